This is an optimization exercise on Yosys and OpenROAD, whose aim is small area, a short achievable clock period and few clock cycles, not a production implementation.
In this exercise RTL edits were held to simulation tests only and were not proved equivalent to the original.
Order is by start time. A run may have started before the one above it ended, and the first run may already hold edits.
Some runs may be left out. An edit can pass the tests and still lose a function that they never use.
Power and IR drop assume default switching activity.

<file path="design/flow/run.sh">
#!/bin/bash
# synth_recipe.tcl (not shown) runs the flow's synth.tcl, then flattens the netlist and writes it again
# the make line also repeats each setting of config.mk as NAME=value (left out here)
make -C /OpenROAD-flow-scripts/flow DESIGN_CONFIG=/design/flow/config.mk WORK_HOME=/design/flow/orfs CLKGATE_MAP_FILE= SYNTH_SCRIPT=/design/flow/synth_recipe.tcl finish
</file>
<file path="design/flow/config.mk">
export PLATFORM = sky130hd
export DESIGN_NAME = fp_mod_issuer
export DESIGN_NICKNAME = fp_mod_issuer
export VERILOG_FILES = /design/flow/design.v
export SDC_FILE = /design/flow/constraint.sdc
export NUM_CORES = 4
export LEC_CHECK = 0
export CAP_MARGIN = 20
export CORE_MARGIN = 2
export CORE_UTILIZATION = 40
export PLACE_DENSITY = 0.6
export SLEW_MARGIN = 20
</file>
<file path="design/flow/constraint.sdc">
create_clock -name core_clock -period 6.0 [get_ports {clk}]
set_input_delay 1.2000 -clock core_clock [delete_from_list [all_inputs] [get_ports {clk}]]
set_output_delay 1.2000 -clock core_clock [all_outputs]
set_load 0.01 [all_outputs]
</file>
<file path="design/flow/design.v">
package fp_pkg;
    localparam int W = 64;
    localparam logic [W-1:0] P = 64'd10997031918897188677;
    typedef enum logic [1:0] {
        OP_ADD = 2'd0,
        OP_SUB = 2'd1,
        OP_MUL = 2'd2,
        OP_RED = 2'd3
    } fp_op_e;
    typedef enum logic [2:0] {
        S_IDLE,
        S_MUL,
        S_ISSUE,
        S_WAIT,
        S_RESP
    } fp_state_e;
endpackage
import fp_pkg::*;
module fp_shiftadd_mul
(
    input  logic           clk,
    input  logic           rst_n,
    input  logic           start,
    input  logic [W-1:0]   x,
    input  logic [W-1:0]   y,
    output logic           done,
    output logic [2*W-1:0] product
);
    localparam int CW = $clog2(W);
    logic           busy;
    logic [2*W-1:0] mcand;
    logic [W-1:0]   mplier;
    logic [2*W-1:0] acc;
    logic [CW-1:0]  cnt;
    logic [2*W-1:0] acc_next;
    assign acc_next = acc + (mplier[0] ? mcand : '0);
    assign done     = busy && (cnt == CW'(W - 1));
    assign product  = acc_next;
    always_ff @(posedge clk) begin
        if (!rst_n) begin
            busy   <= 1'b0;
            mcand  <= '0;
            mplier <= '0;
            acc    <= '0;
            cnt    <= '0;
        end else if (start) begin
            busy   <= 1'b1;
            mcand  <= {{W{1'b0}}, x};
            mplier <= y;
            acc    <= '0;
            cnt    <= '0;
        end else if (busy) begin
            acc    <= acc_next;
            mcand  <= mcand << 1;
            mplier <= mplier >> 1;
            cnt    <= cnt + 1'b1;
            if (done) begin
                busy <= 1'b0;
            end
        end
    end
endmodule
import fp_pkg::*;
module fp_mod_issuer
(
    input  logic           clk,
    input  logic           rst_n,
    input  logic           req_valid,
    output logic           req_ready,
    input  logic [1:0]     req_op,
    input  logic [W-1:0]   req_x,
    input  logic [W-1:0]   req_y,
    output logic           rsp_valid,
    input  logic           rsp_ready,
    output logic [W-1:0]   rsp_data,
    output logic           mod_enable,
    output logic [2*W-1:0] mod_a,
    output logic           mod_a_sign,
    input  logic           mod_done,
    input  logic [W-1:0]   mod_result
);
    fp_pkg::fp_state_e state, state_d;
    logic           a_load;
    logic [2*W-1:0] a_d;
    logic           rsp_load;
    logic           mul_start;
    logic           mul_done;
    logic [2*W-1:0] mul_product;
    logic [W:0]     sum;
    logic [W:0]     diff;
    function automatic logic [W-1:0] fp_normalise(input logic [W-1:0] r);
        fp_normalise = (r >= P) ? (r - P) : r;
    endfunction
    assign sum  = {1'b0, req_x} + {1'b0, req_y};
    assign diff = {1'b0, req_x} - {1'b0, req_y};
    fp_shiftadd_mul u_mul (
        .clk     (clk),
        .rst_n   (rst_n),
        .start   (mul_start),
        .x       (req_x),
        .y       (req_y),
        .done    (mul_done),
        .product (mul_product)
    );
    always_comb begin
        state_d    = state;
        req_ready  = 1'b0;
        rsp_valid  = 1'b0;
        mod_enable = 1'b0;
        a_load     = 1'b0;
        a_d        = mod_a;
        rsp_load   = 1'b0;
        mul_start  = 1'b0;
        unique case (state)
            S_IDLE: begin
                req_ready = 1'b1;
                if (req_valid) begin
                    unique case (req_op)
                        OP_ADD: begin
                            a_load  = 1'b1;
                            a_d     = {{(W-1){1'b0}}, sum};
                            state_d = S_ISSUE;
                        end
                        OP_SUB: begin
                            a_load  = 1'b1;
                            a_d     = {{(W-1){diff[W]}}, diff};
                            state_d = S_ISSUE;
                        end
                        OP_RED: begin
                            a_load  = 1'b1;
                            a_d     = {1'b0, req_x[W-2:0], req_y};
                            state_d = S_ISSUE;
                        end
                        OP_MUL: begin
                            mul_start = 1'b1;
                            state_d   = S_MUL;
                        end
                        default: ;
                    endcase
                end
            end
            S_MUL: begin
                if (mul_done) begin
                    a_load  = 1'b1;
                    a_d     = mul_product;
                    state_d = S_ISSUE;
                end
            end
            S_ISSUE: begin
                mod_enable = 1'b1;
                state_d    = S_WAIT;
            end
            S_WAIT: begin
                if (mod_done) begin
                    rsp_load = 1'b1;
                    state_d  = S_RESP;
                end
            end
            S_RESP: begin
                rsp_valid = 1'b1;
                if (rsp_ready) begin
                    state_d = S_IDLE;
                end
            end
            default: state_d = S_IDLE;
        endcase
    end
    always_ff @(posedge clk) begin
        if (!rst_n) begin
            state    <= S_IDLE;
            mod_a    <= '0;
            rsp_data <= '0;
        end else begin
            state <= state_d;
            if (a_load) begin
                mod_a <= a_d;
            end
            if (rsp_load) begin
                rsp_data <= fp_normalise(mod_result);
            end
        end
    end
    assign mod_a_sign = mod_a[2*W-1];
endmodule
</file>
==> impl_metrics.ini, run 1 <==
[outcome]
outcome = no timing/DRC/antenna violations

[layout]
final_cell_area_sq_um = 48500
fin_nets = 6082
syn_to_final_growth_pct = 19.9
drive_gt1_share_pct = 6.53
final_core_util_pct = 48.4

[timing]
finalSetupViolCount = 0
timing_hold_violations_final = 0
setup_tns_ns = 0
period_share_pct = 93.5
tightest_slew_ns = 1.21
rsz0062_at_grt = false
slew_viol_final = 0
slew-limit-headroom_pct = 19.2
clock_skew_ns = 0.0301
hold_slack_ns = 0.453
fmax_ghz = 0.178
period_minus_slack_ns = 5.61

[placed_design]
place_congestion = 1.00
place_hpwl_mm = 138
dpl_cell_area_sq_um = 46000
portBuffers = 394

[route]
drc_errors = 0
dr_total_vias = 42300
post_drt_wl_per_cell_um = 25.6
routed_wirelength_mm = 179
firstDrtPassIters = 6
drt-initial-drc-count = 4284
postRouteAntennaNets = 0
vias_per_cell = 6.06

[critical_path]
critical_path.top_delay_family = compound AO/OA/AOI/OAI gates
worst-path-stages = 15
path_class = flip-flop to flip-flop
path_buf_inv = 1
r2r_cells = 15
cp.arrival_ns = 6.18
cp_data_required_time_ns = 6.57
end_kind = flip-flop
slowest_delay_ns = 0.75
cp_max_fo = 58
cp_slowest_cell = dfxtp_4
crit_top_cell = a21oi_1
path_cells = buf_4 > and2_1 > ha_1 > a21oi_1 > o21ai_0 > a21oi_1 > a21oi_1 > a211oi_1 > o41ai_1 > a31oi_1 > o21ai_1 > a21oi_1 > o21ai_0 > a311oi_1 > mux2i_1
cp-start-kind = flip-flop

[logic_synthesis]
ys_seq_area_share_pct = 25.9
synth_common_cells = nor2_1, a21oi_1, dfxtp_1
synth_top_cell_by_area = dfxtp_1
synth_cells = 5362
syn_nets = 5823
synth_cell_type_count = 101
synth_top_area_share_pct = 25.9
syn-cell-area_sq_um = 40400
synthMostInstantiatedCell = nor2_1
synthTopCellsByArea = dfxtp_1, ha_1, mux2i_1
synthFlopType = dfxtp_1
synth-seq-cells = 522
synth_warnings = 2
synth_edf_count = 0
syn_area_per_cell_sq_um = 7.54
ys_async_sr_fraction_pct = 0

[min_path]
min_path_cells = 2
hp-class = flip-flop to flip-flop

[floorplan]
floorplan.initialDensity_pct = 40.4
fp.dieW_um = 322
die_area_sq_um = 104000
pin_count = 395
core-area_sq_um = 100000
die_h_um = 322
placementRows = 116

[global_routing]
grt_max_degree = 137
grt_pass1_wl_mm = 264
antenna_found_initial = 11
grt_overflow = 0
grt_pass1_vias = 40100
grt_usage_pct = 33.4

[pwr]
p_leak_nw = 18.4
vdd_drop_max_mv = 0.179
pwr_density_cell_nw_per_um2 = 236
power_mw = 11.5

[clocking]
cts.sinks = 522
clkTransAtPathRegs_ns = 0.06
htreeDepth = 3
cts_tree = built
cts_resized = 0
clockBufferDepth = 3
cts_buffers = 69
root_buffer = clkbuf_16
cts_setup_buffers = 0
cts_hold_buf = 0
clkLatencyLatePin_ns = 0.67

[job]
cap_violations = 0
==> area by class of cell <==
class	count	area, sq um
diodes	3	7.51
clock inverters	30	460
multi-input cells	4276	27900
flip-flops and latches	522	10500
inverters	187	707
repair buffers	565	5360
fillers	10000	51700
well taps	1298	1620
clock buffers	98	1990
==> through the flow <==
stage          cells  setup slack [ns]
2_1_floorplan   5362              1.72
3_3_place_gp    6848            0.0107
3_5_place_dp    6848          -0.00493
4_1_cts         6976             0.661
5_1_grt         6978             0.188
6_report        6979             0.388
==> final timing paths <==
| kind | from | to | slack, ns |
|---|---|---|---|
| setup / recovery | u_mul.mplier[0] | u_mul.acc[127] | 0.39 |
| hold reg to reg | rsp_data[1] | rsp_data[1] | 0.45 |
| hold / removal | rsp_data[1] | rsp_data[1] | 0.45 |
| setup reg to reg | u_mul.mplier[0] | u_mul.acc[127] | 0.39 |
==> cells in the final DEF (no fill, tap or decap), types with 16 or more instances in the layout <==
cell type        netlist  final
nor2_1               675    671
xor2_1                81     81
nor2b_1               34     34
dfxtp_1              522    520
or2_2                 19     19
inv_1                180    180
clkdlybuf4s50_1        0    391
o22ai_1               22     22
nand4_1              115    115
nor3_1                99     97
nand2b_1              16     16
mux2i_1              303    303
nand3_1               81     80
buf_4                  2    162
o21ai_1               20     20
nor4_1                42     42
a21o_1                85     85
a31oi_1               41     40
o21bai_1              91     91
xnor2_1              208    208
o31ai_1               62     62
a221oi_1              27     27
o21ai_0              293    293
clkbuf_16              0     70
o211ai_1              80     80
nand2_1              386    384
o21a_1                30     30
or3_1                 21     19
and2_1               152    151
ha_1                 259    259
o221ai_1              23     23
a21oi_1              564    564
a211oi_1             191    191
and3_1                24     24
==> worst min-delay path: cells and delay by family (launching register included) <==
family           cells  cell delay, ns
AO/OA/AOI/OAI        1            0.05
flip-flops           1            0.31
AND/OR/NAND/NOR      1            0.05
==> power breakdown <==
group          internal (mW)  leakage (nW)  total [mW]  switching [mW]
sequential              3.67          4.23        3.89           0.217
combinational           1.18          12.9        3.02            1.85
clock                   2.72          1.19        4.55            1.82
==> sequential cells by signal (all words and copies together) (netlist names) <==
| name | flops |
|---|---|
| u_mul.acc | 128 |
| state | 3 |
| rsp_data | 64 |
| mod_a | 128 |
| u_mul.busy | 1 |
| u_mul.mcand | 128 |
| u_mul.mplier | 64 |
| u_mul.cnt | 6 |
==> layer usage <==
layer	routed length, um	track usage (%)	up-vias
met5	74	0	-
met4	6140	11.2	12
met3	15200	6.68	329
met2	78600	52.4	1746
met1	78600	45.5	20300
li1	-	-	19900
==> cells by family (layout without fill, tap and decap cells) <==
| kind of cell | Yosys count | count (layout) | share of synthesized area [%] |
|---|---|---|---|
| compound gates | 1717 | 1717 | 27.3 |
| simple gates | 1703 | 1703 | 19.5 |
| buf+inv | 564 | 880 | 5.36 |
| flops | 522 | 522 | 25.9 |
| mux | 304 | 304 | 7.53 |
| xor+xnor | 290 | 290 | 6.32 |
| fa+ha+maj | 262 | 262 | 8.17 |
| other cells | 0 | 3 | 0 |
Testbench counts, summed over its fixed seeds: cycles 61,705.
==> run 2, diff against run 1 <==
==> design/flow/design.v (replaced) <==
package fp_pkg;
    localparam int W = 64;
    localparam logic [W-1:0] P = 64'd10997031918897188677;
    typedef enum logic [1:0] {
        OP_ADD = 2'd0,
        OP_SUB = 2'd1,
        OP_MUL = 2'd2,
        OP_RED = 2'd3
    } fp_op_e;
    typedef enum logic [2:0] {
        S_IDLE,
        S_MUL,
        S_ISSUE,
        S_WAIT,
        S_RESP
    } fp_state_e;
endpackage
import fp_pkg::*;
module fp_csa #(
    parameter int N = 72
) (
    input  logic [N-1:0] a,
    input  logic [N-1:0] b,
    input  logic [N-1:0] c,
    output logic [N-1:0] s,
    output logic [N-1:0] cy
);
    assign s  = a ^ b ^ c;
    assign cy = {((a[N-2:0] & b[N-2:0]) | (a[N-2:0] & c[N-2:0]) | (b[N-2:0] & c[N-2:0])), 1'b0};
endmodule
import fp_pkg::*;
module fp_mod_issuer
(
    input  logic           clk,
    input  logic           rst_n,
    input  logic           req_valid,
    output logic           req_ready,
    input  logic [1:0]     req_op,
    input  logic [W-1:0]   req_x,
    input  logic [W-1:0]   req_y,
    output logic           rsp_valid,
    input  logic           rsp_ready,
    output logic [W-1:0]   rsp_data,
    output logic           mod_enable,
    output logic [2*W-1:0] mod_a,
    output logic           mod_a_sign,
    input  logic           mod_done,
    input  logic [W-1:0]   mod_result
);
    localparam int K  = 8;           
    localparam int NS = W / K;       
    localparam int AW = W + K;       
    logic           s0v;             
    logic [1:0]     s0op;
    logic [W-1:0]   xr, yr;
    logic [2:0]     cnt;             
    logic           fpend;           
    logic [AW-1:0]  acc_s, acc_c;
    logic           cy;
    logic [W-K-1:0] res;             
    logic           mv;              
    logic           busy;            
    logic           av, bv;          
    logic [W-1:0]   araw;
    logic s0_mul, step_go, f_fire, x_fire, moda_free, a_move;
    assign mod_enable = mv & ~busy & ~(av & bv);
    assign moda_free  = ~mv | mod_enable;
    assign s0_mul     = (s0op == OP_MUL);
    assign f_fire     = fpend & moda_free;
    assign x_fire     = s0v & ~s0_mul & ~fpend & moda_free;
    assign step_go    = s0v & s0_mul & ((cnt != 3'd0) | ~fpend | f_fire);
    assign req_ready  = ~s0v | (s0_mul & (cnt == 3'(NS - 1))) | x_fire;
    assign a_move     = av & (~bv | rsp_ready);
    assign rsp_valid  = bv;
    assign mod_a_sign = mod_a[2*W-1];
    logic [AW-1:0] s_in, c_in;
    logic [AW-1:0] pp [K];
    assign s_in = (cnt == 3'd0) ? '0 : AW'(acc_s[AW-1:K]);
    assign c_in = (cnt == 3'd0) ? '0 : AW'(acc_c[AW-1:K]);
    for (genvar b = 0; b < K; b++) begin : g_pp
        assign pp[b] = AW'(xr & {W{yr[b]}}) << b;
    end
    logic [AW-1:0] l1s0, l1c0, l1s1, l1c1, l1s2, l1c2;
    fp_csa #(AW) u_l1a (.a(pp[0]), .b(pp[1]), .c(pp[2]), .s(l1s0), .cy(l1c0));
    fp_csa #(AW) u_l1b (.a(pp[3]), .b(pp[4]), .c(pp[5]), .s(l1s1), .cy(l1c1));
    fp_csa #(AW) u_l1c (.a(pp[6]), .b(pp[7]), .c(s_in),  .s(l1s2), .cy(l1c2));
    logic [AW-1:0] l2s0, l2c0, l2s1, l2c1;
    fp_csa #(AW) u_l2a (.a(l1s0), .b(l1c0), .c(l1s1), .s(l2s0), .cy(l2c0));
    fp_csa #(AW) u_l2b (.a(l1c1), .b(l1s2), .c(l1c2), .s(l2s1), .cy(l2c1));
    logic [AW-1:0] l3s0, l3c0;
    fp_csa #(AW) u_l3a (.a(l2s0), .b(l2c0), .c(l2s1), .s(l3s0), .cy(l3c0));
    logic [AW-1:0] l4s0, l4c0;
    fp_csa #(AW) u_l4a (.a(l3s0), .b(l3c0), .c(l2c1), .s(l4s0), .cy(l4c0));
    logic [AW-1:0] ns, nc;
    fp_csa #(AW) u_l5a (.a(l4s0), .b(l4c0), .c(c_in), .s(ns), .cy(nc));
    logic [K:0] lo;
    assign lo = {1'b0, acc_s[K-1:0]} + {1'b0, acc_c[K-1:0]} + {{K{1'b0}}, cy};
    logic [AW-1:0] fsum;
    logic [W:0]    addsub;
    logic          sub;
    assign fsum   = acc_s + acc_c + {{(AW-1){1'b0}}, cy};
    assign sub    = (s0op == OP_SUB);
    assign addsub = {1'b0, xr} + ({1'b0, yr} ^ {(W+1){sub}}) + {{W{1'b0}}, sub};
    logic [2*W-1:0] x_val;
    always_comb begin
        if (s0op == OP_RED) x_val = {1'b0, xr[W-2:0], yr};
        else                x_val = {{(W-1){sub & addsub[W]}}, addsub};
    end
    function automatic logic [W-1:0] fp_normalise(input logic [W-1:0] r);
        fp_normalise = (r >= P) ? (r - P) : r;
    endfunction
    always_ff @(posedge clk) begin
        if (!rst_n) begin
            s0v   <= 1'b0;
            cnt   <= '0;
            fpend <= 1'b0;
            mv    <= 1'b0;
            busy  <= 1'b0;
            av    <= 1'b0;
            bv    <= 1'b0;
        end else begin
            if (req_valid && req_ready) begin
                s0v <= 1'b1;
            end else if (x_fire || (step_go && cnt == 3'(NS - 1))) begin
                s0v <= 1'b0;
            end
            if (step_go) begin
                cnt <= cnt + 3'd1;
            end
            if (step_go && cnt == 3'(NS - 1)) begin
                fpend <= 1'b1;
            end else if (f_fire) begin
                fpend <= 1'b0;
            end
            if (f_fire || x_fire) begin
                mv <= 1'b1;
            end else if (mod_enable) begin
                mv <= 1'b0;
            end
            if (mod_enable) begin
                busy <= 1'b1;
            end else if (mod_done) begin
                busy <= 1'b0;
            end
            if (mod_done) begin
                av <= 1'b1;
            end else if (a_move) begin
                av <= 1'b0;
            end
            if (a_move) begin
                bv <= 1'b1;
            end else if (rsp_ready) begin
                bv <= 1'b0;
            end
        end
    end
    always_ff @(posedge clk) begin
        if (req_valid && req_ready) begin
            s0op <= req_op;
            xr   <= req_x;
            yr   <= req_y;
        end else if (step_go) begin
            yr   <= yr >> K;
        end
        if (step_go) begin
            acc_s <= ns;
            acc_c <= nc;
            if (cnt == 3'd0) begin
                cy <= 1'b0;
            end else begin
                cy  <= lo[K];
                res <= {lo[K-1:0], res[W-K-1:K]};
            end
        end
        if (f_fire) begin
            mod_a <= {fsum, res};
        end else if (x_fire) begin
            mod_a <= x_val;
        end
        if (mod_done) begin
            araw <= mod_result;
        end
        if (a_move) begin
            rsp_data <= fp_normalise(araw);
        end
    end
endmodule
==> run 2 against run 1 <==
Sequential share of layout area is 11 points higher. Non-clock buffer count down 116. Critical endpoint is now mod_a[113]. Total power grew 66%. Highest routed layer unchanged. Largest cell class unchanged. Still clean. Clock power is 4.6% lower. Critical path type unchanged.
==> impl_metrics.ini, run 2 <==
[layout]
seq_area_sq_um = 17800
syn_to_final_growth_pct = 16.8
num-fill-cells = 10800
regMostFlops = mod_a
final_cell_mix = edfxtp_1, fa_1, nand2_1
drive_gt1_share_pct = 5.70
largest_registers = mod_a (128), acc_s (72), acc_c (71)
multi_input_area_sq_um = 26400
fin_nets = 5458
layout_commonest_cell = edfxtp_1
final_cell_area_sq_um = 54300
largest_reg_flops = 128

[pwr]
netSwitchingPower_mw = 7.37
vdd_drop_max_mv = 0.182
power_frac_seq_pct = 30.8
clkPwrFrac_pct = 22.7
cellInternalPower_mw = 11.7
power_frac_comb_pct = 46.5
power_mw = 19.1
power.share.switching_pct = 38.6
pwr_density_cell_nw_per_um2 = 351
p_leak_nw = 21.0

[critical_path]
slowest_delay_ns = 0.47
cp.arrival_ns = 6.02
crit_top_cell = buf_4
r2r_start = s0op[1]
startpoint = s0op[1]
cp_max_fo = 15
path_cells = nand2b_4 > buf_4 > xnor2_1 > ha_1 > nand2_1 > nor4_1 > buf_4 > nand2b_1 > o211ai_1 > a221oi_1 > buf_4 > o311ai_1 > a41oi_1 > nor2b_1 > o21ai_0 > nand2_1 > o21ai_0 > ha_1 > and2_2 > or2_2 > buf_4 > a21oi_1 > a21oi_1
reg2reg_slack_ns = 0.32
cp_slowest_cell = edfxtp_1
path_class = flip-flop to flip-flop
cp-start-kind = flip-flop
cp_data_required_time_ns = 6.34
end_kind = flip-flop
r2r_cells = 23
r2r_end = mod_a[113]
critPathCapture = mod_a[113]

[logic_synthesis]
ys_async_sr_fraction_pct = 0
synthTopCellsByArea = edfxtp_1, fa_1, and2_1
synth_top_cell_by_area = edfxtp_1
synth_edf_count = 586
ys_seq_area_share_pct = 38.2
syn-cell-area_sq_um = 46500
synth-seq-cells = 595
synth_top_area_share_pct = 37.9
syn_area_per_cell_sq_um = 10.9
synthMostInstantiatedCell = edfxtp_1
synth_common_cells = edfxtp_1, nand2_1, fa_1
syn_nets = 5143
synthFlopType = edfxtp_1
synth_cells = 4270
synth_cell_type_count = 93
synth_warnings = 3

[clocking]
cts.sinks = 595
cts_tree = built
root_buffer = clkbuf_16
clkTransAtPathRegs_ns = 0.06
cts_hold_buf = 0
clkLatencyLatePin_ns = 0.68
htreeDepth = 3
clockBufferDepth = 3
cts_setup_buffers = 0
cts_buffers = 70
cts_resized = 0

[route]
dr_total_vias = 33700
routed_wirelength_mm = 151
postRouteAntennaNets = 0
drc_errors = 0
firstDrtPassIters = 6
drt-initial-drc-count = 2619
vias_per_cell = 5.46
post_drt_wl_per_cell_um = 24.5

[floorplan]
pin_count = 395
fp.dieW_um = 345
die_area_sq_um = 119000
die_h_um = 345
placementRows = 125
floorplan.initialDensity_pct = 40.2
core-area_sq_um = 116000

[outcome]
outcome = no timing/DRC/antenna violations

[timing]
slew-limit-headroom_pct = 25.4
clock_skew_ns = 0.0421
rsz0062_at_grt = false
period_minus_slack_ns = 5.68
timing_hold_violations_final = 0
setup_ws_ns = 0.320
slew_viol_final = 0
hold_slack_ns = 0.443
setup_tns_ns = 0
period_share_pct = 94.7
finalSetupViolCount = 0
tightest_slew_ns = 1.11
fmax_ghz = 0.176

[placed_design]
place_congestion = 0.935
dp_slack_ns = 0.290
dpl_cell_area_sq_um = 52000
portBuffers = 394
place_hpwl_mm = 115

[global_routing]
grt_max_degree = 79
grt_pass1_wl_mm = 222
grt_usage_pct = 25.3
grt_pass1_vias = 34200
grt_overflow = 0
antenna_found_initial = 19

[min_path]
hp-class = flip-flop to flip-flop

[job]
cap_violations = 0
run 2: routing by layer:
metal | vias to the layer above | GRT usage [%] | part of all wire, %
met5 | - | 0 | 0.0093
met4 | 2 | 9.10 | 3.8
met3 | 240 | 3.33 | 5.9
met2 | 1171 | 43.4 | 50
met1 | 17100 | 32.7 | 40
li1 | 15100 | - | -
run 2: layout make-up:
| cell class | count | area share [%] |
|---|---|---|
| Sequential cell | 595 | 32.8 |
| Timing Repair Buffer | 449 | 8.13 |
| Multi-Input combinational cell | 3070 | 48.6 |
| Clock inverter | 32 | 0.770 |
| Clock buffer | 90 | 3.40 |
| Inverter | 399 | 2.77 |
| Tap cell | 1524 | 3.51 |
| Antenna cell | 9 | 0.0415 |
run 2: kinds of logic after synthesis:
group	Yosys count	share of synthesized area, %
AND/OR/NAND/NOR	1295	13.7
XOR/XNOR	247	4.65
multiplexers	59	1.42
flip-flops	595	38.2
adder cells (fa/ha/maj)	674	26.2
buffers and inverters	605	5.16
AO/OA/AOI/OAI	795	10.6
run 2: worst min-delay path by stage:
stage | end | slack [ns] | from | cells after the start
after floorplan | res[43] | 0.42 | res[51] | 0
after global placement | res[1] | 0.43 | res[9] | 0
after detailed placement | res[35] | 0.43 | res[43] | 0
after CTS | res[26] | 0.44 | res[34] | 0
after global routing | res[29] | 0.45 | res[37] | 0
final | res[26] | 0.44 | res[34] | 0
run 2: critical path, delay by kind of cell (launching register included):
| kind | cells | cell delay [ns] |
|---|---|---|
| AND/OR/NAND/NOR | 8 | 1.78 |
| AO/OA/AOI/OAI | 8 | 1.42 |
| adder cells (fa/ha/maj) | 2 | 0.65 |
| buffers and inverters | 4 | 0.87 |
| flip-flops | 1 | 0.47 |
| XOR/XNOR | 1 | 0.12 |
run 2: power by group through the flow:
stage                     logic [mW]  registers, mW  clock network (mW)
after floorplan                 5.99           5.83                   0
after global placement          8.81           5.95                   0
after detailed placement        8.90           5.96                   0
after CTS                       8.96           5.87                4.41
after global routing            10.0           5.90                4.54
final                           8.86           5.87                4.34
run 2: metrics by stage:
stage | cells | utilization [%]
2_1_floorplan | 4270 | -
4_1_cts | 6159 | 46.9
6_report | 6168 | 46.9
5_1_grt | 6168 | 46.9
3_3_place_gp | 6037 | 44.9
3_5_place_dp | 6037 | 44.9
Testbench counts for the RTL of run 2, summed over its fixed seeds: cycles 8,739.
==> run 3, diff against run 2 <==
--- a/design/flow/design.v
+++ b/design/flow/design.v
@@ -48,15 +48,19 @@
     input  logic [W-1:0]   mod_result
 );
-    localparam int K  = 8;           
-    localparam int NS = W / K;       
-    localparam int AW = W + K;       
+    localparam int K  = 14;          
+    localparam int D  = K / 2;       
+    localparam int NS = 5;           
+    localparam int AW = W + K + 2;   
+    localparam int FW = 2*W - (NS-1)*K;  
+    localparam logic [AW-1:0] KROW = AW'((AW'(1) << (K)) - 1) / 3 << (W + 2);
     logic           s0v;             
     logic [1:0]     s0op;
     logic [W-1:0]   xr, yr;
     logic [2:0]     cnt;             
+    logic [D-1:0]   b_one, b_two, b_neg;  
     logic           fpend;           
     logic [AW-1:0]  acc_s, acc_c;
     logic           cy;
-    logic [W-K-1:0] res;             
+    logic [(NS-1)*K-1:0] res;        
     logic           mv;              
     logic           busy;            
@@ -74,15 +78,38 @@
     assign rsp_valid  = bv;
     assign mod_a_sign = mod_a[2*W-1];
-    logic [AW-1:0] s_in, c_in;
-    logic [AW-1:0] pp [K];
-    assign s_in = (cnt == 3'd0) ? '0 : AW'(acc_s[AW-1:K]);
+    logic [K:0]   bwin;              
+    logic [D-1:0] e_one, e_two, e_neg;
+    assign bwin = (req_valid && req_ready) ? {req_y[K-1:0], 1'b0}
+                                           : {yr[2*K-1:K], yr[K-1]};
+    always_comb begin
+        for (int i = 0; i < D; i++) begin
+            e_one[i] = bwin[2*i+1] ^ bwin[2*i];
+            e_two[i] = (bwin[2*i+2] & ~bwin[2*i+1] & ~bwin[2*i]) |
+                       (~bwin[2*i+2] & bwin[2*i+1] & bwin[2*i]);
+            e_neg[i] = bwin[2*i+2];
+        end
+    end
+    logic [AW-1:0] s_in, c_in, krow;
+    logic [AW-1:0] row [D];
+    assign s_in = (cnt == 3'd0) ? (AW'(1) << (W + 1)) : AW'(acc_s[AW-1:K]);
     assign c_in = (cnt == 3'd0) ? '0 : AW'(acc_c[AW-1:K]);
-    for (genvar b = 0; b < K; b++) begin : g_pp
-        assign pp[b] = AW'(xr & {W{yr[b]}}) << b;
-    end
+    assign krow = KROW | (AW'(b_neg[D-1]) << (2*(D-1)));
+    for (genvar i = 0; i < D; i++) begin : g_row
+        logic [W:0]   m;
+        logic [W+1:0] e;
+        assign m = ({1'b0, xr} & {(W+1){b_one[i]}}) | ({xr, 1'b0} & {(W+1){b_two[i]}});
+        assign e = {~b_neg[i], m ^ {(W+1){b_neg[i]}}};
+        if (i == 0) begin : g_first
+            assign row[i] = AW'(e);
+        end else begin : g_rest
+            assign row[i] = (AW'(e) << (2*i)) | (AW'(b_neg[i-1]) << (2*(i-1)));
+        end
+    end
+    logic [AW-1:0] ps, pc;
+    fp_csa #(AW) u_la (.a(s_in), .b(c_in), .c(krow), .s(ps), .cy(pc));
     logic [AW-1:0] l1s0, l1c0, l1s1, l1c1, l1s2, l1c2;
-    fp_csa #(AW) u_l1a (.a(pp[0]), .b(pp[1]), .c(pp[2]), .s(l1s0), .cy(l1c0));
-    fp_csa #(AW) u_l1b (.a(pp[3]), .b(pp[4]), .c(pp[5]), .s(l1s1), .cy(l1c1));
-    fp_csa #(AW) u_l1c (.a(pp[6]), .b(pp[7]), .c(s_in),  .s(l1s2), .cy(l1c2));
+    fp_csa #(AW) u_l1a (.a(row[0]), .b(row[1]), .c(row[2]), .s(l1s0), .cy(l1c0));
+    fp_csa #(AW) u_l1b (.a(row[3]), .b(row[4]), .c(row[5]), .s(l1s1), .cy(l1c1));
+    fp_csa #(AW) u_l1c (.a(row[6]), .b(ps),     .c(pc),     .s(l1s2), .cy(l1c2));
     logic [AW-1:0] l2s0, l2c0, l2s1, l2c1;
     fp_csa #(AW) u_l2a (.a(l1s0), .b(l1c0), .c(l1s1), .s(l2s0), .cy(l2c0));
@@ -90,14 +117,12 @@
     logic [AW-1:0] l3s0, l3c0;
     fp_csa #(AW) u_l3a (.a(l2s0), .b(l2c0), .c(l2s1), .s(l3s0), .cy(l3c0));
-    logic [AW-1:0] l4s0, l4c0;
-    fp_csa #(AW) u_l4a (.a(l3s0), .b(l3c0), .c(l2c1), .s(l4s0), .cy(l4c0));
     logic [AW-1:0] ns, nc;
-    fp_csa #(AW) u_l5a (.a(l4s0), .b(l4c0), .c(c_in), .s(ns), .cy(nc));
+    fp_csa #(AW) u_l4a (.a(l3s0), .b(l3c0), .c(l2c1), .s(ns), .cy(nc));
     logic [K:0] lo;
     assign lo = {1'b0, acc_s[K-1:0]} + {1'b0, acc_c[K-1:0]} + {{K{1'b0}}, cy};
-    logic [AW-1:0] fsum;
+    logic [FW-1:0] fsum;
     logic [W:0]    addsub;
     logic          sub;
-    assign fsum   = acc_s + acc_c + {{(AW-1){1'b0}}, cy};
+    assign fsum   = acc_s[FW-1:0] + acc_c[FW-1:0] + {{(FW-1){1'b0}}, cy};
     assign sub    = (s0op == OP_SUB);
     assign addsub = {1'b0, xr} + ({1'b0, yr} ^ {(W+1){sub}}) + {{W{1'b0}}, sub};
@@ -126,5 +151,5 @@
             end
             if (step_go) begin
-                cnt <= cnt + 3'd1;
+                cnt <= (cnt == 3'(NS - 1)) ? 3'd0 : cnt + 3'd1;
             end
             if (step_go && cnt == 3'(NS - 1)) begin
@@ -163,4 +188,9 @@
             yr   <= yr >> K;
         end
+        if ((req_valid && req_ready) || step_go) begin
+            b_one <= e_one;
+            b_two <= e_two;
+            b_neg <= e_neg;
+        end
         if (step_go) begin
             acc_s <= ns;
@@ -170,5 +200,5 @@
             end else begin
                 cy  <= lo[K];
-                res <= {lo[K-1:0], res[W-K-1:K]};
+                res <= {lo[K-1:0], res[(NS-1)*K-1:K]};
             end
         end
--- a/design/flow/config.mk
+++ b/design/flow/config.mk
@@ -6,7 +6,9 @@
 export NUM_CORES = 4
 export LEC_CHECK = 0
+export ABC_CLOCK_PERIOD_IN_PS = 3000
 export CAP_MARGIN = 20
 export CORE_MARGIN = 2
-export CORE_UTILIZATION = 40
-export PLACE_DENSITY = 0.6
+export CORE_UTILIZATION = 50
+export PLACE_DENSITY = 0.65
+export SETUP_SLACK_MARGIN = 3.0
 export SLEW_MARGIN = 20
==> run 3 against run 2 <==
Critical path depth down 2. Non-clock buffer count rose by 349. Final area is 27% higher. Sequential power grew 21%. Worst hold slack improved by 0.0051 ns. Area after synthesis increased by 14%. Sequential cell count grew 27. Via count rose by 29%. Cell count grew 12%. Clock power rose by 12%. First-iteration DRC count rose by 110%. Clock-buffer cell count is 3 lower. Critical path type unchanged.
==> impl_metrics.ini, run 3 <==
[timing]
rsz0062_at_grt = true
period_minus_slack_ns = 4.70
finalSetupViolCount = 0
tightest_slew_ns = 1.23
timing_hold_violations_final = 0
slew_viol_final = 0
setup_tns_ns = 0
period_share_pct = 78.3
clock_skew_ns = 0.0356
slew-limit-headroom_pct = 18.0
fmax_ghz = 0.213

[logic_synthesis]
ys_async_sr_fraction_pct = 0
syn-cell-area_sq_um = 52900
synth_warnings = 3
ys_seq_area_share_pct = 35.1
syn_nets = 5856
syn_area_per_cell_sq_um = 10.7
synthFlopType = edfxtp_1
synth_cells = 4960
synthTopCellsByArea = edfxtp_1, fa_1, xnor2_1
synth_common_cells = edfxtp_1, xnor2_1, inv_1
synth-seq-cells = 622
synth_top_area_share_pct = 34.8
synth_cell_type_count = 93
synth_top_cell_by_area = edfxtp_1
synth_edf_count = 613
synthMostInstantiatedCell = edfxtp_1

[layout]
regMostFlops = mod_a
num-fill-cells = 8065
largest_reg_flops = 128
drive_gt1_share_pct = 26.1
syn_to_final_growth_pct = 30.4
layout_commonest_cell = edfxtp_1
largest_registers = mod_a (128), acc_s (79), acc_c (77)
fin_nets = 6382
final_cell_mix = edfxtp_1, xnor2_1, a22oi_1
final_cell_area_sq_um = 69000

[critical_path]
path_class = flip-flop to flip-flop
cp_data_required_time_ns = 6.37
r2r_cells = 21
r2r_start = s0op[1]
cp.arrival_ns = 5.07
reg2reg_slack_ns = 1.30
cp_max_fo = 7
end_kind = flip-flop
r2r_end = mod_a[85]
cp-start-kind = flip-flop

[route]
vias_per_cell = 6.26
firstDrtPassIters = 7
postRouteAntennaNets = 0
post_drt_wl_per_cell_um = 29.5
dr_total_vias = 43400
routed_wirelength_mm = 205
drt-initial-drc-count = 5473
drc_errors = 0

[placed_design]
place_congestion = 0.935
dpl_cell_area_sq_um = 58700
place_hpwl_mm = 132
portBuffers = 394

[clocking]
root_buffer = clkbuf_16
htreeDepth = 3
cts.sinks = 622
clockBufferDepth = 3
clkLatencyLatePin_ns = 0.69
clkTransAtPathRegs_ns = 0.06
cts_buffers = 76
cts_tree = built

[floorplan]
pin_count = 395
fp.dieW_um = 329
placementRows = 119
core-area_sq_um = 105000
floorplan.initialDensity_pct = 50.3
die_h_um = 329
die_area_sq_um = 108000

[global_routing]
grt_pass1_wl_mm = 291
grt_pass1_vias = 43400
antenna_found_initial = 10
grt_usage_pct = 36.7
grt_overflow = 0
grt_max_degree = 135

[pwr]
vdd_drop_max_mv = 0.319
pwr_density_cell_nw_per_um2 = 459
p_leak_nw = 26.2

[outcome]
outcome = no timing/DRC/antenna violations

[min_path]
min_path_cells = 0
hp-class = flip-flop to flip-flop
min-delay-start = res[48]
whs_endpoint = res[34]

[job]
cap_violations = 0
==> run 3: changes by cell type after synthesis, sizes merged, moves of 25 or more <==
cell    change
nand2     -293
buf        +68
xnor2     +396
fa         -50
a21oi      -25
and2      -230
ha         +73
xor2       +67
edfxtp     +27
clkbuf     +85
a22oi     +440
inv       +125
==> run 3: kinds of logic (layout without fill, tap and decap cells) <==
logic type,Yosys count,count (layout),synth area share (%)
AO/OA/AOI/OAI,1212,1213,15.4
XOR/XNOR,710,710,11.8
adder cells (fa/ha/maj),697,697,22.8
buffers and inverters,882,1455,6.30
flip-flops,622,622,35.1
multiplexers,57,57,1.18
other,1,3,0.00709
AND/OR/NAND/NOR,779,786,7.39
==> run 3: cell type report <==
class	instances	area (sq um)	share of cell area [%]
Timing Repair Buffer	798	8920	12.9
Antenna cell	2	5.00	0.00726
Sequential cell	622	18600	27.0
Clock buffer	87	1970	2.86
Inverter	524	2020	2.93
Tap cell	1391	1740	2.52
Multi-Input combinational cell	3464	35100	50.9
Clock inverter	46	633	0.918
==> run 3: worst max path at each step <==
stage / start / end / slack [ns]
6_report: s0op[1] / mod_a[85] / 1.30
5_1_grt: s0op[1] / mod_a[125] / 1.17
3_3_place_gp: s0op[0] / mod_a[107] / 0.80
4_1_cts: s0op[1] / mod_a[85] / 1.31
3_5_place_dp: s0op[0] / mod_a[107] / 0.75
2_1_floorplan: mv / b_neg[0] / 0.74
==> run 3: per-layer routing <==
layer | wire (um) | vias to the layer above | track usage (%)
met2 | 92600 | 2822 | 57.5
met4 | 13300 | 6 | 18.7
met5 | 54 | - | 0
met3 | 22700 | 679 | 9.20
met1 | 76100 | 21600 | 47.2
li1 | - | 18300 | -
==> run 3: worst max-delay path, stage by stage, from the launching register on <==
cell,delay (ns)
edfxtp_1,0.43
or2b_4,0.35
buf_12,0.18
buf_16,0.16
buf_12,0.15
buf_4,0.13
xnor2_1,0.12
ha_1,0.41
and3_1,0.29
nand3_1,0.23
nor2_2,0.28
a21oi_2,0.11
o41ai_2,0.26
a21o_1,0.18
a21oi_2,0.08
ha_2,0.17
and2_4,0.16
buf_12,0.14
buf_12,0.15
buf_16,0.15
a211oi_2,0.16
a21oi_1,0.07
==> run 3: per-stage QoR <==
stage | hold WS [ns] | utilization, % | cells | setup WS, ns | total power [mW]
CTS | 0.448 | 63.9 | 6863 | 1.31 | 30.6
global placement | 0.430 | 55.8 | 6506 | 0.796 | 23.5
detailed placement | 0.434 | 55.8 | 6507 | 0.746 | 23.9
finish | 0.448 | 65.6 | 6934 | 1.30 | 31.7
global route | 0.452 | 65.6 | 6933 | 1.17 | 33.7
floorplan | 0.421 | - | 4960 | 0.737 | 18.1
==> run 3: report_power, final <==
| part | switching, mW | internal, mW | leakage (nW) |
|---|---|---|---|
| Sequential | 0.462 | 6.66 | 5.85 |
| Combinational | 11.3 | 8.42 | 19.1 |
| Clock | 2.02 | 2.86 | 1.25 |
| Total | 13.7 | 17.9 | 26.2 |
==> run 3: timing repair <==
item | 4_1_cts | 5_1_grt
hold buffers | 0 | 0
cloned | 38 | 7
setup endpoints to repair | 574 | 330
setup buffers | 185 | 62
gates resized for setup | 836 | 294
pin swaps | 418 | 227
Testbench counts for the RTL of run 3, summed over its fixed seeds: cycles 6,425.
==> run 4, diff against run 3 <==
--- a/design/flow/design.v
+++ b/design/flow/design.v
@@ -60,4 +60,5 @@
     logic [D-1:0]   b_one, b_two, b_neg;  
     logic           fpend;           
+    logic           f_as, f_sub;     
     logic [AW-1:0]  acc_s, acc_c;
     logic           cy;
@@ -67,12 +68,15 @@
     logic           av, bv;          
     logic [W-1:0]   araw;
-    logic s0_mul, step_go, f_fire, x_fire, moda_free, a_move;
+    logic s0_mul, s0_as, s0_sub, step_go, step_last, f_fire, x_fire, moda_free, a_move;
     assign mod_enable = mv & ~busy & ~(av & bv);
     assign moda_free  = ~mv | mod_enable;
     assign s0_mul     = (s0op == OP_MUL);
+    assign s0_as      = ~s0op[1];
+    assign s0_sub     = (s0op == OP_SUB);
     assign f_fire     = fpend & moda_free;
-    assign x_fire     = s0v & ~s0_mul & ~fpend & moda_free;
-    assign step_go    = s0v & s0_mul & ((cnt != 3'd0) | ~fpend | f_fire);
-    assign req_ready  = ~s0v | (s0_mul & (cnt == 3'(NS - 1))) | x_fire;
+    assign x_fire     = s0v & (s0op == OP_RED) & ~fpend & moda_free;
+    assign step_go    = s0v & (s0_mul | s0_as) & ((cnt != 3'd0) | ~fpend | f_fire);
+    assign step_last  = s0_as | (cnt == 3'(NS - 1));
+    assign req_ready  = ~s0v | (step_go & step_last) | x_fire;
     assign a_move     = av & (~bv | rsp_ready);
     assign rsp_valid  = bv;
@@ -80,6 +84,7 @@
     logic [K:0]   bwin;              
     logic [D-1:0] e_one, e_two, e_neg;
-    assign bwin = (req_valid && req_ready) ? {req_y[K-1:0], 1'b0}
-                                           : {yr[2*K-1:K], yr[K-1]};
+    assign bwin = !(req_valid && req_ready) ? {yr[2*K-1:K], yr[K-1]} :
+                  req_op[1]                 ? {req_y[K-1:0], 1'b0}
+                                            : (K+1)'(2);
     always_comb begin
         for (int i = 0; i < D; i++) begin
@@ -92,5 +97,6 @@
     logic [AW-1:0] s_in, c_in, krow;
     logic [AW-1:0] row [D];
-    assign s_in = (cnt == 3'd0) ? (AW'(1) << (W + 1)) : AW'(acc_s[AW-1:K]);
+    assign s_in = (cnt == 3'd0) ? AW'({1'b1, s0_sub, (yr ^ {W{s0_sub}}) & {W{s0_as}}})
+                                : AW'(acc_s[AW-1:K]);
     assign c_in = (cnt == 3'd0) ? '0 : AW'(acc_c[AW-1:K]);
     assign krow = KROW | (AW'(b_neg[D-1]) << (2*(D-1)));
@@ -122,14 +128,8 @@
     assign lo = {1'b0, acc_s[K-1:0]} + {1'b0, acc_c[K-1:0]} + {{K{1'b0}}, cy};
     logic [FW-1:0] fsum;
-    logic [W:0]    addsub;
-    logic          sub;
-    assign fsum   = acc_s[FW-1:0] + acc_c[FW-1:0] + {{(FW-1){1'b0}}, cy};
-    assign sub    = (s0op == OP_SUB);
-    assign addsub = {1'b0, xr} + ({1'b0, yr} ^ {(W+1){sub}}) + {{W{1'b0}}, sub};
-    logic [2*W-1:0] x_val;
-    always_comb begin
-        if (s0op == OP_RED) x_val = {1'b0, xr[W-2:0], yr};
-        else                x_val = {{(W-1){sub & addsub[W]}}, addsub};
-    end
+    assign fsum = acc_s[FW-1:0] + acc_c[FW-1:0] + {{(FW-1){1'b0}}, cy};
+    logic [2*W-1:0] f_val, x_val;
+    assign f_val = f_as ? {{(W-1){f_sub & fsum[W]}}, fsum[W:0]} : {fsum, res};
+    assign x_val = {1'b0, xr[W-2:0], yr};
     function automatic logic [W-1:0] fp_normalise(input logic [W-1:0] r);
         fp_normalise = (r >= P) ? (r - P) : r;
@@ -147,11 +147,11 @@
             if (req_valid && req_ready) begin
                 s0v <= 1'b1;
-            end else if (x_fire || (step_go && cnt == 3'(NS - 1))) begin
+            end else if (x_fire || (step_go && step_last)) begin
                 s0v <= 1'b0;
             end
             if (step_go) begin
-                cnt <= (cnt == 3'(NS - 1)) ? 3'd0 : cnt + 3'd1;
-            end
-            if (step_go && cnt == 3'(NS - 1)) begin
+                cnt <= step_last ? 3'd0 : cnt + 3'd1;
+            end
+            if (step_go && step_last) begin
                 fpend <= 1'b1;
             end else if (f_fire) begin
@@ -196,6 +196,10 @@
             acc_s <= ns;
             acc_c <= nc;
+            if (step_last) begin
+                f_as  <= s0_as;
+                f_sub <= s0_sub;
+            end
             if (cnt == 3'd0) begin
-                cy <= 1'b0;
+                cy <= s0_sub;    
             end else begin
                 cy  <= lo[K];
@@ -204,5 +208,5 @@
         end
         if (f_fire) begin
-            mod_a <= {fsum, res};
+            mod_a <= f_val;
         end else if (x_fire) begin
             mod_a <= x_val;
--- a/design/flow/config.mk
+++ b/design/flow/config.mk
@@ -6,9 +6,8 @@
 export NUM_CORES = 4
 export LEC_CHECK = 0
-export ABC_CLOCK_PERIOD_IN_PS = 3000
 export CAP_MARGIN = 20
 export CORE_MARGIN = 2
 export CORE_UTILIZATION = 50
 export PLACE_DENSITY = 0.65
-export SETUP_SLACK_MARGIN = 3.0
+export SETUP_SLACK_MARGIN = 2.0
 export SLEW_MARGIN = 20
==> run 4 against run 3 <==
Sequential cell count grew 9. Final area fell by 14%. Register-to-register slack improved by 0.63 ns. Critical path type unchanged. Combinational power grew 31%. Still clean. Via count decreased by 11%. Critical endpoint is now acc_s[27]. Fmax increased by 15%. Global-route usage is 1.9 points lower.
==> impl_metrics.ini, run 4 <==
[pwr]
vdd_drop_max_mv = 0.420
p_leak_nw = 23.2
pwr_density_cell_nw_per_um2 = 650

[timing]
period_minus_slack_ns = 4.07
timing_hold_violations_final = 0
tightest_slew_ns = 1.34
rsz0062_at_grt = true
slew-limit-headroom_pct = 10.9
period_share_pct = 67.8
fmax_ghz = 0.246
hold_slack_ns = 0.450
clock_skew_ns = 0.0515
finalSetupViolCount = 0
slew_viol_final = 0

[critical_path]
cp-start-kind = flip-flop
cp_max_fo = 8
end_kind = flip-flop
path_cells = buf_6 > buf_12 > buf_16 > xor2_2 > a22o_1 > ha_1 > inv_1 > fa_2 > fa_1 > fa_1 > inv_1 > fa_1
cp_slowest_cell = fa_2
path_class = flip-flop to flip-flop
path_buf_inv = 5
cp_data_required_time_ns = 6.38
critical_path.top_delay_family = adder cells
cp.arrival_ns = 4.45
slowest_delay_ns = 0.54
crit_top_cell = fa_1

[logic_synthesis]
syn_area_per_cell_sq_um = 10.8
synth_warnings = 3
synth_cell_type_count = 84
synth_common_cells = edfxtp_1, inv_1, xnor2_1
synth_edf_count = 622
synthMostInstantiatedCell = edfxtp_1
syn_nets = 5490
synthFlopType = edfxtp_1
synthTopCellsByArea = edfxtp_1, fa_1, xnor2_1
synth-seq-cells = 631
syn-cell-area_sq_um = 50400
ys_async_sr_fraction_pct = 0
synth_cells = 4659
synth_top_cell_by_area = edfxtp_1
ys_seq_area_share_pct = 37.4
synth_top_area_share_pct = 37.0

[floorplan]
floorplan.initialDensity_pct = 50.4
die_area_sq_um = 103000
core-area_sq_um = 100000
fp.dieW_um = 322
placementRows = 116
die_h_um = 322
pin_count = 395

[min_path]
hp-class = flip-flop to flip-flop

[placed_design]
dpl_cell_area_sq_um = 55400
portBuffers = 394
place_hpwl_mm = 134
place_congestion = 1.01

[route]
firstDrtPassIters = 6
postRouteAntennaNets = 0
vias_per_cell = 6.16
dr_total_vias = 38600
post_drt_wl_per_cell_um = 28.8
drt-initial-drc-count = 4442
routed_wirelength_mm = 181
drc_errors = 0

[layout]
layout_commonest_cell = edfxtp_1
fin_nets = 5735
drive_gt1_share_pct = 8.18
final_cell_mix = edfxtp_1, inv_1, xnor2_1
largest_reg_flops = 128
final_cell_area_sq_um = 59600
syn_to_final_growth_pct = 18.2
regMostFlops = mod_a
largest_registers = mod_a (128), acc_s (79), acc_c (77)

[clocking]
root_buffer = clkbuf_16
clkLatencyLatePin_ns = 0.69
cts_buffers = 76
cts.sinks = 631
clkTransAtPathRegs_ns = 0.06
htreeDepth = 3
cts_tree = built
clockBufferDepth = 3

[global_routing]
grt_pass1_wl_mm = 263
grt_usage_pct = 34.8
grt_overflow = 0
grt_pass1_vias = 38800
antenna_found_initial = 5
grt_max_degree = 163

[outcome]
outcome = no timing/DRC/antenna violations

[job]
cap_violations = 0
## run 4: cell types whose count changed after synthesis, sizes merged, moves of 34 or more
cell and delta:
nand2 +168, xor2 +44, a21oi -126, a22o +68, ha -64, xnor2 -98
a211oi -51, clkbuf -34, and2 -80, mux2 -43, a21o -59
## run 4: cell families (layout without fill, tap and decap cells)
logic type / Yosys count / in the layout / share of synthesized area (%)
AO/OA/AOI/OAI: 1013 / 1013 / 13.9
multiplexers: 47 / 47 / 0.938
adder cells (fa/ha/maj): 632 / 632 / 22.3
AND/OR/NAND/NOR: 819 / 819 / 7.46
flip-flops: 631 / 631 / 37.4
XOR/XNOR: 656 / 656 / 11.4
other: 1 / 3 / 0.00744
buffers and inverters: 860 / 1164 / 6.56
## run 4: through the flow
| step | std cells | TNS (ns) | setup slack [ns] | power, mW | util [%] |
|---|---|---|---|---|---|
| detailed placement | 6081 | 0 | 1.49 | 33.0 | 55.4 |
| global route | 6261 | 0 | 1.89 | 41.6 | 59.6 |
| finish | 6263 | 0 | 1.93 | 38.8 | 59.6 |
| CTS | 6248 | 0 | 1.91 | 38.2 | 59.0 |
| global placement | 6081 | 0 | 1.47 | 32.7 | 55.4 |
| floorplan | 4659 | -9.13 | -0.107 | 23.4 | - |
## run 4: worst paths after layout
check / cells past startpoint / slack, ns / end / startpoint
worst min register to register: 0 / 0.45 / res[36] / res[50]
worst min-delay path: 0 / 0.45 / res[36] / res[50]
worst max-delay path: 12 / 1.93 / acc_s[27] / s0op[0]
worst max register to register: 12 / 1.93 / acc_s[27] / s0op[0]
## run 4: layout make-up
class | count | area, sq um
clock buffers | 94 | 1980
fillers | 8230 | 40400
repair buffers | 512 | 5360
diodes | 2 | 5.00
inverters | 515 | 1940
well taps | 1298 | 1620
flip-flops and latches | 631 | 18900
multi-input cells | 3168 | 29300
clock inverters | 43 | 533
## run 4: timing repair
| action | 4_1_cts | 5_1_grt |
|---|---|---|
| endpoints found under the setup margin | 199 | 121 |
| setup buffers | 23 | 10 |
| resized for setup | 98 | 110 |
| pin swaps | 44 | 208 |
| gates cloned | 7 | 3 |
| hold buffers | 0 | 0 |
## run 4: routing by layer
metal,part of all wire (%),up-vias,global-route usage (%),wire [um]
li1,-,16400,-,-
met1,37,19500,44.4,66800
met2,48,2189,56.4,86100
met3,9.5,430,6.56,17100
met4,5.8,10,18.1,10500
met5,0.038,-,0,69
## run 4: power by group
group | leakage [nW] | switching, mW | total (mW) | internal [mW]
combinational | 16.0 | 15.7 | 25.8 | 10.1
sequential | 5.97 | 0.828 | 8.31 | 7.48
clock | 1.20 | 2.04 | 4.72 | 2.68
total | 23.2 | 18.5 | 38.8 | 20.2
Testbench counts for the RTL of run 4, summed over its fixed seeds: cycles 6,227.
## Run 5: large edit since run 4, in outline
design/flow/design.v: 221 -> 1941 lines; modules unchanged: 0
  fp_step_csa: new, 1747 lines, shown in part
  fp_mod_issuer: edited, 190 -> 176 lines
  removed: fp_csa
  code outside the modules changed too, not shown
==> module fp_step_csa as of run 5, first 80 of 1747 lines <==
module fp_step_csa (
    input  logic [65:0] e0,
    input  logic [65:0] e1,
    input  logic [65:0] e2,
    input  logic [65:0] e3,
    input  logic [65:0] e4,
    input  logic [65:0] e5,
    input  logic [65:0] e6,
    input  logic [6:0] neg,
    input  logic [65:0] s_in,
    input  logic [65:0] c_in,
    output logic [79:0] ns,
    output logic [79:0] nc
);
    logic fs0, fc0;
    logic fs1, fc1;
    logic fs2, fc2;
    logic fs3, fc3;
    logic fs4, fc4;
    logic fs5, fc5;
    logic fs6, fc6;
    logic fs7, fc7;
    logic fs8, fc8;
    logic fs9, fc9;
    logic fs10, fc10;
    logic fs11, fc11;
    logic fs12, fc12;
    logic fs13, fc13;
    logic fs14, fc14;
    logic fs15, fc15;
    logic fs16, fc16;
    logic fs17, fc17;
    logic fs18, fc18;
    logic fs19, fc19;
    logic fs20, fc20;
    logic fs21, fc21;
    logic fs22, fc22;
    logic fs23, fc23;
    logic fs24, fc24;
    logic fs25, fc25;
    logic fs26, fc26;
    logic fs27, fc27;
    logic fs28, fc28;
    logic fs29, fc29;
    logic fs30, fc30;
    logic fs31, fc31;
    logic fs32, fc32;
    logic fs33, fc33;
    logic fs34, fc34;
    logic fs35, fc35;
    logic fs36, fc36;
    logic fs37, fc37;
    logic fs38, fc38;
    logic fs39, fc39;
    logic fs40, fc40;
    logic fs41, fc41;
    logic fs42, fc42;
    logic fs43, fc43;
    logic fs44, fc44;
    logic fs45, fc45;
    logic fs46, fc46;
    logic fs47, fc47;
    logic fs48, fc48;
    logic fs49, fc49;
    logic fs50, fc50;
    logic fs51, fc51;
    logic fs52, fc52;
    logic fs53, fc53;
    logic fs54, fc54;
    logic fs55, fc55;
    logic fs56, fc56;
    logic fs57, fc57;
    logic fs58, fc58;
    logic fs59, fc59;
    logic fs60, fc60;
    logic fs61, fc61;
    logic fs62, fc62;
    logic fs63, fc63;
    logic fs64, fc64;
    logic fs65, fc65;
==> module fp_mod_issuer as of run 5 <==
module fp_mod_issuer
(
    input  logic           clk,
    input  logic           rst_n,
    input  logic           req_valid,
    output logic           req_ready,
    input  logic [1:0]     req_op,
    input  logic [W-1:0]   req_x,
    input  logic [W-1:0]   req_y,
    output logic           rsp_valid,
    input  logic           rsp_ready,
    output logic [W-1:0]   rsp_data,
    output logic           mod_enable,
    output logic [2*W-1:0] mod_a,
    output logic           mod_a_sign,
    input  logic           mod_done,
    input  logic [W-1:0]   mod_result
);
    localparam int K  = 14;          
    localparam int D  = K / 2;       
    localparam int NS = 5;           
    localparam int AW = W + K + 2;   
    localparam int FW = 2*W - (NS-1)*K;  
    logic           s0v;             
    logic [1:0]     s0op;
    logic [W-1:0]   xr, yr;          
    logic [2:0]     cnt;             
    logic           nfirst;          
    logic           inj;             
    logic [D-1:0]   b_one, b_two, b_neg;  
    logic           fpend;           
    logic           f_as, f_sub;     
    logic [AW-1:0]  acc_s, acc_c;
    logic           cy;
    logic [(NS-1)*K-1:0] res;        
    logic           mv;              
    logic           busy;            
    logic           av, bv;          
    logic [W-1:0]   araw;
    logic s0_mul, s0_as, s0_sub, s0_red, step_go, step_last, f_fire, x_fire;
    logic moda_free, a_move, accept;
    assign s0_mul     = (s0op == OP_MUL);
    assign s0_as      = ~s0op[1];
    assign s0_sub     = (s0op == OP_SUB);
    assign s0_red     = (s0op == OP_RED);
    assign moda_free  = ~mv | mod_enable;
    assign f_fire     = fpend & moda_free;
    assign x_fire     = s0v & s0_red & ~fpend & moda_free;
    assign step_go    = s0v & ~s0_red & (nfirst | ~fpend | f_fire);
    assign step_last  = s0_as | (cnt == 3'(NS - 1));
    assign accept     = req_valid & req_ready;
    assign a_move     = av & (~bv | rsp_ready);
    assign rsp_valid  = bv;
    assign mod_a_sign = mod_a[2*W-1];
    logic       s0v_n, fpend_n, mv_n, busy_n, av_n, bv_n, men_n, rdy_n;
    logic [1:0] s0op_n;
    logic [2:0] cnt_n;
    always_comb begin
        s0v_n   = accept | (s0v & ~(x_fire | (step_go & step_last)));
        s0op_n  = accept ? req_op : s0op;
        cnt_n   = (step_go & ~step_last) ? cnt + 3'd1 : (step_go ? 3'd0 : cnt);
        fpend_n = (step_go & step_last) | (fpend & ~f_fire);
        mv_n    = f_fire | x_fire | (mv & ~mod_enable);
        busy_n  = mod_enable | (busy & ~mod_done);
        av_n    = mod_done | (av & ~a_move);
        bv_n    = a_move | (bv & ~rsp_ready);
        men_n   = mv_n & ~busy_n & ~(av_n & bv_n);
        rdy_n   = ~s0v_n |
                  (s0op_n[1] ? (s0op_n[0] ? (~fpend_n & (~mv_n | men_n))
                                          : (cnt_n == 3'(NS - 1)))
                             : (~fpend_n | ~mv_n | men_n));
    end
    logic [K:0]   bwin;              
    logic [D-1:0] e_one, e_two, e_neg;
    assign bwin = !accept   ? {yr[2*K-1:K], yr[K-1]} :
                  req_op[1] ? {req_y[K-1:0], 1'b0}
                            : (K+1)'(2);
    always_comb begin
        for (int i = 0; i < D; i++) begin
            e_one[i] = bwin[2*i+1] ^ bwin[2*i];
            e_two[i] = (bwin[2*i+2] & ~bwin[2*i+1] & ~bwin[2*i]) |
                       (~bwin[2*i+2] & bwin[2*i+1] & bwin[2*i]);
            e_neg[i] = bwin[2*i+2];
        end
    end
    logic [W+1:0] s_in, c_in;
    logic [W+1:0] e [D];
    assign s_in = nfirst ? acc_s[AW-1:K] : {1'b1, s0_sub, yr & {W{inj}}};
    assign c_in = acc_c[AW-1:K] & {(W+2){nfirst}};
    for (genvar i = 0; i < D; i++) begin : g_row
        logic [W:0] m;
        assign m    = ({1'b0, xr} & {(W+1){b_one[i]}}) | ({xr, 1'b0} & {(W+1){b_two[i]}});
        assign e[i] = {~b_neg[i], m ^ {(W+1){b_neg[i]}}};
    end
    logic [AW-1:0] ns, nc;
    fp_step_csa u_csa (
        .e0(e[0]), .e1(e[1]), .e2(e[2]), .e3(e[3]), .e4(e[4]), .e5(e[5]), .e6(e[6]),
        .neg(b_neg), .s_in(s_in), .c_in(c_in), .ns(ns), .nc(nc)
    );
    logic [K:0] lo;
    assign lo = {1'b0, acc_s[K-1:0]} + {1'b0, acc_c[K-1:0]} + {{K{1'b0}}, cy};
    logic [FW-1:0] fsum;
    assign fsum = acc_s[FW-1:0] + acc_c[FW-1:0] + {{(FW-1){1'b0}}, cy};
    logic [2*W-1:0] f_val, x_val;
    assign f_val = f_as ? {{(W-1){f_sub & fsum[W]}}, fsum[W:0]} : {fsum, res};
    assign x_val = {1'b0, xr[W-2:0], yr};
    function automatic logic [W-1:0] fp_normalise(input logic [W-1:0] r);
        fp_normalise = (r >= P) ? (r - P) : r;
    endfunction
    always_ff @(posedge clk) begin
        if (!rst_n) begin
            s0v        <= 1'b0;
            cnt        <= '0;
            nfirst     <= 1'b0;
            fpend      <= 1'b0;
            mv         <= 1'b0;
            busy       <= 1'b0;
            av         <= 1'b0;
            bv         <= 1'b0;
            mod_enable <= 1'b0;
            req_ready  <= 1'b1;
        end else begin
            s0v        <= s0v_n;
            cnt        <= cnt_n;
            nfirst     <= (cnt_n != 3'd0);
            fpend      <= fpend_n;
            mv         <= mv_n;
            busy       <= busy_n;
            av         <= av_n;
            bv         <= bv_n;
            mod_enable <= men_n;
            req_ready  <= rdy_n;
        end
    end
    always_ff @(posedge clk) begin
        s0op <= s0op_n;
        if (accept) begin
            xr  <= req_x;
            yr  <= req_y ^ {W{req_op == OP_SUB}};
            inj <= ~req_op[1];
        end else if (step_go) begin
            yr  <= yr >> K;
            inj <= 1'b0;
        end
        if (accept || step_go) begin
            b_one <= e_one;
            b_two <= e_two;
            b_neg <= e_neg;
        end
        if (step_go) begin
            acc_s <= ns;
            acc_c <= nc;
            if (step_last) begin
                f_as  <= s0_as;
                f_sub <= s0_sub;
            end
            if (!nfirst) begin
                cy <= s0_sub;    
            end else begin
                cy  <= lo[K];
                res <= {lo[K-1:0], res[(NS-1)*K-1:K]};
            end
        end
        if (f_fire) begin
            mod_a <= f_val;
        end else if (x_fire) begin
            mod_a <= x_val;
        end
        if (mod_done) begin
            araw <= mod_result;
        end
        if (a_move) begin
            rsp_data <= fp_normalise(araw);
        end
    end
endmodule
--- a/design/flow/config.mk
+++ b/design/flow/config.mk
@@ -10,4 +10,4 @@
 export CORE_UTILIZATION = 50
 export PLACE_DENSITY = 0.65
-export SETUP_SLACK_MARGIN = 2.0
+export SETUP_SLACK_MARGIN = 2.5
 export SLEW_MARGIN = 20
==> run 5 against run 4 <==
Fmax grew 14%. Synthesized cell count shrank 2.1%. Sequential cell count grew 4. First-iteration DRC count grew 29%. Global-route usage grew 2.2 points. Worst setup slack gained 0.49 ns. Critical path type unchanged.
==> impl_metrics.ini, run 5 <==
[global_routing]
grt_usage_pct = 36.9
grt_pass1_vias = 38900
grt_pass1_wl_mm = 275
grt_overflow = 0
antenna_found_initial = 9
grt_max_degree = 98

[logic_synthesis]
synth_xor_area_share_pct = 11.4
syn-cell-area_sq_um = 49800
synth_comb_area_leader = adder cells
yosys.area_share.simple_pct = 7.10
synthTopCellsByArea = edfxtp_1, fa_1, xnor2_1
syn_nets = 5352
synthMuxAreaShare_pct = 1.11
synth_edf_count = 621
synth-seq-cells = 635
ys_async_sr_fraction_pct = 0
synth_fa_ha_area_share_pct = 21.7
synthMostInstantiatedCell = edfxtp_1
synth_top_area_share_pct = 37.5
syn_area_per_cell_sq_um = 10.9
synth_common_cells = edfxtp_1, xnor2_1, fa_1
synth_cell_type_count = 81
synth_compound_area_share_pct = 14.7
ys_seq_area_share_pct = 38.0
synth_warnings = 3
synth_cells = 4560
synth_top_cell_by_area = edfxtp_1
synthFlopType = edfxtp_1

[critical_path]
cp_slowest_cell = fa_1
cp_data_required_time_ns = 6.40
cp-start-kind = flip-flop
path_class = flip-flop to flip-flop
cp_max_fo = 64
path_buf_inv = 3
cp.arrival_ns = 3.97
slowest_delay_ns = 0.53
critical_path.top_delay_family = adder cells
crit_top_cell = fa_1
end_kind = flip-flop
path_cells = clkbuf_16 > a22oi_2 > xnor2_2 > fa_1 > inv_2 > fa_1 > fa_1 > inv_1 > fa_1

[timing]
setup_tns_ns = 0
rsz0062_at_grt = true
period_minus_slack_ns = 3.58
slew-limit-headroom_pct = 32.5
hold_slack_ns = 0.451
timing_hold_violations_final = 0
period_share_pct = 59.6
fmax_ghz = 0.280
slew_viol_final = 0
tightest_slew_ns = 1.01
finalSetupViolCount = 0
clock_skew_ns = 0.0508

[route]
post_drt_wl_per_cell_um = 30.8
drc_errors = 0
postRouteAntennaNets = 0
firstDrtPassIters = 9
drt-initial-drc-count = 5739
dr_total_vias = 40000
vias_per_cell = 6.29
routed_wirelength_mm = 196

[floorplan]
fp.dieW_um = 320
die_area_sq_um = 102000
core-area_sq_um = 98600
placementRows = 115
floorplan.initialDensity_pct = 50.5
die_h_um = 320
pin_count = 395

[layout]
num-fill-cells = 7717
final_cell_mix = edfxtp_1, xnor2_1, clkdlybuf4s50_1
layout_commonest_cell = edfxtp_1
largest_registers = mod_a (128), acc_c (78), acc_s (78)
regMostFlops = mod_a
fin_nets = 5799
drive_gt1_share_pct = 17.3
seq_area_sq_um = 18900
multi_input_area_sq_um = 29900
final_core_util_pct = 63.6
largest_reg_flops = 128
syn_to_final_growth_pct = 25.9
stdcell_count = 6363

[clocking]
cts_tree = built
cts_hold_buf = 0
htreeDepth = 3
clockBufferDepth = 3
clkTransAtPathRegs_ns = 0.06
clkLatencyLatePin_ns = 0.70
root_buffer = clkbuf_16
cts_buffers = 78
cts.sinks = 635

[min_path]
hp-class = flip-flop to flip-flop

[pwr]
vdd_drop_max_mv = 0.305
p_leak_nw = 23.8
power_mw = 39.0
pwr_density_cell_nw_per_um2 = 622

[outcome]
outcome = no timing/DRC/antenna violations

[job]
cap_violations = 0

[placed_design]
place_hpwl_mm = 137
placed_cells = 5956
portBuffers = 394
place_congestion = 1.02
[run 5: cell types whose count changed after synthesis, moves of 19 or more]
cell,before,now
a21oi_1,177,138
buf_1,92,73
xor2_1,189,128
xnor2_1,467,518
o21ai_0,117,199
inv_1,510,432
nor2_1,170,148
ha_1,184,145
clkbuf_1,224,264
nand2_1,375,331
a31oi_1,35,68
[run 5: routing by layer]
layer | GRT usage (%) | wire [um] | share of wire (%)
met2 | 56.3 | 86700 | 44
met3 | 11.5 | 25600 | 13
met4 | 10.1 | 7290 | 3.7
met5 | 0 | 50 | 0.026
met1 | 51.1 | 76100 | 39
[run 5: final cells by class]
cell class,instances,share of cell area (%)
Antenna cell,4,0.0160
Clock buffer,94,3.23
Clock inverter,51,1.04
Inverter,435,2.66
Multi-Input combinational cell,3136,47.6
Sequential cell,635,30.2
Tap cell,1287,2.57
Timing Repair Buffer,720,12.6
Timing Repair inverter,1,0.0140
[run 5: worst reg2reg max path: cells and delay by family (launching register included)]
family,cells,cell delay [ns]
adders and majority gates,4,1.94
DFF,1,0.40
xor gates and xnor gates,1,0.10
buffers and inverters,3,0.37
AOI/OAI and AO/OA,1,0.49
[run 5: final timing paths]
kind             from        end  slack, ns  cells past startpoint
max reg2reg  b_one[3]  acc_c[37]       2.42                      9
min           res[34]    res[20]       0.45                      0
min reg2reg   res[34]    res[20]       0.45                      0
max          b_one[3]  acc_c[37]       2.42                      9
[run 5: stage by stage]
stage	worst slack (ns)	instance area, sq um
6_report	2.42	62700
5_1_grt	2.37	62700
4_1_cts	2.47	60800
3_5_place_dp	1.62	54700
3_3_place_gp	1.68	54700
2_1_floorplan	2.39	49900
[run 5: kinds of logic (layout without fill, tap and decap cells)]
logic type,after synthesis,after routing
AO/OA/AOI/OAI,1079,1079
buffers and inverters,789,1301
AND/OR/NAND/NOR,764,764
XOR/XNOR,646,646
flip-flops,635,635
adder cells (fa/ha/maj),593,593
multiplexers,54,54
other,0,4
[run 5: where the power goes]
| part | switching (mW) | total, mW | internal (mW) | leakage [nW] |
|---|---|---|---|---|
| Combinational | 15.3 | 25.4 | 10.2 | 16.5 |
| Sequential | 1.09 | 8.60 | 7.51 | 6.02 |
| Clock | 2.11 | 4.95 | 2.84 | 1.28 |
| Total | 18.5 | 39.0 | 20.5 | 23.8 |
[run 5: timing repair]
action                                  4_1_cts  5_1_grt
gates resized for setup                     241      285
endpoints found under the hold margin         0        0
pin swaps                                   103      138
endpoints found under the setup margin      212      197
cloned                                        6       12
setup buffers                               196       44
Testbench counts for the RTL of run 5, summed over its fixed seeds: cycles 6,227.
==> run 6, diff against run 5 <==
--- a/design/flow/config.mk
+++ b/design/flow/config.mk
@@ -10,4 +10,4 @@
 export CORE_UTILIZATION = 50
 export PLACE_DENSITY = 0.65
-export SETUP_SLACK_MARGIN = 2.5
+export SETUP_SLACK_MARGIN = 1.5
 export SLEW_MARGIN = 20
==> run 6 against run 5 <==
Critical path depth rose by 1. Worst setup slack got worse by 0.72 ns. Clock-buffer cell count rose by 8. Critical path type unchanged. Die area did not move. Combinational power fell by 6%. Routed wire length fell by 6.4%. Non-clock buffer count fell by 271.
==> impl_metrics.ini, run 6 <==
[logic_synthesis]
synth_xor_area_share_pct = 11.4
synthMostInstantiatedCell = edfxtp_1
synth_edf_count = 621
synth_fa_ha_area_share_pct = 21.7
ys_async_sr_fraction_pct = 0
syn_area_per_cell_sq_um = 10.9
synth_cells = 4560
synth_comb_area_leader = adder cells
ys_seq_area_share_pct = 38.0
synth_warnings = 3
syn-cell-area_sq_um = 49800
synthTopCellsByArea = edfxtp_1, fa_1, xnor2_1
synth_top_area_share_pct = 37.5
synthFlopType = edfxtp_1
synth_common_cells = edfxtp_1, xnor2_1, fa_1
synth_top_cell_by_area = edfxtp_1
synth-seq-cells = 635
synth_cell_type_count = 81
syn_nets = 5352
synthMuxAreaShare_pct = 1.11
yosys.area_share.simple_pct = 7.10
synth_compound_area_share_pct = 14.7

[job]
cap_violations = 0

[global_routing]
grt_max_degree = 130
grt_pass1_vias = 36900
grt_usage_pct = 35.6
grt_overflow = 0
grt_pass1_wl_mm = 264
antenna_found_initial = 13

[critical_path]
cp-start-kind = flip-flop
cp.arrival_ns = 4.69
cp_max_fo = 33
path_class = flip-flop to flip-flop
end_kind = flip-flop
r2r_start = inj
cp_data_required_time_ns = 6.40
startpoint = inj

[timing]
timing_hold_violations_final = 0
slew-limit-headroom_pct = 24.6
hold_slack_ns = 0.430
period_minus_slack_ns = 4.30
rsz0062_at_grt = false
setup_tns_ns = 0
fmax_ghz = 0.233
clock_skew_ns = 0.0343
slew_viol_final = 0
period_share_pct = 71.6
tightest_slew_ns = 1.13
finalSetupViolCount = 0

[route]
drc_errors = 0
routed_wirelength_mm = 183
dr_total_vias = 38100
post_drt_wl_per_cell_um = 30.1
postRouteAntennaNets = 0
vias_per_cell = 6.26
firstDrtPassIters = 6
drt-initial-drc-count = 5401

[layout]
layout_commonest_cell = edfxtp_1
fin_nets = 5527
syn_to_final_growth_pct = 14.6
drive_gt1_share_pct = 4.20
final_cell_mix = edfxtp_1, xnor2_1, fa_1
largest_reg_flops = 128
final_cell_area_sq_um = 57100
final_core_util_pct = 57.9
regMostFlops = mod_a
largest_registers = mod_a (128), acc_c (78), acc_s (78)

[pwr]
pwr_density_cell_nw_per_um2 = 654
vdd_drop_max_mv = 0.391
p_leak_nw = 21.8

[floorplan]
die_h_um = 320
core-area_sq_um = 98600
pin_count = 395
die_area_sq_um = 102000
placementRows = 115
fp.dieW_um = 320
floorplan.initialDensity_pct = 50.5

[clocking]
clkLatencyLatePin_ns = 0.67
cts_tree = built
cts_setup_buffers = 3
root_buffer = clkbuf_16
cts_resized = 0
cts_hold_buf = 0
clkTransAtPathRegs_ns = 0.06
cts.sinks = 635
htreeDepth = 3
clockBufferDepth = 3
cts_buffers = 78

[placed_design]
dpl_cell_area_sq_um = 54600
place_hpwl_mm = 136
place_congestion = 0.997
portBuffers = 394

[min_path]
hp-class = flip-flop to flip-flop
min-delay-start = res[33]

[outcome]
outcome = no timing/DRC/antenna violations
-- run 6: cell types whose count changed in the layout (fill, tap and decap cells not counted), sizes merged --
| cell | previous run | this run |
|---|---|---|
| diode | 4 | 7 |
| bufbuf | 1 | 0 |
| bufinv | 10 | 7 |
| inv | 436 | 434 |
| clkinv | 38 | 25 |
| clkbuf | 108 | 102 |
| buf | 312 | 56 |
| clkinvlp | 3 | 2 |
-- run 6: path summary, 6_finish.rpt --
path | cells past startpoint | to | slack, ns
hold / removal | 0 | res[19] | 0.43
hold reg to reg | 0 | res[19] | 0.43
setup reg to reg | 10 | acc_c[35] | 1.70
setup / recovery | 10 | acc_c[35] | 1.70
-- run 6: area by class of cell --
type / count / area, sq um
antenna: 7 / 17.5
clock buffer: 102 / 2050
clock inverter: 33 / 417
fill: 8374 / 41500
inverter: 435 / 1640
multi-input combinational: 3136 / 27900
sequential: 635 / 18900
tap: 1287 / 1610
timing repair buffer: 449 / 4490
-- run 6: cell families after synthesis --
kind of cell / after synthesis
AND/OR/NAND/NOR: 764
AO/OA/AOI/OAI: 1079
flip-flops: 635
multiplexers: 54
adder cells (fa/ha/maj): 593
XOR/XNOR: 646
buffers and inverters: 789
-- run 6: worst max-delay path, cell delays in order (launching register included) --
cell      delay (ns)
edfxtp_1        0.50
nor2b_4         0.72
buf_12          0.29
a22o_1          0.19
ha_1            0.27
fa_1            0.42
inv_1           0.08
fa_1            0.44
fa_1            0.57
inv_1           0.07
fa_1            0.48
-- run 6: layer usage --
metal / GRT usage [%] / routed length [um]
met4: 10.2 / 5550
met5: 0 / 85
met3: 11.8 / 23800
met1: 50.8 / 75100
met2: 51.9 / 78700
-- run 6: metrics by stage --
step	setup slack, ns	cells	power (mW)
after floorplan	1.67	4560	23.0
after global placement	1.41	5939	31.8
after detailed placement	1.43	5939	32.1
after CTS	1.76	6077	36.9
after global routing	1.54	6079	40.0
final	1.70	6084	37.4
-- run 6: where the power goes --
part	internal (mW)	leakage (nW)	total [mW]	switching, mW
clock network	2.72	1.19	4.70	1.98
registers	7.51	6.02	8.71	1.20
logic	9.10	14.6	23.9	14.8
==> run 7, diff against run 6 <==
==> design/flow/flow/run.sh (new file) <==
#!/bin/bash
# Own layout flow: the standard synthesis, then removal of the inverters
# that synthesis leaves between full-adder cells (flow/invpush.py, which uses
# FA(~a,~b,~c) = ~FA(a,b,c) and xor2 <-> xnor2 swaps; registers untouched),
# then the standard layout from that netlist.
set -euo pipefail
R=orfs/results/${FLOW_PLATFORM}/fp_mod_issuer/base
bash standard.sh synth > synth.log 2>&1
cp "$R/1_2_yosys.v" "$R/1_2_yosys.std.v"
if python3 flow/invpush.py "$R/1_2_yosys.std.v" "$R/1_2_yosys.inv.v" > invpush.log 2>&1; then
    cp "$R/1_2_yosys.inv.v" "$R/1_2_yosys.v"
    rm -f "$R/1_synth.odb" "$R/1_synth.sdc"
fi
bash standard.sh finish > layout.log 2>&1
==> design/flow/flow/invpush.py (new file) <==
#!/usr/bin/env python3
"""Remove inverters around full-adder cells in a flat gate-level netlist.

A full adder is self-dual: FA(~a,~b,~c) = (~sum, ~cout). Every fa cell gets a
polarity p (1: it computes the complement of its original outputs from
complemented inputs). All inverter cells are dissolved into (root net, parity)
pairs; polarities are chosen greedily to minimise the number of root nets that
some consumer needs inverted, and one inverter is rebuilt per such net.
Also swaps xor2/xnor2 (and xor3/xnor3) cells to absorb an inversion.
Usage: invpush.py in.v out.v
"""
import re, sys, collections

src = open(sys.argv[1]).read()
cell_re = re.compile(r'^  (sky130_fd_sc_hd__\w+) (\S+)\s+\((.*?)\n  \);\n', re.S | re.M)
pin_re = re.compile(r'\.(\w+)\(((?:\\\S+ )|[^()]*?)\)')

cells = []
for m in cell_re.finditer(src):
    typ, name, body = m.group(1), m.group(2), m.group(3)
    pins = [(p, n.strip()) for p, n in pin_re.findall(body)]
    cells.append([typ, name, pins, m.start(), m.end()])

OUTPINS = {'X', 'Y', 'Q', 'Q_N', 'SUM', 'COUT', 'HI', 'LO'}
def is_inv(t): return re.match(r'sky130_fd_sc_hd__inv_\d+$', t) is not None
def is_fa(t): return re.match(r'sky130_fd_sc_hd__fa_\d+$', t) is not None
def is_x(t): return re.match(r'sky130_fd_sc_hd__x(n)?or[23]_\d+$', t) is not None

inv_of = {}   # inverter output net -> input net
driver = {}   # net -> cell index
for i, (t, n, pins, _, _) in enumerate(cells):
    for p, net in pins:
        if p in OUTPINS:
            driver[net] = i
    if is_inv(t):
        d = dict(pins)
        inv_of[d['Y']] = d['A']

def root(net):
    q = 0
    while net in inv_of:
        net = inv_of[net]; q ^= 1
    return net, q

fa_idx = [i for i, c in enumerate(cells) if is_fa(c[0]) or is_x(c[0])]
pol = collections.defaultdict(int)      # cell index -> polarity

# consumer pins (excluding inverter inputs): (cell, pin, root, parity)
cons = []
for i, (t, n, pins, _, _) in enumerate(cells):
    if is_inv(t):
        continue
    for p, net in pins:
        if p in OUTPINS:
            continue
        r, q = root(net)
        cons.append((i, p, r, q))
port_out = set()
for m in re.finditer(r'^  output (?:\[(\d+):(\d+)\] )?(\S+);', src, re.M):
    hi, lo, nm = m.groups()
    if hi is None:
        port_out.add(nm)
    else:
        for b in range(int(lo), int(hi) + 1):
            port_out.add(f'{nm}[{b}]')
for net in list(port_out):
    if net in inv_of:
        r, q = root(net)
        cons.append((None, net, r, q))

by_root = collections.defaultdict(list)
for k, (i, p, r, q) in enumerate(cons):
    by_root[r].append(k)
touch = collections.defaultdict(set)
for r, ks in by_root.items():
    d = driver.get(r)
    for k in ks:
        i = cons[k][0]
        if i is not None and is_fa(cells[i][0]):
            touch[i].add(r)
    if d is not None and (is_fa(cells[d][0]) or is_x(cells[d][0])):
        touch[d].add(r)

def need(k):
    i, p, r, q = cons[k]
    d = driver.get(r)
    ci = pol[i] if (i is not None and is_fa(cells[i][0])) else 0
    return q ^ ci ^ (pol[d] if d is not None else 0)

def root_cost(r):
    return 1 if any(need(k) for k in by_root[r]) else 0

import random
rng = random.Random(1)
def total():
    return sum(root_cost(r) for r in by_root)
best = None
for restart in range(6):
    for f in fa_idx:
        pol[f] = 0 if restart == 0 else rng.randint(0, 1)
    temp = 0.6
    for it in range(60):
        order = fa_idx[:]
        rng.shuffle(order)
        for f in order:
            rs = touch[f]
            before = sum(root_cost(r) for r in rs)
            pol[f] ^= 1
            after = sum(root_cost(r) for r in rs)
            d = after - before
            if d < 0 or (d == 0 and rng.random() < 0.5) or (d > 0 and rng.random() < temp ** d * 0.1):
                pass
            else:
                pol[f] ^= 1
        temp *= 0.9
    # final greedy descent
    changed = True
    while changed:
        changed = False
        for f in fa_idx:
            rs = touch[f]
            before = sum(root_cost(r) for r in rs)
            pol[f] ^= 1
            if sum(root_cost(r) for r in rs) < before:
                changed = True
            else:
                pol[f] ^= 1
    t = total()
    print('restart', restart, t, file=sys.stderr)
    if best is None or t < best[0]:
        best = (t, {f: pol[f] for f in fa_idx})
for f in fa_idx:
    pol[f] = best[1][f]

n_inv_before = len(inv_of)
inv_roots = sorted(r for r in by_root if root_cost(r))
print(f"inverters {n_inv_before} -> {len(inv_roots)}; flipped {sum(pol[f] for f in fa_idx)} of {len(fa_idx)} FAs",
      file=sys.stderr)

def esc(r):
    return r + ' ' if r.startswith('\\') else r
newnet = {}
for j, r in enumerate(inv_roots):
    newnet[r] = f'_invp{j}_'

# rewrite
pinmap = {}   # (cell, pin) -> net
for k, (i, p, r, q) in enumerate(cons):
    if i is None:
        continue
    pinmap[(i, p)] = newnet[r] if need(k) else r

out = []
pos = 0
for i, (t, n, pins, s, e) in enumerate(cells):
    out.append(src[pos:s]); pos = e
    if is_inv(t):
        continue
    ren = {}
    if is_x(t) and pol[i]:
        t = t.replace('xnor', 'XOR_').replace('xor', 'xnor').replace('XOR_', 'xor')
        if '2_' in t:   # xor2 drives X, xnor2 drives Y
            ren = {'X': 'Y', 'Y': 'X'}
    body = ',\n'.join(f'    .{ren.get(p, p)}({esc(pinmap.get((i, p), net))})' for p, net in pins)
    out.append(f'  {t} {esc(n)} (\n{body}\n  );\n')
tail = src[pos:]
# new inverters and output ports that need a polarity fix
extra = []
for r in inv_roots:
    extra.append(f'  sky130_fd_sc_hd__inv_1 _invpc_{newnet[r][1:-1]} (\n    .A({esc(r)}),\n    .Y({newnet[r]})\n  );\n')
port_fix = []
for k, (i, p, r, q) in enumerate(cons):
    if i is None:
        # output port p was driven by an inverter chain: drive it by a buffer
        src_net = newnet[r] if need(k) else r
        port_fix.append(f'  sky130_fd_sc_hd__buf_1 _invpo_{len(port_fix)} (\n    .A({esc(src_net)}),\n    .X({p})\n  );\n')
decl = ''.join(f'  wire {newnet[r]};\n' for r in inv_roots)
res = ''.join(out)
# insert declarations after the last wire declaration at the top
idx = res.index('\n  sky130_fd_sc_hd__')
res = res[:idx + 1] + decl + res[idx + 1:]
tail = tail.replace('endmodule', ''.join(extra) + ''.join(port_fix) + 'endmodule', 1)
open(sys.argv[2], 'w').write(res + tail)
==> design/flow/standard.sh (new file) <==
#!/bin/bash
# synth_recipe.tcl (not shown) runs the flow's synth.tcl, then flattens the netlist and writes it again
# the make line also repeats each setting of config.mk as NAME=value (left out here)
make -C /OpenROAD-flow-scripts/flow DESIGN_CONFIG=/design/flow/config.mk WORK_HOME=/design/flow/orfs CLKGATE_MAP_FILE= SYNTH_SCRIPT=/design/flow/synth_recipe.tcl "${@:-finish}"
--- a/design/flow/config.mk
+++ b/design/flow/config.mk
@@ -10,4 +10,4 @@
 export CORE_UTILIZATION = 50
 export PLACE_DENSITY = 0.65
-export SETUP_SLACK_MARGIN = 1.5
+export SETUP_SLACK_MARGIN = 2.5
 export SLEW_MARGIN = 20
removed: design/flow/run.sh
==> run 7 against run 6 <==
Area after synthesis down 2.5%. Clock-buffer cell count shrank 10. Final area up 7.0%. Via count increased by 1.7%. Global-route usage grew 1.8 points. Cell count is 1.3% lower. Total power is 7.9% higher. Largest power group unchanged.
==> impl_metrics.ini, run 7 <==
[placed_design]
place_hpwl_mm = 136
portBuffers = 394
place_congestion = 1.04
dpl_cell_area_sq_um = 53600
placed_cells = 5614
dp_slack_ns = 1.43

[critical_path]
slowest_delay_ns = 0.57
cp-start-kind = flip-flop
cp_data_required_time_ns = 6.37
path_cells = nor2b_4 > buf_12 > a22o_1 > ha_1 > fa_1 > fa_1 > fa_2 > fa_1
critical_path.top_delay_family = adder cells
cp_slowest_cell = fa_1
crit_top_cell = fa_1
cp.arrival_ns = 4.02
path_buf_inv = 1
end_kind = flip-flop
path_class = flip-flop to flip-flop
cp_max_fo = 22

[timing]
period_minus_slack_ns = 3.65
slew-limit-headroom_pct = 24.8
timing_hold_violations_final = 0
period_share_pct = 60.8
hold_slack_ns = 0.447
tightest_slew_ns = 1.12
clock_skew_ns = 0.0350
fmax_ghz = 0.274
rsz0062_at_grt = true
slew_viol_final = 0
setup_tns_ns = 0
setup_ws_ns = 2.35
finalSetupViolCount = 0

[floorplan]
pin_count = 395
placementRows = 114
die_h_um = 316
die_area_sq_um = 99600
floorplan.initialDensity_pct = 50.3
core-area_sq_um = 96400
fp.dieW_um = 316

[pwr]
vdd_drop_max_mv = 0.650
p_leak_nw = 22.4
power_mw = 40.3
pwr_density_cell_nw_per_um2 = 660

[layout]
stdcell_count = 6006
fin_nets = 5458
final_cell_mix = edfxtp_1, xnor2_1, a22oi_1
regMostFlops = mod_a
largest_reg_flops = 128
final_cell_area_sq_um = 61100
drive_gt1_share_pct = 16.4
syn_to_final_growth_pct = 25.9
layout_commonest_cell = edfxtp_1
largest_registers = mod_a (128), acc_c (78), acc_s (78)
final_core_util_pct = 63.4

[clocking]
clockBufferDepth = 3
clkLatencyLatePin_ns = 0.66
cts_tree = built
htreeDepth = 3
cts_buffers = 75
clkTransAtPathRegs_ns = 0.06
root_buffer = clkbuf_16
cts.sinks = 635

[logic_synthesis]
synth_cells = 4228
syn-cell-area_sq_um = 48500
syn_nets = 5020
syn_area_per_cell_sq_um = 11.5
synth_warnings = 3

[route]
firstDrtPassIters = 8
routed_wirelength_mm = 191
postRouteAntennaNets = 0
vias_per_cell = 6.45
post_drt_wl_per_cell_um = 31.9
drc_errors = 0
dr_total_vias = 38700
drt-initial-drc-count = 5187

[global_routing]
antenna_found_initial = 14
grt_pass1_vias = 37600
grt_overflow = 0
grt_usage_pct = 37.4
grt_pass1_wl_mm = 268
grt_max_degree = 126

[outcome]
outcome = no timing/DRC/antenna violations

[min_path]
hp-class = flip-flop to flip-flop

[job]
cap_violations = 0
==> run 7: path summary, 6_finish.rpt <==
check                                 end  slack [ns]  startpoint  cells past startpoint
worst min-delay path              res[13]        0.45     res[27]                      0
worst min register to register    res[13]        0.45     res[27]                      0
worst max-delay path            acc_c[30]        2.35      nfirst                      8
worst max register to register  acc_c[30]        2.35      nfirst                      8
==> run 7: report_power, final <==
part	leakage, nW	total (mW)	switching (mW)	internal (mW)
clock network	1.15	4.50	1.94	2.56
registers	6.02	8.43	0.920	7.51
logic	15.2	27.4	16.1	11.3
total	22.4	40.3	18.9	21.4
==> run 7: worst reg2reg max path, cell delays in order (launching register included) <==
cell     delay [ns]
dfxtp_4        0.41
nor2b_4        0.22
buf_12         0.21
a22o_1         0.25
ha_1           0.28
fa_1           0.49
fa_1           0.57
fa_2           0.45
fa_1           0.51
==> run 7: repair_timing <==
| action | in CTS | in global routing |
|---|---|---|
| setup buffers | 176 | 57 |
| hold buffers | 0 | 0 |
| endpoints found under the setup margin | 347 | 204 |
| cloned | 11 | 7 |
| resized for setup | 197 | 214 |
| pin swaps | 50 | 119 |
==> run 7: cell type report <==
cell class,instances,area (sq um)
well taps,1276,1600
clock inverters,45,395
clock buffers,92,1970
diodes,4,10.0
repair inverters,1,8.76
flip-flops and latches,635,18900
inverters,103,423
fillers,7601,35300
multi-input cells,3137,29800
repair buffers,713,7960
==> run 7: routing by layer <==
layer / global-route usage, % / up-vias / share of wire [%]
met3: 11.8 / 413 / 14
li1: - / 16100 / -
met1: 51.6 / 19400 / 38
met4: 11.0 / 18 / 3.5
met2: 56.9 / 2787 / 44
met5: 0 / - / 0.055
==> run 8, diff against run 7 <==
==> design/flow/design.v (replaced) <==
package fp_pkg;
    localparam int W = 64;
    localparam logic [W-1:0] P = 64'd10997031918897188677;
    typedef enum logic [1:0] {
        OP_ADD = 2'd0,
        OP_SUB = 2'd1,
        OP_MUL = 2'd2,
        OP_RED = 2'd3
    } fp_op_e;
    typedef enum logic [2:0] {
        S_IDLE,
        S_MUL,
        S_ISSUE,
        S_WAIT,
        S_RESP
    } fp_state_e;
endpackage
module fp_step_csa (
    input  logic [65:0] e0,
    input  logic [65:0] e1,
    input  logic [65:0] e2,
    input  logic [65:0] e3,
    input  logic [65:0] e4,
    input  logic [65:0] e5,
    input  logic [65:0] e6,
    input  logic [5:0] neg,
    input  logic [65:0] s_in,
    input  logic [65:0] c_in,
    output logic [79:0] ns,
    output logic [79:0] nc
);
    logic fs0, fc0;
    logic fs1, fc1;
    logic fs2, fc2;
    logic fs3, fc3;
    logic fs4, fc4;
    logic fs5, fc5;
    logic fs6, fc6;
    logic fs7, fc7;
    logic fs8, fc8;
    logic fs9, fc9;
    logic fs10, fc10;
    logic fs11, fc11;
    logic fs12, fc12;
    logic fs13, fc13;
    logic fs14, fc14;
    logic fs15, fc15;
    logic fs16, fc16;
    logic fs17, fc17;
    logic fs18, fc18;
    logic fs19, fc19;
    logic fs20, fc20;
    logic fs21, fc21;
    logic fs22, fc22;
    logic fs23, fc23;
    logic fs24, fc24;
    logic fs25, fc25;
    logic fs26, fc26;
    logic fs27, fc27;
    logic fs28, fc28;
    logic fs29, fc29;
    logic fs30, fc30;
    logic fs31, fc31;
    logic fs32, fc32;
    logic fs33, fc33;
    logic fs34, fc34;
    logic fs35, fc35;
    logic fs36, fc36;
    logic fs37, fc37;
    logic fs38, fc38;
    logic fs39, fc39;
    logic fs40, fc40;
    logic fs41, fc41;
    logic fs42, fc42;
    logic fs43, fc43;
    logic fs44, fc44;
    logic fs45, fc45;
    logic fs46, fc46;
    logic fs47, fc47;
    logic fs48, fc48;
    logic fs49, fc49;
    logic fs50, fc50;
    logic fs51, fc51;
    logic fs52, fc52;
    logic fs53, fc53;
    logic fs54, fc54;
    logic fs55, fc55;
    logic fs56, fc56;
    logic fs57, fc57;
    logic fs58, fc58;
    logic fs59, fc59;
    logic fs60, fc60;
    logic fs61, fc61;
    logic fs62, fc62;
    logic fs63, fc63;
    logic fs64, fc64;
    logic fs65, fc65;
    logic fs66, fc66;
    logic fs67, fc67;
    logic fs68, fc68;
    logic fs69, fc69;
    logic fs70, fc70;
    logic fs71, fc71;
    logic fs72, fc72;
    logic fs73, fc73;
    logic fs74, fc74;
    logic fs75, fc75;
    logic fs76, fc76;
    logic fs77, fc77;
    logic fs78, fc78;
    logic fs79, fc79;
    logic fs80, fc80;
    logic fs81, fc81;
    logic fs82, fc82;
    logic fs83, fc83;
    logic fs84, fc84;
    logic fs85, fc85;
    logic fs86, fc86;
    logic fs87, fc87;
    logic fs88, fc88;
    logic fs89, fc89;
    logic fs90, fc90;
    logic fs91, fc91;
    logic fs92, fc92;
    logic fs93, fc93;
    logic fs94, fc94;
    logic fs95, fc95;
    logic fs96, fc96;
    logic fs97, fc97;
    logic fs98, fc98;
    logic fs99, fc99;
    logic fs100, fc100;
    logic fs101, fc101;
    logic fs102, fc102;
    logic fs103, fc103;
    logic fs104, fc104;
    logic fs105, fc105;
    logic fs106, fc106;
    logic fs107, fc107;
    logic fs108, fc108;
    logic fs109, fc109;
    logic fs110, fc110;
    logic fs111, fc111;
    logic fs112, fc112;
    logic fs113, fc113;
    logic fs114, fc114;
    logic fs115, fc115;
    logic fs116, fc116;
    logic fs117, fc117;
    logic fs118, fc118;
    logic fs119, fc119;
    logic fs120, fc120;
    logic fs121, fc121;
    logic fs122, fc122;
    logic fs123, fc123;
    logic fs124, fc124;
    logic fs125, fc125;
    logic fs126, fc126;
    logic fs127, fc127;
    logic fs128, fc128;
    logic fs129, fc129;
    logic fs130, fc130;
    logic fs131, fc131;
    logic fs132, fc132;
    logic fs133, fc133;
    logic fs134, fc134;
    logic fs135, fc135;
    logic fs136, fc136;
    logic fs137, fc137;
    logic fs138, fc138;
    logic fs139, fc139;
    logic fs140, fc140;
    logic fs141, fc141;
    logic fs142, fc142;
    logic fs143, fc143;
    logic fs144, fc144;
    logic fs145, fc145;
    logic fs146, fc146;
    logic fs147, fc147;
    logic fs148, fc148;
    logic fs149, fc149;
    logic fs150, fc150;
    logic fs151, fc151;
    logic fs152, fc152;
    logic fs153, fc153;
    logic fs154, fc154;
    logic fs155, fc155;
    logic fs156, fc156;
    logic fs157, fc157;
    logic fs158, fc158;
    logic fs159, fc159;
    logic fs160, fc160;
    logic fs161, fc161;
    logic fs162, fc162;
    logic fs163, fc163;
    logic fs164, fc164;
    logic fs165, fc165;
    logic fs166, fc166;
    logic fs167, fc167;
    logic fs168, fc168;
    logic fs169, fc169;
    logic fs170, fc170;
    logic fs171, fc171;
    logic fs172, fc172;
    logic fs173, fc173;
    logic fs174, fc174;
    logic fs175, fc175;
    logic fs176, fc176;
    logic fs177, fc177;
    logic fs178, fc178;
    logic fs179, fc179;
    logic fs180, fc180;
    logic fs181, fc181;
    logic fs182, fc182;
    logic fs183, fc183;
    logic fs184, fc184;
    logic fs185, fc185;
    logic fs186, fc186;
    logic fs187, fc187;
    logic fs188, fc188;
    logic fs189, fc189;
    logic fs190, fc190;
    logic fs191, fc191;
    logic fs192, fc192;
    logic fs193, fc193;
    logic fs194, fc194;
    logic fs195, fc195;
    logic fs196, fc196;
    logic fs197, fc197;
    logic fs198, fc198;
    logic fs199, fc199;
    logic fs200, fc200;
    logic fs201, fc201;
    logic fs202, fc202;
    logic fs203, fc203;
    logic fs204, fc204;
    logic fs205, fc205;
    logic fs206, fc206;
    logic fs207, fc207;
    logic fs208, fc208;
    logic fs209, fc209;
    logic fs210, fc210;
    logic fs211, fc211;
    logic fs212, fc212;
    logic fs213, fc213;
    logic fs214, fc214;
    logic fs215, fc215;
    logic fs216, fc216;
    logic fs217, fc217;
    logic fs218, fc218;
    logic fs219, fc219;
    logic fs220, fc220;
    logic fs221, fc221;
    logic fs222, fc222;
    logic fs223, fc223;
    logic fs224, fc224;
    logic fs225, fc225;
    logic fs226, fc226;
    logic fs227, fc227;
    logic fs228, fc228;
    logic fs229, fc229;
    logic fs230, fc230;
    logic fs231, fc231;
    logic fs232, fc232;
    logic fs233, fc233;
    logic fs234, fc234;
    logic fs235, fc235;
    logic fs236, fc236;
    logic fs237, fc237;
    logic fs238, fc238;
    logic fs239, fc239;
    logic fs240, fc240;
    logic fs241, fc241;
    logic fs242, fc242;
    logic fs243, fc243;
    logic fs244, fc244;
    logic fs245, fc245;
    logic fs246, fc246;
    logic fs247, fc247;
    logic fs248, fc248;
    logic fs249, fc249;
    logic fs250, fc250;
    logic fs251, fc251;
    logic fs252, fc252;
    logic fs253, fc253;
    logic fs254, fc254;
    logic fs255, fc255;
    logic fs256, fc256;
    logic fs257, fc257;
    logic fs258, fc258;
    logic fs259, fc259;
    logic fs260, fc260;
    logic fs261, fc261;
    logic fs262, fc262;
    logic fs263, fc263;
    logic fs264, fc264;
    logic fs265, fc265;
    logic fs266, fc266;
    logic fs267, fc267;
    logic fs268, fc268;
    logic fs269, fc269;
    logic fs270, fc270;
    logic fs271, fc271;
    logic fs272, fc272;
    logic fs273, fc273;
    logic fs274, fc274;
    logic fs275, fc275;
    logic fs276, fc276;
    logic fs277, fc277;
    logic fs278, fc278;
    logic fs279, fc279;
    logic fs280, fc280;
    logic fs281, fc281;
    logic fs282, fc282;
    logic fs283, fc283;
    logic fs284, fc284;
    logic fs285, fc285;
    logic fs286, fc286;
    logic fs287, fc287;
    logic fs288, fc288;
    logic fs289, fc289;
    logic fs290, fc290;
    logic fs291, fc291;
    logic fs292, fc292;
    logic fs293, fc293;
    logic fs294, fc294;
    logic fs295, fc295;
    logic fs296, fc296;
    logic fs297, fc297;
    logic fs298, fc298;
    logic fs299, fc299;
    logic fs300, fc300;
    logic fs301, fc301;
    logic fs302, fc302;
    logic fs303, fc303;
    logic fs304, fc304;
    logic fs305, fc305;
    logic fs306, fc306;
    logic fs307, fc307;
    logic fs308, fc308;
    logic fs309, fc309;
    logic fs310, fc310;
    logic fs311, fc311;
    logic fs312, fc312;
    logic fs313, fc313;
    logic fs314, fc314;
    logic fs315, fc315;
    logic fs316, fc316;
    logic fs317, fc317;
    logic fs318, fc318;
    logic fs319, fc319;
    logic fs320, fc320;
    logic fs321, fc321;
    logic fs322, fc322;
    logic fs323, fc323;
    logic fs324, fc324;
    logic fs325, fc325;
    logic fs326, fc326;
    logic fs327, fc327;
    logic fs328, fc328;
    logic fs329, fc329;
    logic fs330, fc330;
    logic fs331, fc331;
    logic fs332, fc332;
    logic fs333, fc333;
    logic fs334, fc334;
    logic fs335, fc335;
    logic fs336, fc336;
    logic fs337, fc337;
    logic fs338, fc338;
    logic fs339, fc339;
    logic fs340, fc340;
    logic fs341, fc341;
    logic fs342, fc342;
    logic fs343, fc343;
    logic fs344, fc344;
    logic fs345, fc345;
    logic fs346, fc346;
    logic fs347, fc347;
    logic fs348, fc348;
    logic fs349, fc349;
    logic fs350, fc350;
    logic fs351, fc351;
    logic fs352, fc352;
    logic fs353, fc353;
    logic fs354, fc354;
    logic fs355, fc355;
    logic fs356, fc356;
    logic fs357, fc357;
    logic fs358, fc358;
    logic fs359, fc359;
    logic fs360, fc360;
    logic fs361, fc361;
    logic fs362, fc362;
    logic fs363, fc363;
    logic fs364, fc364;
    logic fs365, fc365;
    logic fs366, fc366;
    logic fs367, fc367;
    logic fs368, fc368;
    logic fs369, fc369;
    logic fs370, fc370;
    logic fs371, fc371;
    logic fs372, fc372;
    logic fs373, fc373;
    logic fs374, fc374;
    logic fs375, fc375;
    logic fs376, fc376;
    logic fs377, fc377;
    logic fs378, fc378;
    logic fs379, fc379;
    logic fs380, fc380;
    logic fs381, fc381;
    logic fs382, fc382;
    logic fs383, fc383;
    logic fs384, fc384;
    logic fs385, fc385;
    logic fs386, fc386;
    logic fs387, fc387;
    logic fs388, fc388;
    logic fs389, fc389;
    logic fs390, fc390;
    logic fs391, fc391;
    logic fs392, fc392;
    logic fs393, fc393;
    logic fs394, fc394;
    logic fs395, fc395;
    logic fs396, fc396;
    logic fs397, fc397;
    logic fs398, fc398;
    logic fs399, fc399;
    logic fs400, fc400;
    logic fs401, fc401;
    logic fs402, fc402;
    logic fs403, fc403;
    logic fs404, fc404;
    logic fs405, fc405;
    logic fs406, fc406;
    logic fs407, fc407;
    logic fs408, fc408;
    logic fs409, fc409;
    logic fs410, fc410;
    logic fs411, fc411;
    logic fs412, fc412;
    logic fs413, fc413;
    logic fs414, fc414;
    logic fs415, fc415;
    logic fs416, fc416;
    logic fs417, fc417;
    logic fs418, fc418;
    logic fs419, fc419;
    logic fs420, fc420;
    logic fs421, fc421;
    logic fs422, fc422;
    logic fs423, fc423;
    logic fs424, fc424;
    logic fs425, fc425;
    logic fs426, fc426;
    logic fs427, fc427;
    logic fs428, fc428;
    logic fs429, fc429;
    logic fs430, fc430;
    logic fs431, fc431;
    logic fs432, fc432;
    logic fs433, fc433;
    logic fs434, fc434;
    logic fs435, fc435;
    logic fs436, fc436;
    logic fs437, fc437;
    logic fs438, fc438;
    logic fs439, fc439;
    logic fs440, fc440;
    logic fs441, fc441;
    logic fs442, fc442;
    logic fs443, fc443;
    logic fs444, fc444;
    logic fs445, fc445;
    logic fs446, fc446;
    logic fs447, fc447;
    logic fs448, fc448;
    logic fs449, fc449;
    logic fs450, fc450;
    logic hs0, hc0;
    logic hs1, hc1;
    logic hs2, hc2;
    logic hs3, hc3;
    logic hs4, hc4;
    logic hs5, hc5;
    logic hs6, hc6;
    logic hs7, hc7;
    logic hs8, hc8;
    logic hs9, hc9;
    logic hs10, hc10;
    logic hs11, hc11;
    logic hs12, hc12;
    logic hs13, hc13;
    logic hs14, hc14;
    logic hs15, hc15;
    logic hs16, hc16;
    logic hs17, hc17;
    assign fs0 = neg[0] ^ s_in[0] ^ c_in[0];
    assign fc0 = (neg[0] & s_in[0]) | (neg[0] & c_in[0]) | (s_in[0] & c_in[0]);
    assign hs0 = fs0 ^ e0[0];
    assign hc0 = fs0 & e0[0];
    assign hs1 = neg[3] ^ s_in[6];
    assign hc1 = neg[3] & s_in[6];
    assign hs2 = s_in[7] ^ c_in[7];
    assign hc2 = s_in[7] & c_in[7];
    assign fs1 = neg[4] ^ s_in[8] ^ c_in[8];
    assign fc1 = (neg[4] & s_in[8]) | (neg[4] & c_in[8]) | (s_in[8] & c_in[8]);
    assign hs3 = e0[8] ^ e1[6];
    assign hc3 = e0[8] & e1[6];
    assign fs2 = s_in[9] ^ c_in[9] ^ e0[9];
    assign fc2 = (s_in[9] & c_in[9]) | (s_in[9] & e0[9]) | (c_in[9] & e0[9]);
    assign hs4 = e1[7] ^ e2[5];
    assign hc4 = e1[7] & e2[5];
    assign fs3 = neg[5] ^ s_in[10] ^ c_in[10];
    assign fc3 = (neg[5] & s_in[10]) | (neg[5] & c_in[10]) | (s_in[10] & c_in[10]);
    assign fs4 = e0[10] ^ e1[8] ^ e2[6];
    assign fc4 = (e0[10] & e1[8]) | (e0[10] & e2[6]) | (e1[8] & e2[6]);
    assign hs5 = e3[4] ^ e4[2];
    assign hc5 = e3[4] & e4[2];
    assign fs5 = s_in[11] ^ c_in[11] ^ e0[11];
    assign fc5 = (s_in[11] & c_in[11]) | (s_in[11] & e0[11]) | (c_in[11] & e0[11]);
    assign fs6 = e1[9] ^ e2[7] ^ e3[5];
    assign fc6 = (e1[9] & e2[7]) | (e1[9] & e3[5]) | (e2[7] & e3[5]);
    assign hs6 = e4[3] ^ e5[1];
    assign hc6 = e4[3] & e5[1];
    assign fs7 = s_in[12] ^ c_in[12] ^ e0[12];
    assign fc7 = (s_in[12] & c_in[12]) | (s_in[12] & e0[12]) | (c_in[12] & e0[12]);
    assign fs8 = e1[10] ^ e2[8] ^ e3[6];
    assign fc8 = (e1[10] & e2[8]) | (e1[10] & e3[6]) | (e2[8] & e3[6]);
    assign fs9 = e4[4] ^ e5[2] ^ e6[0];
    assign fc9 = (e4[4] & e5[2]) | (e4[4] & e6[0]) | (e5[2] & e6[0]);
    assign fs10 = s_in[13] ^ c_in[13] ^ e0[13];
    assign fc10 = (s_in[13] & c_in[13]) | (s_in[13] & e0[13]) | (c_in[13] & e0[13]);
    assign fs11 = e1[11] ^ e2[9] ^ e3[7];
    assign fc11 = (e1[11] & e2[9]) | (e1[11] & e3[7]) | (e2[9] & e3[7]);
    assign fs12 = e4[5] ^ e5[3] ^ e6[1];
    assign fc12 = (e4[5] & e5[3]) | (e4[5] & e6[1]) | (e5[3] & e6[1]);
    assign fs13 = s_in[14] ^ c_in[14] ^ e0[14];
    assign fc13 = (s_in[14] & c_in[14]) | (s_in[14] & e0[14]) | (c_in[14] & e0[14]);
    assign fs14 = e1[12] ^ e2[10] ^ e3[8];
    assign fc14 = (e1[12] & e2[10]) | (e1[12] & e3[8]) | (e2[10] & e3[8]);
    assign fs15 = e4[6] ^ e5[4] ^ e6[2];
    assign fc15 = (e4[6] & e5[4]) | (e4[6] & e6[2]) | (e5[4] & e6[2]);
    assign fs16 = s_in[15] ^ c_in[15] ^ e0[15];
    assign fc16 = (s_in[15] & c_in[15]) | (s_in[15] & e0[15]) | (c_in[15] & e0[15]);
    assign fs17 = e1[13] ^ e2[11] ^ e3[9];
    assign fc17 = (e1[13] & e2[11]) | (e1[13] & e3[9]) | (e2[11] & e3[9]);
    assign fs18 = e4[7] ^ e5[5] ^ e6[3];
    assign fc18 = (e4[7] & e5[5]) | (e4[7] & e6[3]) | (e5[5] & e6[3]);
    assign fs19 = s_in[16] ^ c_in[16] ^ e0[16];
    assign fc19 = (s_in[16] & c_in[16]) | (s_in[16] & e0[16]) | (c_in[16] & e0[16]);
    assign fs20 = e1[14] ^ e2[12] ^ e3[10];
    assign fc20 = (e1[14] & e2[12]) | (e1[14] & e3[10]) | (e2[12] & e3[10]);
    assign fs21 = e4[8] ^ e5[6] ^ e6[4];
    assign fc21 = (e4[8] & e5[6]) | (e4[8] & e6[4]) | (e5[6] & e6[4]);
    assign fs22 = s_in[17] ^ c_in[17] ^ e0[17];
    assign fc22 = (s_in[17] & c_in[17]) | (s_in[17] & e0[17]) | (c_in[17] & e0[17]);
    assign fs23 = e1[15] ^ e2[13] ^ e3[11];
    assign fc23 = (e1[15] & e2[13]) | (e1[15] & e3[11]) | (e2[13] & e3[11]);
    assign fs24 = e4[9] ^ e5[7] ^ e6[5];
    assign fc24 = (e4[9] & e5[7]) | (e4[9] & e6[5]) | (e5[7] & e6[5]);
    assign fs25 = s_in[18] ^ c_in[18] ^ e0[18];
    assign fc25 = (s_in[18] & c_in[18]) | (s_in[18] & e0[18]) | (c_in[18] & e0[18]);
    assign fs26 = e1[16] ^ e2[14] ^ e3[12];
    assign fc26 = (e1[16] & e2[14]) | (e1[16] & e3[12]) | (e2[14] & e3[12]);
    assign fs27 = e4[10] ^ e5[8] ^ e6[6];
    assign fc27 = (e4[10] & e5[8]) | (e4[10] & e6[6]) | (e5[8] & e6[6]);
    assign fs28 = s_in[19] ^ c_in[19] ^ e0[19];
    assign fc28 = (s_in[19] & c_in[19]) | (s_in[19] & e0[19]) | (c_in[19] & e0[19]);
    assign fs29 = e1[17] ^ e2[15] ^ e3[13];
    assign fc29 = (e1[17] & e2[15]) | (e1[17] & e3[13]) | (e2[15] & e3[13]);
    assign fs30 = e4[11] ^ e5[9] ^ e6[7];
    assign fc30 = (e4[11] & e5[9]) | (e4[11] & e6[7]) | (e5[9] & e6[7]);
    assign fs31 = s_in[20] ^ c_in[20] ^ e0[20];
    assign fc31 = (s_in[20] & c_in[20]) | (s_in[20] & e0[20]) | (c_in[20] & e0[20]);
    assign fs32 = e1[18] ^ e2[16] ^ e3[14];
    assign fc32 = (e1[18] & e2[16]) | (e1[18] & e3[14]) | (e2[16] & e3[14]);
    assign fs33 = e4[12] ^ e5[10] ^ e6[8];
    assign fc33 = (e4[12] & e5[10]) | (e4[12] & e6[8]) | (e5[10] & e6[8]);
    assign fs34 = s_in[21] ^ c_in[21] ^ e0[21];
    assign fc34 = (s_in[21] & c_in[21]) | (s_in[21] & e0[21]) | (c_in[21] & e0[21]);
    assign fs35 = e1[19] ^ e2[17] ^ e3[15];
    assign fc35 = (e1[19] & e2[17]) | (e1[19] & e3[15]) | (e2[17] & e3[15]);
    assign fs36 = e4[13] ^ e5[11] ^ e6[9];
    assign fc36 = (e4[13] & e5[11]) | (e4[13] & e6[9]) | (e5[11] & e6[9]);
    assign fs37 = s_in[22] ^ c_in[22] ^ e0[22];
    assign fc37 = (s_in[22] & c_in[22]) | (s_in[22] & e0[22]) | (c_in[22] & e0[22]);
    assign fs38 = e1[20] ^ e2[18] ^ e3[16];
    assign fc38 = (e1[20] & e2[18]) | (e1[20] & e3[16]) | (e2[18] & e3[16]);
    assign fs39 = e4[14] ^ e5[12] ^ e6[10];
    assign fc39 = (e4[14] & e5[12]) | (e4[14] & e6[10]) | (e5[12] & e6[10]);
    assign fs40 = s_in[23] ^ c_in[23] ^ e0[23];
    assign fc40 = (s_in[23] & c_in[23]) | (s_in[23] & e0[23]) | (c_in[23] & e0[23]);
    assign fs41 = e1[21] ^ e2[19] ^ e3[17];
    assign fc41 = (e1[21] & e2[19]) | (e1[21] & e3[17]) | (e2[19] & e3[17]);
    assign fs42 = e4[15] ^ e5[13] ^ e6[11];
    assign fc42 = (e4[15] & e5[13]) | (e4[15] & e6[11]) | (e5[13] & e6[11]);
    assign fs43 = s_in[24] ^ c_in[24] ^ e0[24];
    assign fc43 = (s_in[24] & c_in[24]) | (s_in[24] & e0[24]) | (c_in[24] & e0[24]);
    assign fs44 = e1[22] ^ e2[20] ^ e3[18];
    assign fc44 = (e1[22] & e2[20]) | (e1[22] & e3[18]) | (e2[20] & e3[18]);
    assign fs45 = e4[16] ^ e5[14] ^ e6[12];
    assign fc45 = (e4[16] & e5[14]) | (e4[16] & e6[12]) | (e5[14] & e6[12]);
    assign fs46 = s_in[25] ^ c_in[25] ^ e0[25];
    assign fc46 = (s_in[25] & c_in[25]) | (s_in[25] & e0[25]) | (c_in[25] & e0[25]);
    assign fs47 = e1[23] ^ e2[21] ^ e3[19];
    assign fc47 = (e1[23] & e2[21]) | (e1[23] & e3[19]) | (e2[21] & e3[19]);
    assign fs48 = e4[17] ^ e5[15] ^ e6[13];
    assign fc48 = (e4[17] & e5[15]) | (e4[17] & e6[13]) | (e5[15] & e6[13]);
    assign fs49 = s_in[26] ^ c_in[26] ^ e0[26];
    assign fc49 = (s_in[26] & c_in[26]) | (s_in[26] & e0[26]) | (c_in[26] & e0[26]);
    assign fs50 = e1[24] ^ e2[22] ^ e3[20];
    assign fc50 = (e1[24] & e2[22]) | (e1[24] & e3[20]) | (e2[22] & e3[20]);
    assign fs51 = e4[18] ^ e5[16] ^ e6[14];
    assign fc51 = (e4[18] & e5[16]) | (e4[18] & e6[14]) | (e5[16] & e6[14]);
    assign fs52 = s_in[27] ^ c_in[27] ^ e0[27];
    assign fc52 = (s_in[27] & c_in[27]) | (s_in[27] & e0[27]) | (c_in[27] & e0[27]);
    assign fs53 = e1[25] ^ e2[23] ^ e3[21];
    assign fc53 = (e1[25] & e2[23]) | (e1[25] & e3[21]) | (e2[23] & e3[21]);
    assign fs54 = e4[19] ^ e5[17] ^ e6[15];
    assign fc54 = (e4[19] & e5[17]) | (e4[19] & e6[15]) | (e5[17] & e6[15]);
    assign fs55 = s_in[28] ^ c_in[28] ^ e0[28];
    assign fc55 = (s_in[28] & c_in[28]) | (s_in[28] & e0[28]) | (c_in[28] & e0[28]);
    assign fs56 = e1[26] ^ e2[24] ^ e3[22];
    assign fc56 = (e1[26] & e2[24]) | (e1[26] & e3[22]) | (e2[24] & e3[22]);
    assign fs57 = e4[20] ^ e5[18] ^ e6[16];
    assign fc57 = (e4[20] & e5[18]) | (e4[20] & e6[16]) | (e5[18] & e6[16]);
    assign fs58 = s_in[29] ^ c_in[29] ^ e0[29];
    assign fc58 = (s_in[29] & c_in[29]) | (s_in[29] & e0[29]) | (c_in[29] & e0[29]);
    assign fs59 = e1[27] ^ e2[25] ^ e3[23];
    assign fc59 = (e1[27] & e2[25]) | (e1[27] & e3[23]) | (e2[25] & e3[23]);
    assign fs60 = e4[21] ^ e5[19] ^ e6[17];
    assign fc60 = (e4[21] & e5[19]) | (e4[21] & e6[17]) | (e5[19] & e6[17]);
    assign fs61 = s_in[30] ^ c_in[30] ^ e0[30];
    assign fc61 = (s_in[30] & c_in[30]) | (s_in[30] & e0[30]) | (c_in[30] & e0[30]);
    assign fs62 = e1[28] ^ e2[26] ^ e3[24];
    assign fc62 = (e1[28] & e2[26]) | (e1[28] & e3[24]) | (e2[26] & e3[24]);
    assign fs63 = e4[22] ^ e5[20] ^ e6[18];
    assign fc63 = (e4[22] & e5[20]) | (e4[22] & e6[18]) | (e5[20] & e6[18]);
    assign fs64 = s_in[31] ^ c_in[31] ^ e0[31];
    assign fc64 = (s_in[31] & c_in[31]) | (s_in[31] & e0[31]) | (c_in[31] & e0[31]);
    assign fs65 = e1[29] ^ e2[27] ^ e3[25];
    assign fc65 = (e1[29] & e2[27]) | (e1[29] & e3[25]) | (e2[27] & e3[25]);
    assign fs66 = e4[23] ^ e5[21] ^ e6[19];
    assign fc66 = (e4[23] & e5[21]) | (e4[23] & e6[19]) | (e5[21] & e6[19]);
    assign fs67 = s_in[32] ^ c_in[32] ^ e0[32];
    assign fc67 = (s_in[32] & c_in[32]) | (s_in[32] & e0[32]) | (c_in[32] & e0[32]);
    assign fs68 = e1[30] ^ e2[28] ^ e3[26];
    assign fc68 = (e1[30] & e2[28]) | (e1[30] & e3[26]) | (e2[28] & e3[26]);
    assign fs69 = e4[24] ^ e5[22] ^ e6[20];
    assign fc69 = (e4[24] & e5[22]) | (e4[24] & e6[20]) | (e5[22] & e6[20]);
    assign fs70 = s_in[33] ^ c_in[33] ^ e0[33];
    assign fc70 = (s_in[33] & c_in[33]) | (s_in[33] & e0[33]) | (c_in[33] & e0[33]);
    assign fs71 = e1[31] ^ e2[29] ^ e3[27];
    assign fc71 = (e1[31] & e2[29]) | (e1[31] & e3[27]) | (e2[29] & e3[27]);
    assign fs72 = e4[25] ^ e5[23] ^ e6[21];
    assign fc72 = (e4[25] & e5[23]) | (e4[25] & e6[21]) | (e5[23] & e6[21]);
    assign fs73 = s_in[34] ^ c_in[34] ^ e0[34];
    assign fc73 = (s_in[34] & c_in[34]) | (s_in[34] & e0[34]) | (c_in[34] & e0[34]);
    assign fs74 = e1[32] ^ e2[30] ^ e3[28];
    assign fc74 = (e1[32] & e2[30]) | (e1[32] & e3[28]) | (e2[30] & e3[28]);
    assign fs75 = e4[26] ^ e5[24] ^ e6[22];
    assign fc75 = (e4[26] & e5[24]) | (e4[26] & e6[22]) | (e5[24] & e6[22]);
    assign fs76 = s_in[35] ^ c_in[35] ^ e0[35];
    assign fc76 = (s_in[35] & c_in[35]) | (s_in[35] & e0[35]) | (c_in[35] & e0[35]);
    assign fs77 = e1[33] ^ e2[31] ^ e3[29];
    assign fc77 = (e1[33] & e2[31]) | (e1[33] & e3[29]) | (e2[31] & e3[29]);
    assign fs78 = e4[27] ^ e5[25] ^ e6[23];
    assign fc78 = (e4[27] & e5[25]) | (e4[27] & e6[23]) | (e5[25] & e6[23]);
    assign fs79 = s_in[36] ^ c_in[36] ^ e0[36];
    assign fc79 = (s_in[36] & c_in[36]) | (s_in[36] & e0[36]) | (c_in[36] & e0[36]);
    assign fs80 = e1[34] ^ e2[32] ^ e3[30];
    assign fc80 = (e1[34] & e2[32]) | (e1[34] & e3[30]) | (e2[32] & e3[30]);
    assign fs81 = e4[28] ^ e5[26] ^ e6[24];
    assign fc81 = (e4[28] & e5[26]) | (e4[28] & e6[24]) | (e5[26] & e6[24]);
    assign fs82 = s_in[37] ^ c_in[37] ^ e0[37];
    assign fc82 = (s_in[37] & c_in[37]) | (s_in[37] & e0[37]) | (c_in[37] & e0[37]);
    assign fs83 = e1[35] ^ e2[33] ^ e3[31];
    assign fc83 = (e1[35] & e2[33]) | (e1[35] & e3[31]) | (e2[33] & e3[31]);
    assign fs84 = e4[29] ^ e5[27] ^ e6[25];
    assign fc84 = (e4[29] & e5[27]) | (e4[29] & e6[25]) | (e5[27] & e6[25]);
    assign fs85 = s_in[38] ^ c_in[38] ^ e0[38];
    assign fc85 = (s_in[38] & c_in[38]) | (s_in[38] & e0[38]) | (c_in[38] & e0[38]);
    assign fs86 = e1[36] ^ e2[34] ^ e3[32];
    assign fc86 = (e1[36] & e2[34]) | (e1[36] & e3[32]) | (e2[34] & e3[32]);
    assign fs87 = e4[30] ^ e5[28] ^ e6[26];
    assign fc87 = (e4[30] & e5[28]) | (e4[30] & e6[26]) | (e5[28] & e6[26]);
    assign fs88 = s_in[39] ^ c_in[39] ^ e0[39];
    assign fc88 = (s_in[39] & c_in[39]) | (s_in[39] & e0[39]) | (c_in[39] & e0[39]);
    assign fs89 = e1[37] ^ e2[35] ^ e3[33];
    assign fc89 = (e1[37] & e2[35]) | (e1[37] & e3[33]) | (e2[35] & e3[33]);
    assign fs90 = e4[31] ^ e5[29] ^ e6[27];
    assign fc90 = (e4[31] & e5[29]) | (e4[31] & e6[27]) | (e5[29] & e6[27]);
    assign fs91 = s_in[40] ^ c_in[40] ^ e0[40];
    assign fc91 = (s_in[40] & c_in[40]) | (s_in[40] & e0[40]) | (c_in[40] & e0[40]);
    assign fs92 = e1[38] ^ e2[36] ^ e3[34];
    assign fc92 = (e1[38] & e2[36]) | (e1[38] & e3[34]) | (e2[36] & e3[34]);
    assign fs93 = e4[32] ^ e5[30] ^ e6[28];
    assign fc93 = (e4[32] & e5[30]) | (e4[32] & e6[28]) | (e5[30] & e6[28]);
    assign fs94 = s_in[41] ^ c_in[41] ^ e0[41];
    assign fc94 = (s_in[41] & c_in[41]) | (s_in[41] & e0[41]) | (c_in[41] & e0[41]);
    assign fs95 = e1[39] ^ e2[37] ^ e3[35];
    assign fc95 = (e1[39] & e2[37]) | (e1[39] & e3[35]) | (e2[37] & e3[35]);
    assign fs96 = e4[33] ^ e5[31] ^ e6[29];
    assign fc96 = (e4[33] & e5[31]) | (e4[33] & e6[29]) | (e5[31] & e6[29]);
    assign fs97 = s_in[42] ^ c_in[42] ^ e0[42];
    assign fc97 = (s_in[42] & c_in[42]) | (s_in[42] & e0[42]) | (c_in[42] & e0[42]);
    assign fs98 = e1[40] ^ e2[38] ^ e3[36];
    assign fc98 = (e1[40] & e2[38]) | (e1[40] & e3[36]) | (e2[38] & e3[36]);
    assign fs99 = e4[34] ^ e5[32] ^ e6[30];
    assign fc99 = (e4[34] & e5[32]) | (e4[34] & e6[30]) | (e5[32] & e6[30]);
    assign fs100 = s_in[43] ^ c_in[43] ^ e0[43];
    assign fc100 = (s_in[43] & c_in[43]) | (s_in[43] & e0[43]) | (c_in[43] & e0[43]);
    assign fs101 = e1[41] ^ e2[39] ^ e3[37];
    assign fc101 = (e1[41] & e2[39]) | (e1[41] & e3[37]) | (e2[39] & e3[37]);
    assign fs102 = e4[35] ^ e5[33] ^ e6[31];
    assign fc102 = (e4[35] & e5[33]) | (e4[35] & e6[31]) | (e5[33] & e6[31]);
    assign fs103 = s_in[44] ^ c_in[44] ^ e0[44];
    assign fc103 = (s_in[44] & c_in[44]) | (s_in[44] & e0[44]) | (c_in[44] & e0[44]);
    assign fs104 = e1[42] ^ e2[40] ^ e3[38];
    assign fc104 = (e1[42] & e2[40]) | (e1[42] & e3[38]) | (e2[40] & e3[38]);
    assign fs105 = e4[36] ^ e5[34] ^ e6[32];
    assign fc105 = (e4[36] & e5[34]) | (e4[36] & e6[32]) | (e5[34] & e6[32]);
    assign fs106 = s_in[45] ^ c_in[45] ^ e0[45];
    assign fc106 = (s_in[45] & c_in[45]) | (s_in[45] & e0[45]) | (c_in[45] & e0[45]);
    assign fs107 = e1[43] ^ e2[41] ^ e3[39];
    assign fc107 = (e1[43] & e2[41]) | (e1[43] & e3[39]) | (e2[41] & e3[39]);
    assign fs108 = e4[37] ^ e5[35] ^ e6[33];
    assign fc108 = (e4[37] & e5[35]) | (e4[37] & e6[33]) | (e5[35] & e6[33]);
    assign fs109 = s_in[46] ^ c_in[46] ^ e0[46];
    assign fc109 = (s_in[46] & c_in[46]) | (s_in[46] & e0[46]) | (c_in[46] & e0[46]);
    assign fs110 = e1[44] ^ e2[42] ^ e3[40];
    assign fc110 = (e1[44] & e2[42]) | (e1[44] & e3[40]) | (e2[42] & e3[40]);
    assign fs111 = e4[38] ^ e5[36] ^ e6[34];
    assign fc111 = (e4[38] & e5[36]) | (e4[38] & e6[34]) | (e5[36] & e6[34]);
    assign fs112 = s_in[47] ^ c_in[47] ^ e0[47];
    assign fc112 = (s_in[47] & c_in[47]) | (s_in[47] & e0[47]) | (c_in[47] & e0[47]);
    assign fs113 = e1[45] ^ e2[43] ^ e3[41];
    assign fc113 = (e1[45] & e2[43]) | (e1[45] & e3[41]) | (e2[43] & e3[41]);
    assign fs114 = e4[39] ^ e5[37] ^ e6[35];
    assign fc114 = (e4[39] & e5[37]) | (e4[39] & e6[35]) | (e5[37] & e6[35]);
    assign fs115 = s_in[48] ^ c_in[48] ^ e0[48];
    assign fc115 = (s_in[48] & c_in[48]) | (s_in[48] & e0[48]) | (c_in[48] & e0[48]);
    assign fs116 = e1[46] ^ e2[44] ^ e3[42];
    assign fc116 = (e1[46] & e2[44]) | (e1[46] & e3[42]) | (e2[44] & e3[42]);
    assign fs117 = e4[40] ^ e5[38] ^ e6[36];
    assign fc117 = (e4[40] & e5[38]) | (e4[40] & e6[36]) | (e5[38] & e6[36]);
    assign fs118 = s_in[49] ^ c_in[49] ^ e0[49];
    assign fc118 = (s_in[49] & c_in[49]) | (s_in[49] & e0[49]) | (c_in[49] & e0[49]);
    assign fs119 = e1[47] ^ e2[45] ^ e3[43];
    assign fc119 = (e1[47] & e2[45]) | (e1[47] & e3[43]) | (e2[45] & e3[43]);
    assign fs120 = e4[41] ^ e5[39] ^ e6[37];
    assign fc120 = (e4[41] & e5[39]) | (e4[41] & e6[37]) | (e5[39] & e6[37]);
    assign fs121 = s_in[50] ^ c_in[50] ^ e0[50];
    assign fc121 = (s_in[50] & c_in[50]) | (s_in[50] & e0[50]) | (c_in[50] & e0[50]);
    assign fs122 = e1[48] ^ e2[46] ^ e3[44];
    assign fc122 = (e1[48] & e2[46]) | (e1[48] & e3[44]) | (e2[46] & e3[44]);
    assign fs123 = e4[42] ^ e5[40] ^ e6[38];
    assign fc123 = (e4[42] & e5[40]) | (e4[42] & e6[38]) | (e5[40] & e6[38]);
    assign fs124 = s_in[51] ^ c_in[51] ^ e0[51];
    assign fc124 = (s_in[51] & c_in[51]) | (s_in[51] & e0[51]) | (c_in[51] & e0[51]);
    assign fs125 = e1[49] ^ e2[47] ^ e3[45];
    assign fc125 = (e1[49] & e2[47]) | (e1[49] & e3[45]) | (e2[47] & e3[45]);
    assign fs126 = e4[43] ^ e5[41] ^ e6[39];
    assign fc126 = (e4[43] & e5[41]) | (e4[43] & e6[39]) | (e5[41] & e6[39]);
    assign fs127 = s_in[52] ^ c_in[52] ^ e0[52];
    assign fc127 = (s_in[52] & c_in[52]) | (s_in[52] & e0[52]) | (c_in[52] & e0[52]);
    assign fs128 = e1[50] ^ e2[48] ^ e3[46];
    assign fc128 = (e1[50] & e2[48]) | (e1[50] & e3[46]) | (e2[48] & e3[46]);
    assign fs129 = e4[44] ^ e5[42] ^ e6[40];
    assign fc129 = (e4[44] & e5[42]) | (e4[44] & e6[40]) | (e5[42] & e6[40]);
    assign fs130 = s_in[53] ^ c_in[53] ^ e0[53];
    assign fc130 = (s_in[53] & c_in[53]) | (s_in[53] & e0[53]) | (c_in[53] & e0[53]);
    assign fs131 = e1[51] ^ e2[49] ^ e3[47];
    assign fc131 = (e1[51] & e2[49]) | (e1[51] & e3[47]) | (e2[49] & e3[47]);
    assign fs132 = e4[45] ^ e5[43] ^ e6[41];
    assign fc132 = (e4[45] & e5[43]) | (e4[45] & e6[41]) | (e5[43] & e6[41]);
    assign fs133 = s_in[54] ^ c_in[54] ^ e0[54];
    assign fc133 = (s_in[54] & c_in[54]) | (s_in[54] & e0[54]) | (c_in[54] & e0[54]);
    assign fs134 = e1[52] ^ e2[50] ^ e3[48];
    assign fc134 = (e1[52] & e2[50]) | (e1[52] & e3[48]) | (e2[50] & e3[48]);
    assign fs135 = e4[46] ^ e5[44] ^ e6[42];
    assign fc135 = (e4[46] & e5[44]) | (e4[46] & e6[42]) | (e5[44] & e6[42]);
    assign fs136 = s_in[55] ^ c_in[55] ^ e0[55];
    assign fc136 = (s_in[55] & c_in[55]) | (s_in[55] & e0[55]) | (c_in[55] & e0[55]);
    assign fs137 = e1[53] ^ e2[51] ^ e3[49];
    assign fc137 = (e1[53] & e2[51]) | (e1[53] & e3[49]) | (e2[51] & e3[49]);
    assign fs138 = e4[47] ^ e5[45] ^ e6[43];
    assign fc138 = (e4[47] & e5[45]) | (e4[47] & e6[43]) | (e5[45] & e6[43]);
    assign fs139 = s_in[56] ^ c_in[56] ^ e0[56];
    assign fc139 = (s_in[56] & c_in[56]) | (s_in[56] & e0[56]) | (c_in[56] & e0[56]);
    assign fs140 = e1[54] ^ e2[52] ^ e3[50];
    assign fc140 = (e1[54] & e2[52]) | (e1[54] & e3[50]) | (e2[52] & e3[50]);
    assign fs141 = e4[48] ^ e5[46] ^ e6[44];
    assign fc141 = (e4[48] & e5[46]) | (e4[48] & e6[44]) | (e5[46] & e6[44]);
    assign fs142 = s_in[57] ^ c_in[57] ^ e0[57];
    assign fc142 = (s_in[57] & c_in[57]) | (s_in[57] & e0[57]) | (c_in[57] & e0[57]);
    assign fs143 = e1[55] ^ e2[53] ^ e3[51];
    assign fc143 = (e1[55] & e2[53]) | (e1[55] & e3[51]) | (e2[53] & e3[51]);
    assign fs144 = e4[49] ^ e5[47] ^ e6[45];
    assign fc144 = (e4[49] & e5[47]) | (e4[49] & e6[45]) | (e5[47] & e6[45]);
    assign fs145 = s_in[58] ^ c_in[58] ^ e0[58];
    assign fc145 = (s_in[58] & c_in[58]) | (s_in[58] & e0[58]) | (c_in[58] & e0[58]);
    assign fs146 = e1[56] ^ e2[54] ^ e3[52];
    assign fc146 = (e1[56] & e2[54]) | (e1[56] & e3[52]) | (e2[54] & e3[52]);
    assign fs147 = e4[50] ^ e5[48] ^ e6[46];
    assign fc147 = (e4[50] & e5[48]) | (e4[50] & e6[46]) | (e5[48] & e6[46]);
    assign fs148 = s_in[59] ^ c_in[59] ^ e0[59];
    assign fc148 = (s_in[59] & c_in[59]) | (s_in[59] & e0[59]) | (c_in[59] & e0[59]);
    assign fs149 = e1[57] ^ e2[55] ^ e3[53];
    assign fc149 = (e1[57] & e2[55]) | (e1[57] & e3[53]) | (e2[55] & e3[53]);
    assign fs150 = e4[51] ^ e5[49] ^ e6[47];
    assign fc150 = (e4[51] & e5[49]) | (e4[51] & e6[47]) | (e5[49] & e6[47]);
    assign fs151 = s_in[60] ^ c_in[60] ^ e0[60];
    assign fc151 = (s_in[60] & c_in[60]) | (s_in[60] & e0[60]) | (c_in[60] & e0[60]);
    assign fs152 = e1[58] ^ e2[56] ^ e3[54];
    assign fc152 = (e1[58] & e2[56]) | (e1[58] & e3[54]) | (e2[56] & e3[54]);
    assign fs153 = e4[52] ^ e5[50] ^ e6[48];
    assign fc153 = (e4[52] & e5[50]) | (e4[52] & e6[48]) | (e5[50] & e6[48]);
    assign fs154 = s_in[61] ^ c_in[61] ^ e0[61];
    assign fc154 = (s_in[61] & c_in[61]) | (s_in[61] & e0[61]) | (c_in[61] & e0[61]);
    assign fs155 = e1[59] ^ e2[57] ^ e3[55];
    assign fc155 = (e1[59] & e2[57]) | (e1[59] & e3[55]) | (e2[57] & e3[55]);
    assign fs156 = e4[53] ^ e5[51] ^ e6[49];
    assign fc156 = (e4[53] & e5[51]) | (e4[53] & e6[49]) | (e5[51] & e6[49]);
    assign fs157 = s_in[62] ^ c_in[62] ^ e0[62];
    assign fc157 = (s_in[62] & c_in[62]) | (s_in[62] & e0[62]) | (c_in[62] & e0[62]);
    assign fs158 = e1[60] ^ e2[58] ^ e3[56];
    assign fc158 = (e1[60] & e2[58]) | (e1[60] & e3[56]) | (e2[58] & e3[56]);
    assign fs159 = e4[54] ^ e5[52] ^ e6[50];
    assign fc159 = (e4[54] & e5[52]) | (e4[54] & e6[50]) | (e5[52] & e6[50]);
    assign fs160 = s_in[63] ^ c_in[63] ^ e0[63];
    assign fc160 = (s_in[63] & c_in[63]) | (s_in[63] & e0[63]) | (c_in[63] & e0[63]);
    assign fs161 = e1[61] ^ e2[59] ^ e3[57];
    assign fc161 = (e1[61] & e2[59]) | (e1[61] & e3[57]) | (e2[59] & e3[57]);
    assign fs162 = e4[55] ^ e5[53] ^ e6[51];
    assign fc162 = (e4[55] & e5[53]) | (e4[55] & e6[51]) | (e5[53] & e6[51]);
    assign fs163 = s_in[64] ^ c_in[64] ^ e0[64];
    assign fc163 = (s_in[64] & c_in[64]) | (s_in[64] & e0[64]) | (c_in[64] & e0[64]);
    assign fs164 = e1[62] ^ e2[60] ^ e3[58];
    assign fc164 = (e1[62] & e2[60]) | (e1[62] & e3[58]) | (e2[60] & e3[58]);
    assign fs165 = e4[56] ^ e5[54] ^ e6[52];
    assign fc165 = (e4[56] & e5[54]) | (e4[56] & e6[52]) | (e5[54] & e6[52]);
    assign fs166 = s_in[65] ^ c_in[65] ^ e0[65];
    assign fc166 = (s_in[65] & c_in[65]) | (s_in[65] & e0[65]) | (c_in[65] & e0[65]);
    assign fs167 = e1[63] ^ e2[61] ^ e3[59];
    assign fc167 = (e1[63] & e2[61]) | (e1[63] & e3[59]) | (e2[61] & e3[59]);
    assign fs168 = e4[57] ^ e5[55] ^ e6[53];
    assign fc168 = (e4[57] & e5[55]) | (e4[57] & e6[53]) | (e5[55] & e6[53]);
    assign fs169 = 1'b1 ^ e1[64] ^ e2[62];
    assign fc169 = (1'b1 & e1[64]) | (1'b1 & e2[62]) | (e1[64] & e2[62]);
    assign fs170 = e3[60] ^ e4[58] ^ e5[56];
    assign fc170 = (e3[60] & e4[58]) | (e3[60] & e5[56]) | (e4[58] & e5[56]);
    assign fs171 = e1[65] ^ e2[63] ^ e3[61];
    assign fc171 = (e1[65] & e2[63]) | (e1[65] & e3[61]) | (e2[63] & e3[61]);
    assign hs7 = 1'b1 ^ e2[64];
    assign hc7 = 1'b1 & e2[64];
    assign hs8 = s_in[1] ^ c_in[1];
    assign hc8 = s_in[1] & c_in[1];
    assign fs172 = neg[1] ^ s_in[2] ^ c_in[2];
    assign fc172 = (neg[1] & s_in[2]) | (neg[1] & c_in[2]) | (s_in[2] & c_in[2]);
    assign hs9 = s_in[3] ^ c_in[3];
    assign hc9 = s_in[3] & c_in[3];
    assign fs173 = neg[2] ^ s_in[4] ^ c_in[4];
    assign fc173 = (neg[2] & s_in[4]) | (neg[2] & c_in[4]) | (s_in[4] & c_in[4]);
    assign hs10 = e0[4] ^ e1[2];
    assign hc10 = e0[4] & e1[2];
    assign fs174 = s_in[5] ^ c_in[5] ^ e0[5];
    assign fc174 = (s_in[5] & c_in[5]) | (s_in[5] & e0[5]) | (c_in[5] & e0[5]);
    assign hs11 = e1[3] ^ e2[1];
    assign hc11 = e1[3] & e2[1];
    assign fs175 = c_in[6] ^ e0[6] ^ e1[4];
    assign fc175 = (c_in[6] & e0[6]) | (c_in[6] & e1[4]) | (e0[6] & e1[4]);
    assign fs176 = e2[2] ^ e3[0] ^ hs1;
    assign fc176 = (e2[2] & e3[0]) | (e2[2] & hs1) | (e3[0] & hs1);
    assign fs177 = e0[7] ^ e1[5] ^ e2[3];
    assign fc177 = (e0[7] & e1[5]) | (e0[7] & e2[3]) | (e1[5] & e2[3]);
    assign fs178 = e3[1] ^ hc1 ^ hs2;
    assign fc178 = (e3[1] & hc1) | (e3[1] & hs2) | (hc1 & hs2);
    assign fs179 = e2[4] ^ e3[2] ^ e4[0];
    assign fc179 = (e2[4] & e3[2]) | (e2[4] & e4[0]) | (e3[2] & e4[0]);
    assign fs180 = hc2 ^ hs3 ^ fs1;
    assign fc180 = (hc2 & hs3) | (hc2 & fs1) | (hs3 & fs1);
    assign fs181 = e3[3] ^ e4[1] ^ fc1;
    assign fc181 = (e3[3] & e4[1]) | (e3[3] & fc1) | (e4[1] & fc1);
    assign fs182 = hc3 ^ hs4 ^ fs2;
    assign fc182 = (hc3 & hs4) | (hc3 & fs2) | (hs4 & fs2);
    assign fs183 = e5[0] ^ hc4 ^ hs5;
    assign fc183 = (e5[0] & hc4) | (e5[0] & hs5) | (hc4 & hs5);
    assign fs184 = fs3 ^ fc2 ^ fs4;
    assign fc184 = (fs3 & fc2) | (fs3 & fs4) | (fc2 & fs4);
    assign fs185 = fc3 ^ hc5 ^ hs6;
    assign fc185 = (fc3 & hc5) | (fc3 & hs6) | (hc5 & hs6);
    assign fs186 = fc4 ^ fs5 ^ fs6;
    assign fc186 = (fc4 & fs5) | (fc4 & fs6) | (fs5 & fs6);
    assign fs187 = hc6 ^ fc5 ^ fc6;
    assign fc187 = (hc6 & fc5) | (hc6 & fc6) | (fc5 & fc6);
    assign fs188 = fs7 ^ fs8 ^ fs9;
    assign fc188 = (fs7 & fs8) | (fs7 & fs9) | (fs8 & fs9);
    assign fs189 = fc7 ^ fc8 ^ fc9;
    assign fc189 = (fc7 & fc8) | (fc7 & fc9) | (fc8 & fc9);
    assign fs190 = fs10 ^ fs11 ^ fs12;
    assign fc190 = (fs10 & fs11) | (fs10 & fs12) | (fs11 & fs12);
    assign fs191 = fc10 ^ fc11 ^ fc12;
    assign fc191 = (fc10 & fc11) | (fc10 & fc12) | (fc11 & fc12);
    assign fs192 = fs13 ^ fs14 ^ fs15;
    assign fc192 = (fs13 & fs14) | (fs13 & fs15) | (fs14 & fs15);
    assign fs193 = fc13 ^ fc14 ^ fc15;
    assign fc193 = (fc13 & fc14) | (fc13 & fc15) | (fc14 & fc15);
    assign fs194 = fs16 ^ fs17 ^ fs18;
    assign fc194 = (fs16 & fs17) | (fs16 & fs18) | (fs17 & fs18);
    assign fs195 = fc16 ^ fc17 ^ fc18;
    assign fc195 = (fc16 & fc17) | (fc16 & fc18) | (fc17 & fc18);
    assign fs196 = fs19 ^ fs20 ^ fs21;
    assign fc196 = (fs19 & fs20) | (fs19 & fs21) | (fs20 & fs21);
    assign fs197 = fc19 ^ fc20 ^ fc21;
    assign fc197 = (fc19 & fc20) | (fc19 & fc21) | (fc20 & fc21);
    assign fs198 = fs22 ^ fs23 ^ fs24;
    assign fc198 = (fs22 & fs23) | (fs22 & fs24) | (fs23 & fs24);
    assign fs199 = fc22 ^ fc23 ^ fc24;
    assign fc199 = (fc22 & fc23) | (fc22 & fc24) | (fc23 & fc24);
    assign fs200 = fs25 ^ fs26 ^ fs27;
    assign fc200 = (fs25 & fs26) | (fs25 & fs27) | (fs26 & fs27);
    assign fs201 = fc25 ^ fc26 ^ fc27;
    assign fc201 = (fc25 & fc26) | (fc25 & fc27) | (fc26 & fc27);
    assign fs202 = fs28 ^ fs29 ^ fs30;
    assign fc202 = (fs28 & fs29) | (fs28 & fs30) | (fs29 & fs30);
    assign fs203 = fc28 ^ fc29 ^ fc30;
    assign fc203 = (fc28 & fc29) | (fc28 & fc30) | (fc29 & fc30);
    assign fs204 = fs31 ^ fs32 ^ fs33;
    assign fc204 = (fs31 & fs32) | (fs31 & fs33) | (fs32 & fs33);
    assign fs205 = fc31 ^ fc32 ^ fc33;
    assign fc205 = (fc31 & fc32) | (fc31 & fc33) | (fc32 & fc33);
    assign fs206 = fs34 ^ fs35 ^ fs36;
    assign fc206 = (fs34 & fs35) | (fs34 & fs36) | (fs35 & fs36);
    assign fs207 = fc34 ^ fc35 ^ fc36;
    assign fc207 = (fc34 & fc35) | (fc34 & fc36) | (fc35 & fc36);
    assign fs208 = fs37 ^ fs38 ^ fs39;
    assign fc208 = (fs37 & fs38) | (fs37 & fs39) | (fs38 & fs39);
    assign fs209 = fc37 ^ fc38 ^ fc39;
    assign fc209 = (fc37 & fc38) | (fc37 & fc39) | (fc38 & fc39);
    assign fs210 = fs40 ^ fs41 ^ fs42;
    assign fc210 = (fs40 & fs41) | (fs40 & fs42) | (fs41 & fs42);
    assign fs211 = fc40 ^ fc41 ^ fc42;
    assign fc211 = (fc40 & fc41) | (fc40 & fc42) | (fc41 & fc42);
    assign fs212 = fs43 ^ fs44 ^ fs45;
    assign fc212 = (fs43 & fs44) | (fs43 & fs45) | (fs44 & fs45);
    assign fs213 = fc43 ^ fc44 ^ fc45;
    assign fc213 = (fc43 & fc44) | (fc43 & fc45) | (fc44 & fc45);
    assign fs214 = fs46 ^ fs47 ^ fs48;
    assign fc214 = (fs46 & fs47) | (fs46 & fs48) | (fs47 & fs48);
    assign fs215 = fc46 ^ fc47 ^ fc48;
    assign fc215 = (fc46 & fc47) | (fc46 & fc48) | (fc47 & fc48);
    assign fs216 = fs49 ^ fs50 ^ fs51;
    assign fc216 = (fs49 & fs50) | (fs49 & fs51) | (fs50 & fs51);
    assign fs217 = fc49 ^ fc50 ^ fc51;
    assign fc217 = (fc49 & fc50) | (fc49 & fc51) | (fc50 & fc51);
    assign fs218 = fs52 ^ fs53 ^ fs54;
    assign fc218 = (fs52 & fs53) | (fs52 & fs54) | (fs53 & fs54);
    assign fs219 = fc52 ^ fc53 ^ fc54;
    assign fc219 = (fc52 & fc53) | (fc52 & fc54) | (fc53 & fc54);
    assign fs220 = fs55 ^ fs56 ^ fs57;
    assign fc220 = (fs55 & fs56) | (fs55 & fs57) | (fs56 & fs57);
    assign fs221 = fc55 ^ fc56 ^ fc57;
    assign fc221 = (fc55 & fc56) | (fc55 & fc57) | (fc56 & fc57);
    assign fs222 = fs58 ^ fs59 ^ fs60;
    assign fc222 = (fs58 & fs59) | (fs58 & fs60) | (fs59 & fs60);
    assign fs223 = fc58 ^ fc59 ^ fc60;
    assign fc223 = (fc58 & fc59) | (fc58 & fc60) | (fc59 & fc60);
    assign fs224 = fs61 ^ fs62 ^ fs63;
    assign fc224 = (fs61 & fs62) | (fs61 & fs63) | (fs62 & fs63);
    assign fs225 = fc61 ^ fc62 ^ fc63;
    assign fc225 = (fc61 & fc62) | (fc61 & fc63) | (fc62 & fc63);
    assign fs226 = fs64 ^ fs65 ^ fs66;
    assign fc226 = (fs64 & fs65) | (fs64 & fs66) | (fs65 & fs66);
    assign fs227 = fc64 ^ fc65 ^ fc66;
    assign fc227 = (fc64 & fc65) | (fc64 & fc66) | (fc65 & fc66);
    assign fs228 = fs67 ^ fs68 ^ fs69;
    assign fc228 = (fs67 & fs68) | (fs67 & fs69) | (fs68 & fs69);
    assign fs229 = fc67 ^ fc68 ^ fc69;
    assign fc229 = (fc67 & fc68) | (fc67 & fc69) | (fc68 & fc69);
    assign fs230 = fs70 ^ fs71 ^ fs72;
    assign fc230 = (fs70 & fs71) | (fs70 & fs72) | (fs71 & fs72);
    assign fs231 = fc70 ^ fc71 ^ fc72;
    assign fc231 = (fc70 & fc71) | (fc70 & fc72) | (fc71 & fc72);
    assign fs232 = fs73 ^ fs74 ^ fs75;
    assign fc232 = (fs73 & fs74) | (fs73 & fs75) | (fs74 & fs75);
    assign fs233 = fc73 ^ fc74 ^ fc75;
    assign fc233 = (fc73 & fc74) | (fc73 & fc75) | (fc74 & fc75);
    assign fs234 = fs76 ^ fs77 ^ fs78;
    assign fc234 = (fs76 & fs77) | (fs76 & fs78) | (fs77 & fs78);
    assign fs235 = fc76 ^ fc77 ^ fc78;
    assign fc235 = (fc76 & fc77) | (fc76 & fc78) | (fc77 & fc78);
    assign fs236 = fs79 ^ fs80 ^ fs81;
    assign fc236 = (fs79 & fs80) | (fs79 & fs81) | (fs80 & fs81);
    assign fs237 = fc79 ^ fc80 ^ fc81;
    assign fc237 = (fc79 & fc80) | (fc79 & fc81) | (fc80 & fc81);
    assign fs238 = fs82 ^ fs83 ^ fs84;
    assign fc238 = (fs82 & fs83) | (fs82 & fs84) | (fs83 & fs84);
    assign fs239 = fc82 ^ fc83 ^ fc84;
    assign fc239 = (fc82 & fc83) | (fc82 & fc84) | (fc83 & fc84);
    assign fs240 = fs85 ^ fs86 ^ fs87;
    assign fc240 = (fs85 & fs86) | (fs85 & fs87) | (fs86 & fs87);
    assign fs241 = fc85 ^ fc86 ^ fc87;
    assign fc241 = (fc85 & fc86) | (fc85 & fc87) | (fc86 & fc87);
    assign fs242 = fs88 ^ fs89 ^ fs90;
    assign fc242 = (fs88 & fs89) | (fs88 & fs90) | (fs89 & fs90);
    assign fs243 = fc88 ^ fc89 ^ fc90;
    assign fc243 = (fc88 & fc89) | (fc88 & fc90) | (fc89 & fc90);
    assign fs244 = fs91 ^ fs92 ^ fs93;
    assign fc244 = (fs91 & fs92) | (fs91 & fs93) | (fs92 & fs93);
    assign fs245 = fc91 ^ fc92 ^ fc93;
    assign fc245 = (fc91 & fc92) | (fc91 & fc93) | (fc92 & fc93);
    assign fs246 = fs94 ^ fs95 ^ fs96;
    assign fc246 = (fs94 & fs95) | (fs94 & fs96) | (fs95 & fs96);
    assign fs247 = fc94 ^ fc95 ^ fc96;
    assign fc247 = (fc94 & fc95) | (fc94 & fc96) | (fc95 & fc96);
    assign fs248 = fs97 ^ fs98 ^ fs99;
    assign fc248 = (fs97 & fs98) | (fs97 & fs99) | (fs98 & fs99);
    assign fs249 = fc97 ^ fc98 ^ fc99;
    assign fc249 = (fc97 & fc98) | (fc97 & fc99) | (fc98 & fc99);
    assign fs250 = fs100 ^ fs101 ^ fs102;
    assign fc250 = (fs100 & fs101) | (fs100 & fs102) | (fs101 & fs102);
    assign fs251 = fc100 ^ fc101 ^ fc102;
    assign fc251 = (fc100 & fc101) | (fc100 & fc102) | (fc101 & fc102);
    assign fs252 = fs103 ^ fs104 ^ fs105;
    assign fc252 = (fs103 & fs104) | (fs103 & fs105) | (fs104 & fs105);
    assign fs253 = fc103 ^ fc104 ^ fc105;
    assign fc253 = (fc103 & fc104) | (fc103 & fc105) | (fc104 & fc105);
    assign fs254 = fs106 ^ fs107 ^ fs108;
    assign fc254 = (fs106 & fs107) | (fs106 & fs108) | (fs107 & fs108);
    assign fs255 = fc106 ^ fc107 ^ fc108;
    assign fc255 = (fc106 & fc107) | (fc106 & fc108) | (fc107 & fc108);
    assign fs256 = fs109 ^ fs110 ^ fs111;
    assign fc256 = (fs109 & fs110) | (fs109 & fs111) | (fs110 & fs111);
    assign fs257 = fc109 ^ fc110 ^ fc111;
    assign fc257 = (fc109 & fc110) | (fc109 & fc111) | (fc110 & fc111);
    assign fs258 = fs112 ^ fs113 ^ fs114;
    assign fc258 = (fs112 & fs113) | (fs112 & fs114) | (fs113 & fs114);
    assign fs259 = fc112 ^ fc113 ^ fc114;
    assign fc259 = (fc112 & fc113) | (fc112 & fc114) | (fc113 & fc114);
    assign fs260 = fs115 ^ fs116 ^ fs117;
    assign fc260 = (fs115 & fs116) | (fs115 & fs117) | (fs116 & fs117);
    assign fs261 = fc115 ^ fc116 ^ fc117;
    assign fc261 = (fc115 & fc116) | (fc115 & fc117) | (fc116 & fc117);
    assign fs262 = fs118 ^ fs119 ^ fs120;
    assign fc262 = (fs118 & fs119) | (fs118 & fs120) | (fs119 & fs120);
    assign fs263 = fc118 ^ fc119 ^ fc120;
    assign fc263 = (fc118 & fc119) | (fc118 & fc120) | (fc119 & fc120);
    assign fs264 = fs121 ^ fs122 ^ fs123;
    assign fc264 = (fs121 & fs122) | (fs121 & fs123) | (fs122 & fs123);
    assign fs265 = fc121 ^ fc122 ^ fc123;
    assign fc265 = (fc121 & fc122) | (fc121 & fc123) | (fc122 & fc123);
    assign fs266 = fs124 ^ fs125 ^ fs126;
    assign fc266 = (fs124 & fs125) | (fs124 & fs126) | (fs125 & fs126);
    assign fs267 = fc124 ^ fc125 ^ fc126;
    assign fc267 = (fc124 & fc125) | (fc124 & fc126) | (fc125 & fc126);
    assign fs268 = fs127 ^ fs128 ^ fs129;
    assign fc268 = (fs127 & fs128) | (fs127 & fs129) | (fs128 & fs129);
    assign fs269 = fc127 ^ fc128 ^ fc129;
    assign fc269 = (fc127 & fc128) | (fc127 & fc129) | (fc128 & fc129);
    assign fs270 = fs130 ^ fs131 ^ fs132;
    assign fc270 = (fs130 & fs131) | (fs130 & fs132) | (fs131 & fs132);
    assign fs271 = fc130 ^ fc131 ^ fc132;
    assign fc271 = (fc130 & fc131) | (fc130 & fc132) | (fc131 & fc132);
    assign fs272 = fs133 ^ fs134 ^ fs135;
    assign fc272 = (fs133 & fs134) | (fs133 & fs135) | (fs134 & fs135);
    assign fs273 = fc133 ^ fc134 ^ fc135;
    assign fc273 = (fc133 & fc134) | (fc133 & fc135) | (fc134 & fc135);
    assign fs274 = fs136 ^ fs137 ^ fs138;
    assign fc274 = (fs136 & fs137) | (fs136 & fs138) | (fs137 & fs138);
    assign fs275 = fc136 ^ fc137 ^ fc138;
    assign fc275 = (fc136 & fc137) | (fc136 & fc138) | (fc137 & fc138);
    assign fs276 = fs139 ^ fs140 ^ fs141;
    assign fc276 = (fs139 & fs140) | (fs139 & fs141) | (fs140 & fs141);
    assign fs277 = fc139 ^ fc140 ^ fc141;
    assign fc277 = (fc139 & fc140) | (fc139 & fc141) | (fc140 & fc141);
    assign fs278 = fs142 ^ fs143 ^ fs144;
    assign fc278 = (fs142 & fs143) | (fs142 & fs144) | (fs143 & fs144);
    assign fs279 = fc142 ^ fc143 ^ fc144;
    assign fc279 = (fc142 & fc143) | (fc142 & fc144) | (fc143 & fc144);
    assign fs280 = fs145 ^ fs146 ^ fs147;
    assign fc280 = (fs145 & fs146) | (fs145 & fs147) | (fs146 & fs147);
    assign fs281 = fc145 ^ fc146 ^ fc147;
    assign fc281 = (fc145 & fc146) | (fc145 & fc147) | (fc146 & fc147);
    assign fs282 = fs148 ^ fs149 ^ fs150;
    assign fc282 = (fs148 & fs149) | (fs148 & fs150) | (fs149 & fs150);
    assign fs283 = fc148 ^ fc149 ^ fc150;
    assign fc283 = (fc148 & fc149) | (fc148 & fc150) | (fc149 & fc150);
    assign fs284 = fs151 ^ fs152 ^ fs153;
    assign fc284 = (fs151 & fs152) | (fs151 & fs153) | (fs152 & fs153);
    assign fs285 = fc151 ^ fc152 ^ fc153;
    assign fc285 = (fc151 & fc152) | (fc151 & fc153) | (fc152 & fc153);
    assign fs286 = fs154 ^ fs155 ^ fs156;
    assign fc286 = (fs154 & fs155) | (fs154 & fs156) | (fs155 & fs156);
    assign fs287 = fc154 ^ fc155 ^ fc156;
    assign fc287 = (fc154 & fc155) | (fc154 & fc156) | (fc155 & fc156);
    assign fs288 = fs157 ^ fs158 ^ fs159;
    assign fc288 = (fs157 & fs158) | (fs157 & fs159) | (fs158 & fs159);
    assign fs289 = fc157 ^ fc158 ^ fc159;
    assign fc289 = (fc157 & fc158) | (fc157 & fc159) | (fc158 & fc159);
    assign fs290 = fs160 ^ fs161 ^ fs162;
    assign fc290 = (fs160 & fs161) | (fs160 & fs162) | (fs161 & fs162);
    assign fs291 = fc160 ^ fc161 ^ fc162;
    assign fc291 = (fc160 & fc161) | (fc160 & fc162) | (fc161 & fc162);
    assign fs292 = fs163 ^ fs164 ^ fs165;
    assign fc292 = (fs163 & fs164) | (fs163 & fs165) | (fs164 & fs165);
    assign fs293 = fc163 ^ fc164 ^ fc165;
    assign fc293 = (fc163 & fc164) | (fc163 & fc165) | (fc164 & fc165);
    assign fs294 = fs166 ^ fs167 ^ fs168;
    assign fc294 = (fs166 & fs167) | (fs166 & fs168) | (fs167 & fs168);
    assign fs295 = e6[54] ^ fc166 ^ fc167;
    assign fc295 = (e6[54] & fc166) | (e6[54] & fc167) | (fc166 & fc167);
    assign fs296 = fc168 ^ fs169 ^ fs170;
    assign fc296 = (fc168 & fs169) | (fc168 & fs170) | (fs169 & fs170);
    assign fs297 = e4[59] ^ e5[57] ^ e6[55];
    assign fc297 = (e4[59] & e5[57]) | (e4[59] & e6[55]) | (e5[57] & e6[55]);
    assign fs298 = fc169 ^ fc170 ^ fs171;
    assign fc298 = (fc169 & fc170) | (fc169 & fs171) | (fc170 & fs171);
    assign fs299 = e3[62] ^ e4[60] ^ e5[58];
    assign fc299 = (e3[62] & e4[60]) | (e3[62] & e5[58]) | (e4[60] & e5[58]);
    assign fs300 = e6[56] ^ hs7 ^ fc171;
    assign fc300 = (e6[56] & hs7) | (e6[56] & fc171) | (hs7 & fc171);
    assign fs301 = e2[65] ^ e3[63] ^ e4[61];
    assign fc301 = (e2[65] & e3[63]) | (e2[65] & e4[61]) | (e3[63] & e4[61]);
    assign fs302 = e5[59] ^ e6[57] ^ hc7;
    assign fc302 = (e5[59] & e6[57]) | (e5[59] & hc7) | (e6[57] & hc7);
    assign fs303 = 1'b1 ^ e3[64] ^ e4[62];
    assign fc303 = (1'b1 & e3[64]) | (1'b1 & e4[62]) | (e3[64] & e4[62]);
    assign hs12 = e5[60] ^ e6[58];
    assign hc12 = e5[60] & e6[58];
    assign fs304 = e3[65] ^ e4[63] ^ e5[61];
    assign fc304 = (e3[65] & e4[63]) | (e3[65] & e5[61]) | (e4[63] & e5[61]);
    assign hs13 = 1'b1 ^ e4[64];
    assign hc13 = 1'b1 & e4[64];
    assign hs14 = e0[1] ^ hs8;
    assign hc14 = e0[1] & hs8;
    assign fs305 = e0[2] ^ e1[0] ^ hc8;
    assign fc305 = (e0[2] & e1[0]) | (e0[2] & hc8) | (e1[0] & hc8);
    assign fs306 = e0[3] ^ e1[1] ^ hs9;
    assign fc306 = (e0[3] & e1[1]) | (e0[3] & hs9) | (e1[1] & hs9);
    assign fs307 = e2[0] ^ hc9 ^ hs10;
    assign fc307 = (e2[0] & hc9) | (e2[0] & hs10) | (hc9 & hs10);
    assign fs308 = fc173 ^ hc10 ^ hs11;
    assign fc308 = (fc173 & hc10) | (fc173 & hs11) | (hc10 & hs11);
    assign fs309 = hc11 ^ fc174 ^ fs175;
    assign fc309 = (hc11 & fc174) | (hc11 & fs175) | (fc174 & fs175);
    assign fs310 = fc175 ^ fs177 ^ fc176;
    assign fc310 = (fc175 & fs177) | (fc175 & fc176) | (fs177 & fc176);
    assign fs311 = fc177 ^ fs179 ^ fc178;
    assign fc311 = (fc177 & fs179) | (fc177 & fc178) | (fs179 & fc178);
    assign fs312 = fc179 ^ fs181 ^ fc180;
    assign fc312 = (fc179 & fs181) | (fc179 & fc180) | (fs181 & fc180);
    assign fs313 = fc181 ^ fs183 ^ fc182;
    assign fc313 = (fc181 & fs183) | (fc181 & fc182) | (fs183 & fc182);
    assign fs314 = fc183 ^ fs185 ^ fc184;
    assign fc314 = (fc183 & fs185) | (fc183 & fc184) | (fs185 & fc184);
    assign fs315 = fc185 ^ fc186 ^ fs187;
    assign fc315 = (fc185 & fc186) | (fc185 & fs187) | (fc186 & fs187);
    assign fs316 = fc187 ^ fc188 ^ fs189;
    assign fc316 = (fc187 & fc188) | (fc187 & fs189) | (fc188 & fs189);
    assign fs317 = fc189 ^ fc190 ^ fs191;
    assign fc317 = (fc189 & fc190) | (fc189 & fs191) | (fc190 & fs191);
    assign fs318 = fc191 ^ fc192 ^ fs193;
    assign fc318 = (fc191 & fc192) | (fc191 & fs193) | (fc192 & fs193);
    assign fs319 = fc193 ^ fc194 ^ fs195;
    assign fc319 = (fc193 & fc194) | (fc193 & fs195) | (fc194 & fs195);
    assign fs320 = fc195 ^ fc196 ^ fs197;
    assign fc320 = (fc195 & fc196) | (fc195 & fs197) | (fc196 & fs197);
    assign fs321 = fc197 ^ fc198 ^ fs199;
    assign fc321 = (fc197 & fc198) | (fc197 & fs199) | (fc198 & fs199);
    assign fs322 = fc199 ^ fc200 ^ fs201;
    assign fc322 = (fc199 & fc200) | (fc199 & fs201) | (fc200 & fs201);
    assign fs323 = fc201 ^ fc202 ^ fs203;
    assign fc323 = (fc201 & fc202) | (fc201 & fs203) | (fc202 & fs203);
    assign fs324 = fc203 ^ fc204 ^ fs205;
    assign fc324 = (fc203 & fc204) | (fc203 & fs205) | (fc204 & fs205);
    assign fs325 = fc205 ^ fc206 ^ fs207;
    assign fc325 = (fc205 & fc206) | (fc205 & fs207) | (fc206 & fs207);
    assign fs326 = fc207 ^ fc208 ^ fs209;
    assign fc326 = (fc207 & fc208) | (fc207 & fs209) | (fc208 & fs209);
    assign fs327 = fc209 ^ fc210 ^ fs211;
    assign fc327 = (fc209 & fc210) | (fc209 & fs211) | (fc210 & fs211);
    assign fs328 = fc211 ^ fc212 ^ fs213;
    assign fc328 = (fc211 & fc212) | (fc211 & fs213) | (fc212 & fs213);
    assign fs329 = fc213 ^ fc214 ^ fs215;
    assign fc329 = (fc213 & fc214) | (fc213 & fs215) | (fc214 & fs215);
    assign fs330 = fc215 ^ fc216 ^ fs217;
    assign fc330 = (fc215 & fc216) | (fc215 & fs217) | (fc216 & fs217);
    assign fs331 = fc217 ^ fc218 ^ fs219;
    assign fc331 = (fc217 & fc218) | (fc217 & fs219) | (fc218 & fs219);
    assign fs332 = fc219 ^ fc220 ^ fs221;
    assign fc332 = (fc219 & fc220) | (fc219 & fs221) | (fc220 & fs221);
    assign fs333 = fc221 ^ fc222 ^ fs223;
    assign fc333 = (fc221 & fc222) | (fc221 & fs223) | (fc222 & fs223);
    assign fs334 = fc223 ^ fc224 ^ fs225;
    assign fc334 = (fc223 & fc224) | (fc223 & fs225) | (fc224 & fs225);
    assign fs335 = fc225 ^ fc226 ^ fs227;
    assign fc335 = (fc225 & fc226) | (fc225 & fs227) | (fc226 & fs227);
    assign fs336 = fc227 ^ fc228 ^ fs229;
    assign fc336 = (fc227 & fc228) | (fc227 & fs229) | (fc228 & fs229);
    assign fs337 = fc229 ^ fc230 ^ fs231;
    assign fc337 = (fc229 & fc230) | (fc229 & fs231) | (fc230 & fs231);
    assign fs338 = fc231 ^ fc232 ^ fs233;
    assign fc338 = (fc231 & fc232) | (fc231 & fs233) | (fc232 & fs233);
    assign fs339 = fc233 ^ fc234 ^ fs235;
    assign fc339 = (fc233 & fc234) | (fc233 & fs235) | (fc234 & fs235);
    assign fs340 = fc235 ^ fc236 ^ fs237;
    assign fc340 = (fc235 & fc236) | (fc235 & fs237) | (fc236 & fs237);
    assign fs341 = fc237 ^ fc238 ^ fs239;
    assign fc341 = (fc237 & fc238) | (fc237 & fs239) | (fc238 & fs239);
    assign fs342 = fc239 ^ fc240 ^ fs241;
    assign fc342 = (fc239 & fc240) | (fc239 & fs241) | (fc240 & fs241);
    assign fs343 = fc241 ^ fc242 ^ fs243;
    assign fc343 = (fc241 & fc242) | (fc241 & fs243) | (fc242 & fs243);
    assign fs344 = fc243 ^ fc244 ^ fs245;
    assign fc344 = (fc243 & fc244) | (fc243 & fs245) | (fc244 & fs245);
    assign fs345 = fc245 ^ fc246 ^ fs247;
    assign fc345 = (fc245 & fc246) | (fc245 & fs247) | (fc246 & fs247);
    assign fs346 = fc247 ^ fc248 ^ fs249;
    assign fc346 = (fc247 & fc248) | (fc247 & fs249) | (fc248 & fs249);
    assign fs347 = fc249 ^ fc250 ^ fs251;
    assign fc347 = (fc249 & fc250) | (fc249 & fs251) | (fc250 & fs251);
    assign fs348 = fc251 ^ fc252 ^ fs253;
    assign fc348 = (fc251 & fc252) | (fc251 & fs253) | (fc252 & fs253);
    assign fs349 = fc253 ^ fc254 ^ fs255;
    assign fc349 = (fc253 & fc254) | (fc253 & fs255) | (fc254 & fs255);
    assign fs350 = fc255 ^ fc256 ^ fs257;
    assign fc350 = (fc255 & fc256) | (fc255 & fs257) | (fc256 & fs257);
    assign fs351 = fc257 ^ fc258 ^ fs259;
    assign fc351 = (fc257 & fc258) | (fc257 & fs259) | (fc258 & fs259);
    assign fs352 = fc259 ^ fc260 ^ fs261;
    assign fc352 = (fc259 & fc260) | (fc259 & fs261) | (fc260 & fs261);
    assign fs353 = fc261 ^ fc262 ^ fs263;
    assign fc353 = (fc261 & fc262) | (fc261 & fs263) | (fc262 & fs263);
    assign fs354 = fc263 ^ fc264 ^ fs265;
    assign fc354 = (fc263 & fc264) | (fc263 & fs265) | (fc264 & fs265);
    assign fs355 = fc265 ^ fc266 ^ fs267;
    assign fc355 = (fc265 & fc266) | (fc265 & fs267) | (fc266 & fs267);
    assign fs356 = fc267 ^ fc268 ^ fs269;
    assign fc356 = (fc267 & fc268) | (fc267 & fs269) | (fc268 & fs269);
    assign fs357 = fc269 ^ fc270 ^ fs271;
    assign fc357 = (fc269 & fc270) | (fc269 & fs271) | (fc270 & fs271);
    assign fs358 = fc271 ^ fc272 ^ fs273;
    assign fc358 = (fc271 & fc272) | (fc271 & fs273) | (fc272 & fs273);
    assign fs359 = fc273 ^ fc274 ^ fs275;
    assign fc359 = (fc273 & fc274) | (fc273 & fs275) | (fc274 & fs275);
    assign fs360 = fc275 ^ fc276 ^ fs277;
    assign fc360 = (fc275 & fc276) | (fc275 & fs277) | (fc276 & fs277);
    assign fs361 = fc277 ^ fc278 ^ fs279;
    assign fc361 = (fc277 & fc278) | (fc277 & fs279) | (fc278 & fs279);
    assign fs362 = fc279 ^ fc280 ^ fs281;
    assign fc362 = (fc279 & fc280) | (fc279 & fs281) | (fc280 & fs281);
    assign fs363 = fc281 ^ fc282 ^ fs283;
    assign fc363 = (fc281 & fc282) | (fc281 & fs283) | (fc282 & fs283);
    assign fs364 = fc283 ^ fc284 ^ fs285;
    assign fc364 = (fc283 & fc284) | (fc283 & fs285) | (fc284 & fs285);
    assign fs365 = fc285 ^ fc286 ^ fs287;
    assign fc365 = (fc285 & fc286) | (fc285 & fs287) | (fc286 & fs287);
    assign fs366 = fc287 ^ fc288 ^ fs289;
    assign fc366 = (fc287 & fc288) | (fc287 & fs289) | (fc288 & fs289);
    assign fs367 = fc289 ^ fc290 ^ fs291;
    assign fc367 = (fc289 & fc290) | (fc289 & fs291) | (fc290 & fs291);
    assign fs368 = fc291 ^ fc292 ^ fs293;
    assign fc368 = (fc291 & fc292) | (fc291 & fs293) | (fc292 & fs293);
    assign fs369 = fc293 ^ fc294 ^ fs295;
    assign fc369 = (fc293 & fc294) | (fc293 & fs295) | (fc294 & fs295);
    assign fs370 = fs297 ^ fc295 ^ fc296;
    assign fc370 = (fs297 & fc295) | (fs297 & fc296) | (fc295 & fc296);
    assign fs371 = fc297 ^ fs299 ^ fc298;
    assign fc371 = (fc297 & fs299) | (fc297 & fc298) | (fs299 & fc298);
    assign fs372 = fc299 ^ fs301 ^ fs302;
    assign fc372 = (fc299 & fs301) | (fc299 & fs302) | (fs301 & fs302);
    assign fs373 = hs12 ^ fc301 ^ fs303;
    assign fc373 = (hs12 & fc301) | (hs12 & fs303) | (fc301 & fs303);
    assign fs374 = e6[59] ^ hc12 ^ fc303;
    assign fc374 = (e6[59] & hc12) | (e6[59] & fc303) | (hc12 & fc303);
    assign fs375 = e5[62] ^ e6[60] ^ hs13;
    assign fc375 = (e5[62] & e6[60]) | (e5[62] & hs13) | (e6[60] & hs13);
    assign fs376 = e4[65] ^ e5[63] ^ e6[61];
    assign fc376 = (e4[65] & e5[63]) | (e4[65] & e6[61]) | (e5[63] & e6[61]);
    assign hs15 = 1'b1 ^ e5[64];
    assign hc15 = 1'b1 & e5[64];
    assign hs16 = fc0 ^ hs14;
    assign hc16 = fc0 & hs14;
    assign fs377 = fs172 ^ hc14 ^ fs305;
    assign fc377 = (fs172 & hc14) | (fs172 & fs305) | (hc14 & fs305);
    assign fs378 = fc172 ^ fc305 ^ fs306;
    assign fc378 = (fc172 & fc305) | (fc172 & fs306) | (fc305 & fs306);
    assign fs379 = fs173 ^ fc306 ^ fs307;
    assign fc379 = (fs173 & fc306) | (fs173 & fs307) | (fc306 & fs307);
    assign fs380 = fs174 ^ fc307 ^ fs308;
    assign fc380 = (fs174 & fc307) | (fs174 & fs308) | (fc307 & fs308);
    assign fs381 = fs176 ^ fc308 ^ fs309;
    assign fc381 = (fs176 & fc308) | (fs176 & fs309) | (fc308 & fs309);
    assign fs382 = fs178 ^ fc309 ^ fs310;
    assign fc382 = (fs178 & fc309) | (fs178 & fs310) | (fc309 & fs310);
    assign fs383 = fs180 ^ fc310 ^ fs311;
    assign fc383 = (fs180 & fc310) | (fs180 & fs311) | (fc310 & fs311);
    assign fs384 = fs182 ^ fc311 ^ fs312;
    assign fc384 = (fs182 & fc311) | (fs182 & fs312) | (fc311 & fs312);
    assign fs385 = fs184 ^ fc312 ^ fs313;
    assign fc385 = (fs184 & fc312) | (fs184 & fs313) | (fc312 & fs313);
    assign fs386 = fs186 ^ fc313 ^ fs314;
    assign fc386 = (fs186 & fc313) | (fs186 & fs314) | (fc313 & fs314);
    assign fs387 = fs188 ^ fc314 ^ fs315;
    assign fc387 = (fs188 & fc314) | (fs188 & fs315) | (fc314 & fs315);
    assign fs388 = fs190 ^ fc315 ^ fs316;
    assign fc388 = (fs190 & fc315) | (fs190 & fs316) | (fc315 & fs316);
    assign fs389 = fs192 ^ fc316 ^ fs317;
    assign fc389 = (fs192 & fc316) | (fs192 & fs317) | (fc316 & fs317);
    assign fs390 = fs194 ^ fc317 ^ fs318;
    assign fc390 = (fs194 & fc317) | (fs194 & fs318) | (fc317 & fs318);
    assign fs391 = fs196 ^ fc318 ^ fs319;
    assign fc391 = (fs196 & fc318) | (fs196 & fs319) | (fc318 & fs319);
    assign fs392 = fs198 ^ fc319 ^ fs320;
    assign fc392 = (fs198 & fc319) | (fs198 & fs320) | (fc319 & fs320);
    assign fs393 = fs200 ^ fc320 ^ fs321;
    assign fc393 = (fs200 & fc320) | (fs200 & fs321) | (fc320 & fs321);
    assign fs394 = fs202 ^ fc321 ^ fs322;
    assign fc394 = (fs202 & fc321) | (fs202 & fs322) | (fc321 & fs322);
    assign fs395 = fs204 ^ fc322 ^ fs323;
    assign fc395 = (fs204 & fc322) | (fs204 & fs323) | (fc322 & fs323);
    assign fs396 = fs206 ^ fc323 ^ fs324;
    assign fc396 = (fs206 & fc323) | (fs206 & fs324) | (fc323 & fs324);
    assign fs397 = fs208 ^ fc324 ^ fs325;
    assign fc397 = (fs208 & fc324) | (fs208 & fs325) | (fc324 & fs325);
    assign fs398 = fs210 ^ fc325 ^ fs326;
    assign fc398 = (fs210 & fc325) | (fs210 & fs326) | (fc325 & fs326);
    assign fs399 = fs212 ^ fc326 ^ fs327;
    assign fc399 = (fs212 & fc326) | (fs212 & fs327) | (fc326 & fs327);
    assign fs400 = fs214 ^ fc327 ^ fs328;
    assign fc400 = (fs214 & fc327) | (fs214 & fs328) | (fc327 & fs328);
    assign fs401 = fs216 ^ fc328 ^ fs329;
    assign fc401 = (fs216 & fc328) | (fs216 & fs329) | (fc328 & fs329);
    assign fs402 = fs218 ^ fc329 ^ fs330;
    assign fc402 = (fs218 & fc329) | (fs218 & fs330) | (fc329 & fs330);
    assign fs403 = fs220 ^ fc330 ^ fs331;
    assign fc403 = (fs220 & fc330) | (fs220 & fs331) | (fc330 & fs331);
    assign fs404 = fs222 ^ fc331 ^ fs332;
    assign fc404 = (fs222 & fc331) | (fs222 & fs332) | (fc331 & fs332);
    assign fs405 = fs224 ^ fc332 ^ fs333;
    assign fc405 = (fs224 & fc332) | (fs224 & fs333) | (fc332 & fs333);
    assign fs406 = fs226 ^ fc333 ^ fs334;
    assign fc406 = (fs226 & fc333) | (fs226 & fs334) | (fc333 & fs334);
    assign fs407 = fs228 ^ fc334 ^ fs335;
    assign fc407 = (fs228 & fc334) | (fs228 & fs335) | (fc334 & fs335);
    assign fs408 = fs230 ^ fc335 ^ fs336;
    assign fc408 = (fs230 & fc335) | (fs230 & fs336) | (fc335 & fs336);
    assign fs409 = fs232 ^ fc336 ^ fs337;
    assign fc409 = (fs232 & fc336) | (fs232 & fs337) | (fc336 & fs337);
    assign fs410 = fs234 ^ fc337 ^ fs338;
    assign fc410 = (fs234 & fc337) | (fs234 & fs338) | (fc337 & fs338);
    assign fs411 = fs236 ^ fc338 ^ fs339;
    assign fc411 = (fs236 & fc338) | (fs236 & fs339) | (fc338 & fs339);
    assign fs412 = fs238 ^ fc339 ^ fs340;
    assign fc412 = (fs238 & fc339) | (fs238 & fs340) | (fc339 & fs340);
    assign fs413 = fs240 ^ fc340 ^ fs341;
    assign fc413 = (fs240 & fc340) | (fs240 & fs341) | (fc340 & fs341);
    assign fs414 = fs242 ^ fc341 ^ fs342;
    assign fc414 = (fs242 & fc341) | (fs242 & fs342) | (fc341 & fs342);
    assign fs415 = fs244 ^ fc342 ^ fs343;
    assign fc415 = (fs244 & fc342) | (fs244 & fs343) | (fc342 & fs343);
    assign fs416 = fs246 ^ fc343 ^ fs344;
    assign fc416 = (fs246 & fc343) | (fs246 & fs344) | (fc343 & fs344);
    assign fs417 = fs248 ^ fc344 ^ fs345;
    assign fc417 = (fs248 & fc344) | (fs248 & fs345) | (fc344 & fs345);
    assign fs418 = fs250 ^ fc345 ^ fs346;
    assign fc418 = (fs250 & fc345) | (fs250 & fs346) | (fc345 & fs346);
    assign fs419 = fs252 ^ fc346 ^ fs347;
    assign fc419 = (fs252 & fc346) | (fs252 & fs347) | (fc346 & fs347);
    assign fs420 = fs254 ^ fc347 ^ fs348;
    assign fc420 = (fs254 & fc347) | (fs254 & fs348) | (fc347 & fs348);
    assign fs421 = fs256 ^ fc348 ^ fs349;
    assign fc421 = (fs256 & fc348) | (fs256 & fs349) | (fc348 & fs349);
    assign fs422 = fs258 ^ fc349 ^ fs350;
    assign fc422 = (fs258 & fc349) | (fs258 & fs350) | (fc349 & fs350);
    assign fs423 = fs260 ^ fc350 ^ fs351;
    assign fc423 = (fs260 & fc350) | (fs260 & fs351) | (fc350 & fs351);
    assign fs424 = fs262 ^ fc351 ^ fs352;
    assign fc424 = (fs262 & fc351) | (fs262 & fs352) | (fc351 & fs352);
    assign fs425 = fs264 ^ fc352 ^ fs353;
    assign fc425 = (fs264 & fc352) | (fs264 & fs353) | (fc352 & fs353);
    assign fs426 = fs266 ^ fc353 ^ fs354;
    assign fc426 = (fs266 & fc353) | (fs266 & fs354) | (fc353 & fs354);
    assign fs427 = fs268 ^ fc354 ^ fs355;
    assign fc427 = (fs268 & fc354) | (fs268 & fs355) | (fc354 & fs355);
    assign fs428 = fs270 ^ fc355 ^ fs356;
    assign fc428 = (fs270 & fc355) | (fs270 & fs356) | (fc355 & fs356);
    assign fs429 = fs272 ^ fc356 ^ fs357;
    assign fc429 = (fs272 & fc356) | (fs272 & fs357) | (fc356 & fs357);
    assign fs430 = fs274 ^ fc357 ^ fs358;
    assign fc430 = (fs274 & fc357) | (fs274 & fs358) | (fc357 & fs358);
    assign fs431 = fs276 ^ fc358 ^ fs359;
    assign fc431 = (fs276 & fc358) | (fs276 & fs359) | (fc358 & fs359);
    assign fs432 = fs278 ^ fc359 ^ fs360;
    assign fc432 = (fs278 & fc359) | (fs278 & fs360) | (fc359 & fs360);
    assign fs433 = fs280 ^ fc360 ^ fs361;
    assign fc433 = (fs280 & fc360) | (fs280 & fs361) | (fc360 & fs361);
    assign fs434 = fs282 ^ fc361 ^ fs362;
    assign fc434 = (fs282 & fc361) | (fs282 & fs362) | (fc361 & fs362);
    assign fs435 = fs284 ^ fc362 ^ fs363;
    assign fc435 = (fs284 & fc362) | (fs284 & fs363) | (fc362 & fs363);
    assign fs436 = fs286 ^ fc363 ^ fs364;
    assign fc436 = (fs286 & fc363) | (fs286 & fs364) | (fc363 & fs364);
    assign fs437 = fs288 ^ fc364 ^ fs365;
    assign fc437 = (fs288 & fc364) | (fs288 & fs365) | (fc364 & fs365);
    assign fs438 = fs290 ^ fc365 ^ fs366;
    assign fc438 = (fs290 & fc365) | (fs290 & fs366) | (fc365 & fs366);
    assign fs439 = fs292 ^ fc366 ^ fs367;
    assign fc439 = (fs292 & fc366) | (fs292 & fs367) | (fc366 & fs367);
    assign fs440 = fs294 ^ fc367 ^ fs368;
    assign fc440 = (fs294 & fc367) | (fs294 & fs368) | (fc367 & fs368);
    assign fs441 = fs296 ^ fc368 ^ fs369;
    assign fc441 = (fs296 & fc368) | (fs296 & fs369) | (fc368 & fs369);
    assign fs442 = fs298 ^ fc369 ^ fs370;
    assign fc442 = (fs298 & fc369) | (fs298 & fs370) | (fc369 & fs370);
    assign fs443 = fs300 ^ fc370 ^ fs371;
    assign fc443 = (fs300 & fc370) | (fs300 & fs371) | (fc370 & fs371);
    assign fs444 = fc300 ^ fs372 ^ fc371;
    assign fc444 = (fc300 & fs372) | (fc300 & fc371) | (fs372 & fc371);
    assign fs445 = fc302 ^ fs373 ^ fc372;
    assign fc445 = (fc302 & fs373) | (fc302 & fc372) | (fs373 & fc372);
    assign fs446 = fs304 ^ fc373 ^ fs374;
    assign fc446 = (fs304 & fc373) | (fs304 & fs374) | (fc373 & fs374);
    assign fs447 = fc304 ^ fs375 ^ fc374;
    assign fc447 = (fc304 & fs375) | (fc304 & fc374) | (fs375 & fc374);
    assign fs448 = hc13 ^ fs376 ^ fc375;
    assign fc448 = (hc13 & fs376) | (hc13 & fc375) | (fs376 & fc375);
    assign fs449 = e6[62] ^ hs15 ^ fc376;
    assign fc449 = (e6[62] & hs15) | (e6[62] & fc376) | (hs15 & fc376);
    assign fs450 = e5[65] ^ e6[63] ^ hc15;
    assign fc450 = (e5[65] & e6[63]) | (e5[65] & hc15) | (e6[63] & hc15);
    assign hs17 = 1'b1 ^ e6[64];
    assign hc17 = 1'b1 & e6[64];
    assign ns[0] = hs0;
    assign nc[0] = 1'b0;
    assign ns[1] = hc0;
    assign nc[1] = hs16;
    assign ns[2] = hc16;
    assign nc[2] = fs377;
    assign ns[3] = fc377;
    assign nc[3] = fs378;
    assign ns[4] = fc378;
    assign nc[4] = fs379;
    assign ns[5] = fc379;
    assign nc[5] = fs380;
    assign ns[6] = fc380;
    assign nc[6] = fs381;
    assign ns[7] = fc381;
    assign nc[7] = fs382;
    assign ns[8] = fc382;
    assign nc[8] = fs383;
    assign ns[9] = fc383;
    assign nc[9] = fs384;
    assign ns[10] = fc384;
    assign nc[10] = fs385;
    assign ns[11] = fc385;
    assign nc[11] = fs386;
    assign ns[12] = fc386;
    assign nc[12] = fs387;
    assign ns[13] = fc387;
    assign nc[13] = fs388;
    assign ns[14] = fc388;
    assign nc[14] = fs389;
    assign ns[15] = fc389;
    assign nc[15] = fs390;
    assign ns[16] = fc390;
    assign nc[16] = fs391;
    assign ns[17] = fc391;
    assign nc[17] = fs392;
    assign ns[18] = fc392;
    assign nc[18] = fs393;
    assign ns[19] = fc393;
    assign nc[19] = fs394;
    assign ns[20] = fc394;
    assign nc[20] = fs395;
    assign ns[21] = fc395;
    assign nc[21] = fs396;
    assign ns[22] = fc396;
    assign nc[22] = fs397;
    assign ns[23] = fc397;
    assign nc[23] = fs398;
    assign ns[24] = fc398;
    assign nc[24] = fs399;
    assign ns[25] = fc399;
    assign nc[25] = fs400;
    assign ns[26] = fc400;
    assign nc[26] = fs401;
    assign ns[27] = fc401;
    assign nc[27] = fs402;
    assign ns[28] = fc402;
    assign nc[28] = fs403;
    assign ns[29] = fc403;
    assign nc[29] = fs404;
    assign ns[30] = fc404;
    assign nc[30] = fs405;
    assign ns[31] = fc405;
    assign nc[31] = fs406;
    assign ns[32] = fc406;
    assign nc[32] = fs407;
    assign ns[33] = fc407;
    assign nc[33] = fs408;
    assign ns[34] = fc408;
    assign nc[34] = fs409;
    assign ns[35] = fc409;
    assign nc[35] = fs410;
    assign ns[36] = fc410;
    assign nc[36] = fs411;
    assign ns[37] = fc411;
    assign nc[37] = fs412;
    assign ns[38] = fc412;
    assign nc[38] = fs413;
    assign ns[39] = fc413;
    assign nc[39] = fs414;
    assign ns[40] = fc414;
    assign nc[40] = fs415;
    assign ns[41] = fc415;
    assign nc[41] = fs416;
    assign ns[42] = fc416;
    assign nc[42] = fs417;
    assign ns[43] = fc417;
    assign nc[43] = fs418;
    assign ns[44] = fc418;
    assign nc[44] = fs419;
    assign ns[45] = fc419;
    assign nc[45] = fs420;
    assign ns[46] = fc420;
    assign nc[46] = fs421;
    assign ns[47] = fc421;
    assign nc[47] = fs422;
    assign ns[48] = fc422;
    assign nc[48] = fs423;
    assign ns[49] = fc423;
    assign nc[49] = fs424;
    assign ns[50] = fc424;
    assign nc[50] = fs425;
    assign ns[51] = fc425;
    assign nc[51] = fs426;
    assign ns[52] = fc426;
    assign nc[52] = fs427;
    assign ns[53] = fc427;
    assign nc[53] = fs428;
    assign ns[54] = fc428;
    assign nc[54] = fs429;
    assign ns[55] = fc429;
    assign nc[55] = fs430;
    assign ns[56] = fc430;
    assign nc[56] = fs431;
    assign ns[57] = fc431;
    assign nc[57] = fs432;
    assign ns[58] = fc432;
    assign nc[58] = fs433;
    assign ns[59] = fc433;
    assign nc[59] = fs434;
    assign ns[60] = fc434;
    assign nc[60] = fs435;
    assign ns[61] = fc435;
    assign nc[61] = fs436;
    assign ns[62] = fc436;
    assign nc[62] = fs437;
    assign ns[63] = fc437;
    assign nc[63] = fs438;
    assign ns[64] = fc438;
    assign nc[64] = fs439;
    assign ns[65] = fc439;
    assign nc[65] = fs440;
    assign ns[66] = fc440;
    assign nc[66] = fs441;
    assign ns[67] = fc441;
    assign nc[67] = fs442;
    assign ns[68] = fc442;
    assign nc[68] = fs443;
    assign ns[69] = fc443;
    assign nc[69] = fs444;
    assign ns[70] = fs445;
    assign nc[70] = fc444;
    assign ns[71] = fs446;
    assign nc[71] = fc445;
    assign ns[72] = fc446;
    assign nc[72] = fs447;
    assign ns[73] = fs448;
    assign nc[73] = fc447;
    assign ns[74] = fs449;
    assign nc[74] = fc448;
    assign ns[75] = fs450;
    assign nc[75] = fc449;
    assign ns[76] = hs17;
    assign nc[76] = fc450;
    assign ns[77] = e6[65];
    assign nc[77] = hc17;
    assign ns[78] = 1'b1;
    assign nc[78] = 1'b0;
    assign ns[79] = 1'b0;
    assign nc[79] = 1'b0;
endmodule
import fp_pkg::*;
module fp_add_ks #(
    parameter int N = 72
) (
    input  logic [N-1:0] a,
    input  logic [N-1:0] b,
    input  logic         ci,
    output logic [N-1:0] s,
    output logic         co
);
    localparam int L = $clog2(N);
    wire [N-1:0] g [L+1];
    wire [N-1:0] p [L+1];
    wire [N:0]   c;
    assign g[0] = a & b;
    assign p[0] = a ^ b;
    for (genvar l = 0; l < L; l++) begin : g_lvl
        for (genvar i = 0; i < N; i++) begin : g_bit
            if (i >= (1 << l)) begin : g_node
                localparam int J = i - (1 << l);
                assign g[l+1][i] = g[l][i] | (p[l][i] & g[l][J]);
                assign p[l+1][i] = p[l][i] & p[l][J];
            end else begin : g_pass
                assign g[l+1][i] = g[l][i];
                assign p[l+1][i] = p[l][i];
            end
        end
    end
    assign c  = {g[L] | (p[L] & {N{ci}}), ci};
    assign s  = p[0] ^ c[N-1:0];
    assign co = c[N];
endmodule
module fp_mod_issuer
(
    input  logic           clk,
    input  logic           rst_n,
    input  logic           req_valid,
    output logic           req_ready,
    input  logic [1:0]     req_op,
    input  logic [W-1:0]   req_x,
    input  logic [W-1:0]   req_y,
    output logic           rsp_valid,
    input  logic           rsp_ready,
    output logic [W-1:0]   rsp_data,
    output logic           mod_enable,
    output logic [2*W-1:0] mod_a,
    output logic           mod_a_sign,
    input  logic           mod_done,
    input  logic [W-1:0]   mod_result
);
    localparam int K  = 14;          
    localparam int D  = K / 2;       
    localparam int NS = 5;           
    localparam int AW = W + K + 2;   
    localparam int FW = 2*W - (NS-1)*K;  
    logic           s0v;             
    logic [1:0]     s0op;
    logic [W-1:0]   xr, yr;          
    logic [2:0]     cnt;             
    logic           nfirst;          
    logic           inj;             
    logic [D-1:0]   b_one, b_two, b_neg;  
    logic           fpend;           
    logic           f_as, f_sub;     
    logic [AW-1:0]  acc_s, acc_c;
    logic           cu, cv;          
    logic           pneg;            
    logic [(NS-1)*K-1:0] res;        
    logic           mv;              
    logic           busy;            
    logic           av, bv;          
    logic [W-1:0]   araw;
    logic s0_mul, s0_as, s0_sub, s0_red, step_go, step_last, f_fire, x_fire;
    logic moda_free, a_move, accept;
    assign s0_mul     = (s0op == OP_MUL);
    assign s0_as      = ~s0op[1];
    assign s0_sub     = (s0op == OP_SUB);
    assign s0_red     = (s0op == OP_RED);
    assign moda_free  = ~mv | mod_enable;
    assign f_fire     = fpend & moda_free;
    assign x_fire     = s0v & s0_red & ~fpend & moda_free;
    assign step_go    = s0v & ~s0_red & (nfirst | ~fpend | f_fire);
    assign step_last  = s0_as | (cnt == 3'(NS - 1));
    assign accept     = req_valid & req_ready;
    assign a_move     = av & (~bv | rsp_ready);
    assign rsp_valid  = bv;
    assign mod_a_sign = mod_a[2*W-1];
    logic       s0v_n, fpend_n, mv_n, busy_n, av_n, bv_n, men_n, rdy_n;
    logic [1:0] s0op_n;
    logic [2:0] cnt_n;
    always_comb begin
        s0v_n   = accept | (s0v & ~(x_fire | (step_go & step_last)));
        s0op_n  = accept ? req_op : s0op;
        cnt_n   = (step_go & ~step_last) ? cnt + 3'd1 : (step_go ? 3'd0 : cnt);
        fpend_n = (step_go & step_last) | (fpend & ~f_fire);
        mv_n    = f_fire | x_fire | (mv & ~mod_enable);
        busy_n  = mod_enable | (busy & ~mod_done);
        av_n    = mod_done | (av & ~a_move);
        bv_n    = a_move | (bv & ~rsp_ready);
        men_n   = mv_n & ~busy_n & ~(av_n & bv_n);
        rdy_n   = ~s0v_n |
                  (s0op_n[1] ? (s0op_n[0] ? (~fpend_n & (~mv_n | men_n))
                                          : (cnt_n == 3'(NS - 1)))
                             : (~fpend_n | ~mv_n | men_n));
    end
    logic [K:0]   bwin;              
    logic [D-1:0] e_one, e_two, e_neg;
    assign bwin = accept    ? (req_op[1] ? {req_y[K-1:0], 1'b0} : (K+1)'(2)) :
                  step_go   ? {yr[2*K-1:K], yr[K-1]} :
                  inj       ? (K+1)'(2)
                            : {yr[K-1:0], 1'b0};
    always_comb begin
        for (int i = 0; i < D; i++) begin
            e_one[i] = bwin[2*i+1] ^ bwin[2*i];
            e_two[i] = (bwin[2*i+2] & ~bwin[2*i+1] & ~bwin[2*i]) |
                       (~bwin[2*i+2] & bwin[2*i+1] & bwin[2*i]);
            e_neg[i] = bwin[2*i+2];
        end
    end
    logic [W+1:0] s_in, c_in;
    logic [W+1:0] e [D];
    assign s_in = (acc_s[AW-1:K] & {(W+2){nfirst}}) | {~nfirst, s0_sub & ~nfirst, yr & {W{inj}}};
    assign c_in = acc_c[AW-1:K] & {(W+2){nfirst}};
    for (genvar i = 0; i < D; i++) begin : g_row
        logic [W:0] m;
        assign m    = ({1'b0, xr} & {(W+1){b_one[i]}}) | ({xr, 1'b0} & {(W+1){b_two[i]}});
        assign e[i] = {~b_neg[i], m ^ {(W+1){b_neg[i]}}};
    end
    logic [AW-1:0] ns, nc;
    fp_step_csa u_csa (
        .e0(e[0]), .e1(e[1]), .e2(e[2]), .e3(e[3]), .e4(e[4]), .e5(e[5]), .e6(e[6]),
        .neg(b_neg[D-2:0]), .s_in(s_in), .c_in(c_in), .ns(ns), .nc(nc)
    );
    logic [K+1:0] lo;
    assign lo = {2'b0, acc_s[K-1:0]} + {2'b0, acc_c[K-1:1], cu} + {{(K+1){1'b0}}, cv} +
                ((K+2)'(pneg) << (K - 2));
    logic [FW-1:0] fsum;
    logic          fsum_co;
    fp_add_ks #(FW) u_fsum (.a(acc_s[FW-1:0]), .b({acc_c[FW-1:1], cu}), .ci(cv), .s(fsum), .co(fsum_co));
    logic [2*W-1:0] f_val, x_val;
    assign f_val = f_as ? {{(W-1){f_sub & fsum[W]}}, fsum[W:0]} : {fsum, res};
    assign x_val = {1'b0, xr[W-2:0], yr};
    function automatic logic [W-1:0] fp_normalise(input logic [W-1:0] r);
        fp_normalise = (r >= P) ? (r - P) : r;
    endfunction
    always_ff @(posedge clk) begin
        if (!rst_n) begin
            s0v        <= 1'b0;
            cnt        <= '0;
            nfirst     <= 1'b0;
            fpend      <= 1'b0;
            mv         <= 1'b0;
            busy       <= 1'b0;
            av         <= 1'b0;
            bv         <= 1'b0;
            mod_enable <= 1'b0;
            req_ready  <= 1'b1;
        end else begin
            s0v        <= s0v_n;
            cnt        <= cnt_n;
            nfirst     <= (cnt_n != 3'd0);
            fpend      <= fpend_n;
            mv         <= mv_n;
            busy       <= busy_n;
            av         <= av_n;
            bv         <= bv_n;
            mod_enable <= men_n;
            req_ready  <= rdy_n;
        end
    end
    always_ff @(posedge clk) begin
        s0op <= s0op_n;
        if (req_ready) begin
            xr  <= req_x;
            yr  <= req_y ^ {W{req_op == OP_SUB}};
            inj <= ~req_op[1];
        end else if (step_go) begin
            yr  <= yr >> K;
            inj <= 1'b0;
        end
        b_one <= e_one;
        b_two <= e_two;
        b_neg <= e_neg;
        if (step_go) begin
            acc_s <= ns;
            acc_c <= nc;
            if (step_last) begin
                f_as  <= s0_as;
                f_sub <= s0_sub;
            end
            pneg <= b_neg[D-1];
            if (!nfirst) begin
                cu <= s0_sub;    
                cv <= 1'b0;
            end else begin
                cu  <= lo[K] | lo[K+1];
                cv  <= lo[K+1];
                res <= {lo[K-1:0], res[(NS-1)*K-1:K]};
            end
        end
        if (f_fire) begin
            mod_a <= f_val;
        end else if (x_fire) begin
            mod_a <= x_val;
        end
        if (mod_done) begin
            araw <= mod_result;
        end
        if (a_move) begin
            rsp_data <= fp_normalise(araw);
        end
    end
endmodule
==> run 8 against run 7 <==
Via count is 2.4% higher. Worst setup slack better by 0.083 ns. First-iteration DRC count is 14% higher. Die area is 0.28% higher. Cell count is 1.2% higher. Still clean. Sequential power is 6.6% higher. Critical path depth is 4 higher. Global-route usage is 1.5 points higher. Largest power group unchanged. Clock-buffer cell count is 5 lower. Sequential share of layout area hardly changed. Fmax is 2.3% higher.
==> impl_metrics.ini, run 8 <==
[layout]
final_cell_area_sq_um = 60800
layout_commonest_cell = edfxtp_1
fin_nets = 5497
regMostFlops = mod_a
largest_reg_flops = 128
drive_gt1_share_pct = 14.6
largest_registers = mod_a (128), acc_s (78), acc_c (77)
syn_to_final_growth_pct = 24.8
final_cell_mix = edfxtp_1, fa_1, a22oi_1

[critical_path]
cp.arrival_ns = 3.95
slowest_delay_ns = 0.55
critical_path.top_delay_family = compound AO/OA/AOI/OAI gates
end_kind = flip-flop
cp_max_fo = 3
cp-start-kind = flip-flop
path_buf_inv = 1
cp_data_required_time_ns = 6.39
path_cells = ha_4 > fa_2 > inv_1 > o21a_1 > o21bai_1 > a21oi_1 > o21ba_2 > o41a_1 > a221o_1 > nor2_2 > mux2i_1 > o31a_1
path_class = flip-flop to flip-flop
cp_slowest_cell = fa_2

[timing]
rsz0062_at_grt = true
timing_hold_violations_final = 0
slew_viol_final = 0
period_share_pct = 59.4
period_minus_slack_ns = 3.56
slew-limit-headroom_pct = 25.1
setup_ws_ns = 2.44
finalSetupViolCount = 0
fmax_ghz = 0.281
clock_skew_ns = 0.0287
setup_tns_ns = 0
tightest_slew_ns = 1.12

[route]
wl_met3_mm = 30.0
top_layer = met5
firstDrtPassIters = 7
wl_met1_mm = 74.1
drc_errors = 0
routed_wirelength_mm = 201
dr_total_vias = 39700
postRouteAntennaNets = 0
post_drt_wl_per_cell_um = 33.1
dr_wl_met2_mm = 85.3
vias_per_cell = 6.52
drt-initial-drc-count = 5918

[floorplan]
die_h_um = 316
floorplan.initialDensity_pct = 50.4
die_area_sq_um = 99900
pin_count = 395
core-area_sq_um = 96600
fp.dieW_um = 316
placementRows = 114

[placed_design]
place_hpwl_mm = 136
dpl_cell_area_sq_um = 53500
dp_slack_ns = 1.52
place_congestion = 1.02
portBuffers = 394

[clocking]
root_buffer = clkbuf_16
cts_hold_buf = 0
clkLatencyLatePin_ns = 0.67
clkTransAtPathRegs_ns = 0.06
cts.sinks = 636
cts_tree = built
clockBufferDepth = 3
htreeDepth = 3
cts_buffers = 77

[pwr]
p_leak_nw = 22.6
pwr_density_cell_nw_per_um2 = 732
vdd_drop_max_mv = 0.473

[global_routing]
grt_usage_pct = 38.9
antenna_found_initial = 11
grt_max_degree = 89
grt_pass1_vias = 37700
grt_overflow = 0
grt_pass1_wl_mm = 276

[logic_synthesis]
syn_nets = 5043
syn-cell-area_sq_um = 48700
syn_area_per_cell_sq_um = 11.4
synth_warnings = 4
synth_cells = 4279

[min_path]
hp-class = flip-flop to flip-flop

[job]
cap_violations = 0

[outcome]
outcome = no timing/DRC/antenna violations
run 8: report_power, final:
group / total (mW) / switching, mW / internal (mW)
Clock: 5.22 / 2.14 / 3.08
Combinational: 30.2 / 17.6 / 12.7
Sequential: 8.99 / 1.15 / 7.84
Total: 44.4 / 20.9 / 23.6
run 8: metal layers:
metal	global-route usage (%)	vias to the layer above
met1	53.7	19700
met3	11.9	548
li1	-	16200
met5	0	-
met2	56.5	3122
met4	17.5	6
run 8: layout make-up:
type	count	area, sq um
well taps	1276	1600
clock inverters	57	733
diodes	5	12.5
clock buffers	87	2040
flip-flops and latches	636	18800
fillers	7594	35800
repair buffers	722	7710
inverters	124	472
multi-input cells	3172	29400
run 8: path summary, 6_finish.rpt:
| path | from | end | slack [ns] | cells after the start |
|---|---|---|---|---|
| max | acc_c[2] | cu | 2.44 | 12 |
| max reg2reg | acc_c[2] | cu | 2.44 | 12 |
| min reg2reg | res[17] | res[3] | 0.45 | 0 |
| min | res[17] | res[3] | 0.45 | 0 |
run 8: metrics by stage:
step / std cells / util (%) / total power [mW] / hold slack [ns]
after floorplan: 4279 / - / 25.5 / 0.418
after global placement: 5654 / 55.4 / 34.8 / 0.428
after detailed placement: 5654 / 55.4 / 35.3 / 0.430
after CTS: 5905 / 60.4 / 42.0 / 0.445
after global routing: 6075 / 62.9 / 46.7 / 0.464
final: 6079 / 62.9 / 44.4 / 0.445
run 8: what timing repair did:
action	4_1_cts	5_1_grt
setup buffers	106	162
gates cloned	1	7
resized for setup	142	164
setup endpoints to repair	287	201
pin swaps	30	63
Testbench counts for the RTL of run 8, summed over its fixed seeds: cycles 6,227.
==> run 9, diff against run 8 <==
--- a/design/flow/design.v
+++ b/design/flow/design.v
@@ -1731,7 +1731,9 @@
         .neg(b_neg[D-2:0]), .s_in(s_in), .c_in(c_in), .ns(ns), .nc(nc)
     );
-    logic [K+1:0] lo;
-    assign lo = {2'b0, acc_s[K-1:0]} + {2'b0, acc_c[K-1:1], cu} + {{(K+1){1'b0}}, cv} +
-                ((K+2)'(pneg) << (K - 2));
+    logic [K-1:0] lo0, lo;
+    logic         lo_c0, lo_c1;
+    fp_add_ks #(K) u_lo (.a(acc_s[K-1:0]), .b({acc_c[K-1:1], cu}), .ci(cv), .s(lo0), .co(lo_c0));
+    assign {lo_c1, lo[K-1:K-2]} = {1'b0, lo0[K-1:K-2]} + {2'b0, pneg};
+    assign lo[K-3:0] = lo0[K-3:0];
     logic [FW-1:0] fsum;
     logic          fsum_co;
@@ -1793,6 +1795,6 @@
                 cv <= 1'b0;
             end else begin
-                cu  <= lo[K] | lo[K+1];
-                cv  <= lo[K+1];
+                cu  <= lo_c0 | lo_c1;
+                cv  <= lo_c0 & lo_c1;
                 res <= {lo[K-1:0], res[(NS-1)*K-1:K]};
             end
==> run 9 against run 8 <==
Combinational power barely moved. Critical path type unchanged. Die area down 2.5%. Global-route usage rose by 1.2 points. Sequential power shrank 1%. Still clean. First-iteration DRC count rose by 2.8%. Final area fell by 1.6%. Worst setup slack worse by 0.12 ns. Clock-buffer cell count increased by 7. Critical path depth is 1 higher. Clock skew up 0.00089 ns. Total power fell by 0.51%.
==> impl_metrics.ini, run 9 <==
[critical_path]
slowest_delay_ns = 0.50
end_kind = flip-flop
cp_data_required_time_ns = 6.47
path_buf_inv = 2
path_class = flip-flop to flip-flop
cp.arrival_ns = 4.15
startpoint = acc_c[24]
cp_slowest_cell = edfxtp_1
cp_max_fo = 12
r2r_cells = 13
path_cells = ha_4 > nand4_1 > o211ai_1 > a21o_1 > a221o_1 > a311oi_4 > o41ai_4 > xor2_2 > and3_4 > buf_4 > buf_16 > a21oi_1 > o21ai_0
worst-path-stages = 13
critical_path.top_delay_family = compound AO/OA/AOI/OAI gates
cp-start-kind = flip-flop
r2r_start = acc_c[24]

[logic_synthesis]
synth_cells = 4130
syn_nets = 4871
synth_warnings = 5
syn-cell-area_sq_um = 47400
syn_area_per_cell_sq_um = 11.5

[route]
post_drt_wl_per_cell_um = 33.7
firstDrtPassIters = 6
dr_total_vias = 38900
drt-initial-drc-count = 6083
routed_wirelength_mm = 199
drc_errors = 0
vias_per_cell = 6.56
postRouteAntennaNets = 0

[timing]
clock_skew_ns = 0.0295
setup_tns_ns = 0
slew_viol_final = 0
fmax_ghz = 0.271
period_minus_slack_ns = 3.69
slew-limit-headroom_pct = 29.3
finalSetupViolCount = 0
tightest_slew_ns = 1.06
timing_hold_violations_final = 0
rsz0062_at_grt = true
period_share_pct = 61.4

[clocking]
htreeDepth = 3
root_buffer = clkbuf_16
clkLatencyLatePin_ns = 0.66
cts.sinks = 636
cts_buffers = 75
clkTransAtPathRegs_ns = 0.06
cts_tree = built
clockBufferDepth = 3

[layout]
syn_to_final_growth_pct = 26.0
regMostFlops = mod_a
stdcell_count = 5919
drive_gt1_share_pct = 14.5
largest_registers = mod_a (128), acc_s (78), acc_c (77)
final_cell_mix = edfxtp_1, a22oi_1, fa_1
fin_nets = 5335
largest_reg_flops = 128
layout_commonest_cell = edfxtp_1

[placed_design]
placed_cells = 5489
portBuffers = 394
place_congestion = 0.981
place_hpwl_mm = 129

[pwr]
power.share.switching_pct = 47.0
netSwitchingPower_mw = 20.8
clkPwrFrac_pct = 11.1
power_frac_comb_pct = 68.8
cellInternalPower_mw = 23.4
power_frac_seq_pct = 20.1
pwr_density_cell_nw_per_um2 = 740
vdd_drop_max_mv = 0.624
p_leak_nw = 22.0

[global_routing]
grt_pass1_wl_mm = 278
grt_max_degree = 217
grt_overflow = 0
antenna_found_initial = 10
grt_pass1_vias = 37500
grt_usage_pct = 40.1

[job]
cap_violations = 0

[floorplan]
core-area_sq_um = 93700
placementRows = 112
die_h_um = 312
pin_count = 395
die_area_sq_um = 97400
fp.dieW_um = 312
floorplan.initialDensity_pct = 50.6

[min_path]
min-delay-start = res[22]
hp-class = flip-flop to flip-flop
min_path_cells = 0

[outcome]
outcome = no timing/DRC/antenna violations
## run 9: layout make-up
type                            count  area [sq um]
Clock inverter                     45           587
Clock buffer                       94          2010
Timing Repair Buffer              729          8040
Sequential cell                   636         18800
Inverter                           89           340
Multi-Input combinational cell   3063         28400
Fill cell                        7254         34000
Tap cell                         1254          1570
Antenna cell                        9          22.5
## run 9: what timing repair did
action | CTS | global route
hold buffers | 0 | 0
setup buffers | 126 | 150
pin swaps | 33 | 57
setup endpoints to repair | 250 | 233
resized for setup | 185 | 148
cloned | 3 | 3
## run 9: worst paths after layout
check                                 end  slack, ns
worst max-delay path            mod_a[71]       2.31
worst min-delay path               res[8]       0.45
worst max register to register  mod_a[71]       2.31
worst min register to register     res[8]       0.45
## run 9: worst reg2reg max path, cell delays in order, from the launching register on
cell	delay, ns
edfxtp_1	0.50
ha_4	0.36
nand4_1	0.12
o211ai_1	0.34
a21o_1	0.20
a221o_1	0.22
a311oi_4	0.08
o41ai_4	0.41
xor2_2	0.28
and3_4	0.37
buf_4	0.18
buf_16	0.16
a21oi_1	0.06
o21ai_0	0.20
## run 9: metal layers
metal	vias up	global-route usage [%]	wire length [um]
li1	15700	-	-
met1	19400	52.7	72600
met2	3137	57.0	84200
met3	591	15.1	30000
met4	10	22.2	12500
met5	-	0	68
## run 9: power by group through the flow
stage / registers (mW) / clock network [mW] / logic (mW)
6_report: 8.87 / 4.91 / 30.4
3_3_place_gp: 9.46 / 0 / 24.6
5_1_grt: 8.89 / 5.10 / 32.4
3_5_place_dp: 9.47 / 0 / 25.2
4_1_cts: 9.05 / 4.92 / 27.8
2_1_floorplan: 8.27 / 0 / 16.3
## run 9: through the flow
stage          hold slack (ns)  utilization, %  instance area, sq um  power [mW]  setup slack [ns]
6_report                 0.450            63.8                 59800        44.2              2.31
5_1_grt                  0.457            63.8                 59800        46.4              2.20
4_1_cts                  0.449            61.3                 57400        41.8              2.31
3_5_place_dp             0.434            55.7                 52300        34.6              1.08
3_3_place_gp             0.432            55.7                 52300        34.1              1.13
2_1_floorplan            0.418               -                 47500        24.6              2.50
Testbench counts for the RTL of run 9, summed over its fixed seeds: cycles 6,227.
==> run 10, diff against run 9 <==
--- a/design/flow/design.v
+++ b/design/flow/design.v
@@ -1667,7 +1667,9 @@
     logic [(NS-1)*K-1:0] res;        
     logic           mv;              
+    logic [2*W-1:0] moda_q;          
+    logic           moda_ext;        
     logic           busy;            
     logic           av, bv;          
-    logic [W-1:0]   araw;
+    logic [W-1:0]   araw;            
     logic s0_mul, s0_as, s0_sub, s0_red, step_go, step_last, f_fire, x_fire;
     logic moda_free, a_move, accept;
@@ -1684,4 +1686,5 @@
     assign a_move     = av & (~bv | rsp_ready);
     assign rsp_valid  = bv;
+    assign mod_a      = moda_q | {{(W-1){moda_ext}}, {(W+1){1'b0}}};
     assign mod_a_sign = mod_a[2*W-1];
     logic       s0v_n, fpend_n, mv_n, busy_n, av_n, bv_n, men_n, rdy_n;
@@ -1740,5 +1743,5 @@
     fp_add_ks #(FW) u_fsum (.a(acc_s[FW-1:0]), .b({acc_c[FW-1:1], cu}), .ci(cv), .s(fsum), .co(fsum_co));
     logic [2*W-1:0] f_val, x_val;
-    assign f_val = f_as ? {{(W-1){f_sub & fsum[W]}}, fsum[W:0]} : {fsum, res};
+    assign f_val = f_as ? {{(W-1){1'b0}}, fsum[W:0]} : {fsum, res};
     assign x_val = {1'b0, xr[W-2:0], yr};
     function automatic logic [W-1:0] fp_normalise(input logic [W-1:0] r);
@@ -1801,13 +1804,15 @@
         end
         if (f_fire) begin
-            mod_a <= f_val;
+            moda_q   <= f_val;
+            moda_ext <= f_sub & fsum[W];
         end else if (x_fire) begin
-            mod_a <= x_val;
+            moda_q   <= x_val;
+            moda_ext <= 1'b0;
         end
         if (mod_done) begin
-            araw <= mod_result;
+            araw <= fp_normalise(mod_result);
         end
         if (a_move) begin
-            rsp_data <= fp_normalise(araw);
+            rsp_data <= araw;
         end
     end
==> run 10 against run 9 <==
Via count shrank 2.8%. Core utilization shrank 1.9 points. Still clean. Critical path depth shrank 3. Global-route usage shrank 2.6 points. Routed wire length shrank 4.6%. Sequential share of layout area grew 0.14 points. Clock-buffer cell count shrank 5. Die area grew 1.9%. Sequential cell count grew 1. First-iteration DRC count shrank 13%. Sequential power shrank 0.7%.
==> impl_metrics.ini, run 10 <==
[global_routing]
grt_pass1_vias = 36900
grt_max_degree = 84
grt_pass1_wl_mm = 264
grt_usage_pct = 37.4
grt_overflow = 0
antenna_found_initial = 12

[timing]
timing_hold_violations_final = 0
rsz0062_at_grt = true
fmax_ghz = 0.281
setup_ws_ns = 2.44
finalSetupViolCount = 0
tightest_slew_ns = 1.11
slew_viol_final = 0
clock_skew_ns = 0.0475
period_share_pct = 59.3
slew-limit-headroom_pct = 25.7
hold_slack_ns = 0.416
period_minus_slack_ns = 3.56
setup_tns_ns = 0

[floorplan]
die_area_sq_um = 99200
die_h_um = 315
floorplan.initialDensity_pct = 50.2
core-area_sq_um = 96300
fp.dieW_um = 315
pin_count = 395
placementRows = 114

[clocking]
clkLatencyLatePin_ns = 0.68
root_buffer = clkbuf_16
clkTransAtPathRegs_ns = 0.06
htreeDepth = 3
cts.sinks = 637
clockBufferDepth = 3
cts_buffers = 76
cts_tree = built

[placed_design]
place_hpwl_mm = 132
portBuffers = 394
dpl_cell_area_sq_um = 52800
place_congestion = 1.04
placed_cells = 5465
dp_slack_ns = 1.22

[logic_synthesis]
synth_cells = 4136
synth_warnings = 5
syn_nets = 4877
syn-cell-area_sq_um = 48400
syn_area_per_cell_sq_um = 11.7

[pwr]
pwr_density_cell_nw_per_um2 = 720
vdd_drop_max_mv = 0.570
power_mw = 42.9
p_leak_nw = 22.0

[critical_path]
cp_slowest_cell = xnor2_1
slowest_delay_ns = 0.57
end_kind = flip-flop
cp_data_required_time_ns = 6.48
path_cells = ha_1 > a21oi_1 > o21ai_0 > a21oi_1 > o221ai_2 > a211oi_4 > buf_12 > o31a_1 > xnor2_1 > a22o_1
cp_max_fo = 7
cp.arrival_ns = 4.04
path_class = flip-flop to flip-flop
crit_top_cell = a21oi_1
cp-start-kind = flip-flop

[route]
vias_per_cell = 6.46
drt-initial-drc-count = 5295
dr_wl_met2_mm = 90.0
wl_met1_mm = 66.6
routed_wirelength_mm = 190
drc_errors = 0
firstDrtPassIters = 6
postRouteAntennaNets = 0
wl_met3_mm = 18.8
top_layer = met5
post_drt_wl_per_cell_um = 32.5
dr_total_vias = 37800

[layout]
largest_reg_flops = 128
regMostFlops = moda_q
largest_registers = moda_q (128), acc_s (78), acc_c (77)
fin_nets = 5242
final_core_util_pct = 61.9
final_cell_area_sq_um = 59600
stdcell_count = 5847
syn_to_final_growth_pct = 23.2
drive_gt1_share_pct = 15.7
layout_commonest_cell = edfxtp_1
final_cell_mix = edfxtp_1, fa_1, a22oi_1

[job]
cap_violations = 0

[min_path]
hp-class = flip-flop to flip-flop

[outcome]
outcome = no timing/DRC/antenna violations
-- run 10: changes by cell type in the layout (fill, tap and decap cells not counted), sizes merged, moves of 31 or more --
cell | previous run | this run
or2 | 2 | 73
a21oi | 263 | 200
nand2 | 264 | 207
a22o | 60 | 109
nor2 | 165 | 123
o21ai | 184 | 148
buf | 332 | 298
xor2 | 220 | 251
-- run 10: path summary, 6_finish.rpt --
kind | from | endpoint | slack [ns] | depth (start not counted)
hold reg to reg | araw[23] | rsp_data[23] | 0.42 | 0
setup reg to reg | acc_s[13] | moda_q[104] | 2.44 | 10
setup / recovery | acc_s[13] | moda_q[104] | 2.44 | 10
hold / removal | araw[23] | rsp_data[23] | 0.42 | 0
-- run 10: repair_timing --
action	4_1_cts	5_1_grt
gates resized for setup	161	156
pin swaps	24	34
hold buffers	0	0
setup buffers	127	102
gates cloned	2	3
setup endpoints to repair	340	201
-- run 10: critical path: cells and delay by family, from the launching register on --
| family | cells | cell delay (ns) |
|---|---|---|
| XOR/XNOR | 1 | 0.57 |
| AO/OA/AOI/OAI | 7 | 1.76 |
| adder cells (fa/ha/maj) | 1 | 0.47 |
| buffers and inverters | 1 | 0.18 |
| flip-flops | 1 | 0.40 |
-- run 10: metal layers --
metal | global-route usage, % | vias up
met3 | 6.55 | 571
met2 | 60.9 | 2517
met4 | 23.9 | 4
met1 | 46.3 | 19200
met5 | 0 | -
li1 | - | 15500
-- run 10: cell type report --
class / count / area (sq um)
Timing Repair Buffer: 697 / 7420
Fill cell: 7780 / 36700
Clock buffer: 89 / 2000
Antenna cell: 9 / 22.5
Multi-Input combinational cell: 3004 / 28700
Inverter: 85 / 345
Clock inverter: 50 / 669
Sequential cell: 637 / 18900
Tap cell: 1276 / 1600
-- run 10: power breakdown --
part | internal [mW] | switching, mW | total (mW)
Clock | 2.94 | 2.08 | 5.01
Combinational | 11.8 | 17.2 | 29.1
Sequential | 7.83 | 0.979 | 8.81
Testbench counts for the RTL of run 10, summed over its fixed seeds: cycles 6,227.
==> run 11, diff against run 10 <==
--- a/design/flow/config.mk
+++ b/design/flow/config.mk
@@ -9,4 +9,6 @@
 export CORE_MARGIN = 2
 export CORE_UTILIZATION = 50
+export CTS_CLUSTER_DIAMETER = 100
+export CTS_CLUSTER_SIZE = 30
 export PLACE_DENSITY = 0.65
 export SETUP_SLACK_MARGIN = 2.5
==> run 11 against run 10 <==
Clock skew up 0.0047 ns. Area after synthesis stayed put. Via count fell by 0.77%. First-iteration DRC count shrank 2.2%. Sequential share of layout area up 0.66 points. Core utilization fell by 1.3 points. Routed wire length up 0.22%. Worst hold slack about the same. Highest routed layer unchanged. Clock power shrank 38%. Register-to-register slack about the same. Die area is the same. Worst setup slack worse by 0.015 ns.
==> impl_metrics.ini, run 11 <==
[layout]
final_cell_area_sq_um = 58400
fin_nets = 5229
num-fill-cells = 7957
largest_registers = moda_q (128), acc_s (78), acc_c (77)
regMostFlops = moda_q
layout_commonest_cell = edfxtp_1
final_cell_mix = edfxtp_1, a22oi_1, fa_1
largest_reg_flops = 128
syn_to_final_growth_pct = 20.7
drive_gt1_share_pct = 15.1

[timing]
slew_viol_final = 0
setup_tns_ns = 0
period_minus_slack_ns = 3.57
fmax_ghz = 0.280
timing_hold_violations_final = 0
tightest_slew_ns = 1.05
clock_skew_ns = 0.0522
period_share_pct = 59.5
finalSetupViolCount = 0
rsz0062_at_grt = true
slew-limit-headroom_pct = 29.8

[logic_synthesis]
syn_area_per_cell_sq_um = 11.7
synth_warnings = 5
synth_cells = 4136
syn-cell-area_sq_um = 48400
syn_nets = 4877

[critical_path]
cp_max_fo = 6
cp-start-kind = flip-flop
slowest_delay_ns = 0.58
path_cells = ha_2 > inv_1 > or4_1 > o211ai_1 > buf_4 > nand4b_1 > o21ai_2 > xor2_1 > mux2i_1 > o21ai_0
cp_data_required_time_ns = 6.48
end_kind = flip-flop
path_class = flip-flop to flip-flop
cp.arrival_ns = 4.05
cp_slowest_cell = or4_1

[clocking]
cts_buffers = 38
clockBufferDepth = 3
clkTransAtPathRegs_ns = 0.11
cts.sinks = 637
htreeDepth = 2
cts_tree = built
root_buffer = clkbuf_16
clkLatencyLatePin_ns = 0.68

[route]
dr_total_vias = 37500
top_layer = met5
routed_wirelength_mm = 191
postRouteAntennaNets = 0
wl_met1_mm = 67.1
vias_per_cell = 6.46
wl_met3_mm = 17.8
dr_wl_met2_mm = 90.0
drc_errors = 0
firstDrtPassIters = 6
post_drt_wl_per_cell_um = 32.8
drt-initial-drc-count = 5176

[job]
cap_violations = 0

[global_routing]
grt_pass1_vias = 36500
antenna_found_initial = 10
grt_usage_pct = 37.3
grt_overflow = 0
grt_pass1_wl_mm = 263
grt_max_degree = 84

[placed_design]
place_hpwl_mm = 132
place_congestion = 1.04
portBuffers = 394
dpl_cell_area_sq_um = 52800

[floorplan]
core-area_sq_um = 96300
fp.dieW_um = 315
die_h_um = 315
die_area_sq_um = 99200
pin_count = 395
placementRows = 114
floorplan.initialDensity_pct = 50.2

[pwr]
power_mw = 41.2
vdd_drop_max_mv = 0.563
pwr_density_cell_nw_per_um2 = 706
p_leak_nw = 21.5

[outcome]
outcome = no timing/DRC/antenna violations

[min_path]
hp-class = flip-flop to flip-flop
run 11: area by class of cell:
| class | count | area [sq um] | share of cell area, % |
|---|---|---|---|
| diodes | 10 | 25.0 | 0.0429 |
| clock buffers | 43 | 991 | 1.70 |
| clock inverters | 23 | 284 | 0.487 |
| inverters | 85 | 350 | 0.600 |
| multi-input cells | 3005 | 28600 | 49.0 |
| flip-flops and latches | 637 | 18900 | 32.3 |
| well taps | 1276 | 1600 | 2.74 |
| repair buffers | 721 | 7650 | 13.1 |
run 11: repair_timing:
item	4_1_cts	5_1_grt
endpoints found under the hold margin	0	0
hold buffers	0	0
pin swaps	26	34
resized for setup	158	148
setup buffers	151	101
cloned	2	5
setup endpoints to repair	343	207
run 11: worst max-delay path: cells and delay by family, from the launching register on:
kind,cells,cell delay [ns]
DFF,1,0.41
xor gates and xnor gates,1,0.47
buffers and inverters,2,0.31
muxes,1,0.13
AOI/OAI and AO/OA,3,0.83
adders and majority gates,1,0.44
and+or+nand+nor,2,0.80
run 11: report_power, final:
group	internal, mW	switching (mW)	leakage [nW]
registers	7.82	0.933	6.07
logic	12.0	17.3	14.8
clock network	1.30	1.82	0.616
run 11: metal layers:
metal  vias up  GRT usage, %
met5         -             0
met4         2          23.1
met3       593          6.25
met2      2460          61.0
met1     18900          46.3
li1      15500             -
run 11: stage by stage:
stage / instances / setup slack (ns) / util, % / hold slack, ns
after detailed placement: 5465 / 1.22 / 54.8 / 0.405
after floorplan: 4136 / 2.51 / - / 0.400
after CTS: 5684 / 2.39 / 58.7 / 0.413
after global routing: 5798 / 2.32 / 60.6 / 0.414
final: 5800 / 2.43 / 60.6 / 0.415
after global placement: 5465 / 1.21 / 54.8 / 0.401
run 11: path summary, 6_finish.rpt:
kind,startpoint,end,slack [ns],cells past startpoint
min reg2reg,araw[49],rsp_data[49],0.42,0
min,araw[49],rsp_data[49],0.42,0
max,acc_s[28],moda_q[60],2.43,10
max reg2reg,acc_s[28],moda_q[60],2.43,10
==> run 12, diff against run 11 <==
--- a/design/flow/config.mk
+++ b/design/flow/config.mk
@@ -9,6 +9,6 @@
 export CORE_MARGIN = 2
 export CORE_UTILIZATION = 50
-export CTS_CLUSTER_DIAMETER = 100
-export CTS_CLUSTER_SIZE = 30
+export CTS_CLUSTER_DIAMETER = 80
+export CTS_CLUSTER_SIZE = 22
 export PLACE_DENSITY = 0.65
 export SETUP_SLACK_MARGIN = 2.5
==> run 12 against run 11 <==
Worst setup slack improved by 0.00090 ns. Sequential power about the same. Synthesized cell count is the same. Cell count hardly changed. First-iteration DRC count decreased by 6.5%. Routed wire length is 0.98% lower. Non-clock buffer count decreased by 21. Largest power group unchanged. Via count shrank 0.30%. Sequential share of layout area down 0.10 points. Worst hold slack lost 0.0061 ns. Core utilization up 0.19 points. Critical path depth up 1.
==> impl_metrics.ini, run 12 <==
[outcome]
outcome = no timing/DRC/antenna violations

[clocking]
cts.sinks = 637
htreeDepth = 2
root_buffer = clkbuf_16
clkTransAtPathRegs_ns = 0.09
clkLatencyLatePin_ns = 0.69
cts_buffers = 50
cts_hold_buf = 0
clockBufferDepth = 3
cts_tree = built

[min_path]
min_path_cells = 0
hp-class = flip-flop to flip-flop

[layout]
fin_nets = 5219
largest_reg_flops = 128
layout_commonest_cell = edfxtp_1
syn_to_final_growth_pct = 21.1
largest_registers = moda_q (128), acc_s (78), acc_c (77)
drive_gt1_share_pct = 14.8
final_core_util_pct = 60.8
final_cell_mix = edfxtp_1, fa_1, a22oi_1
num-fill-cells = 7896
regMostFlops = moda_q

[pwr]
p_leak_nw = 21.6
clkPwrFrac_pct = 8.9
power_frac_comb_pct = 70.0
pwr_density_cell_nw_per_um2 = 710
power_frac_seq_pct = 21.1
netSwitchingPower_mw = 20.2
vdd_drop_max_mv = 0.582
power.share.switching_pct = 48.5
cellInternalPower_mw = 21.4

[route]
drt-initial-drc-count = 4840
routed_wirelength_mm = 189
drc_errors = 0
vias_per_cell = 6.44
post_drt_wl_per_cell_um = 32.5
firstDrtPassIters = 7
dr_total_vias = 37400
postRouteAntennaNets = 0

[timing]
setup_ws_ns = 2.43
period_minus_slack_ns = 3.57
rsz0062_at_grt = true
tightest_slew_ns = 1.11
clock_skew_ns = 0.0368
finalSetupViolCount = 0
timing_hold_violations_final = 0
slew_viol_final = 0
setup_tns_ns = 0
slew-limit-headroom_pct = 25.3
fmax_ghz = 0.280
period_share_pct = 59.5

[critical_path]
cp.arrival_ns = 4.08
end_kind = flip-flop
r2r_cells = 11
cp_data_required_time_ns = 6.50
cp-start-kind = flip-flop
reg2reg_slack_ns = 2.43
cp_max_fo = 7
path_class = flip-flop to flip-flop

[placed_design]
dp_slack_ns = 1.22
place_congestion = 1.04
portBuffers = 394
place_hpwl_mm = 132

[logic_synthesis]
syn-cell-area_sq_um = 48400
syn_area_per_cell_sq_um = 11.7
synth_warnings = 5
synth_cells = 4136
syn_nets = 4877

[floorplan]
placementRows = 114
fp.dieW_um = 315
die_area_sq_um = 99200
floorplan.initialDensity_pct = 50.2
pin_count = 395
core-area_sq_um = 96300
die_h_um = 315

[global_routing]
grt_max_degree = 84
grt_pass1_vias = 36700
antenna_found_initial = 12
grt_usage_pct = 37.2
grt_pass1_wl_mm = 263
grt_overflow = 0

[job]
cap_violations = 0
==> run 12: area by class of cell <==
type	instances	area (sq um)	area share (%)
Antenna cell	10	25.0	0.0427
Tap cell	1276	1600	2.73
Clock buffer	57	1300	2.22
Timing Repair Buffer	700	7440	12.7
Clock inverter	30	425	0.727
Sequential cell	637	18900	32.2
Multi-Input combinational cell	3004	28600	48.8
Inverter	85	350	0.598
==> run 12: routing by layer <==
| layer | vias to the layer above | wire, um | track usage (%) |
|---|---|---|---|
| met3 | 578 | 17800 | 6.35 |
| met4 | 2 | 14900 | 23.6 |
| met2 | 2427 | 89500 | 60.8 |
| li1 | 15400 | - | - |
| met5 | - | 12 | 0 |
| met1 | 18900 | 66500 | 46.0 |
==> run 12: worst paths after layout <==
check                  from            to
setup / recovery  acc_c[31]    moda_q[62]
hold / removal     araw[49]  rsp_data[49]
setup reg to reg  acc_c[31]    moda_q[62]
hold reg to reg    araw[49]  rsp_data[49]
==> run 12: through the flow <==
stage                     cells  power [mW]  hold WS, ns  cell area [sq um]
final                      5799        41.5        0.409              58600
after global routing       5797        43.3        0.415              58500
after global placement     5465        34.4        0.401              52800
after CTS                  5685        39.9        0.413              56700
after detailed placement   5465        34.9        0.405              52800
after floorplan            4136        24.4        0.400              48400
==> run 12: critical path, stage by stage (launching register included) <==
cell and delay (ns):
edfxtp_1 0.49, ha_2 0.46, nand3_1 0.13, or4_1 0.53
o211ai_1 0.28, buf_4 0.20, nand4b_1 0.17, o21ai_2 0.29
a211oi_1 0.11, a21oi_1 0.37, mux2i_1 0.13, o21ai_0 0.20
==> run 12: what timing repair did <==
item,CTS,global route
pin swaps,26,37
cloned,2,4
setup buffers,131,100
setup endpoints to repair,341,204
gates resized for setup,159,144
==> run 12: power by group through the flow <==
stage / Sequential [mW] / Combinational (mW) / Clock [mW]
4_1_cts: 8.80 / 27.4 / 3.72
3_5_place_dp: 9.19 / 25.7 / 0
6_report: 8.77 / 29.1 / 3.68
3_3_place_gp: 9.17 / 25.3 / 0
2_1_floorplan: 8.21 / 16.2 / 0
5_1_grt: 8.80 / 30.7 / 3.84
==> run 13, diff against run 12 <==
--- a/design/flow/config.mk
+++ b/design/flow/config.mk
@@ -8,8 +8,8 @@
 export CAP_MARGIN = 20
 export CORE_MARGIN = 2
-export CORE_UTILIZATION = 50
+export CORE_UTILIZATION = 56
 export CTS_CLUSTER_DIAMETER = 80
 export CTS_CLUSTER_SIZE = 22
-export PLACE_DENSITY = 0.65
+export PLACE_DENSITY = 0.7
 export SETUP_SLACK_MARGIN = 2.5
 export SLEW_MARGIN = 20
==> run 13 against run 12 <==
Die area fell by 11%. Core utilization rose by 6.9 points. Non-clock buffer count shrank 17. Synthesized cell count is the same. Via count up 0.17%. Critical path depth is 4 higher. Combinational power fell by 2%. Largest cell class unchanged. Worst hold slack lost 0.0022 ns. Cell count shrank 2.7%.
==> impl_metrics.ini, run 13 <==
[outcome]
outcome = no timing/DRC/antenna violations

[global_routing]
grt_pass1_wl_mm = 259
grt_max_degree = 100
grt_overflow = 0
grt_pass1_vias = 36400
grt_usage_pct = 40.5
antenna_found_initial = 8

[clocking]
cts_buffers = 45
clockBufferDepth = 3
clkTransAtPathRegs_ns = 0.10
cts_tree = built
cts.sinks = 637
htreeDepth = 2
root_buffer = clkbuf_16
clkLatencyLatePin_ns = 0.66

[floorplan]
die_area_sq_um = 88700
pin_count = 395
die_h_um = 298
fp.dieW_um = 298
floorplan.initialDensity_pct = 56.6
placementRows = 107
core-area_sq_um = 85400

[critical_path]
startpoint = cu
end_kind = flip-flop
cp_data_required_time_ns = 6.46
r2r_cells = 15
r2r_start = cu
cp-start-kind = flip-flop
path_class = flip-flop to flip-flop
cp_max_fo = 5
cp.arrival_ns = 4.05

[timing]
timing_hold_violations_final = 0
finalSetupViolCount = 0
hold_slack_ns = 0.407
fmax_ghz = 0.278
period_minus_slack_ns = 3.59
period_share_pct = 59.9
setup_ws_ns = 2.41
slew-limit-headroom_pct = 24.4
clock_skew_ns = 0.0385
slew_viol_final = 0
rsz0062_at_grt = true
setup_tns_ns = 0
tightest_slew_ns = 1.13

[min_path]
min_path_cells = 0
hp-class = flip-flop to flip-flop
min-delay-start = araw[62]

[layout]
final_cell_mix = edfxtp_1, fa_1, a22oi_1
largest_registers = moda_q (128), acc_s (78), acc_c (77)
num-fill-cells = 6540
stdcell_count = 5640
final_core_util_pct = 67.7
fin_nets = 5197
drive_gt1_share_pct = 14.3
final_cell_area_sq_um = 57800
regMostFlops = moda_q
syn_to_final_growth_pct = 19.5
largest_reg_flops = 128
layout_commonest_cell = edfxtp_1

[route]
firstDrtPassIters = 7
drc_errors = 0
postRouteAntennaNets = 0
drt-initial-drc-count = 4504
routed_wirelength_mm = 184
post_drt_wl_per_cell_um = 32.7
vias_per_cell = 6.63
dr_total_vias = 37400

[pwr]
power_mw = 40.8
pwr_density_cell_nw_per_um2 = 706
vdd_drop_max_mv = 0.535
p_leak_nw = 21.3

[placed_design]
place_congestion = 1.02
dpl_cell_area_sq_um = 52600
dp_slack_ns = 1.28
portBuffers = 394
place_hpwl_mm = 129
placed_cells = 5328

[logic_synthesis]
syn_area_per_cell_sq_um = 11.7
synth_cells = 4136
syn_nets = 4877
synth_warnings = 5
syn-cell-area_sq_um = 48400

[job]
cap_violations = 0
run 13: report_power, final:
part | leakage, nW | switching, mW | internal [mW] | total [mW]
registers | 6.07 | 0.997 | 7.82 | 8.82
logic | 14.5 | 16.9 | 11.7 | 28.6
clock network | 0.734 | 1.85 | 1.53 | 3.37
total | 21.3 | 19.8 | 21.0 | 40.8
run 13: repair_timing:
| action | 4_1_cts | 5_1_grt |
|---|---|---|
| endpoints found under the setup margin | 344 | 214 |
| pin swaps | 23 | 34 |
| hold buffers | 0 | 0 |
| resized for setup | 142 | 134 |
| setup buffers | 123 | 96 |
| cloned | 0 | 5 |
run 13: worst paths after layout:
check / slack, ns / end
worst max-delay path: 2.41 / moda_q[52]
worst min-delay path: 0.41 / rsp_data[62]
worst max register to register: 2.41 / moda_q[52]
worst min register to register: 0.41 / rsp_data[62]
run 13: metal layers:
layer | GRT usage, % | vias to the layer above | part of all wire, %
met3 | 8.40 | 640 | 11
met5 | 0 | - | 0.0054
met1 | 50.5 | 18700 | 35
met4 | 25.7 | 2 | 8.4
met2 | 64.7 | 2666 | 46
li1 | - | 15400 | -
run 13: cell type report:
| class | instances | area, sq um | share of cell area, % |
|---|---|---|---|
| clock inverters | 25 | 298 | 0.515 |
| multi-input cells | 3004 | 28500 | 49.3 |
| diodes | 9 | 22.5 | 0.0390 |
| well taps | 1144 | 1430 | 2.48 |
| flip-flops and latches | 637 | 18900 | 32.6 |
| clock buffers | 53 | 1200 | 2.07 |
| inverters | 85 | 344 | 0.595 |
| repair buffers | 683 | 7190 | 12.4 |
run 13: worst max-delay path, stage by stage (launching register included):
cell and delay [ns]:
edfxtp_1 0.47, ha_4 0.32, a211oi_4 0.07, buf_4 0.15, nor4_4 0.25, buf_4 0.18, o41ai_4 0.06, buf_4 0.17
a21oi_4 0.29, a211oi_4 0.10, buf_6 0.16, o31a_1 0.34, o21ai_2 0.20, xor2_2 0.31, mux2i_1 0.15, o21ai_2 0.22
==> run 14, diff against run 13 <==
--- a/design/flow/config.mk
+++ b/design/flow/config.mk
@@ -8,8 +8,8 @@
 export CAP_MARGIN = 20
 export CORE_MARGIN = 2
-export CORE_UTILIZATION = 56
+export CORE_UTILIZATION = 60
 export CTS_CLUSTER_DIAMETER = 80
 export CTS_CLUSTER_SIZE = 22
-export PLACE_DENSITY = 0.7
+export PLACE_DENSITY = 0.72
 export SETUP_SLACK_MARGIN = 2.5
 export SLEW_MARGIN = 20
==> run 14 against run 13 <==
Cell count is 0.96% lower. Final area is 0.62% higher. Routed wire length up 2.8%. Critical endpoint is now acc_c[17]. Largest power group unchanged. Highest routed layer unchanged.
==> impl_metrics.ini, run 14 <==
[clocking]
clkTransAtPathRegs_ns = 0.10
cts_tree = built
clkLatencyLatePin_ns = 0.66
clockBufferDepth = 3
cts.sinks = 637
cts_hold_buf = 0
cts_buffers = 44
htreeDepth = 2
root_buffer = clkbuf_16

[layout]
regMostFlops = moda_q
largest_registers = moda_q (128), acc_s (78), acc_c (77)
largest_reg_flops = 128
syn_to_final_growth_pct = 20.3
layout_commonest_cell = edfxtp_1
num-fill-cells = 5653
final_core_util_pct = 72.6
drive_gt1_share_pct = 14.5
final_cell_mix = edfxtp_1, fa_1, a22oi_1
fin_nets = 5223
final_cell_area_sq_um = 58200

[timing]
tightest_slew_ns = 1.20
setup_tns_ns = 0
period_share_pct = 59.0
rsz0062_at_grt = true
timing_hold_violations_final = 0
clock_skew_ns = 0.0454
finalSetupViolCount = 0
slew_viol_final = 0
slew-limit-headroom_pct = 19.7
period_minus_slack_ns = 3.54
fmax_ghz = 0.283

[floorplan]
core-area_sq_um = 80200
floorplan.initialDensity_pct = 60.3
die_area_sq_um = 82900
pin_count = 395
fp.dieW_um = 288
placementRows = 104
die_h_um = 288

[outcome]
outcome = no timing/DRC/antenna violations

[pwr]
pwr_density_cell_nw_per_um2 = 699
p_leak_nw = 21.6
power_mw = 40.7
vdd_drop_max_mv = 0.511

[route]
firstDrtPassIters = 7
wl_met3_mm = 24.3
top_layer = met5
drt-initial-drc-count = 5734
dr_total_vias = 38600
routed_wirelength_mm = 190
wl_met1_mm = 62.2
postRouteAntennaNets = 0
vias_per_cell = 6.91
drc_errors = 0
post_drt_wl_per_cell_um = 34.0
dr_wl_met2_mm = 83.5

[critical_path]
cp_slowest_cell = fa_1
cp.arrival_ns = 3.88
slowest_delay_ns = 0.63
cp_max_fo = 31
cp-start-kind = flip-flop
end_kind = flip-flop
path_class = flip-flop to flip-flop
crit_top_cell = fa_1
path_cells = buf_12 > a22oi_1 > xor2_1 > fa_1 > inv_1 > fa_1 > fa_1 > fa_1
cp_data_required_time_ns = 6.35

[global_routing]
grt_max_degree = 82
grt_pass1_wl_mm = 262
grt_pass1_vias = 37000
grt_overflow = 0
grt_usage_pct = 44.4
antenna_found_initial = 17

[logic_synthesis]
syn_nets = 4877
syn_area_per_cell_sq_um = 11.7
syn-cell-area_sq_um = 48400
synth_cells = 4136
synth_warnings = 5

[min_path]
hp-class = flip-flop to flip-flop

[placed_design]
place_hpwl_mm = 126
portBuffers = 394
dpl_cell_area_sq_um = 52500
place_congestion = 1.04

[job]
cap_violations = 0
## run 14: worst max-delay path: cells and delay by family, from the launching register on
family,cells,cell delay (ns)
xor gates and xnor gates,1,0.18
buffers and inverters,2,0.31
AOI/OAI and AO/OA,1,0.13
adders and majority gates,4,2.04
DFF,1,0.52
## run 14: final timing paths
kind,from,to,depth (start not counted),slack [ns]
max,b_two[5],acc_c[17],8,2.46
min,araw[44],rsp_data[44],0,0.42
max reg2reg,b_two[5],acc_c[17],8,2.46
min reg2reg,araw[44],rsp_data[44],0,0.42
## run 14: stage by stage
stage	setup WS, ns	std cells	hold slack, ns
2_1_floorplan	2.51	4136	0.400
3_3_place_gp	1.35	5238	0.401
3_5_place_dp	1.30	5238	0.405
4_1_cts	2.40	5427	0.425
5_1_grt	2.40	5579	0.430
6_report	2.46	5586	0.419
## run 14: timing repair
action,4_1_cts,5_1_grt
pin swaps,24,39
cloned,3,6
setup buffers,110,137
endpoints found under the hold margin,0,0
gates resized for setup,106,134
endpoints found under the setup margin,382,219
## run 14: final cells by class
| class | instances | area [sq um] | share of cell area, % |
|---|---|---|---|
| Clock buffer | 53 | 1160 | 1.99 |
| Inverter | 85 | 343 | 0.589 |
| Multi-Input combinational cell | 3003 | 28400 | 48.8 |
| Sequential cell | 637 | 18900 | 32.4 |
| Timing Repair Buffer | 711 | 7760 | 13.3 |
| Tap cell | 1060 | 1330 | 2.28 |
| Clock inverter | 23 | 308 | 0.529 |
| Antenna cell | 14 | 35.0 | 0.0602 |
## run 14: routing by layer
metal  vias up  track usage [%]
met5         -                0
met1     19000             55.0
li1      15500                -
met3       850             11.3
met2      3220             67.2
met4         4             33.6
## run 14: power by group
| part | switching (mW) | total, mW | internal, mW | leakage [nW] |
|---|---|---|---|---|
| logic | 16.8 | 28.5 | 11.7 | 14.8 |
| registers | 1.01 | 8.84 | 7.82 | 6.07 |
| clock network | 1.83 | 3.34 | 1.51 | 0.701 |
==> run 15, diff against run 14 <==
--- a/design/flow/design.v
+++ b/design/flow/design.v
@@ -1670,8 +1670,8 @@
     logic           moda_ext;        
     logic           busy;            
-    logic           av, bv;          
-    logic [W-1:0]   araw;            
+    logic           bv;              
+    logic           men_q;           
     logic s0_mul, s0_as, s0_sub, s0_red, step_go, step_last, f_fire, x_fire;
-    logic moda_free, a_move, accept;
+    logic moda_free, accept;
     assign s0_mul     = (s0op == OP_MUL);
     assign s0_as      = ~s0op[1];
@@ -1684,25 +1684,18 @@
     assign step_last  = s0_as | (cnt == 3'(NS - 1));
     assign accept     = req_valid & req_ready;
-    assign a_move     = av & (~bv | rsp_ready);
+    assign mod_enable = men_q & (~bv | rsp_ready);
+    assign req_ready  = ~s0v | (step_go & step_last) | x_fire;
     assign rsp_valid  = bv;
     assign mod_a      = moda_q | {{(W-1){moda_ext}}, {(W+1){1'b0}}};
     assign mod_a_sign = mod_a[2*W-1];
-    logic       s0v_n, fpend_n, mv_n, busy_n, av_n, bv_n, men_n, rdy_n;
-    logic [1:0] s0op_n;
+    logic       s0v_n, fpend_n, mv_n, busy_n, bv_n;
     logic [2:0] cnt_n;
     always_comb begin
         s0v_n   = accept | (s0v & ~(x_fire | (step_go & step_last)));
-        s0op_n  = accept ? req_op : s0op;
         cnt_n   = (step_go & ~step_last) ? cnt + 3'd1 : (step_go ? 3'd0 : cnt);
         fpend_n = (step_go & step_last) | (fpend & ~f_fire);
         mv_n    = f_fire | x_fire | (mv & ~mod_enable);
         busy_n  = mod_enable | (busy & ~mod_done);
-        av_n    = mod_done | (av & ~a_move);
-        bv_n    = a_move | (bv & ~rsp_ready);
-        men_n   = mv_n & ~busy_n & ~(av_n & bv_n);
-        rdy_n   = ~s0v_n |
-                  (s0op_n[1] ? (s0op_n[0] ? (~fpend_n & (~mv_n | men_n))
-                                          : (cnt_n == 3'(NS - 1)))
-                             : (~fpend_n | ~mv_n | men_n));
+        bv_n    = mod_done | (bv & ~rsp_ready);
     end
     logic [K:0]   bwin;              
@@ -1756,8 +1749,6 @@
             mv         <= 1'b0;
             busy       <= 1'b0;
-            av         <= 1'b0;
             bv         <= 1'b0;
-            mod_enable <= 1'b0;
-            req_ready  <= 1'b1;
+            men_q      <= 1'b0;
         end else begin
             s0v        <= s0v_n;
@@ -1767,12 +1758,12 @@
             mv         <= mv_n;
             busy       <= busy_n;
-            av         <= av_n;
             bv         <= bv_n;
-            mod_enable <= men_n;
-            req_ready  <= rdy_n;
+            men_q      <= mv_n & ~busy_n;
         end
     end
     always_ff @(posedge clk) begin
-        s0op <= s0op_n;
+        if (accept) begin
+            s0op <= req_op;
+        end
         if (req_ready) begin
             xr  <= req_x;
@@ -1811,8 +1802,5 @@
         end
         if (mod_done) begin
-            araw <= fp_normalise(mod_result);
-        end
-        if (a_move) begin
-            rsp_data <= araw;
+            rsp_data <= fp_normalise(mod_result);
         end
     end
--- a/design/flow/config.mk
+++ b/design/flow/config.mk
@@ -8,8 +8,8 @@
 export CAP_MARGIN = 20
 export CORE_MARGIN = 2
-export CORE_UTILIZATION = 60
+export CORE_UTILIZATION = 56
 export CTS_CLUSTER_DIAMETER = 80
 export CTS_CLUSTER_SIZE = 22
-export PLACE_DENSITY = 0.72
+export PLACE_DENSITY = 0.7
 export SETUP_SLACK_MARGIN = 2.5
 export SLEW_MARGIN = 20
==> run 15 against run 14 <==
Largest cell class unchanged. Cell count shrank 1.4%. Register-to-register slack is essentially flat. Die area grew 2.7%. Highest routed layer unchanged. Clock power is essentially flat. Critical path depth grew 1. Critical path type is now input port to primary output. Global-route usage shrank 0.91 points.
==> impl_metrics.ini, run 15 <==
[timing]
rsz0062_at_grt = true
timing_hold_violations_final = 0
period_share_pct = 60.2
setup_tns_ns = 0
tightest_slew_ns = 1.11
clock_skew_ns = 0.0488
slew_viol_final = 0
period_minus_slack_ns = 3.61
finalSetupViolCount = 0
slew-limit-headroom_pct = 25.6
fmax_ghz = 0.277

[layout]
largest_registers = moda_q (128), acc_s (78), acc_c (77)
syn_to_final_growth_pct = 20.7
largest_reg_flops = 128
layout_commonest_cell = edfxtp_1
stdcell_count = 5510
drive_gt1_share_pct = 13.8
final_cell_area_sq_um = 56000
final_core_util_pct = 68.3
regMostFlops = moda_q
final_cell_mix = edfxtp_1, xnor2_1, a22oi_1
fin_nets = 5141
num-fill-cells = 6078

[placed_design]
portBuffers = 394
place_hpwl_mm = 120
placed_cells = 5211
dpl_cell_area_sq_um = 50500
place_congestion = 1.00

[logic_synthesis]
syn_area_per_cell_sq_um = 11.3
synth_warnings = 5
syn_nets = 4848
synth_cells = 4107
syn-cell-area_sq_um = 46400

[clocking]
clockBufferDepth = 3
cts_buffers = 43
cts.sinks = 571
root_buffer = clkbuf_16
clkLatencyLatePin_ns = 0.65
clkTransAtPathRegs_ns = 0.10
cts_hold_buf = 0
cts_tree = built
htreeDepth = 2

[route]
routed_wirelength_mm = 189
post_drt_wl_per_cell_um = 34.3
firstDrtPassIters = 9
drt-initial-drc-count = 6209
postRouteAntennaNets = 0
drc_errors = 0
vias_per_cell = 6.88
dr_total_vias = 37900

[min_path]
hp-class = flip-flop to flip-flop

[pwr]
vdd_drop_max_mv = 0.375
p_leak_nw = 20.6
pwr_density_cell_nw_per_um2 = 603
power_mw = 33.7

[critical_path]
cp_max_fo = 2
cp.arrival_ns = 2.41
end_kind = primary output
cp_data_required_time_ns = 4.80
cp-start-kind = input port
path_class = input port to primary output

[global_routing]
grt_usage_pct = 43.5
grt_overflow = 0
grt_max_degree = 120
grt_pass1_wl_mm = 264
antenna_found_initial = 10
grt_pass1_vias = 36500

[floorplan]
placementRows = 105
fp.dieW_um = 292
core-area_sq_um = 82000
floorplan.initialDensity_pct = 56.5
die_area_sq_um = 85100
pin_count = 395
die_h_um = 292

[outcome]
outcome = no timing/DRC/antenna violations

[job]
cap_violations = 0
[run 15: metal layers]
layer,share of wire (%),up-vias,GRT usage [%],wire (um)
met5,0.11,-,0,199
met4,7.5,12,24.9,14200
met3,17,768,17.8,31800
met2,40,3433,60.3,76200
met1,35,18500,57.4,66400
li1,-,15200,-,-
[run 15: final timing paths]
path                            startpoint   endpoint  depth (start not counted)  slack, ns
worst max-delay path             rsp_ready  req_ready                          9       2.39
worst min-delay path               res[50]    res[36]                          0       0.46
worst max register to register      xr[59]  acc_c[64]                          7       2.46
worst min register to register     res[50]    res[36]                          0       0.46
[run 15: cell type report]
cell class                      count  area [sq um]  area share, %
Timing Repair Buffer              660          7310           13.1
Antenna cell                        6          15.0         0.0268
Tap cell                         1070          1340           2.39
Clock buffer                       55          1170           2.10
Multi-Input combinational cell   3020         28400           50.8
Sequential cell                   571         16900           30.2
Inverter                          104           407          0.727
Clock inverter                     24           353          0.631
[run 15: repair_timing]
action,in CTS,in global routing
pin swaps,24,29
endpoints found under the setup margin,474,299
gates resized for setup,152,129
cloned,1,4
setup buffers,113,96
[run 15: critical path, cell delays in order]
cell and delay, ns:
buf_6 0.10, nor2b_4 0.15, o21ai_4 0.08, o21ai_2 0.17, o2bb2ai_4 0.15, o21a_4 0.17, clkinvlp_4 0.10, buf_12 0.15
buf_6 0.12
[run 15: where the power goes]
group	total [mW]	leakage (nW)	switching (mW)	internal, mW
Combinational	22.9	14.4	13.5	9.37
Clock	3.32	0.734	1.67	1.66
Sequential	7.54	5.47	0.945	6.59
[run 15: per-stage QoR]
| stage | worst slack, ns | hold WS (ns) |
|---|---|---|
| 6_report | 2.39 | 0.462 |
| 3_3_place_gp | 1.05 | 0.427 |
| 2_1_floorplan | 1.74 | 0.418 |
| 3_5_place_dp | 0.933 | 0.433 |
| 5_1_grt | 2.35 | 0.466 |
| 4_1_cts | 2.26 | 0.440 |
Testbench counts for the RTL of run 15, summed over its fixed seeds: cycles 6,219.
==> run 16, diff against run 15 <==
--- a/design/flow/config.mk
+++ b/design/flow/config.mk
@@ -12,4 +12,4 @@
 export CTS_CLUSTER_SIZE = 22
 export PLACE_DENSITY = 0.7
-export SETUP_SLACK_MARGIN = 2.5
+export SETUP_SLACK_MARGIN = 2.4
 export SLEW_MARGIN = 20
==> run 16 against run 15 <==
Still clean on timing, DRC and antenna. Sequential cell count did not move. Sequential share of layout area grew 0.76 points. Synthesized cell count is the same. Critical endpoint is now moda_q[10].
==> impl_metrics.ini, run 16 <==
[pwr]
pwr_density_cell_nw_per_um2 = 603
vdd_drop_max_mv = 0.385
power_frac_seq_pct = 23.0
power_frac_comb_pct = 67.6
cellInternalPower_mw = 17.1
p_leak_nw = 20.0
power.share.switching_pct = 48.0
clkPwrFrac_pct = 9.4
netSwitchingPower_mw = 15.8

[timing]
slew_viol_final = 0
fmax_ghz = 0.265
finalSetupViolCount = 0
tightest_slew_ns = 1.15
hold_slack_ns = 0.455
rsz0062_at_grt = true
clock_skew_ns = 0.0368
period_minus_slack_ns = 3.77
period_share_pct = 62.9
slew-limit-headroom_pct = 22.8
setup_tns_ns = 0
timing_hold_violations_final = 0

[outcome]
outcome = no timing/DRC/antenna violations

[logic_synthesis]
synth_warnings = 5
syn-cell-area_sq_um = 46400
syn_area_per_cell_sq_um = 11.3
syn_nets = 4848
synth_cells = 4107

[job]
cap_violations = 0

[floorplan]
fp.dieW_um = 292
die_area_sq_um = 85100
core-area_sq_um = 82000
die_h_um = 292
floorplan.initialDensity_pct = 56.5
placementRows = 105
pin_count = 395

[critical_path]
path_class = flip-flop to flip-flop
cp_max_fo = 3
cp.arrival_ns = 4.08
path_cells = ha_1 > o21ai_0 > o21bai_1 > a311oi_2 > buf_4 > buf_4 > buf_4 > o21ai_0 > xor2_1 > buf_4 > mux2i_1 > o21ai_0
cp_data_required_time_ns = 6.31
slowest_delay_ns = 0.71
crit_top_cell = buf_4
end_kind = flip-flop
path_buf_inv = 4
cp-start-kind = flip-flop
r2r_start = acc_s[1]
startpoint = acc_s[1]
critical_path.top_delay_family = compound AO/OA/AOI/OAI gates
cp_slowest_cell = o21ai_0

[global_routing]
grt_pass1_wl_mm = 256
grt_overflow = 0
grt_usage_pct = 41.6
grt_max_degree = 120
grt_pass1_vias = 36100
antenna_found_initial = 17

[clocking]
cts_buffers = 41
cts.sinks = 571
root_buffer = clkbuf_16
cts_tree = built
clkLatencyLatePin_ns = 0.64
clockBufferDepth = 3
htreeDepth = 2
cts_hold_buf = 0
clkTransAtPathRegs_ns = 0.10

[layout]
fin_nets = 5064
syn_to_final_growth_pct = 17.7
layout_commonest_cell = edfxtp_1
final_cell_mix = edfxtp_1, xnor2_1, a22oi_1
drive_gt1_share_pct = 11.5
largest_registers = moda_q (128), acc_s (78), acc_c (77)
num-fill-cells = 6271
regMostFlops = moda_q
largest_reg_flops = 128
final_core_util_pct = 66.6

[route]
dr_total_vias = 37300
routed_wirelength_mm = 182
drt-initial-drc-count = 5975
firstDrtPassIters = 7
post_drt_wl_per_cell_um = 33.5
vias_per_cell = 6.87
drc_errors = 0
postRouteAntennaNets = 0

[placed_design]
place_hpwl_mm = 122
portBuffers = 394
place_congestion = 0.989

[min_path]
min-delay-start = res[37]
hp-class = flip-flop to flip-flop
-- run 16: cell count changes in the layout (fill, tap and decap cells not counted), moves of 5 or more --
cell,change
ha_1,+9
buf_4,-40
buf_6,-7
a21oi_2,-5
buf_16,-8
ha_4,-7
a21oi_1,+6
bufinv_16,-5
clkbuf_16,-5
buf_12,-21
nor2_1,+5
-- run 16: final timing paths --
check               end  slack (ns)  cells after the start
min             res[23]        0.46                      0
max          moda_q[10]        2.23                     12
min reg2reg     res[23]        0.46                      0
max reg2reg  moda_q[10]        2.23                     12
-- run 16: through the flow --
stage	cell area, sq um	total power, mW	worst slack [ns]	instances
after floorplan	46400	20.0	1.74	4107
after global placement	50500	26.9	1.12	5215
after detailed placement	50500	27.4	0.939	5215
after CTS	53200	31.3	2.27	5353
after global routing	54600	34.7	2.21	5430
final	54600	32.9	2.23	5434
-- run 16: area by class of cell --
cell class | instances | area, sq um | share of cell area [%]
Antenna cell | 9 | 22.5 | 0.0413
Inverter | 104 | 418 | 0.766
Clock inverter | 23 | 285 | 0.523
Multi-Input combinational cell | 3019 | 28200 | 51.6
Sequential cell | 571 | 16900 | 31.0
Tap cell | 1070 | 1340 | 2.45
Clock buffer | 52 | 1120 | 2.05
Timing Repair Buffer | 586 | 6310 | 11.6
-- run 16: power by group through the flow --
stage / registers (mW) / clock network, mW / logic, mW
6_report: 7.57 / 3.09 / 22.3
5_1_grt: 7.57 / 3.21 / 24.0
4_1_cts: 7.64 / 3.09 / 20.6
3_5_place_dp: 7.86 / 0 / 19.5
3_3_place_gp: 7.85 / 0 / 19.1
2_1_floorplan: 6.95 / 0 / 13.0
-- run 16: what timing repair did --
item | CTS | global route
setup buffers | 63 | 72
setup endpoints to repair | 432 | 226
pin swaps | 21 | 25
gates resized for setup | 134 | 97
-- run 16: worst register-to-register path, stage by stage, from the launching register on --
cell and delay [ns]:
edfxtp_1 0.39, ha_1 0.34, o21ai_0 0.13, o21bai_1 0.37, a311oi_2 0.18, buf_4 0.18
buf_4 0.13, buf_4 0.13, o21ai_0 0.38, xor2_1 0.19, buf_4 0.22, mux2i_1 0.10
o21ai_0 0.71
-- run 16: per-layer routing --
metal	global-route usage, %	wire length (um)
met1	56.8	66900
met2	57.8	74600
met3	15.6	28500
met4	21.2	11600
met5	1.70	211

-- what the ideal ports hide --
No port has a modelled driver above. Below, the same layouts with a new extraction and two added sets of constraints. Step 1: set_driving_cell puts a clkbuf_16 on clk and a buf_2 on each other input, an assumption about the parent block. Step 2 times the ports against the registers' clock, not the clock port: input delays grow and output delays shrink by t, the midpoint of the rising clock arrivals with the driver on. Slacks: no drivers / after step 1 / after step 2; pairs: no drivers / after step 1.
run | t (ns) | setup WS [ns] | worst setup path at the end | worst register clock-pin slew, ns | worst data-port slew with drivers (ns)
run 1 | 0.726 | 0.388 / 0.388 / -0.249 | input to register | 0.07 / 0.07 | 0.09
run 2 | 0.727 | 0.320 / 0.320 / 0.320 | register to register | 0.07 / 0.07 | 0.12
run 3 | 0.744 | 1.305 / 1.305 / 1.305 | register to register | 0.07 / 0.07 | 0.12
run 4 | 0.738 | 1.932 / 1.932 / 1.776 | input to register | 0.06 / 0.06 | 0.12
run 5 | 0.748 | 2.425 / 2.425 / 1.989 | input to register | 0.07 / 0.07 | 0.16
run 6 | 0.730 | 1.704 / 1.704 / 1.650 | input to register | 0.06 / 0.06 | 0.15
run 7 | 0.712 | 2.354 / 2.354 / 2.211 | input to register | 0.06 / 0.06 | 0.18
run 8 | 0.736 | 2.437 / 2.437 / 2.237 | input to register | 0.07 / 0.07 | 0.12
run 9 | 0.722 | 2.314 / 2.314 / 2.236 | input to register | 0.07 / 0.07 | 0.13
run 10 | 0.723 | 2.443 / 2.443 / 1.892 | input to register | 0.07 / 0.07 | 0.10
run 11 | 0.723 | 2.428 / 2.428 / 1.845 | input to register | 0.12 / 0.12 | 0.10
run 12 | 0.746 | 2.429 / 2.429 / 1.851 | input to register | 0.10 / 0.10 | 0.10
run 13 | 0.705 | 2.407 / 2.407 / 1.884 | input to register | 0.10 / 0.10 | 0.11
run 14 | 0.710 | 2.463 / 2.463 / 1.874 | input to register | 0.10 / 0.10 | 0.12
run 15 | 0.694 | 2.386 / 2.316 / 1.893 | input to register | 0.10 / 0.10 | 0.11
run 16 | 0.684 | 2.227 / 2.227 / 1.793 | input to register | 0.10 / 0.10 | 0.12
Met with ideal ports but missed after step 2: setup timing in run 1. For run 1, which loses most, drivers alone change the setup slack by 0.000 ns; drivers and shift together by -0.637 ns.
